Context: an optimization exercise on an open-source flow, tuned for small area, a short achievable clock period and few clock cycles per item. The choices shown serve that exercise and are no tape-out recipe.
Only simulation tests tie the RTL to the original design; equivalence was not proved.
Order is by start time. A run may have started before the one above it ended, and the first run may already hold edits.
The series may have gaps, and a smaller design here may also do less where the tests do not look.
Power is estimated from default activity; no workload was simulated.

## design/flow/run.sh

```bash
#!/bin/bash
# synth_recipe.tcl (not shown) runs the flow's synth.tcl, then flattens the netlist and writes it again
# the make line also repeats each setting of config.mk as NAME=value (left out here)
make -C /OpenROAD-flow-scripts/flow DESIGN_CONFIG=/design/flow/config.mk WORK_HOME=/design/flow/orfs CLKGATE_MAP_FILE= SYNTH_SCRIPT=/design/flow/synth_recipe.tcl finish
```

## design/flow/config.mk

```make
export PLATFORM = sky130hd
export DESIGN_NAME = sph_harmonic_norm_const_core
export DESIGN_NICKNAME = sph_harmonic_norm_const_core
export VERILOG_FILES = /design/flow/design.v
export SDC_FILE = /design/flow/constraint.sdc
export NUM_CORES = 4
export LEC_CHECK = 0
export CAP_MARGIN = 20
export CORE_MARGIN = 2
export CORE_UTILIZATION = 40
export SLEW_MARGIN = 20
```

## design/flow/constraint.sdc

```tcl
create_clock -name core_clock -period 8.0 [get_ports {clk}]
set_input_delay 1.6000 -clock core_clock [delete_from_list [all_inputs] [get_ports {clk}]]
set_output_delay 1.6000 -clock core_clock [all_outputs]
set_load 0.01 [all_outputs]
```

## design/flow/design.v

```verilog
package sphn_pkg;
    localparam int FIELD_W = 11;
    localparam int EXP_W   = 13;
    localparam logic [52:0] SQRT2_SIG = 53'h16A09E667F3BCD;
    localparam logic [10:0] SQRT2_EXP = 11'd1023;
    localparam logic signed [EXP_W-1:0] SQ_EXP_OFS  = 13'sd1049;
    localparam logic signed [EXP_W-1:0] DV_EXP_OFS  = 13'sd52;
    localparam logic signed [EXP_W-1:0] EXP_OFS     = 13'sd1075;
    localparam logic signed [EXP_W-1:0] SUBN_EXP    = -13'sd1074;
    localparam logic signed [EXP_W-1:0] MIN_ACC_EXP = -13'sd1127;
    localparam logic signed [EXP_W-1:0] ACC_EXP_OFS = 13'sd1127;
    localparam logic [6:0] SQ_STEPS  = 7'd54;
    localparam logic [6:0] DIV_BITS  = 7'd54;
    localparam logic [6:0] MUL_STEPS = 7'd53;
    typedef enum logic [3:0] {
        ST_IDLE,
        ST_CHECK,
        ST_NORM,
        ST_SQP,
        ST_SQ,
        ST_LOOP,
        ST_DIV,
        ST_MULP,
        ST_MUL,
        ST_MNORM,
        ST_MDEN,
        ST_DONE
    } ctrl_state_t;
    typedef enum logic [3:0] {
        OP_NONE,
        OP_LOAD,
        OP_NORM_STEP,
        OP_SQ_PREP,
        OP_SQ_STEP,
        OP_SQ_FIN,
        OP_PROD,
        OP_DIV_STEP,
        OP_DIV_FIN,
        OP_LOAD_SQRT2,
        OP_MUL_PREP,
        OP_MUL_STEP,
        OP_MNORM_STEP,
        OP_MDEN_STEP,
        OP_MFIN
    } dp_op_t;
    typedef struct packed {
        dp_op_t op;
        logic   to_f;
    } dp_cmd_t;
    typedef struct packed {
        logic err;
        logic norm_ok;
        logic sq_end;
        logic k_le_m;
        logic m_nz;
        logic div_end;
        logic mul_end;
        logic mnorm_end;
        logic mden_end;
    } dp_status_t;
endpackage
module sphn_ctrl
(
    input  logic       clk,
    input  logic       rst_n,
    input  logic       start,
    input  sphn_pkg::dp_status_t status,
    output sphn_pkg::dp_cmd_t    cmd,
    output logic       busy,
    output logic       done
);
    sphn_pkg::ctrl_state_t state_reg;
    sphn_pkg::ctrl_state_t state_next;
    logic        first_reg;
    logic        first_next;
    logic        final_reg;
    logic        final_next;
    always_ff @(posedge clk or negedge rst_n)
    begin
        if (!rst_n)
        begin
            state_reg <= sphn_pkg::ST_IDLE;
            first_reg <= 1'b0;
            final_reg <= 1'b0;
        end
        else
        begin
            state_reg <= state_next;
            first_reg <= first_next;
            final_reg <= final_next;
        end
    end
    always_comb
    begin
        state_next = state_reg;
        first_next = first_reg;
        final_next = final_reg;
        cmd.op     = sphn_pkg::OP_NONE;
        cmd.to_f   = 1'b0;
        unique case (state_reg)
            sphn_pkg::ST_IDLE:
            begin
                if (start)
                begin
                    cmd.op     = sphn_pkg::OP_LOAD;
                    first_next = 1'b1;
                    final_next = 1'b0;
                    state_next = sphn_pkg::ST_CHECK;
                end
            end
            sphn_pkg::ST_CHECK:
            begin
                state_next = status.err ? sphn_pkg::ST_DONE : sphn_pkg::ST_NORM;
            end
            sphn_pkg::ST_NORM:
            begin
                if (status.norm_ok)
                begin
                    state_next = sphn_pkg::ST_SQP;
                end
                else
                begin
                    cmd.op = sphn_pkg::OP_NORM_STEP;
                end
            end
            sphn_pkg::ST_SQP:
            begin
                cmd.op     = sphn_pkg::OP_SQ_PREP;
                state_next = sphn_pkg::ST_SQ;
            end
            sphn_pkg::ST_SQ:
            begin
                if (status.sq_end)
                begin
                    cmd.op     = sphn_pkg::OP_SQ_FIN;
                    cmd.to_f   = first_reg;
                    first_next = 1'b0;
                    state_next = first_reg ? sphn_pkg::ST_LOOP : sphn_pkg::ST_MULP;
                end
                else
                begin
                    cmd.op = sphn_pkg::OP_SQ_STEP;
                end
            end
            sphn_pkg::ST_LOOP:
            begin
                priority if (status.k_le_m)
                begin
                    cmd.op     = sphn_pkg::OP_PROD;
                    state_next = sphn_pkg::ST_DIV;
                end
                else if (status.m_nz)
                begin
                    cmd.op     = sphn_pkg::OP_LOAD_SQRT2;
                    final_next = 1'b1;
                    state_next = sphn_pkg::ST_MULP;
                end
                else
                begin
                    state_next = sphn_pkg::ST_DONE;
                end
            end
            sphn_pkg::ST_DIV:
            begin
                if (status.div_end)
                begin
                    cmd.op     = sphn_pkg::OP_DIV_FIN;
                    state_next = sphn_pkg::ST_SQP;
                end
                else
                begin
                    cmd.op = sphn_pkg::OP_DIV_STEP;
                end
            end
            sphn_pkg::ST_MULP:
            begin
                cmd.op     = sphn_pkg::OP_MUL_PREP;
                state_next = sphn_pkg::ST_MUL;
            end
            sphn_pkg::ST_MUL:
            begin
                if (status.mul_end)
                begin
                    state_next = sphn_pkg::ST_MNORM;
                end
                else
                begin
                    cmd.op = sphn_pkg::OP_MUL_STEP;
                end
            end
            sphn_pkg::ST_MNORM:
            begin
                if (status.mnorm_end)
                begin
                    state_next = sphn_pkg::ST_MDEN;
                end
                else
                begin
                    cmd.op = sphn_pkg::OP_MNORM_STEP;
                end
            end
            sphn_pkg::ST_MDEN:
            begin
                if (status.mden_end)
                begin
                    cmd.op     = sphn_pkg::OP_MFIN;
                    state_next = final_reg ? sphn_pkg::ST_DONE : sphn_pkg::ST_LOOP;
                end
                else
                begin
                    cmd.op = sphn_pkg::OP_MDEN_STEP;
                end
            end
            sphn_pkg::ST_DONE:
            begin
                state_next = sphn_pkg::ST_IDLE;
            end
            default:
            begin
                state_next = sphn_pkg::ST_IDLE;
            end
        endcase
    end
    assign busy = state_reg != sphn_pkg::ST_IDLE;
    assign done = state_reg == sphn_pkg::ST_DONE;
endmodule
module sphn_datapath
#(
    parameter int DEGREE_BOUND = 2047
)
(
    input  logic               clk,
    input  logic               rst_n,
    input  logic [sphn_pkg::FIELD_W-1:0] degree,
    input  logic [sphn_pkg::FIELD_W-1:0] order,
    input  logic               cfg_we,
    input  logic [sphn_pkg::FIELD_W-1:0] cfg_wdata,
    input  sphn_pkg::dp_cmd_t            cmd,
    output sphn_pkg::dp_status_t         status,
    output logic [63:0]        factor_bits,
    output logic               range_error
);
    logic [sphn_pkg::FIELD_W-1:0]      max_degree_reg;
    logic [sphn_pkg::FIELD_W-1:0]      l_reg;
    logic [sphn_pkg::FIELD_W-1:0]      m_reg;
    logic [sphn_pkg::FIELD_W:0]        k_reg;
    logic                    err_reg;
    logic [6:0]              cnt_reg;
    logic [52:0]             sq_mant_reg;
    logic signed [sphn_pkg::EXP_W-1:0] sq_e_reg;
    logic [107:0]            sq_x_reg;
    logic [55:0]             sq_rem_reg;
    logic [53:0]             sq_root_reg;
    logic [52:0]             s_sig_reg;
    logic [10:0]             s_exp_reg;
    logic [63:0]             f_reg;
    logic [22:0]             p_reg;
    logic [22:0]             dv_rem_reg;
    logic [53:0]             dv_q_reg;
    logic [5:0]              dv_j_reg;
    logic                    dv_started_reg;
    logic [52:0]             mu_a_reg;
    logic [52:0]             mu_b_reg;
    logic [105:0]            acc_reg;
    logic signed [sphn_pkg::EXP_W-1:0] mx_reg;
    logic                    load_err;
    logic [53:0]             sq_adj;
    logic [57:0]             sq_rs;
    logic [57:0]             sq_trial;
    logic                    sq_ge;
    logic [57:0]             sq_diff;
    logic                    sq_inc;
    logic [53:0]             sq_r;
    logic signed [sphn_pkg::EXP_W-1:0] sq_eo;
    logic [52:0]             sq_sig;
    logic [11:0]             pa;
    logic [11:0]             pb;
    logic [23:0]             pp;
    logic [23:0]             dv_rs;
    logic                    dv_ge;
    logic [23:0]             dv_sub;
    logic                    dv_up;
    logic [53:0]             dv_sum;
    logic [52:0]             dv_mant;
    logic signed [sphn_pkg::EXP_W-1:0] dv_e;
    logic [10:0]             f_exp;
    logic [52:0]             mu_a_init;
    logic signed [sphn_pkg::EXP_W-1:0] ea;
    logic signed [sphn_pkg::EXP_W-1:0] eb;
    logic [105:0]            acc_add;
    logic                    acc_zero;
    logic                    mu_up;
    logic [53:0]             mu_r;
    logic signed [sphn_pkg::EXP_W-1:0] mu_ex;
    logic [63:0]             mu_bits;
    assign load_err = (order > degree) || (degree > max_degree_reg)
                      || (32'(degree) > DEGREE_BOUND);
    assign sq_adj   = sq_e_reg[0] ? {sq_mant_reg, 1'b0} : {1'b0, sq_mant_reg};
    assign sq_rs    = {sq_rem_reg, sq_x_reg[107:106]};
    assign sq_trial = {2'b00, sq_root_reg, 2'b01};
    assign sq_ge    = sq_rs >= sq_trial;
    assign sq_diff  = sq_rs - sq_trial;
    assign sq_inc   = sq_root_reg[0] && ((sq_rem_reg != '0) || sq_root_reg[1]);
    assign sq_r     = {1'b0, sq_root_reg[53:1]} + 54'(sq_inc);
    assign sq_eo    = (sq_e_reg >>> 1) + sphn_pkg::SQ_EXP_OFS + sphn_pkg::EXP_W'(sq_r[53]);
    assign sq_sig   = sq_r[53] ? sq_r[53:1] : sq_r[52:0];
    assign pa      = 12'({1'b0, l_reg} - k_reg + 12'd1);
    assign pb      = 12'({1'b0, l_reg} + k_reg);
    assign pp      = pa * pb;
    assign dv_rs   = {dv_rem_reg, 1'b0};
    assign dv_ge   = dv_rs >= {1'b0, p_reg};
    assign dv_sub  = dv_rs - {1'b0, p_reg};
    assign dv_up   = dv_q_reg[0] && ((dv_rem_reg != '0) || dv_q_reg[1]);
    assign dv_sum  = {1'b0, dv_q_reg[53:1]} + 54'(dv_up);
    assign dv_mant = dv_sum[53] ? dv_sum[53:1] : dv_sum[52:0];
    assign dv_e    = sphn_pkg::EXP_W'(dv_sum[53]) - sphn_pkg::EXP_W'(dv_j_reg) - sphn_pkg::DV_EXP_OFS;
    assign f_exp     = f_reg[62:52];
    assign mu_a_init = {(f_exp != '0), f_reg[51:0]};
    assign ea        = (f_exp == '0) ? sphn_pkg::SUBN_EXP : sphn_pkg::EXP_W'(f_exp) - sphn_pkg::EXP_OFS;
    assign eb        = sphn_pkg::EXP_W'(s_exp_reg) - sphn_pkg::EXP_OFS;
    assign acc_add   = {acc_reg[104:0], 1'b0} + (mu_b_reg[52] ? {53'b0, mu_a_reg} : '0);
    assign acc_zero  = acc_reg == '0;
    assign mu_up     = acc_reg[52] && ((acc_reg[51:0] != '0) || acc_reg[53]);
    assign mu_r      = {1'b0, acc_reg[105:53]} + 54'(mu_up);
    assign mu_ex     = mx_reg + sphn_pkg::ACC_EXP_OFS;
    assign mu_bits   = {1'b0, mu_ex[10:0], 52'b0} + {10'b0, mu_r};
    always_comb
    begin
        status.err       = err_reg;
        status.norm_ok   = sq_mant_reg[52];
        status.sq_end    = cnt_reg == '0;
        status.k_le_m    = k_reg <= {1'b0, m_reg};
        status.m_nz      = m_reg != '0;
        status.div_end   = dv_started_reg && (cnt_reg == sphn_pkg::DIV_BITS);
        status.mul_end   = cnt_reg == '0;
        status.mnorm_end = acc_zero || acc_reg[105];
        status.mden_end  = acc_zero || (mx_reg >= sphn_pkg::MIN_ACC_EXP);
    end
    assign factor_bits = err_reg ? '0 : f_reg;
    assign range_error = err_reg;
    always_ff @(posedge clk or negedge rst_n)
    begin
        if (!rst_n)
        begin
            max_degree_reg <= '0;
        end
        else if (cfg_we)
        begin
            max_degree_reg <= cfg_wdata;
        end
    end
    always_ff @(posedge clk)
    begin
        unique case (cmd.op)
            sphn_pkg::OP_LOAD:
            begin
                l_reg       <= degree;
                m_reg       <= order;
                k_reg       <= 12'd1;
                err_reg     <= load_err;
                sq_mant_reg <= {41'b0, degree, 1'b1};
                sq_e_reg    <= '0;
            end
            sphn_pkg::OP_NORM_STEP:
            begin
                sq_mant_reg <= {sq_mant_reg[51:0], 1'b0};
                sq_e_reg    <= sq_e_reg - 13'sd1;
            end
            sphn_pkg::OP_SQ_PREP:
            begin
                sq_x_reg    <= {sq_adj, 54'b0};
                sq_e_reg    <= sq_e_reg - sphn_pkg::EXP_W'(sq_e_reg[0]);
                sq_rem_reg  <= '0;
                sq_root_reg <= '0;
                cnt_reg     <= sphn_pkg::SQ_STEPS;
            end
            sphn_pkg::OP_SQ_STEP:
            begin
                sq_x_reg    <= {sq_x_reg[105:0], 2'b00};
                sq_rem_reg  <= sq_ge ? sq_diff[55:0] : sq_rs[55:0];
                sq_root_reg <= {sq_root_reg[52:0], sq_ge};
                cnt_reg     <= cnt_reg - 7'd1;
            end
            sphn_pkg::OP_SQ_FIN:
            begin
                s_sig_reg <= sq_sig;
                s_exp_reg <= sq_eo[10:0];
                if (cmd.to_f)
                begin
                    f_reg <= {1'b0, sq_eo[10:0], sq_sig[51:0]};
                end
            end
            sphn_pkg::OP_PROD:
            begin
                p_reg          <= pp[22:0];
                k_reg          <= k_reg + 12'd1;
                dv_rem_reg     <= 23'd1;
                dv_q_reg       <= '0;
                dv_j_reg       <= '0;
                dv_started_reg <= 1'b0;
                cnt_reg        <= '0;
            end
            sphn_pkg::OP_DIV_STEP:
            begin
                dv_rem_reg <= dv_ge ? dv_sub[22:0] : dv_rs[22:0];
                if (!dv_started_reg)
                begin
                    dv_j_reg <= dv_j_reg + 6'd1;
                    if (dv_ge)
                    begin
                        dv_started_reg <= 1'b1;
                        dv_q_reg       <= 54'd1;
                        cnt_reg        <= 7'd1;
                    end
                end
                else
                begin
                    dv_q_reg <= {dv_q_reg[52:0], dv_ge};
                    cnt_reg  <= cnt_reg + 7'd1;
                end
            end
            sphn_pkg::OP_DIV_FIN:
            begin
                sq_mant_reg <= dv_mant;
                sq_e_reg    <= dv_e;
            end
            sphn_pkg::OP_LOAD_SQRT2:
            begin
                s_sig_reg <= sphn_pkg::SQRT2_SIG;
                s_exp_reg <= sphn_pkg::SQRT2_EXP;
            end
            sphn_pkg::OP_MUL_PREP:
            begin
                mu_a_reg <= mu_a_init;
                mu_b_reg <= s_sig_reg;
                mx_reg   <= ea + eb;
                acc_reg  <= '0;
                cnt_reg  <= sphn_pkg::MUL_STEPS;
            end
            sphn_pkg::OP_MUL_STEP:
            begin
                acc_reg  <= acc_add;
                mu_b_reg <= {mu_b_reg[51:0], 1'b0};
                cnt_reg  <= cnt_reg - 7'd1;
            end
            sphn_pkg::OP_MNORM_STEP:
            begin
                acc_reg <= {acc_reg[104:0], 1'b0};
                mx_reg  <= mx_reg - 13'sd1;
            end
            sphn_pkg::OP_MDEN_STEP:
            begin
                acc_reg <= {1'b0, acc_reg[105:2], acc_reg[1] | acc_reg[0]};
                mx_reg  <= mx_reg + 13'sd1;
            end
            sphn_pkg::OP_MFIN:
            begin
                f_reg <= acc_zero ? '0 : mu_bits;
            end
            default:
            begin
            end
        endcase
    end
endmodule
module sph_harmonic_norm_const_core
#(
    parameter int DEGREE_BOUND = 2047
)
(
    input  logic               clk,
    input  logic               rst_n,
    input  logic               start,
    output logic               busy,
    input  logic [sphn_pkg::FIELD_W-1:0] degree,
    input  logic [sphn_pkg::FIELD_W-1:0] order,
    input  logic               cfg_we,
    input  logic [sphn_pkg::FIELD_W-1:0] cfg_wdata,
    output logic               done,
    output logic [63:0]        factor_bits,
    output logic               range_error
);
    sphn_pkg::dp_cmd_t    cmd;
    sphn_pkg::dp_status_t status;
    sphn_ctrl u_ctrl (
        .clk    (clk),
        .rst_n  (rst_n),
        .start  (start),
        .status (status),
        .cmd    (cmd),
        .busy   (busy),
        .done   (done)
    );
    sphn_datapath #(
        .DEGREE_BOUND (DEGREE_BOUND)
    ) u_datapath (
        .clk         (clk),
        .rst_n       (rst_n),
        .degree      (degree),
        .order       (order),
        .cfg_we      (cfg_we),
        .cfg_wdata   (cfg_wdata),
        .cmd         (cmd),
        .status      (status),
        .factor_bits (factor_bits),
        .range_error (range_error)
    );
endmodule
```

==> summary.md, run 1 <==
| Metric | Value |
|---|---|
| Status | finished clean |
| Path type of the worst min-delay path | register to register |
| Syn Inst Count | about 5500 |
| First-pass GRT wire length | between 200000 and 250000 µm |
| First-pass DRT Iterations | 6 |
| H-tree depth | 3 |
| Worst Path Buf+Inv | 6 |
| Final setup viols | 0 |
| CP delay by family, top | adder cells |
| Final worst-path cycle share | between 90 and 100% |
| Largest net degree at the start of global routing | roughly 110 |
| Met1 Wirelength | 65800 µm |
| Most frequent CP cell | fa_1 |
| Clock Tree Buf Depth | 3 |
| Dpl hpwl | ~110000 µm |
| Diode count | 0 |
| Max_cap viols | 0 |
| Worst r2r src | u_datapath.k_reg[0] |
| Initial Utilization | between 40% and 50% |
| CP Launch Type | register |
| Largest stage delay on the critical path | 0.56 ns |
| Core area | about 130000 µm² |
| CTS tree | built |
| RSZ-0062 raised after global routing | no |
| Max FFs per register | between 100 and 150 |
| Die area | about 130000 µm² |
| IO Port Bufs | 103 |
| Post-synth EDFFs | around 730 |
| Most common cell after layout, fill and taps aside | edfxtp_1 |
| FFs w/ async S/R, synth | 2.27% |
| Slew Limit Fails | 0 |
| CP Capture Type | register |
| Top Layer Used | met4 |
| Max Clk Rate | between 100 and 150 MHz |
| Met2 wire length | just under 70000 µm |
| Antenna violations before repair | 0 |
| Drt total wl | around 140000 µm |
| Mean Syn Cell Area | around 9.5 µm² |
| Commonest non-fill, non-tap cells in the layout | edfxtp_1 (731), nand2_1 (667), nor2_1 (493) |
| Synth cell types | 91 |
| DRC Markers | 0 |
| Via density per instance | approximately 5.6 |
| Root Buffer | clkbuf_16 |
| End of the critical path | u_datapath.p_reg[22] |
| Hold path depth | 0 |
| Vias | 40500 |
| CP Launch Point | u_datapath.k_reg[0] |
| Sequential fraction of the synthesis area | 42.7% |
| Row cnt | approximately 130 |
| Drt wl/cell | 19.9 µm |
| Final #Nets | about 5900 |
| Area grow syn2layout | 10.7% |
| Type of the worst setup path | register to register |
| DRT antenna net count | 0 |
| Height of the die | approximately 370 µm |
| Layout cell share with drive strength beyond 1 | 4.75% |
| Drt first-iter violations | between 3000 and 4000 |
| Yosys Warn Count | 2 |
| Critical Path RT | 8.44 ns |
| Flop-to-flop setup slack | around 0.38 ns |
| Post-Syn Area | between 50000 and 60000 µm² |
| Reg2Reg Capture Point | u_datapath.p_reg[22] |
| Die width | 366 µm |
| Peak fanout along the critical path | 9 |
| R2R depth | 32 |
| Worst-Skew Late Latency | 0.70 ns |
| Synth Net Count | between 5000 and 6000 |
| Max transition margin | around 19% |
| Final hold vios | 0 |
| RePlAce Congestion | 0.909 |
| Setup TNS | 0 ns |
| Max Clock Skew | ~0.037 ns |
| Slew @ Worst Pin | between 1 and 1.5 ns |
| Synthesized flop and latch total | ~750 |
| Final Critical Period | between 7 and 8 ns |
| CTS Buf Count | 88 |
| CP max-delay cell | fa_1 |
| Number of global-route vias before repair | about 40000 |
| Synth Flop Type | edfxtp_1 |
| Met3 WL | slightly below 7000 µm |
| Clk slew on worst S/H paths | about 0.060 ns |
| I/O pin count | around 100 |
| Clock sink count | between 700 and 800 |
| CP arrival | 8.07 ns |
| GR Util All Layers | a little over a fifth |
| Levels on crit path | 32 |
| GRT overflow | 0 |
-- cell families after synthesis --
group           Yosys count  share of synthesized area (%)
mux                     131                           2.51
xor+xnor                384                           6.42
buf+inv                 656                           4.86
flops                   748                           42.7
simple gates           2081                           19.0
fa+ha+maj               405                           11.2
other cells               1                        0.00716
compound gates         1099                           13.3
-- metrics by stage --
stage	instance area [µm²]	cells	setup slack, ns	hold slack [ns]	util, %
after floorplan	52300	5505	0.705	0.418	-
after global placement	55000	7119	0.452	0.428	42.4
after detailed placement	55000	7120	0.378	0.433	42.4
after CTS	57900	7278	0.390	0.447	44.7
after global routing	57900	7278	0.0253	0.460	44.7
final	57900	7278	0.376	0.445	44.7
-- repair_timing --
item                       in CTS  in global routing
setup endpoints to repair       0                  3
hold buffers                    0                  0
gates resized for setup         0                  3
setup buffers                   0                  0
hold endpoints to repair        0                  0
-- synthesized netlist by cell type (87+ instances only) --
master / n / share of area (%)
and3_1: 115 / 1.4
edfxtp_1: 731 / 42
nand2_1: 671 / 4.8
ha_1: 300 / 7.2
nor2_1: 494 / 3.5
a21oi_1: 235 / 2.2
xnor2_1: 256 / 4.3
inv_1: 363 / 2.6
and2_1: 87 / 1.0
xor2_1: 128 / 2.1
mux2i_1: 129 / 2.5
a21o_1: 96 / 1.4
nand4_1: 93 / 1.1
fa_1: 105 / 4.0
nand3_1: 148 / 1.4
o21ai_0: 355 / 3.4
nor2b_1: 99 / 1.2
nor3_1: 111 / 1.1
clkbuf_1: 226 / 1.6
-- routing by layer --
metal	track usage, %	vias up
met1	28.7	19800
met2	34.8	995
met3	2.74	196
li1	-	19500
met5	0	-
met4	6.40	0
-- how the worst min path moves through the flow --
| stage | endpoint | start |
|---|---|---|
| 5_1_grt | u_datapath.mu_a_reg[27] | u_datapath.f_reg[27] |
| 4_1_cts | u_datapath.mu_a_reg[27] | u_datapath.f_reg[27] |
| 3_3_place_gp | u_datapath.mu_a_reg[13] | u_datapath.f_reg[13] |
| 3_5_place_dp | u_datapath.mu_a_reg[27] | u_datapath.f_reg[27] |
| 2_1_floorplan | u_datapath.mu_a_reg[0] | u_datapath.f_reg[0] |
| 6_report | u_datapath.mu_a_reg[27] | u_datapath.f_reg[27] |
-- worst reg2reg max path: cells and delay by family (launching register included) --
family	cells	cell delay [ns]
AO/OA/AOI/OAI	12	1.69
XOR/XNOR	2	0.61
adder cells (fa/ha/maj)	8	3.57
buffers and inverters	6	0.56
flip-flops	1	0.42
AND/OR/NAND/NOR	4	0.54
-- cell type report --
class	count	area [µm²]
clock buffers	111	2340
clock inverters	47	597
fillers	12400	71700
inverters	363	1360
multi-input cells	4101	27600
flip-flops and latches	748	22400
well taps	1742	2180
repair buffers	166	1540
Testbench counts, summed over its fixed seeds: cycles 1,800,733, requests 384.
Power of run 1 is left out: the tool's default activity adds up to more than one toggle a clock period on the data nets, which glitch-free logic cannot reach.
==> inputs of run 2 (changes only) <==
==> design/flow/design.v (replaced) <==
package sphn_pkg;
    localparam int FIELD_W = 11;
    localparam logic [52:0] SQRT2_SIG = 53'h16A09E667F3BCD;
    localparam logic [1:0] D_MUL  = 2'd0;
    localparam logic [1:0] D_INIT = 2'd1;
    localparam logic [1:0] D_DIV  = 2'd2;
    localparam logic [1:0] M_IDLE = 2'd0;
    localparam logic [1:0] M_IT   = 2'd1;
    localparam logic [1:0] M_EXT  = 2'd2;
    localparam logic [1:0] M_DONE = 2'd3;
endpackage
module sph_harmonic_norm_const_core
#(
    parameter int DEGREE_BOUND = 2047
)
(
    input  logic               clk,
    input  logic               rst_n,
    input  logic               start,
    output logic               busy,
    input  logic [sphn_pkg::FIELD_W-1:0] degree,
    input  logic [sphn_pkg::FIELD_W-1:0] order,
    input  logic               cfg_we,
    input  logic [sphn_pkg::FIELD_W-1:0] cfg_wdata,
    output logic               done,
    output logic [63:0]        factor_bits,
    output logic               range_error
);
    logic [10:0] maxd_r;
    logic        busy_r;
    logic        done_r;
    logic        run_r;
    logic        chk_r;
    logic        err_r;
    logic [10:0] l_r;
    logic [10:0] m_r;
    logic [11:0] j_r;
    logic        d_act;
    logic        s_act;
    logic        m_act;
    logic        last_r;
    logic        accept;
    logic        err_now;
    logic        err_fin;
    logic        adv;
    logic        d_done;
    logic        s_done;
    logic        m_done;
    logic [11:0] j_nx;
    logic        sq2_nx;
    logic [1:0]  dph;
    logic [3:0]  dcnt;
    logic [21:0] dp;
    logic [23:0] dR;
    logic [53:0] dq;
    logic signed [5:0] dx;
    logic [24:0] da;
    logic [24:0] db;
    logic        dsub;
    logic [25:0] dsum;
    logic [21:0] dmsb;
    logic [4:0]  de;
    logic        dpow2;
    logic [53:0] srad;
    logic [54:0] srem;
    logic [53:0] sT;
    logic signed [7:0] sexp;
    logic [57:0] strial;
    logic        sge;
    logic [53:0] sinc;
    logic [52:0] sxi;
    logic signed [5:0] sxr;
    logic [1:0]  mph;
    logic [5:0]  mcnt;
    logic [52:0] mb;
    logic        mcb;
    logic signed [7:0] mexp;
    logic [53:0] mS;
    logic [53:0] mC;
    logic        mr1;
    logic        mr0;
    logic        mst;
    logic signed [12:0] mx;
    logic [52:0] fm;
    logic [10:0] fE;
    logic        mbit;
    logic [53:0] mpp;
    logic [53:0] mxor;
    logic [53:0] mmaj;
    logic        mext;
    logic        mcin;
    logic [53:0] msum;
    logic        mhi;
    logic        mup;
    logic [10:0] fB;
    logic signed [12:0] mL;
    logic signed [12:0] mBn;
    assign accept  = start && !busy_r;
    assign err_now = (order > degree) || (degree > maxd_r)
                     || (32'(degree) > DEGREE_BOUND);
    assign err_fin = chk_r && err_r;
    assign d_done = (dph == sphn_pkg::D_DIV) && dq[53];
    assign s_done = sT[53];
    assign m_done = (mph == sphn_pkg::M_DONE);
    assign adv    = run_r && !err_fin
                    && (!d_act || d_done) && (!s_act || s_done) && (!m_act || m_done);
    assign j_nx   = j_r + 12'd1;
    assign sq2_nx = (m_r != '0) && (j_nx == {1'b0, m_r} + 12'd2);
    always_ff @(posedge clk or negedge rst_n)
    begin
        if (!rst_n)
        begin
            maxd_r <= '0;
        end
        else if (cfg_we)
        begin
            maxd_r <= cfg_wdata;
        end
    end
    always_ff @(posedge clk or negedge rst_n)
    begin
        if (!rst_n)
        begin
            busy_r <= 1'b0;
            done_r <= 1'b0;
            run_r  <= 1'b0;
            chk_r  <= 1'b0;
        end
        else
        begin
            done_r <= 1'b0;
            chk_r  <= 1'b0;
            if (accept)
            begin
                busy_r <= 1'b1;
                run_r  <= 1'b1;
                chk_r  <= 1'b1;
            end
            else if (err_fin || (adv && last_r))
            begin
                busy_r <= 1'b0;
                run_r  <= 1'b0;
                done_r <= 1'b1;
            end
        end
    end
    always_ff @(posedge clk)
    begin
        if (accept)
        begin
            err_r  <= err_now;
            l_r    <= degree;
            m_r    <= order;
            j_r    <= '0;
            d_act  <= order != '0;
            s_act  <= 1'b1;
            m_act  <= 1'b0;
            last_r <= 1'b0;
        end
        else if (adv)
        begin
            j_r    <= j_nx;
            d_act  <= j_nx < {1'b0, m_r};
            s_act  <= j_nx <= {1'b0, m_r};
            m_act  <= 1'b1;
            last_r <= (m_r == '0) ? (j_nx == 12'd1) : sq2_nx;
        end
    end
    always_comb
    begin
        dmsb = '0;
        de   = '0;
        for (int i = 0; i < 22; i++)
        begin
            if (dp[i])
            begin
                dmsb = 22'(1) << i;
                de   = 5'(i);
            end
        end
    end
    assign dpow2 = dmsb == dp;
    always_comb
    begin
        if (adv)
        begin
            da   = {3'b0, dp};
            db   = {12'b0, j_nx, 1'b0};
            dsub = 1'b1;
        end
        else if (dph == sphn_pkg::D_MUL)
        begin
            da   = {dR, 1'b0};
            db   = dp[11] ? {13'b0, l_r, 1'b1} : '0;
            dsub = 1'b0;
        end
        else
        begin
            da   = {dR, 1'b0};
            db   = {3'b0, dp};
            dsub = 1'b1;
        end
    end
    assign dsum = {1'b0, da} + {1'b0, db ^ {25{dsub}}} + 26'(dsub);
    always_ff @(posedge clk)
    begin
        if (accept)
        begin
            dph  <= sphn_pkg::D_MUL;
            dcnt <= '0;
            dR   <= '0;
            dp   <= {10'b0, degree, 1'b1};
        end
        else if (adv)
        begin
            dp  <= dsum[21:0];
            dph <= sphn_pkg::D_INIT;
        end
        else
        begin
            unique case (dph)
                sphn_pkg::D_MUL:
                begin
                    dR   <= dsum[23:0];
                    dcnt <= dcnt + 4'd1;
                    if (dcnt == 4'd11)
                    begin
                        dp  <= dsum[23:2];
                        dph <= sphn_pkg::D_INIT;
                    end
                    else
                    begin
                        dp <= {dp[20:0], 1'b0};
                    end
                end
                sphn_pkg::D_INIT:
                begin
                    dR  <= dpow2 ? '0 : {2'b0, dmsb};
                    dq  <= {53'b0, dpow2};
                    dx  <= dpow2 ? 6'd0 - {1'b0, de} : ~{1'b0, de};
                    dph <= sphn_pkg::D_DIV;
                end
                default:
                begin
                    if (!dq[53])
                    begin
                        dR <= dsum[25] ? dsum[23:0] : {dR[22:0], 1'b0};
                        dq <= {dq[52:0], dsum[25]};
                    end
                end
            endcase
        end
    end
    assign strial = {1'b0, srem, srad[53:52]} - {2'b0, sT, 2'b01};
    assign sge    = !strial[57];
    assign sinc = {1'b0, dq[53:1]} + 54'(dq[0]);
    assign sxi  = {sinc[53] | sinc[52], sinc[51:0]};
    assign sxr  = dx + 6'(sinc[53]);
    always_ff @(posedge clk)
    begin
        if (accept)
        begin
            srad <= {degree, 1'b1, 42'b0};
            srem <= '0;
            sT   <= '0;
            sexp <= 8'sd7;
        end
        else if (adv)
        begin
            srad <= sxr[0] ? {sxi, 1'b0} : {1'b0, sxi};
            srem <= '0;
            sT   <= '0;
            sexp <= 8'(sxr >>> 1) + 8'sd2;
        end
        else if (!sT[53])
        begin
            srad <= {srad[51:0], 2'b00};
            srem <= sge ? strial[54:0] : {srem[52:0], srad[53:52]};
            sT   <= {sT[52:0], sge};
            sexp <= sexp - 8'sd1;
        end
    end
    assign fB   = (fE == '0) ? 11'd1 : fE;
    assign mbit = mb[0] ^ mcb;
    assign mext = (mph == sphn_pkg::M_EXT) && (mx < -13'sd1074);
    assign mpp  = (mph == sphn_pkg::M_IT && mbit) ? {1'b0, fm} : '0;
    assign mxor = mS ^ mC ^ mpp;
    assign mmaj = (mS & mC) | (mS & mpp) | (mC & mpp);
    assign mup  = mr1 && (mst || mS[0]);
    assign mcin = m_done && mup;
    assign msum = mS + mC + 54'(mcin);
    assign mhi  = msum[52];
    assign mL   = mx + 13'(msum[53]);
    assign mBn  = mL + 13'sd1075;
    always_ff @(posedge clk)
    begin
        if (accept)
        begin
            mph <= sphn_pkg::M_IDLE;
        end
        else if (adv)
        begin
            if (m_done)
            begin
                fm <= {msum[53] | msum[52], msum[51:0]};
                fE <= (msum[53] | msum[52]) ? mBn[10:0] : 11'd0;
            end
            if (j_r == '0)
            begin
                fm <= 53'h10000000000000;
                fE <= 11'd1023;
            end
            mb   <= sq2_nx ? sphn_pkg::SQRT2_SIG : sT[53:1];
            mcb  <= sq2_nx ? 1'b0 : sT[0];
            mexp <= sq2_nx ? -8'sd52 : sexp;
            mS   <= '0;
            mC   <= '0;
            mr1  <= 1'b0;
            mr0  <= 1'b0;
            mst  <= 1'b0;
            mcnt <= '0;
            mph  <= sphn_pkg::M_IT;
        end
        else
        begin
            unique case (mph)
                sphn_pkg::M_IT,
                sphn_pkg::M_EXT:
                begin
                    if (mph == sphn_pkg::M_IT || mext)
                    begin
                        mS  <= {1'b0, mxor[53:1]};
                        mC  <= mmaj;
                        mr1 <= mxor[0];
                        mr0 <= mr1;
                        mst <= mst | mr0;
                        mb  <= {1'b0, mb[52:1]};
                        mcb <= mb[0] & mcb;
                        mcnt <= mcnt + 6'd1;
                        if (mph == sphn_pkg::M_IT && mcnt == '0)
                        begin
                            mx <= 13'(fB) + 13'(mexp) - 13'sd1023;
                        end
                        else if (mph == sphn_pkg::M_EXT)
                        begin
                            mx <= mx + 13'sd1;
                        end
                        if (mph == sphn_pkg::M_IT && mcnt == 6'd52)
                        begin
                            mph <= sphn_pkg::M_EXT;
                        end
                    end
                    else
                    begin
                        mS  <= mhi ? {1'b0, msum[52:0]} : {1'b0, msum[51:0], mr1};
                        mC  <= '0;
                        mr1 <= mhi ? mr1 : mr0;
                        mst <= mhi ? (mr0 | mst) : mst;
                        mx  <= mx + 13'(mhi);
                        mph <= sphn_pkg::M_DONE;
                    end
                end
                default:
                begin
                end
            endcase
        end
        if (err_fin)
        begin
            fm <= '0;
            fE <= '0;
        end
    end
    assign busy        = busy_r;
    assign done        = done_r;
    assign factor_bits = {1'b0, fE, fm[51:0]};
    assign range_error = err_r;
endmodule
==> summary.md, run 2 <==
| Metric | Value |
|---|---|
| Final setup viols | 0 (unchanged) |
| Design area | 44000 µm² (was 57900 µm²) |
| Final #Nets | 4812 (was 5910) |
| Met2 Usage GRT | 33.5% (was 34.8%) |
| DRT antenna net count | 0 (unchanged) |
| Row cnt | 116 (was 132) |
| Max Clock Skew | 0.0289 ns (was 0.0371 ns) |
| CP Capture Type | register (unchanged) |
| Die width | 321 µm (was 366 µm) |
| Yosys Warn Count | 1 (was 2) |
| Synthesized flop and latch total | 592 (was 748) |
| Root Buffer | clkbuf_16 (unchanged) |
| R2R depth | 16 (was 32) |
| Vias | 33800 (was 40500) |
| Worst Hold Launch | m_act (was u_datapath.f_reg[27]) |
| Synth cell types | 90 (was 91) |
| Final Critical Period | 6.12 ns (was 7.62 ns) |
| Busiest grt layer | met2 (unchanged) |
| Clock sink count | 592 (was 748) |
| CP Launch Point | dph[1] (was u_datapath.k_reg[0]) |
| Synth Flop Type | edfxtp_1 (unchanged) |
| Antenna violations before repair | 0 (unchanged) |
| CTS tree | built (unchanged) |
| RSZ-0062 raised after global routing | no (unchanged) |
| Dpl hpwl | 73700 µm (was 105000 µm) |
| RePlAce Congestion | 0.918 (was 0.909) |
| CTS Buf Count | 70 (was 88) |
| Post-Syn Area | 40300 µm² (was 52300 µm²) |
| Critical Path RT | 8.48 ns (was 8.44 ns) |
| GRT overflow | 0 (unchanged) |
| Hold Buf Count CTS | 0 (unchanged) |
| Drt first-iter violations | 2640 (was 3348) |
| Flop-to-flop setup slack | 1.88 ns (was 0.38 ns) |
| Worst-Skew Late Latency | 0.63 ns (was 0.70 ns) |
| Reg2Reg Capture Point | dR[19] (was u_datapath.p_reg[22]) |
| Clk slew on worst S/H paths | 0.06 ns (about the same) |
| Met3 usage | 2.97% (was 2.74%) |
| FFs w/ async S/R, synth | 2.36% (was 2.27%) |
| Most common cell after layout, fill and taps aside | nand2_1 (was edfxtp_1) |
| Max Clk Rate | 163 MHz (was 131 MHz) |
| Die area | 103000 µm² (was 134000 µm²) |
| Slew @ Worst Pin | 1.14 ns (was 1.21 ns) |
| I/O pin count | 104 (unchanged) |
| CP Launch Type | register (unchanged) |
| Area fraction of the dominant cell type after synthesis | 22.1% (was 41.9%) |
| Placed inst area | 41700 µm² (was 55000 µm²) |
| H-tree depth | 3 (unchanged) |
| Max transition margin | 24.1% (was 18.6%) |
| Largest net degree at the start of global routing | 215 (was 111) |
| Post-synth EDFFs | 296 (was 731) |
| Setup Buffers After CTS | 0 (unchanged) |
| Initial Utilization | 40.3% (was 40.4%) |
| Diode count | 0 (unchanged) |
| Peak fanout along the critical path | 110 (was 9) |
| Hold EP | m_act (was u_datapath.mu_a_reg[27]) |
| DRC Markers | 0 (unchanged) |
| CP arrival | 6.60 ns (was 8.07 ns) |
| Commonest non-fill, non-tap cells in the layout | nand2_1 (429), nor2_1 (421), a21oi_1 (405) (was edfxtp_1 (731), nand2_1 (667), nor2_1 (493)) |
| Synth top area cells | edfxtp_1 (22%), dfxtp_1 (14%), ha_1 (6.5%) (was edfxtp_1 (42%), ha_1 (7.2%), nand2_1 (4.8%)) |
| Clock Tree Buf Depth | 3 (unchanged) |
| Post-cts resize count | 0 (unchanged) |
| Drt wl/cell | 18.6 µm (was 19.9 µm) |
| Most common cell in the netlist | nand2_1 (was edfxtp_1) |
| Core Util, Final | 44.0% (was 44.7%) |
| Setup TNS | 0 ns (unchanged) |
| Worst r2r src | dph[1] (was u_datapath.k_reg[0]) |
| Leading area contributor after synthesis | edfxtp_1 (unchanged) |
| GR Util All Layers | 20.8% (was 21.1%) |
| Sequential fraction of the synthesis area | 36.9% (was 42.7%) |
| Drt total wl | 109000 µm (was 144000 µm) |
| Final hold vios | 0 (unchanged) |
| Synth Net Count | 4972 (was 5947) |
| Layout cell share with drive strength beyond 1 | 4.80% (was 4.75%) |
| Area grow syn2layout | 9.15% (was 10.7%) |
| Status | finished clean (unchanged) |
| Max_cap viols | 0 (unchanged) |
| Max FFs per register | 55 (was 106) |
| Type of the worst setup path | register to register (unchanged) |
| Mean Syn Cell Area | 8.63 µm² (was 9.51 µm²) |
| Global Route met1 Usage | 29.2% (was 28.7%) |
| Height of the die | 321 µm (was 366 µm) |
| Slew Limit Fails | 0 (unchanged) |
| Path type of the worst min-delay path | register to register (unchanged) |
| First-pass GRT wire length | 177000 µm (was 226000 µm) |
| Final worst-path cycle share | 76.5% (was 95.3%) |
| Via density per instance | 5.76 (was 5.57) |
| Top cells by count, synth | nand2_1 (430), nor2_1 (427), a21oi_1 (407), o21ai_0 (325), edfxtp_1 (296) (was edfxtp_1 (731), nand2_1 (671), nor2_1 (494), inv_1 (363), o21ai_0 (355)) |
| Syn Inst Count | 4669 (was 5505) |
| Number of global-route vias before repair | 32400 (was 39800) |
| First-pass DRT Iterations | 6 (unchanged) |
| IO Port Bufs | 102 (was 103) |
| Core area | 100000 µm² (was 130000 µm²) |
| Hold path depth | 2 (was 0) |
-- run 2: cell count changes after synthesis, moves of 92 or more --
| cell | previous run | this run |
|---|---|---|
| edfxtp_1 | 731 | 296 |
| ha_1 | 300 | 208 |
| xnor2_1 | 256 | 123 |
| nand2_1 | 671 | 430 |
| dfxtp_1 | 0 | 282 |
| a21oi_1 | 235 | 407 |
| inv_1 | 363 | 193 |
-- run 2: layer usage --
| metal | vias up | part of all wire, % |
|---|---|---|
| li1 | 16600 | - |
| met1 | 16200 | 47 |
| met2 | 866 | 45 |
| met3 | 147 | 5.1 |
| met4 | 0 | 2.4 |
| met5 | - | 0 |
-- run 2: worst max-delay path by stage --
stage / cells after the start / slack, ns / to
2_1_floorplan: 6 / 2.15 / dq[0]
3_3_place_gp: 17 / 2.02 / dR[22]
3_5_place_dp: 17 / 1.95 / dR[22]
4_1_cts: 17 / 1.91 / dR[19]
5_1_grt: 16 / 1.46 / dR[19]
6_report: 16 / 1.88 / dR[19]
-- run 2: layout make-up --
class,instances,area [µm²]
fill,9744,56000
multi-input combinational,3511,23200
sequential,592,14900
clock buffer,106,2060
tap,1298,1620
timing repair buffer,139,1340
inverter,195,742
clock inverter,23,165
-- run 2: cells by family after synthesis --
kind of cell | share of synthesized area [%]
compound gates | 21.1
xor+xnor | 4.48
fa+ha+maj | 9.36
buf+inv | 5.97
flops | 36.9
mux | 4.54
other cells | 0.00931
simple gates | 17.6
-- run 2: worst max-delay path: stages, from the launching register on --
cell,delay (ns)
dfxtp_1,0.31
buf_4,0.39
nand3b_1,0.26
a2111oi_4,0.52
nand2_4,0.22
inv_6,0.68
a21oi_1,0.17
ha_1,0.41
and3_1,0.24
nand4_1,0.16
nor4_1,0.27
nor3_1,0.16
or3_1,0.44
a31oi_4,0.89
mux2_2,0.42
a221oi_1,0.25
a211oi_1,0.08
-- run 2: metrics by stage --
step                instances  setup WS, ns  hold WS [ns]
floorplan                4669          2.15         0.441
global placement         5734          2.02         0.453
detailed placement       5734          1.95         0.463
CTS                      5863          1.91         0.475
global route             5864          1.46         0.490
finish                   5864          1.88         0.475
Testbench counts for the RTL of run 2, summed over its fixed seeds: cycles 602,796, requests 384.
Power of run 2 is not shown: the default activity estimate is doubtful for this run.
==> inputs of run 3 (changes only) <==
--- a/design/flow/design.v
+++ b/design/flow/design.v
@@ -58,6 +58,7 @@
     logic [24:0] db;
     logic        dsub;
     logic [25:0] dsum;
+    logic [21:0] dpn;
     logic [21:0] dmsb;
     logic [4:0]  de;
     logic        dpow2;
@@ -75,33 +76,33 @@
     logic [52:0] mb;
     logic        mcb;
     logic signed [7:0] mexp;
-    logic [53:0] mS;
-    logic [53:0] mC;
+    logic [52:0] ma;
     logic        mr1;
     logic        mr0;
     logic        mst;
-    logic signed [12:0] mx;
+    logic signed [12:0] mxb;
     logic [52:0] fm;
     logic [10:0] fE;
     logic        mbit;
-    logic [53:0] mpp;
-    logic [53:0] mxor;
-    logic [53:0] mmaj;
     logic        mext;
-    logic        mcin;
-    logic [53:0] msum;
+    logic        mfin;
     logic        mhi;
+    logic [52:0] mmant;
+    logic        mguard;
+    logic        msticky;
     logic        mup;
+    logic [52:0] mopa;
+    logic [52:0] mopb;
+    logic [53:0] msum;
     logic [10:0] fB;
-    logic signed [12:0] mL;
-    logic signed [12:0] mBn;
+    logic [10:0] mEn;
     assign accept  = start && !busy_r;
     assign err_now = (order > degree) || (degree > maxd_r)
                      || (32'(degree) > DEGREE_BOUND);
     assign err_fin = chk_r && err_r;
     assign d_done = (dph == sphn_pkg::D_DIV) && dq[53];
     assign s_done = sT[53];
-    assign m_done = (mph == sphn_pkg::M_DONE);
+    assign m_done = mfin;
     assign adv    = run_r && !err_fin
                     && (!d_act || d_done) && (!s_act || s_done) && (!m_act || m_done);
     assign j_nx   = j_r + 12'd1;
@@ -166,20 +167,21 @@
             last_r <= (m_r == '0) ? (j_nx == 12'd1) : sq2_nx;
         end
     end
+    assign dpn = adv ? dsum[21:0] : dp;
     always_comb
     begin
         dmsb = '0;
         de   = '0;
         for (int i = 0; i < 22; i++)
         begin
-            if (dp[i])
+            if (dpn[i])
             begin
                 dmsb = 22'(1) << i;
                 de   = 5'(i);
             end
         end
     end
-    assign dpow2 = dmsb == dp;
+    assign dpow2 = dmsb == dpn;
     always_comb
     begin
         if (adv)
@@ -211,10 +213,13 @@
             dR   <= '0;
             dp   <= {10'b0, degree, 1'b1};
         end
-        else if (adv)
+        else if (adv || dph == sphn_pkg::D_INIT)
         begin
-            dp  <= dsum[21:0];
-            dph <= sphn_pkg::D_INIT;
+            dp  <= dpn;
+            dR  <= dpow2 ? '0 : {2'b0, dmsb};
+            dq  <= {53'b0, dpow2};
+            dx  <= dpow2 ? 6'd0 - {1'b0, de} : ~{1'b0, de};
+            dph <= sphn_pkg::D_DIV;
         end
         else
         begin
@@ -233,13 +238,6 @@
                         dp <= {dp[20:0], 1'b0};
                     end
                 end
-                sphn_pkg::D_INIT:
-                begin
-                    dR  <= dpow2 ? '0 : {2'b0, dmsb};
-                    dq  <= {53'b0, dpow2};
-                    dx  <= dpow2 ? 6'd0 - {1'b0, de} : ~{1'b0, de};
-                    dph <= sphn_pkg::D_DIV;
-                end
                 default:
                 begin
                     if (!dq[53])
@@ -282,16 +280,17 @@
     end
     assign fB   = (fE == '0) ? 11'd1 : fE;
     assign mbit = mb[0] ^ mcb;
-    assign mext = (mph == sphn_pkg::M_EXT) && (mx < -13'sd1074);
-    assign mpp  = (mph == sphn_pkg::M_IT && mbit) ? {1'b0, fm} : '0;
-    assign mxor = mS ^ mC ^ mpp;
-    assign mmaj = (mS & mC) | (mS & mpp) | (mC & mpp);
-    assign mup  = mr1 && (mst || mS[0]);
-    assign mcin = m_done && mup;
-    assign msum = mS + mC + 54'(mcin);
-    assign mhi  = msum[52];
-    assign mL   = mx + 13'(msum[53]);
-    assign mBn  = mL + 13'sd1075;
+    assign mext = (mph == sphn_pkg::M_EXT) && (mxb < 13'sd1);
+    assign mfin = (mph == sphn_pkg::M_EXT) && !mext;
+    assign mhi     = ma[52];
+    assign mmant   = mhi ? ma : {ma[51:0], mr1};
+    assign mguard  = mhi ? mr1 : mr0;
+    assign msticky = mhi ? (mr0 | mst) : mst;
+    assign mup     = mguard && (msticky || mmant[0]);
+    assign mopa = mfin ? mmant : ma;
+    assign mopb = (mph == sphn_pkg::M_IT && mbit) ? fm : '0;
+    assign msum = {1'b0, mopa} + {1'b0, mopb} + 54'(mfin && mup);
+    assign mEn  = mxb[10:0] + 11'(mhi) + 11'(msum[53]);
     always_ff @(posedge clk)
     begin
         if (accept)
@@ -303,7 +302,7 @@
             if (m_done)
             begin
                 fm <= {msum[53] | msum[52], msum[51:0]};
-                fE <= (msum[53] | msum[52]) ? mBn[10:0] : 11'd0;
+                fE <= (msum[53] | msum[52]) ? mEn : 11'd0;
             end
             if (j_r == '0)
             begin
@@ -313,57 +312,34 @@
             mb   <= sq2_nx ? sphn_pkg::SQRT2_SIG : sT[53:1];
             mcb  <= sq2_nx ? 1'b0 : sT[0];
             mexp <= sq2_nx ? -8'sd52 : sexp;
-            mS   <= '0;
-            mC   <= '0;
+            ma   <= '0;
             mr1  <= 1'b0;
             mr0  <= 1'b0;
             mst  <= 1'b0;
             mcnt <= '0;
             mph  <= sphn_pkg::M_IT;
         end
-        else
+        else if (mph == sphn_pkg::M_IT || mext)
         begin
-            unique case (mph)
-                sphn_pkg::M_IT,
-                sphn_pkg::M_EXT:
-                begin
-                    if (mph == sphn_pkg::M_IT || mext)
-                    begin
-                        mS  <= {1'b0, mxor[53:1]};
-                        mC  <= mmaj;
-                        mr1 <= mxor[0];
-                        mr0 <= mr1;
-                        mst <= mst | mr0;
-                        mb  <= {1'b0, mb[52:1]};
-                        mcb <= mb[0] & mcb;
-                        mcnt <= mcnt + 6'd1;
-                        if (mph == sphn_pkg::M_IT && mcnt == '0)
-                        begin
-                            mx <= 13'(fB) + 13'(mexp) - 13'sd1023;
-                        end
-                        else if (mph == sphn_pkg::M_EXT)
-                        begin
-                            mx <= mx + 13'sd1;
-                        end
-                        if (mph == sphn_pkg::M_IT && mcnt == 6'd52)
-                        begin
-                            mph <= sphn_pkg::M_EXT;
-                        end
-                    end
-                    else
-                    begin
-                        mS  <= mhi ? {1'b0, msum[52:0]} : {1'b0, msum[51:0], mr1};
-                        mC  <= '0;
-                        mr1 <= mhi ? mr1 : mr0;
-                        mst <= mhi ? (mr0 | mst) : mst;
-                        mx  <= mx + 13'(mhi);
-                        mph <= sphn_pkg::M_DONE;
-                    end
-                end
-                default:
-                begin
-                end
-            endcase
+            ma  <= msum[53:1];
+            mr1 <= msum[0];
+            mr0 <= mr1;
+            mst <= mst | mr0;
+            mb  <= {1'b0, mb[52:1]};
+            mcb <= mb[0] & mcb;
+            mcnt <= mcnt + 6'd1;
+            if (mph == sphn_pkg::M_IT && mcnt == '0)
+            begin
+                mxb <= 13'(fB) + 13'(mexp) + 13'sd52;
+            end
+            else if (mph == sphn_pkg::M_EXT)
+            begin
+                mxb <= mxb + 13'sd1;
+            end
+            if (mph == sphn_pkg::M_IT && mcnt == 6'd52)
+            begin
+                mph <= sphn_pkg::M_EXT;
+            end
         end
         if (err_fin)
         begin
==> summary.md, run 3 <==
| Metric | Value |
|---|---|
| Syn Inst Count | 4291 (was 4669) |
| Max_cap viols | 0 (unchanged) |
| Commonest non-fill, non-tap cells in the layout | nand2_1 (463), nor2_1 (414), a21oi_1 (351) (was nand2_1 (429), nor2_1 (421), a21oi_1 (405)) |
| I/O pin count | 104 (unchanged) |
| Leading area contributor after synthesis | edfxtp_1 (unchanged) |
| Synth Flop Type | dfxtp_1 (was edfxtp_1) |
| Dpl hpwl | 66400 µm (was 73700 µm) |
| Yosys Warn Count | 1 (unchanged) |
| Clk slew on worst S/H paths | 0.06 ns (about the same) |
| Row cnt | 110 (was 116) |
| Antenna violations before repair | 1 (was 0) |
| CP Launch Type | register (unchanged) |
| Die area | 92700 µm² (was 103000 µm²) |
| Reg area | 13300 µm² (was 14900 µm²) |
| CP arrival | 7.96 ns (was 6.60 ns) |
| Max Clk Rate | 132 MHz (was 163 MHz) |
| Final hold vios | 0 (unchanged) |
| Area of the multi-input gates | 20900 µm² (was 23200 µm²) |
| Fillers | 8869 (was 9744) |
| GRT overflow | 0 (unchanged) |
| Vias | 30300 (was 33800) |
| RePlAce Congestion | 0.910 (was 0.918) |
| Synth Net Count | 4533 (was 4972) |
| Type of the worst setup path | register to register (unchanged) |
| CP Capture Type | register (unchanged) |
| Slew Limit Fails | 0 (unchanged) |
| FFs w/ async S/R, synth | 2.60% (was 2.36%) |
| DRT antenna net count | 0 (unchanged) |
| Area grow syn2layout | 11.0% (was 9.15%) |
| Post-Syn Area | 36100 µm² (was 40300 µm²) |
| Drt first-iter violations | 1960 (was 2640) |
| Sequential fraction of the synthesis area | 36.8% (was 36.9%) |
| Post-synth EDFFs | 243 (was 296) |
| Worst-Skew Late Latency | 0.63 ns (about the same) |
| Clock sink count | 539 (was 592) |
| Max FFs per register | 55 (unchanged) |
| Clock Tree Buf Depth | 3 (unchanged) |
| Core area | 89700 µm² (was 100000 µm²) |
| Layout cell share with drive strength beyond 1 | 6.58% (was 4.80%) |
| IO Port Bufs | 102 (unchanged) |
| GR Util All Layers | 20.4% (was 20.8%) |
| Hold_ws | 0.445 ns (was 0.475 ns) |
| Root Buffer | clkbuf_16 (unchanged) |
| Number of global-route vias before repair | 29100 (was 32400) |
| Slew @ Worst Pin | 0.989 ns (was 1.14 ns) |
| Most common cell after layout, fill and taps aside | nand2_1 (unchanged) |
| Status | finished clean (unchanged) |
| Setup TNS | 0 ns (unchanged) |
| Hold Buf Count CTS | 0 (unchanged) |
| Top cells by count, synth | nand2_1 (464), nor2_1 (418), a21oi_1 (353), o21ai_0 (304), dfxtp_1 (282) (was nand2_1 (430), nor2_1 (427), a21oi_1 (407), o21ai_0 (325), edfxtp_1 (296)) |
| Area fraction of the dominant cell type after synthesis | 20.2% (was 22.1%) |
| Max Clock Skew | 0.0339 ns (was 0.0289 ns) |
| Final Critical Period | 7.59 ns (was 6.12 ns) |
| Peak fanout along the critical path | 54 (was 110) |
| Height of the die | 304 µm (was 321 µm) |
| DRC Markers | 0 (unchanged) |
| RSZ-0062 raised after global routing | no (unchanged) |
| Max transition margin | 34.1% (was 24.1%) |
| Initial Utilization | 40.2% (was 40.3%) |
| Pre-CTS setup slack | 0.574 ns (was 1.95 ns) |
| Final #Nets | 4455 (was 4812) |
| Mean Syn Cell Area | 8.41 µm² (was 8.63 µm²) |
| Via density per instance | 5.57 (was 5.76) |
| Final setup margin | 0.408 ns (was 1.88 ns) |
| Drt wl/cell | 17.8 µm (was 18.6 µm) |
| First-pass DRT Iterations | 7 (was 6) |
| Largest net degree at the start of global routing | 123 (was 215) |
| CTS Buf Count | 70 (unchanged) |
| Path type of the worst min-delay path | register to register (unchanged) |
| Die width | 304 µm (was 321 µm) |
| Synth top area cells | edfxtp_1 (20%), dfxtp_1 (16%), ha_1 (6.9%) (was edfxtp_1 (22%), dfxtp_1 (14%), ha_1 (6.5%)) |
| Critical Path RT | 8.37 ns (was 8.48 ns) |
| Synth cell types | 89 (was 90) |
| Synthesized flop and latch total | 539 (was 592) |
| Final setup viols | 0 (unchanged) |
| CTS tree | built (unchanged) |
| First-pass GRT wire length | 156000 µm (was 177000 µm) |
| Final worst-path cycle share | 94.9% (was 76.5%) |
| Most common cell in the netlist | nand2_1 (unchanged) |
| Drt total wl | 96800 µm (was 109000 µm) |
| H-tree depth | 3 (unchanged) |
-- run 3: cell types whose count changed after synthesis, sizes merged, moves of 37 or more --
cell	change
and3	-52
fa	-53
a22oi	-54
mux2i	-37
clkbuf	-43
mux2	+49
o21ai	-48
a21oi	-55
a211oi	-42
edfxtp	-53
-- run 3: layout make-up --
cell class / count / area share [%]
Multi-Input combinational cell: 3272 / 52.1
Clock inverter: 27 / 0.731
Tap cell: 1176 / 3.67
Clock buffer: 101 / 4.99
Sequential cell: 539 / 33.2
Timing Repair Buffer: 158 / 3.67
Antenna cell: 1 / 0.00624
Inverter: 172 / 1.63
-- run 3: cells by family (layout without fill, tap and decap cells) --
kind of cell	count (synthesis)	count (layout)	share of synthesized area, %
adder cells (fa/ha/maj)	205	205	7.21
flip-flops	539	539	36.8
AND/OR/NAND/NOR	1511	1511	19.7
multiplexers	192	192	5.58
buffers and inverters	480	458	5.62
other	1	2	0.0104
XOR/XNOR	212	212	5.14
AO/OA/AOI/OAI	1151	1151	19.9
-- run 3: path summary, 6_finish.rpt --
check                      cells past startpoint         to  slack [ns]   start
hold reg to reg                                2     fm[52]        0.44  fm[52]
max in group asynchronous                      1  maxd_r[3]        6.01   rst_n
setup / recovery                              20      dx[1]        0.41  mxb[0]
setup reg to reg                              20      dx[1]        0.41  mxb[0]
hold / removal                                 2     fm[52]        0.44  fm[52]
min in group asynchronous                      1      chk_r        1.46   rst_n
-- run 3: worst max-delay path, cell delays in order (launching register included) --
cell	delay, ns
edfxtp_1	0.50
or4_1	0.62
o311a_4	0.45
o21ai_4	0.22
buf_12	0.28
buf_4	0.46
o21ai_0	0.23
ha_1	0.31
a2111oi_0	0.50
o31a_1	0.27
o21ai_0	0.15
a211oi_2	0.48
xor2_1	0.33
o211ai_1	0.30
or3_1	0.46
o2bb2a_1	0.27
o2111ai_1	0.11
nor4_1	0.38
nand4_1	0.33
buf_4	0.32
mux2_4	0.31
-- run 3: timing repair --
action	in CTS	in global routing
endpoints found under the setup margin	0	1
setup buffers	0	0
resized for setup	0	1
-- run 3: metrics by stage --
step | utilization, % | cells | area (µm²)
after floorplan | - | 4291 | 36100
after global placement | 42.1 | 5317 | 37800
after detailed placement | 42.1 | 5317 | 37800
after CTS | 44.7 | 5445 | 40100
after global routing | 44.7 | 5445 | 40100
final | 44.7 | 5446 | 40100
-- run 3: routing by layer --
| metal | vias to the layer above | routed length [µm] | global-route usage (%) |
|---|---|---|---|
| met4 | 2 | 2160 | 5.34 |
| met5 | - | 16 | 0 |
| met1 | 14300 | 45500 | 28.0 |
| met3 | 125 | 4780 | 2.88 |
| li1 | 15200 | - | - |
| met2 | 699 | 44400 | 33.7 |
Testbench counts for the RTL of run 3, summed over its fixed seeds: cycles 592,844, requests 384.
Power of run 3 is not shown: the default activity estimate is doubtful for this run.
==> inputs of run 4 (changes only) <==
==> design/flow/design.v (replaced) <==
package sphn_pkg;
    localparam int FIELD_W = 11;
    localparam logic [52:0] SQRT2_SIG = 53'h16A09E667F3BCD;
    localparam logic [1:0] D_MUL  = 2'd0;
    localparam logic [1:0] D_INIT = 2'd1;
    localparam logic [1:0] D_DIV  = 2'd2;
    localparam logic [1:0] D_UPD  = 2'd3;
    localparam logic [1:0] M_IT   = 2'd0;
    localparam logic [1:0] M_EXT  = 2'd1;
    localparam logic [1:0] M_NRM  = 2'd2;
    localparam logic [1:0] M_FIN  = 2'd3;
endpackage
module sph_harmonic_norm_const_core
#(
    parameter int DEGREE_BOUND = 2047
)
(
    input  logic               clk,
    input  logic               rst_n,
    input  logic               start,
    output logic               busy,
    input  logic [sphn_pkg::FIELD_W-1:0] degree,
    input  logic [sphn_pkg::FIELD_W-1:0] order,
    input  logic               cfg_we,
    input  logic [sphn_pkg::FIELD_W-1:0] cfg_wdata,
    output logic               done,
    output logic [63:0]        factor_bits,
    output logic               range_error
);
    logic [10:0] maxd_r;
    logic        busy_r;
    logic        done_r;
    logic        go_r;
    logic        run_r;
    logic        egt_r;
    logic        err_r;
    logic [10:0] l_r;
    logic [10:0] m_r;
    logic [11:0] k_r;
    logic        d_act;
    logic        s_act;
    logic        m_act;
    logic        last_r;
    logic        sq2n_r;
    logic        accept;
    logic        err_go;
    logic        adv;
    logic        d_done;
    logic        s_done;
    logic        m_done;
    logic [1:0]  dph;
    logic [3:0]  dcnt;
    logic [21:0] dp;
    logic [23:0] dR;
    logic [53:0] dq;
    logic [5:0]  dx;
    logic [24:0] db;
    logic [25:0] dsum;
    logic [21:0] dmsb;
    logic [4:0]  de;
    logic        dpow2;
    logic [53:0] srad;
    logic [54:0] srem;
    logic [53:0] sT;
    logic [7:0]  sexp;
    logic [57:0] strial;
    logic        sge;
    logic [53:0] sinc;
    logic [52:0] sxi;
    logic [5:0]  sxr;
    logic [1:0]  mph;
    logic [5:0]  mcnt;
    logic [52:0] mb;
    logic        mcb;
    logic [7:0]  mexp;
    logic [52:0] ma;
    logic        mr1;
    logic        mr0;
    logic        mst;
    logic [12:0] mxb;
    logic [52:0] fm;
    logic [10:0] fE;
    logic        mbit;
    logic        mpp_r;
    logic        mfin;
    logic        mhi;
    logic [52:0] mmant;
    logic        mguard;
    logic        msticky;
    logic        mup;
    logic [52:0] mopa;
    logic [52:0] mopb;
    logic [53:0] msum;
    logic [10:0] fB;
    logic [10:0] mE0;
    logic [10:0] mE1;
    assign accept = start && !busy_r;
    assign err_go = egt_r || (m_r > l_r);
    assign d_done = dq[53];
    assign s_done = sT[53];
    assign m_done = mph == sphn_pkg::M_FIN;
    assign adv    = run_r && (!d_act || d_done) && (!s_act || s_done) && (!m_act || m_done);
    always_ff @(posedge clk or negedge rst_n)
    begin
        if (!rst_n)
        begin
            maxd_r <= '0;
        end
        else if (cfg_we)
        begin
            maxd_r <= cfg_wdata;
        end
    end
    always_ff @(posedge clk or negedge rst_n)
    begin
        if (!rst_n)
        begin
            busy_r <= 1'b0;
            done_r <= 1'b0;
            go_r   <= 1'b0;
            run_r  <= 1'b0;
        end
        else
        begin
            done_r <= 1'b0;
            go_r   <= accept;
            if (accept)
            begin
                busy_r <= 1'b1;
            end
            else if (go_r)
            begin
                busy_r <= !err_go;
                run_r  <= !err_go;
                done_r <= err_go;
            end
            else if (adv && last_r)
            begin
                busy_r <= 1'b0;
                run_r  <= 1'b0;
                done_r <= 1'b1;
            end
        end
    end
    always_ff @(posedge clk)
    begin
        if (accept)
        begin
            l_r   <= degree;
            m_r   <= order;
            egt_r <= (degree > maxd_r) || (32'(degree) > DEGREE_BOUND);
        end
        if (go_r)
        begin
            err_r <= err_go;
        end
    end
    always_ff @(posedge clk)
    begin
        if (go_r)
        begin
            k_r    <= 12'd1;
            d_act  <= m_r != '0;
            s_act  <= 1'b1;
            m_act  <= 1'b0;
            last_r <= 1'b0;
            sq2n_r <= 1'b0;
        end
        else if (adv)
        begin
            k_r    <= k_r + 12'd1;
            d_act  <= k_r < {1'b0, m_r};
            s_act  <= k_r <= {1'b0, m_r};
            m_act  <= 1'b1;
            last_r <= (m_r == '0) ? (k_r == 12'd1) : sq2n_r;
            sq2n_r <= (m_r != '0) && (k_r == {1'b0, m_r} + 12'd1);
        end
    end
    always_comb
    begin
        dmsb = '0;
        de   = '0;
        for (int i = 0; i < 22; i++)
        begin
            if (dp[i])
            begin
                dmsb = 22'(1) << i;
                de   = 5'(i);
            end
        end
    end
    assign dpow2 = dmsb == dp;
    always_comb
    begin
        unique case (dph)
            sphn_pkg::D_UPD: db = {12'b0, k_r, 1'b0};
            sphn_pkg::D_MUL: db = dp[11] ? ~{13'b0, l_r, 1'b0} : '0;
            default:         db = {3'b0, dp};
        endcase
    end
    assign dsum = {1'b0, dR, 1'b0} - {1'b0, db};
    always_ff @(posedge clk)
    begin
        if (go_r)
        begin
            dph  <= sphn_pkg::D_MUL;
            dcnt <= '0;
            dR   <= '0;
            dq   <= '0;
            dp   <= {10'b0, l_r, 1'b1};
        end
        else if (adv)
        begin
            dp  <= dsum[21:0];
            dq  <= '0;
            dph <= sphn_pkg::D_INIT;
        end
        else
        begin
            unique case (dph)
                sphn_pkg::D_MUL:
                begin
                    dR   <= dsum[23:0];
                    dcnt <= dcnt + 4'd1;
                    if (dcnt == 4'd11)
                    begin
                        dp  <= dsum[23:2];
                        dph <= sphn_pkg::D_INIT;
                    end
                    else
                    begin
                        dp <= {dp[20:0], 1'b0};
                    end
                end
                sphn_pkg::D_INIT:
                begin
                    dR  <= dpow2 ? '0 : {2'b0, dmsb};
                    dq  <= {53'b0, dpow2};
                    dx  <= dpow2 ? 6'd0 - {1'b0, de} : ~{1'b0, de};
                    dph <= sphn_pkg::D_DIV;
                end
                sphn_pkg::D_DIV:
                begin
                    dR <= dsum[25] ? {dR[22:0], 1'b0} : dsum[23:0];
                    dq <= {dq[52:0], !dsum[25]};
                    if (dq[52])
                    begin
                        dR  <= {3'b0, dp[21:1]};
                        dph <= sphn_pkg::D_UPD;
                    end
                end
                default:
                begin
                end
            endcase
        end
    end
    assign strial = {1'b0, srem, srad[53:52]} - {2'b0, sT, 2'b01};
    assign sge    = !strial[57];
    assign sinc = {1'b0, dq[53:1]} + 54'(dq[0]);
    assign sxi  = {sinc[53] | sinc[52], sinc[51:0]};
    assign sxr  = dx + 6'(sinc[53]);
    always_ff @(posedge clk)
    begin
        if (go_r)
        begin
            srad <= {l_r, 1'b1, 42'b0};
            srem <= '0;
            sT   <= '0;
            sexp <= 8'd7;
        end
        else if (adv)
        begin
            srad <= sxr[0] ? {sxi, 1'b0} : {1'b0, sxi};
            srem <= '0;
            sT   <= '0;
            sexp <= {{3{sxr[5]}}, sxr[5:1]} + 8'd2;
        end
        else
        begin
            srad <= {srad[51:0], 2'b00};
            srem <= sge ? strial[54:0] : {srem[52:0], srad[53:52]};
            if (!sT[53])
            begin
                sT   <= {sT[52:0], sge};
                sexp <= sexp - 8'd1;
            end
        end
    end
    assign fB   = (fE == '0) ? 11'd1 : fE;
    assign mbit = mb[1] ^ (mb[0] & mcb);
    assign mfin = mph == sphn_pkg::M_FIN;
    assign mhi     = ma[52];
    assign mmant   = mhi ? ma : {ma[51:0], mr1};
    assign mguard  = mhi ? mr1 : mr0;
    assign msticky = mhi ? (mr0 | mst) : mst;
    assign mup     = mr1 && (mst || ma[0]);
    assign mopa = ma;
    assign mopb = mpp_r ? fm : {52'b0, mfin && mup};
    assign msum = {1'b0, mopa} + {1'b0, mopb};
    assign mE0  = mxb[10:0];
    assign mE1  = mxb[10:0] + 11'd1;
    always_ff @(posedge clk)
    begin
        if (go_r)
        begin
            mph <= sphn_pkg::M_FIN;
        end
        else if (adv)
        begin
            mb   <= sq2n_r ? sphn_pkg::SQRT2_SIG : sT[53:1];
            mcb  <= !sq2n_r && sT[0];
            mpp_r <= sq2n_r ? sphn_pkg::SQRT2_SIG[0] : sT[1] ^ sT[0];
            mexp <= sq2n_r ? 8'hcc : sexp;
            ma   <= '0;
            mr1  <= 1'b0;
            mr0  <= 1'b0;
            mst  <= 1'b0;
            mcnt <= '0;
            mph  <= sphn_pkg::M_IT;
        end
        else if (mph == sphn_pkg::M_IT || mph == sphn_pkg::M_EXT)
        begin
            ma   <= msum[53:1];
            mr1  <= msum[0];
            mr0  <= mr1;
            mst  <= mst | mr0;
            mb   <= {1'b0, mb[52:1]};
            mcb  <= mb[0] & mcb;
            mpp_r <= (mph == sphn_pkg::M_IT) && (mcnt != 6'd52) && mbit;
            mcnt <= mcnt + 6'd1;
            if (mph == sphn_pkg::M_IT)
            begin
                if (mcnt == '0)
                begin
                    mxb <= 13'(fB) + {{5{mexp[7]}}, mexp} + 13'd52;
                end
                if (mcnt == 6'd52)
                begin
                    mph <= mxb[12] || (mxb == '0) ? sphn_pkg::M_EXT : sphn_pkg::M_NRM;
                end
            end
            else
            begin
                mxb <= mxb + 13'd1;
                if (!mxb[12])
                begin
                    mph <= sphn_pkg::M_NRM;
                end
            end
        end
        else if (mph == sphn_pkg::M_NRM)
        begin
            ma  <= mmant;
            mr1 <= mguard;
            mst <= msticky;
            mxb <= mxb + 13'(mhi);
            mph <= sphn_pkg::M_FIN;
        end
    end
    always_ff @(posedge clk)
    begin
        if (go_r && err_go)
        begin
            fm <= '0;
            fE <= '0;
        end
        else if (adv)
        begin
            if (k_r == 12'd1)
            begin
                fm <= 53'h10000000000000;
                fE <= 11'd1023;
            end
            else if (mfin)
            begin
                fm <= {msum[53] | msum[52], msum[51:0]};
                fE <= !(msum[53] | msum[52]) ? 11'd0 : msum[53] ? mE1 : mE0;
            end
        end
    end
    assign busy        = busy_r;
    assign done        = done_r;
    assign factor_bits = {1'b0, fE, fm[51:0]};
    assign range_error = err_r;
endmodule
==> summary.md, run 4 <==
| Metric | Value |
|---|---|
| Status | finished clean (unchanged) |
| H-tree depth | 3 (unchanged) |
| Final worst-path cycle share | 65.2% (was 94.9%) |
| Area fraction of the dominant cell type after synthesis | 20.3% (was 20.2%) |
| Placed inst area | 35800 µm² (was 37800 µm²) |
| Layout cell share with drive strength beyond 1 | 4.91% (was 6.58%) |
| FFs w/ async S/R, synth | 2.76% (was 2.60%) |
| Dpl hpwl | 64100 µm (was 66400 µm) |
| Die area | 88400 µm² (was 92700 µm²) |
| Setup TNS | 0 ns (unchanged) |
| CP Capture Type | register (unchanged) |
| Post-Syn Area | 34400 µm² (was 36100 µm²) |
| Critical Path RT | 8.51 ns (was 8.37 ns) |
| Height of the die | 297 µm (was 304 µm) |
| Via density per instance | 5.59 (was 5.57) |
| Max_cap viols | 0 (unchanged) |
| Final Critical Period | 5.21 ns (was 7.59 ns) |
| GRT overflow | 0 (unchanged) |
| CTS tree | built (unchanged) |
| Final setup viols | 0 (unchanged) |
| DRT antenna net count | 0 (unchanged) |
| Drt first-iter violations | 2107 (was 1960) |
| Clock sink count | 543 (was 539) |
| Row cnt | 107 (was 110) |
| CP arrival | 5.72 ns (was 7.96 ns) |
| Post-synth EDFFs | 180 (was 243) |
| Largest stage delay on the critical path | 0.61 ns (was 0.62 ns) |
| Area grow syn2layout | 10.6% (was 11.0%) |
| Peak fanout along the critical path | 73 (was 54) |
| Initial Utilization | 40.4% (was 40.2%) |
| Post-cts resize count | 0 (unchanged) |
| Slew Limit Fails | 0 (unchanged) |
| Synth top area cells | dfxtp_1 (20%), edfxtp_1 (16%), ha_1 (7.7%) (was edfxtp_1 (20%), dfxtp_1 (16%), ha_1 (6.9%)) |
| Synth cell types | 89 (unchanged) |
| Design area | 38000 µm² (was 40100 µm²) |
| Type of the worst setup path | register to register (unchanged) |
| Largest net degree at the start of global routing | 134 (was 123) |
| Drt wl/cell | 17.9 µm (was 17.8 µm) |
| Mean Syn Cell Area | 8.34 µm² (was 8.41 µm²) |
| Worst-Skew Late Latency | 0.62 ns (was 0.63 ns) |
| Worst-path cell chain | inv_1 > ha_4 > inv_2 > buf_4 > o21ai_0 > ha_1 > or2_2 > a21oi_1 > a21o_1 > o41a_1 > o31ai_4 > a41oi_4 > o21a_1 > nor2_8 > a222oi_1 > a21boi_1 > o21ai_1 (was or4_1 > o311a_4 > o21ai_4 > buf_12 > buf_4 > o21ai_0 > ha_1 > a2111oi_0 > o31a_1 > o21ai_0 > a211oi_2 > xor2_1 > o211ai_1 > or3_1 > o2bb2a_1 > o2111ai_1 > nor4_1 > nand4_1 > buf_4 > mux2_4) |
| Yosys Warn Count | 1 (unchanged) |
| Synth Flop Type | dfxtp_1 (unchanged) |
| Commonest non-fill, non-tap cells in the layout | nand2_1 (507), nor2_1 (395), a21oi_1 (353) (was nand2_1 (463), nor2_1 (414), a21oi_1 (351)) |
| Final hold vios | 0 (unchanged) |
| Max FFs per register | 55 (unchanged) |
| Top cells by count, synth | nand2_1 (508), nor2_1 (398), a21oi_1 (356), dfxtp_1 (348), o21ai_0 (222) (was nand2_1 (464), nor2_1 (418), a21oi_1 (353), o21ai_0 (304), dfxtp_1 (282)) |
| Core area | 85100 µm² (was 89700 µm²) |
| Number of global-route vias before repair | 27700 (was 29100) |
| Root Buffer | clkbuf_16 (unchanged) |
| Setup Buffers After CTS | 0 (unchanged) |
| Hold Buf Count CTS | 0 (unchanged) |
| First-pass GRT wire length | 151000 µm (was 156000 µm) |
| DRC Markers | 0 (unchanged) |
| RSZ-0062 raised after global routing | no (unchanged) |
| Leading area contributor after synthesis | dfxtp_1 (was edfxtp_1) |
| CP Launch Type | register (unchanged) |
| Antenna violations before repair | 0 (was 1) |
| Synthesized flop and latch total | 543 (was 539) |
| Clock Tree Buf Depth | 3 (unchanged) |
| Most common cell in the netlist | nand2_1 (unchanged) |
| Die width | 297 µm (was 304 µm) |
| Most common cell after layout, fill and taps aside | nand2_1 (unchanged) |
| Slew @ Worst Pin | 1.08 ns (was 0.989 ns) |
| RePlAce Congestion | 0.912 (was 0.910) |
| Sequential fraction of the synthesis area | 37.1% (was 36.8%) |
| CP max-delay cell | buf_4 (was or4_1) |
| Path type of the worst min-delay path | register to register (unchanged) |
| Drt total wl | 93200 µm (was 96800 µm) |
| Synth Net Count | 4378 (was 4533) |
| Diode count | 0 (was 1) |
| Fillers | 8413 (was 8869) |
| Max Clk Rate | 192 MHz (was 132 MHz) |
| Clk slew on worst S/H paths | 0.06 ns (about the same) |
| First-pass DRT Iterations | 5 (was 7) |
| CTS Buf Count | 67 (was 70) |
| GR Util All Layers | 20.6% (was 20.4%) |
| Vias | 29200 (was 30300) |
| Max Clock Skew | 0.0342 ns (was 0.0339 ns) |
| Final #Nets | 4273 (was 4455) |
| Max transition margin | 28.2% (was 34.1%) |
| I/O pin count | 104 (unchanged) |
| Syn Inst Count | 4127 (was 4291) |
| IO Port Bufs | 102 (unchanged) |
==> run 4: changes by cell type in the layout (fill, tap and decap cells not counted), sizes merged, moves of 31 or more <==
cell    delta
a21o      -36
o21ai     -79
xnor2     +31
nand2     +45
nor3      -32
edfxtp    -63
and2      -37
mux2      -65
dfxtp     +66
and3      -55
a22oi     +59
nand3     +53
==> run 4: cell families (layout without fill, tap and decap cells) <==
kind of cell / after synthesis / count (layout) / synth area share [%]
flip-flops: 543 / 543 / 37.1
buffers and inverters: 487 / 437 / 5.97
XOR/XNOR: 240 / 240 / 6.11
multiplexers: 137 / 137 / 4.01
other: 1 / 1 / 0.0109
adder cells (fa/ha/maj): 216 / 216 / 7.91
AND/OR/NAND/NOR: 1424 / 1424 / 18.8
AO/OA/AOI/OAI: 1079 / 1079 / 20.1
==> run 4: metrics by stage <==
stage | cells | setup slack [ns] | utilization, % | hold WS [ns]
6_report | 5221 | 2.79 | 44.7 | 0.427
5_1_grt | 5221 | 2.39 | 44.7 | 0.445
4_1_cts | 5221 | 2.82 | 44.7 | 0.426
3_5_place_dp | 5097 | 2.83 | 42.1 | 0.425
3_3_place_gp | 5097 | 2.88 | 42.1 | 0.422
2_1_floorplan | 4127 | 2.71 | - | 0.401
==> run 4: path summary, 6_finish.rpt <==
check                      slack (ns)  cells after the start  startpoint  endpoint
min reg2reg                      0.43                      2    srad[35]  srad[37]
max reg2reg                      2.79                     17      dph[0]     dR[7]
max                              2.79                     17      dph[0]     dR[7]
max in group asynchronous        5.93                      1       rst_n      go_r
min                              0.43                      2    srad[35]  srad[37]
min in group asynchronous        1.46                      1       rst_n    busy_r
==> run 4: cell type report <==
cell class              instances  area (µm²)  area share (%)
flip-flops and latches        543       12800            33.5
clock inverters                26         250           0.658
well taps                    1144        1430            3.76
multi-input cells            3097       19700            51.8
repair buffers                133        1270            3.33
inverters                     180         681            1.79
clock buffers                  98        1950            5.12
==> run 4: layer usage <==
layer	vias to the layer above	share of wire (%)	track usage (%)
li1	14500	-	-
met2	713	45	33.3
met1	13900	47	28.8
met3	126	4.8	2.61
met5	-	0	0
met4	0	2.4	5.76
==> run 4: critical path, delay by kind of cell, from the launching register on <==
kind | cells | cell delay [ns]
AO/OA/AOI/OAI | 10 | 2.54
buffers and inverters | 3 | 0.87
adder cells (fa/ha/maj) | 2 | 0.78
flip-flops | 1 | 0.43
AND/OR/NAND/NOR | 2 | 0.42
Testbench counts for the RTL of run 4, summed over its fixed seeds: cycles 603,180, requests 384.
Power of run 4 is not shown: the default activity estimate is doubtful for this run.
==> inputs of run 5 (changes only) <==
--- a/design/flow/config.mk
+++ b/design/flow/config.mk
@@ -5,6 +5,7 @@
 export SDC_FILE = /design/flow/constraint.sdc
 export NUM_CORES = 4
 export LEC_CHECK = 0
+export ABC_AREA = 1
 export CAP_MARGIN = 20
 export CORE_MARGIN = 2
 export CORE_UTILIZATION = 40
==> summary.md, run 5 <==
| Metric | Value |
|---|---|
| Status | finished clean (unchanged) |
| Diode count | 0 (unchanged) |
| Busiest grt layer | met2 (unchanged) |
| Mean Syn Cell Area | 6.87 µm² (was 8.34 µm²) |
| First-pass DRT Iterations | 6 (was 5) |
| Post-Syn Area | 37600 µm² (was 34400 µm²) |
| Final Critical Period | 5.14 ns (was 5.21 ns) |
| P_leak | 17.6 nW |
| Clock sink count | 543 (unchanged) |
| CP arrival | 5.68 ns (was 5.72 ns) |
| Clock power share | a little under a fifth |
| GRT overflow | 0 (unchanged) |
| Root Buffer | clkbuf_16 (unchanged) |
| Internal power | 8.18 mW |
| Final setup viols | 0 (unchanged) |
| Reg2Reg Capture Point | dR[13] (was dR[7]) |
| Max Clock Skew | 0.0345 ns (was 0.0342 ns) |
| Power share of the combinational group | about 57% |
| Initial Utilization | 40.3% (was 40.4%) |
| Dpl hpwl | 89200 µm (was 64100 µm) |
| Final hold vios | 0 (unchanged) |
| Power Dens Cells | between 300 and 400 nW/µm² |
| Slew Limit Fails | 0 (unchanged) |
| Synth Net Count | 5730 (was 4378) |
| Max rail drop VDD | 321 µV |
| RSZ-0062 raised after global routing | no (unchanged) |
| GR Util All Layers | 24.1% (was 20.6%) |
| Drt wl/cell | 17.7 µm (was 17.9 µm) |
| Hold EP | srad[43] (was srad[37]) |
| Max Clk Rate | 195 MHz (was 192 MHz) |
| Met3 usage | 3.15% (was 2.61%) |
| Hold Buf Count CTS | 0 (unchanged) |
| Met2 Usage GRT | 39.8% (was 33.3%) |
| IO Port Bufs | 102 (unchanged) |
| Final #Nets | 5676 (was 4273) |
| Number of global-route vias before repair | 34500 (was 27700) |
| Final worst-path cycle share | 64.3% (was 65.2%) |
| Leading area contributor after synthesis | dfxtp_1 (unchanged) |
| DRT antenna net count | 0 (unchanged) |
| Area grow syn2layout | 9.88% (was 10.6%) |
| Synth cell types | 61 (was 89) |
| Critical Path RT | 8.54 ns (was 8.51 ns) |
| Drt first-iter violations | 2951 (was 2107) |
| Setup TNS | 0 ns (unchanged) |
| R2R depth | 19 (was 17) |
| Clk slew on worst S/H paths | 0.06 ns (about the same) |
| Core area | 93300 µm² (was 85100 µm²) |
| Post-synth EDFFs | 180 (unchanged) |
| Slew @ Worst Pin | 1.10 ns (was 1.08 ns) |
| Synth top area cells | dfxtp_1 (19%), edfxtp_1 (14%), nand2_1 (12%) (was dfxtp_1 (20%), edfxtp_1 (16%), ha_1 (7.7%)) |
| Clock Tree Buf Depth | 3 (unchanged) |
| CTS Buf Count | 66 (was 67) |
| Antenna violations before repair | 0 (unchanged) |
| Most common cell after layout, fill and taps aside | nand2_1 (unchanged) |
| Worst-Skew Late Latency | 0.65 ns (was 0.62 ns) |
| CP Capture Type | register (unchanged) |
| Worst Hold Launch | srad[41] (was srad[35]) |
| Flop-to-flop setup slack | 2.86 ns (was 2.79 ns) |
| Commonest non-fill, non-tap cells in the layout | nand2_1 (1176), nor2_1 (695), inv_1 (657) (was nand2_1 (507), nor2_1 (395), a21oi_1 (353)) |
| First-pass GRT wire length | 191000 µm (was 151000 µm) |
| Via density per instance | 5.34 (was 5.59) |
| FFs w/ async S/R, synth | 2.76% (unchanged) |
| Max transition margin | 26.5% (was 28.2%) |
| Yosys Warn Count | 1 (unchanged) |
| Top cells by count, synth | nand2_1 (1176), nor2_1 (699), inv_1 (659), a21oi_1 (498), dfxtp_1 (348) (was nand2_1 (508), nor2_1 (398), a21oi_1 (356), dfxtp_1 (348), o21ai_0 (222)) |
| Worst r2r src | dph[0] (unchanged) |
| Net Switching | 8.09 mW |
| Global Route met1 Usage | 33.0% (was 28.8%) |
| Pre-CTS setup slack | 3.00 ns (was 2.83 ns) |
| Synth Flop Type | dfxtp_1 (unchanged) |
| Most common cell in the netlist | nand2_1 (unchanged) |
| Path type of the worst min-delay path | register to register (unchanged) |
| CTS tree | built (unchanged) |
| Syn Inst Count | 5479 (was 4127) |
| Height of the die | 311 µm (was 297 µm) |
| Post-cts resize count | 0 (unchanged) |
| Hold_ws | 0.443 ns (was 0.427 ns) |
| Type of the worst setup path | register to register (unchanged) |
| CP Launch Type | register (unchanged) |
| Final setup margin | 2.86 ns (was 2.79 ns) |
| RePlAce Congestion | 0.978 (was 0.912) |
| Max FFs per register | 55 (unchanged) |
| Hold path depth | 2 (unchanged) |
| Drt total wl | 119000 µm (was 93200 µm) |
| DRC Markers | 0 (unchanged) |
| Setup Buffers After CTS | 0 (unchanged) |
| Max_cap viols | 0 (unchanged) |
| Reg power frac | approximately a quarter |
| H-tree depth | 3 (unchanged) |
| Layout cell share with drive strength beyond 1 | 4.05% (was 4.91%) |
| Synthesized flop and latch total | 543 (unchanged) |
| Sequential fraction of the synthesis area | 33.9% (was 37.1%) |
| Vias | 36000 (was 29200) |
| Sw Ratio | around 50% |
| Core Util, Final | 44.3% (was 44.7%) |
| Peak fanout along the critical path | 89 (was 73) |
| Area fraction of the dominant cell type after synthesis | 18.5% (was 20.3%) |
| I/O pin count | 104 (unchanged) |
| Row cnt | 112 (was 107) |
| Die area | 96500 µm² (was 88400 µm²) |
| Die width | 311 µm (was 297 µm) |
| Largest net degree at the start of global routing | 141 (was 134) |
[run 5: cell count changes after synthesis, sizes merged, moves of 39 or more]
cell    change
o21ai      +88
a21oi     +148
a22oi      -48
a21o       -39
nand3     +196
clkbuf     -73
nor2      +316
mux2i     -131
xnor2     -110
inv       +505
and2       -62
nand2     +678
[run 5: critical path, cell delays in order (launching register included)]
cell and delay [ns]:
dfxtp_1 0.42, inv_1 0.11, ha_1 0.35, inv_4 0.47
buf_4 0.79, o221ai_1 0.28, o21ai_0 0.16, ha_1 0.28
nand2_1 0.15, nor2_1 0.19, nand3_1 0.11, nand3_1 0.14
nand3_1 0.18, nand2_2 0.63, inv_1 0.26, nand2_1 0.12
nand3_1 0.09, nand3_1 0.10, nand2_1 0.05, a21oi_1 0.13
[run 5: how the worst max path moves through the flow]
stage / from / endpoint / slack [ns] / cells past startpoint
floorplan: dq[53] / mb[0] / 3.59 / 8
global placement: dph[0] / dp[20] / 3.14 / 18
detailed placement: dph[0] / dR[13] / 3.00 / 19
CTS: dph[0] / dR[13] / 3.00 / 19
global route: dph[0] / dR[18] / 2.49 / 19
finish: dph[0] / dR[13] / 2.86 / 19
[run 5: routing by layer]
metal	share of wire, %	vias to the layer above
met3	5.6	182
li1	-	18000
met1	46	16700
met2	46	1038
met4	2.9	0
met5	0	-
[run 5: through the flow]
step	instance area, µm²	std cells	power [mW]
6_report	41300	6731	16.3
5_1_grt	41300	6731	17.7
4_1_cts	41300	6731	16.2
3_5_place_dp	39200	6611	13.1
3_3_place_gp	39200	6611	13.1
2_1_floorplan	37600	5479	10.7
[run 5: cells by family (layout without fill, tap and decap cells)]
family / count (synthesis) / after routing / share of synthesized area [%]
XOR/XNOR: 163 / 163 / 3.79
AO/OA/AOI/OAI: 1128 / 1128 / 17.1
multiplexers: 1 / 1 / 0.0299
buffers and inverters: 934 / 932 / 10.1
flip-flops: 543 / 543 / 33.9
other: 1 / 1 / 0.00997
AND/OR/NAND/NOR: 2495 / 2495 / 27.9
adder cells (fa/ha/maj): 214 / 214 / 7.18
[run 5: final cells by class]
cell class,count,area [µm²]
Multi-Input combinational cell,4002,21100
Clock inverter,23,236
Inverter,688,2590
Timing Repair Buffer,124,1200
Tap cell,1254,1570
Fill cell,9933,52000
Sequential cell,543,12800
Clock buffer,97,1900
[run 5: power by group through the flow]
stage	Clock [mW]	Combinational, mW	Sequential [mW]
6_report	3.03	9.24	3.99
5_1_grt	3.19	10.4	4.05
2_1_floorplan	0	6.90	3.83
3_3_place_gp	0	9.08	4.03
3_5_place_dp	0	9.09	4.02
4_1_cts	3.10	9.14	3.97
==> inputs of run 6 (changes only) <==
--- a/design/flow/design.v
+++ b/design/flow/design.v
@@ -45,15 +45,17 @@
     logic        accept;
     logic        err_go;
     logic        adv;
+    logic        adv_r;
+    logic        adv_nx;
     logic        d_done;
     logic        s_done;
     logic        m_done;
     logic [1:0]  dph;
-    logic [3:0]  dcnt;
     logic [21:0] dp;
     logic [23:0] dR;
     logic [53:0] dq;
     logic [5:0]  dx;
+    logic        dmul;
     logic [24:0] db;
     logic [25:0] dsum;
     logic [21:0] dmsb;
@@ -62,17 +64,19 @@
     logic [53:0] srad;
     logic [54:0] srem;
     logic [53:0] sT;
-    logic [7:0]  sexp;
+    logic [4:0]  sexp;
+    logic [4:0]  s0h;
     logic [57:0] strial;
     logic        sge;
-    logic [53:0] sinc;
+    logic [52:0] sinc;
+    logic        sovf;
     logic [52:0] sxi;
     logic [5:0]  sxr;
     logic [1:0]  mph;
     logic [5:0]  mcnt;
     logic [52:0] mb;
     logic        mcb;
-    logic [7:0]  mexp;
+    logic [4:0]  mexp;
     logic [52:0] ma;
     logic        mr1;
     logic        mr0;
@@ -92,14 +96,21 @@
     logic [52:0] mopb;
     logic [53:0] msum;
     logic [10:0] fB;
-    logic [10:0] mE0;
-    logic [10:0] mE1;
+    logic        movf;
+    logic        mcin;
+    logic [12:0] minc;
     assign accept = start && !busy_r;
     assign err_go = egt_r || (m_r > l_r);
     assign d_done = dq[53];
     assign s_done = sT[53];
     assign m_done = mph == sphn_pkg::M_FIN;
-    assign adv    = run_r && (!d_act || d_done) && (!s_act || s_done) && (!m_act || m_done);
+    logic adv_c;
+    assign adv_c  = run_r && (!d_act || d_done) && (!s_act || s_done) && (!m_act || m_done);
+    assign adv    = adv_r;
+    assign adv_nx = run_r && !go_r && !adv_r
+                    && (!d_act || ((dph == sphn_pkg::D_DIV) ? dq[52] : dq[53]))
+                    && (!s_act || sT[53] || sT[52])
+                    && (!m_act || mph == sphn_pkg::M_NRM || mph == sphn_pkg::M_FIN);
     always_ff @(posedge clk or negedge rst_n)
     begin
         if (!rst_n)
@@ -119,10 +130,12 @@
             done_r <= 1'b0;
             go_r   <= 1'b0;
             run_r  <= 1'b0;
+            adv_r  <= 1'b0;
         end
         else
         begin
             done_r <= 1'b0;
+            adv_r  <= adv_nx;
             go_r   <= accept;
             if (accept)
             begin
@@ -190,24 +203,17 @@
         end
     end
     assign dpow2 = dmsb == dp;
-    always_comb
-    begin
-        unique case (dph)
-            sphn_pkg::D_UPD: db = {12'b0, k_r, 1'b0};
-            sphn_pkg::D_MUL: db = dp[11] ? ~{13'b0, l_r, 1'b0} : '0;
-            default:         db = {3'b0, dp};
-        endcase
-    end
+    assign dmul = dph == sphn_pkg::D_MUL;
+    assign db   = (!dmul || dq[11]) ? {{3{dmul}}, dp} : '0;
     assign dsum = {1'b0, dR, 1'b0} - {1'b0, db};
     always_ff @(posedge clk)
     begin
         if (go_r)
         begin
             dph  <= sphn_pkg::D_MUL;
-            dcnt <= '0;
             dR   <= '0;
-            dq   <= '0;
-            dp   <= {10'b0, l_r, 1'b1};
+            dq   <= {41'b0, 1'b1, l_r, 1'b1};
+            dp   <= {10'h3ff, ~l_r, 1'b1};
         end
         else if (adv)
         begin
@@ -221,16 +227,12 @@
                 sphn_pkg::D_MUL:
                 begin
                     dR   <= dsum[23:0];
-                    dcnt <= dcnt + 4'd1;
-                    if (dcnt == 4'd11)
+                    dq   <= {dq[52:0], 1'b0};
+                    if (dq[23])
                     begin
                         dp  <= dsum[23:2];
                         dph <= sphn_pkg::D_INIT;
                     end
-                    else
-                    begin
-                        dp <= {dp[20:0], 1'b0};
-                    end
                 end
                 sphn_pkg::D_INIT:
                 begin
@@ -246,6 +248,7 @@
                     if (dq[52])
                     begin
                         dR  <= {3'b0, dp[21:1]};
+                        dp  <= {9'b0, k_r, 1'b0};
                         dph <= sphn_pkg::D_UPD;
                     end
                 end
@@ -257,9 +260,21 @@
     end
     assign strial = {1'b0, srem, srad[53:52]} - {2'b0, sT, 2'b01};
     assign sge    = !strial[57];
-    assign sinc = {1'b0, dq[53:1]} + 54'(dq[0]);
-    assign sxi  = {sinc[53] | sinc[52], sinc[51:0]};
-    assign sxr  = dx + 6'(sinc[53]);
+    always_comb
+    begin
+        s0h = '0;
+        for (int i = 0; i < 12; i++)
+        begin
+            if ({l_r, 1'b1} >> i != 12'd0)
+            begin
+                s0h = 5'(i >> 1);
+            end
+        end
+    end
+    assign sinc = dq[53:1] + 53'(dq[0]);
+    assign sovf = &dq;
+    assign sxi  = {sinc[52] | sovf, sinc[51:0]};
+    assign sxr  = dx + 6'(sovf);
     always_ff @(posedge clk)
     begin
         if (go_r)
@@ -267,14 +282,14 @@
             srad <= {l_r, 1'b1, 42'b0};
             srem <= '0;
             sT   <= '0;
-            sexp <= 8'd7;
+            sexp <= s0h;
         end
         else if (adv)
         begin
             srad <= sxr[0] ? {sxi, 1'b0} : {1'b0, sxi};
             srem <= '0;
             sT   <= '0;
-            sexp <= {{3{sxr[5]}}, sxr[5:1]} + 8'd2;
+            sexp <= sxr[5:1];
         end
         else
         begin
@@ -283,7 +298,6 @@
             if (!sT[53])
             begin
                 sT   <= {sT[52:0], sge};
-                sexp <= sexp - 8'd1;
             end
         end
     end
@@ -298,8 +312,9 @@
     assign mopa = ma;
     assign mopb = mpp_r ? fm : {52'b0, mfin && mup};
     assign msum = {1'b0, mopa} + {1'b0, mopb};
-    assign mE0  = mxb[10:0];
-    assign mE1  = mxb[10:0] + 11'd1;
+    assign movf = mup && (&ma);
+    assign mcin = (mph == sphn_pkg::M_EXT) || (mph == sphn_pkg::M_NRM && mhi) || (mfin && movf);
+    assign minc = mxb + 13'(mcin);
     always_ff @(posedge clk)
     begin
         if (go_r)
@@ -311,7 +326,7 @@
             mb   <= sq2n_r ? sphn_pkg::SQRT2_SIG : sT[53:1];
             mcb  <= !sq2n_r && sT[0];
             mpp_r <= sq2n_r ? sphn_pkg::SQRT2_SIG[0] : sT[1] ^ sT[0];
-            mexp <= sq2n_r ? 8'hcc : sexp;
+            mexp <= sq2n_r ? 5'd0 : sexp;
             ma   <= '0;
             mr1  <= 1'b0;
             mr0  <= 1'b0;
@@ -333,7 +348,7 @@
             begin
                 if (mcnt == '0)
                 begin
-                    mxb <= 13'(fB) + {{5{mexp[7]}}, mexp} + 13'd52;
+                    mxb <= 13'(fB) + {{8{mexp[4]}}, mexp};
                 end
                 if (mcnt == 6'd52)
                 begin
@@ -342,7 +357,7 @@
             end
             else
             begin
-                mxb <= mxb + 13'd1;
+                mxb <= minc;
                 if (!mxb[12])
                 begin
                     mph <= sphn_pkg::M_NRM;
@@ -354,7 +369,7 @@
             ma  <= mmant;
             mr1 <= mguard;
             mst <= msticky;
-            mxb <= mxb + 13'(mhi);
+            mxb <= minc;
             mph <= sphn_pkg::M_FIN;
         end
     end
@@ -374,8 +389,8 @@
             end
             else if (mfin)
             begin
-                fm <= {msum[53] | msum[52], msum[51:0]};
-                fE <= !(msum[53] | msum[52]) ? 11'd0 : msum[53] ? mE1 : mE0;
+                fm <= {movf | msum[52], msum[51:0]};
+                fE <= !(movf | msum[52]) ? 11'd0 : minc[10:0];
             end
         end
     end
--- a/design/flow/config.mk
+++ b/design/flow/config.mk
@@ -8,5 +8,7 @@
 export ABC_AREA = 1
 export CAP_MARGIN = 20
 export CORE_MARGIN = 2
-export CORE_UTILIZATION = 40
+export CORE_UTILIZATION = 55
+export PLACE_DENSITY = 0.8
+export SETUP_SLACK_MARGIN = 4.5
 export SLEW_MARGIN = 20
==> summary.md, run 6 <==
| Metric | Value |
|---|---|
| Post-Syn Area | 35900 µm² (was 37600 µm²) |
| GRT overflow | 0 (unchanged) |
| Area fraction of the dominant cell type after synthesis | 18.1% (was 18.5%) |
| Most common cell in the netlist | nand2_1 (unchanged) |
| Met2 wire length | 48200 µm (was 54300 µm) |
| Top Layer Used | met4 (unchanged) |
| Vias | 34900 (was 36000) |
| GR Util All Layers | 30.6% (was 24.1%) |
| Status | finished clean (unchanged) |
| Met3 WL | 8850 µm (was 6710 µm) |
| CP Launch Type | register (unchanged) |
| Dpl hpwl | 77300 µm (was 89200 µm) |
| Pre-CTS setup slack | 3.50 ns (was 3.00 ns) |
| Largest net degree at the start of global routing | 107 (was 141) |
| Final hold vios | 0 (unchanged) |
| First-pass GRT wire length | 169000 µm (was 191000 µm) |
| Area grow syn2layout | 10.6% (was 9.88%) |
| Synth top area cells | dfxtp_1 (18%), edfxtp_1 (16%), nand2_1 (12%) (was dfxtp_1 (19%), edfxtp_1 (14%), nand2_1 (12%)) |
| Max Clk Rate | 296 MHz (was 195 MHz) |
| Synthesized flop and latch total | 534 (was 543) |
| Fillers | 5885 (was 9933) |
| Root Buffer | clkbuf_16 (unchanged) |
| Number of global-route vias before repair | 32700 (was 34500) |
| RePlAce Congestion | 1.01 (was 0.978) |
| Clk slew on worst S/H paths | 0.06 ns (about the same) |
| IO Port Bufs | 102 (unchanged) |
| R2R depth | 11 (was 19) |
| Via density per instance | 5.83 (was 5.34) |
| Area share of fa/ha/maj cells after synthesis | 6.97% (was 7.18%) |
| Die area | 67300 µm² (was 96500 µm²) |
| Synth Net Count | 5338 (was 5730) |
| Slew @ Worst Pin | 0.982 ns (was 1.10 ns) |
| Reg area | 12700 µm² (was 12800 µm²) |
| Initial Utilization | 55.7% (was 40.3%) |
| Largest family of logic cells by synthesized area | simple AND/OR/NAND/NOR gates (unchanged) |
| Most common cell after layout, fill and taps aside | nand2_1 (unchanged) |
| Die width | 259 µm (was 311 µm) |
| Path type of the worst min-delay path | register to register (unchanged) |
| Setup TNS | 0 ns (unchanged) |
| Antenna violations before repair | 0 (unchanged) |
| Worst r2r src | dph[0] (unchanged) |
| Yosys Warn Count | 1 (unchanged) |
| Area of the multi-input gates | 19900 µm² (was 21100 µm²) |
| Commonest non-fill, non-tap cells in the layout | nand2_1 (1126), inv_1 (656), a21oi_1 (480) (was nand2_1 (1176), nor2_1 (695), inv_1 (657)) |
| Clock Tree Buf Depth | 3 (unchanged) |
| Xor/xnor cell area share of the yosys netlist | 3.76% (was 3.79%) |
| First-pass DRT Iterations | 6 (unchanged) |
| Final worst-path cycle share | 42.2% (was 64.3%) |
| Core area | 64500 µm² (was 93300 µm²) |
| CP Capture Type | register (unchanged) |
| Final setup viols | 0 (unchanged) |
| Layout cell share with drive strength beyond 1 | 5.30% (was 4.05%) |
| Reg2Reg Capture Point | dp[1] (was dR[13]) |
| Synth Flop Type | dfxtp_1 (unchanged) |
| Flop-to-flop setup slack | 4.62 ns (was 2.86 ns) |
| Hold EP | srad[41] (was srad[43]) |
| Final #Nets | 5315 (was 5676) |
| Leading area contributor after synthesis | dfxtp_1 (unchanged) |
| Peak fanout along the critical path | 21 (was 89) |
| Drt wl/cell | 17.9 µm (was 17.7 µm) |
| I/O pin count | 104 (unchanged) |
| Hold Buf Count CTS | 0 (unchanged) |
| Sequential fraction of the synthesis area | 35.4% (was 33.9%) |
| Type of the worst setup path | register to register (unchanged) |
| Multiplexer area fraction after synthesis | 0.0314% (was 0.0299%) |
| DRT antenna net count | 0 (unchanged) |
| Final setup margin | 4.62 ns (was 2.86 ns) |
| CTS tree | built (unchanged) |
| RSZ-0062 raised after global routing | no (unchanged) |
| DRC Markers | 0 (unchanged) |
| Mean Syn Cell Area | 7.03 µm² (was 6.87 µm²) |
| Drt total wl | 107000 µm (was 119000 µm) |
| H-tree depth | 2 (was 3) |
| Post-synthesis simple-gate area fraction | 26.4% (was 27.9%) |
| Syn Inst Count | 5103 (was 5479) |
| Height of the die | 259 µm (was 311 µm) |
| FFs w/ async S/R, synth | 3.00% (was 2.76%) |
| Synth cell types | 67 (was 61) |
| Final Critical Period | 3.38 ns (was 5.14 ns) |
| Critical Path RT | 8.40 ns (was 8.54 ns) |
| Worst-Skew Late Latency | 0.66 ns (was 0.65 ns) |
| Max_cap viols | 0 (unchanged) |
| Drt first-iter violations | 3826 (was 2951) |
| Post-synth EDFFs | 193 (was 180) |
| Max Clock Skew | 0.0220 ns (was 0.0345 ns) |
| CP arrival | 3.78 ns (was 5.68 ns) |
| Met1 Wirelength | 46200 µm (was 54600 µm) |
| Diode count | 0 (unchanged) |
| Top cells by count, synth | nand2_1 (1128), inv_1 (659), a21oi_1 (482), nor2_1 (453), o21ai_0 (367) (was nand2_1 (1176), nor2_1 (699), inv_1 (659), a21oi_1 (498), dfxtp_1 (348)) |
| Row cnt | 93 (was 112) |
| Hold_ws | 0.438 ns (was 0.443 ns) |
| Fraction of the mapped netlist area in compound gates | 17.2% (was 17.1%) |
| Clock sink count | 534 (was 543) |
| Hold path depth | 2 (unchanged) |
| Max FFs per register | 55 (unchanged) |
| Worst Hold Launch | srad[39] (was srad[41]) |
| Max transition margin | 34.5% (was 26.5%) |
| CTS Buf Count | 58 (was 66) |
| Slew Limit Fails | 0 (unchanged) |
[run 6: cell count changes in the layout (fill, tap and decap cells not counted), sizes merged, moves of 15 or more]
| cell | previous run | this run |
|---|---|---|
| xor2 | 133 | 110 |
| o31ai | 30 | 14 |
| nor2 | 715 | 465 |
| nor3 | 85 | 70 |
| inv | 689 | 669 |
| dfxtp | 348 | 325 |
| nand4 | 77 | 96 |
| buf | 22 | 39 |
| nand2 | 1187 | 1136 |
| a21oi | 505 | 484 |
| ha | 211 | 195 |
| o21ai | 319 | 379 |
| nand3 | 350 | 329 |
[run 6: cell type report]
| class | instances | area share, % |
|---|---|---|
| Clock buffer | 81 | 4.26 |
| Tap cell | 855 | 2.70 |
| Sequential cell | 534 | 32.0 |
| Multi-Input combinational cell | 3672 | 50.1 |
| Clock inverter | 29 | 0.971 |
| Timing Repair Buffer | 143 | 3.57 |
| Inverter | 671 | 6.41 |
[run 6: per-stage QoR]
step / cell area [µm²] / utilization, % / instances
6_report: 39700 / 61.6 / 5985
5_1_grt: 39700 / 61.6 / 5985
4_1_cts: 39300 / 60.9 / 5969
3_5_place_dp: 37100 / 57.5 / 5856
3_3_place_gp: 37100 / 57.5 / 5855
2_1_floorplan: 35900 / - / 5103
[run 6: metal layers]
metal | track usage, % | up-vias
met5 | 0 | -
li1 | - | 17000
met1 | 41.9 | 16200
met2 | 49.6 | 1449
met4 | 10.7 | 0
met3 | 4.34 | 234
[run 6: timing repair]
| item | CTS | global route |
|---|---|---|
| setup buffers | 3 | 11 |
| cloned | 0 | 5 |
| pin swaps | 2 | 12 |
| resized for setup | 18 | 57 |
| setup endpoints to repair | 223 | 283 |
[run 6: how the worst max path moves through the flow]
stage                     startpoint  slack [ns]  cells after the start  endpoint
final                         dph[0]        4.62                     11     dp[1]
after global routing          ma[43]        4.43                     13     fE[9]
after CTS                     dph[0]        4.48                      8    dq[22]
after detailed placement      dph[0]        3.50                      8    dq[22]
after global placement        dph[0]        3.29                      7    dq[27]
after floorplan                 go_r        4.79                      5     mb[0]
[run 6: critical path, stage by stage (launching register included)]
cell        delay (ns)
dfxtp_1           0.34
inv_1             0.12
ha_2              0.43
inv_1             0.30
nor2_1            0.16
buf_4             0.29
inv_1             0.20
a21oi_1           0.24
a21oi_1           0.16
nor2_2            0.37
clkinvlp_4        0.25
buf_4             0.24
[run 6: kinds of logic (layout without fill, tap and decap cells)]
kind of cell	after synthesis	after routing
muxes	1	1
DFF	534	534
adders and majority gates	198	198
and+or+nand+nor	2205	2208
AOI/OAI and AO/OA	1110	1110
other	1	1
xor gates and xnor gates	154	154
buffers and inverters	900	924
Testbench counts for the RTL of run 6, summed over its fixed seeds: cycles 603,180, requests 384.
Power of run 6 is not shown: the default activity estimate is doubtful for this run.
==> inputs of run 7 (changes only) <==
--- a/design/flow/config.mk
+++ b/design/flow/config.mk
@@ -5,7 +5,6 @@
 export SDC_FILE = /design/flow/constraint.sdc
 export NUM_CORES = 4
 export LEC_CHECK = 0
-export ABC_AREA = 1
 export CAP_MARGIN = 20
 export CORE_MARGIN = 2
 export CORE_UTILIZATION = 55
==> summary.md, run 7 <==
| Metric | Value |
|---|---|
| Status | stopped before the end (was finished clean) |
| Exit stage | 5_1_grt |
| Log Error | [ERROR GRT-0229] Vertical edge usage exceeds the maximum allowed. (27, 21) usage=65535 limit=2200 |
| Post-synth EDFFs | 193 (unchanged) |
| Sequential fraction of the synthesis area | 37.8% (was 35.4%) |
| Synth cell types | 103 (was 67) |
| Die width | 251 µm (was 259 µm) |
| Most common cell in the netlist | nor2_1 (was nand2_1) |
| Area fraction of the dominant cell type after synthesis | 19.4% (was 18.1%) |
| Root Buffer | clkbuf_16 (unchanged) |
| Syn Inst Count | 3944 (was 5103) |
| Synthesized flop and latch total | 534 (unchanged) |
| Hold Buf Count CTS | 0 (unchanged) |
| CTS Buf Count | 59 (was 58) |
| Synth Flop Type | dfxtp_1 (unchanged) |
| Largest net degree at the start of global routing | between 60 and 70 |
| FFs w/ async S/R, synth | 3.00% (unchanged) |
| Post-Syn Area | 33600 µm² (was 35900 µm²) |
| Worst EP post-GRT repair | fE[9]$_SDFFE_PP0P_/D |
| RePlAce Congestion | 0.937 (was 1.01) |
| IO Port Bufs | 102 (unchanged) |
| WEP type | sequential cell input |
| Mean Syn Cell Area | 8.52 µm² (was 7.03 µm²) |
| Leading area contributor after synthesis | dfxtp_1 (unchanged) |
| Synth Net Count | 4179 (was 5338) |
| I/O pin count | 104 (unchanged) |
| Initial Utilization | 55.7% (about the same) |
| H-tree depth | 2 (unchanged) |
| Row cnt | 90 (was 93) |
| Clock Tree Buf Depth | 3 (unchanged) |
| Clock sink count | 534 (unchanged) |
| Placed inst area | 34600 µm² (was 37100 µm²) |
| Top cells by count, synth | nor2_1 (434), nand2_1 (379), a21oi_1 (330), dfxtp_1 (325), o21ai_0 (210) (was nand2_1 (1128), inv_1 (659), a21oi_1 (482), nor2_1 (453), o21ai_0 (367)) |
| Height of the die | 251 µm (was 259 µm) |
| Synth top area cells | dfxtp_1 (19%), edfxtp_1 (17%), ha_1 (7.3%) (was dfxtp_1 (18%), edfxtp_1 (16%), nand2_1 (12%)) |
| Dpl hpwl | 60100 µm (was 77300 µm) |
| Yosys Warn Count | 1 (unchanged) |
==> run 7: cell families after synthesis <==
kind of cell | synth area share, %
multiplexers | 3.45
AND/OR/NAND/NOR | 18.5
buffers and inverters | 6.04
XOR/XNOR | 5.19
adder cells (fa/ha/maj) | 7.50
other | 0.0112
flip-flops | 37.8
AO/OA/AOI/OAI | 21.5
==> run 7: worst max path at each step <==
| stage | slack (ns) | startpoint | endpoint | cells past startpoint |
|---|---|---|---|---|
| 4_1_cts | 4.30 | mpp_r | fE[9] | 16 |
| 3_3_place_gp | 3.67 | dq[21] | srad[44] | 14 |
| 3_5_place_dp | 3.51 | dq[21] | srad[44] | 14 |
| 2_1_floorplan | 4.50 | dph[0] | dR[8] | 18 |
==> run 7: per-stage QoR <==
stage / instances / utilization [%] / setup slack (ns)
after global placement: 4571 / 57.3 / 3.67
after floorplan: 3944 / - / 4.50
after detailed placement: 4571 / 57.3 / 3.51
after CTS: 4704 / 62.1 / 4.30
==> run 7: timing repair <==
action | 4_1_cts
setup buffers | 14
gates resized for setup | 134
setup endpoints to repair | 239
pin swaps | 29
gates cloned | 7
==> inputs of run 8 (changes only) <==
--- a/design/flow/config.mk
+++ b/design/flow/config.mk
@@ -7,7 +7,6 @@
 export LEC_CHECK = 0
 export CAP_MARGIN = 20
 export CORE_MARGIN = 2
-export CORE_UTILIZATION = 55
-export PLACE_DENSITY = 0.8
+export CORE_UTILIZATION = 40
 export SETUP_SLACK_MARGIN = 4.5
 export SLEW_MARGIN = 20
==> summary.md, run 8 <==
| Metric | Value |
|---|---|
| CP delay by family, top | simple AND/OR/NAND/NOR gates |
| Type of the worst setup path | register to register |
| Max transition margin | 26.4% |
| DRC Markers | 0 |
| Most common cell after layout, fill and taps aside | nor2_1 |
| Worst-Skew Late Latency | between 0.6 and 0.7 ns |
| GRT overflow | 0 |
| Clk slew on worst S/H paths | around 0.06 ns |
| Yosys Warn Count | 1 (unchanged) |
| CP Launch Type | register |
| Vias | roughly 30000 |
| First-pass DRT Iterations | 5 |
| Drt total wl | around 100000 µm |
| Antenna violations before repair | 0 |
| Largest net degree at the start of global routing | 63 |
| Final #Nets | approximately 4200 |
| RePlAce Congestion | 0.886 (was 0.937) |
| Die area | about 86000 µm² |
| Area grow syn2layout | 18.5% |
| IO Port Bufs | 102 (unchanged) |
| CP arrival | around 4.2 ns |
| Commonest non-fill, non-tap cells in the layout | nor2_1 (415), nand2_1 (372), dfxtp_1 (306) |
| Synthesized flop and latch total | 534 (unchanged) |
| Post-Syn Area | 33600 µm² (unchanged) |
| Final hold vios | 0 |
| Most common cell in the netlist | nor2_1 (unchanged) |
| Peak fanout along the critical path | 27 |
| Max FFs per register | 55 |
| Setup TNS | 0 ns |
| Met3 usage | 4.09% |
| Slew @ Worst Pin | roughly 1.1 ns |
| Max_cap viols | 0 |
| Synth top area cells | dfxtp_1 (19%), edfxtp_1 (17%), ha_1 (7.3%) (unchanged) |
| CP Capture Type | register |
| Synth Net Count | 4179 (unchanged) |
| Largest stage delay on the critical path | 0.49 ns |
| Number of global-route vias before repair | roughly 28000 |
| Clock sink count | 534 (unchanged) |
| Critical Path RT | roughly 8.5 ns |
| Leading area contributor after synthesis | dfxtp_1 (unchanged) |
| Max Clock Skew | roughly 0.027 ns |
| Sequential fraction of the synthesis area | 37.8% (unchanged) |
| FFs w/ async S/R, synth | 3.00% (unchanged) |
| Die width | 294 µm (was 251 µm) |
| Slew Limit Fails | 0 |
| Drt wl/cell | between 15 and 20 µm |
| Row cnt | 106 (was 90) |
| DRT antenna net count | 0 |
| Final setup viols | 0 |
| Core area | ~83000 µm² |
| RSZ-0062 raised after global routing | yes |
| Synth cell types | 103 (unchanged) |
| First-pass GRT wire length | roughly 150000 µm |
| Mean Syn Cell Area | 8.52 µm² (unchanged) |
| Global Route met1 Usage | between 20% and 30% |
| CTS tree | built |
| GR Util All Layers | between 20% and 30% |
| Final worst-path cycle share | between 40 and 50% |
| Max Clk Rate | roughly 270 MHz |
| Met2 Usage GRT | 36.4% |
| Busiest grt layer | met2 |
| Layout cell share with drive strength beyond 1 | ~14% |
| Root Buffer | clkbuf_16 (unchanged) |
| Fillers | 7918 |
| Synth Flop Type | dfxtp_1 (unchanged) |
| Final Critical Period | 3.74 ns |
| Dpl hpwl | 64400 µm (was 60100 µm) |
| Hold Buf Count CTS | 0 (unchanged) |
| I/O pin count | 104 (unchanged) |
| Clock Tree Buf Depth | 3 (unchanged) |
| Worst-path cell chain | buf_4 > bufbuf_16 > and2_1 > ha_2 > and4_1 > and3_1 > and3_1 > nand3_1 > and3_4 > a21oi_2 > or3_4 > a211oi_4 > buf_6 > nor3_2 |
| Via density per instance | roughly 5.8 |
| Most frequent CP cell | and3_1 |
| H-tree depth | 3 (was 2) |
| Top cells by count, synth | nor2_1 (434), nand2_1 (379), a21oi_1 (330), dfxtp_1 (325), o21ai_0 (210) (unchanged) |
| Core Util, Final | between 40 and 50% |
| Syn Inst Count | 3944 (unchanged) |
| CP max-delay cell | edfxtp_1 |
| Path type of the worst min-delay path | register to register |
| Status | finished clean (was stopped before the end) |
| Worst Path Buf+Inv | 3 |
| Initial Utilization | 40.3% (was 55.7%) |
| Post-synth EDFFs | 193 (unchanged) |
| Area fraction of the dominant cell type after synthesis | 19.4% (unchanged) |
| CTS Buf Count | 66 (was 59) |
| Drt first-iter violations | between 2000 and 2500 |
| Height of the die | 294 µm (was 251 µm) |
-- run 8: cell counts after synthesis --
No cell type changed its count.
-- run 8: worst paths after layout --
check	from	to	slack [ns]	cells after the start
min	d_act	adv_r	0.42	1
min in group asynchronous	rst_n	run_r	1.47	1
min reg2reg	d_act	adv_r	0.42	1
max	mpp_r	fE[6]	4.26	14
max in group asynchronous	rst_n	go_r	5.89	1
max reg2reg	mpp_r	fE[6]	4.26	14
-- run 8: stage by stage --
step / setup WS, ns / area, µm² / cells / hold WS (ns)
global route: 4.13 / 39800 / 5087 / 0.444
global placement: 2.53 / 35000 / 4871 / 0.402
finish: 4.26 / 39800 / 5088 / 0.417
CTS: 4.29 / 38300 / 5042 / 0.419
detailed placement: 2.46 / 35000 / 4871 / 0.407
floorplan: 4.50 / 33600 / 3944 / 0.391
-- run 8: timing repair --
action	CTS	global route
endpoints found under the setup margin	237	201
gates cloned	8	2
pin swaps	39	116
setup buffers	41	43
resized for setup	160	228
-- run 8: worst register-to-register path: stages, from the launching register on --
cell	delay [ns]
edfxtp_1	0.49
buf_4	0.19
bufbuf_16	0.30
and2_1	0.18
ha_2	0.32
and4_1	0.24
and3_1	0.22
and3_1	0.21
nand3_1	0.09
and3_4	0.22
a21oi_2	0.08
or3_4	0.42
a211oi_4	0.35
buf_6	0.22
nor3_2	0.05
-- run 8: per-layer routing --
metal / share of wire [%] / vias to the layer above
li1: - / 14200
met1: 44 / 14200
met2: 46 / 944
met3: 6.5 / 179
met4: 3.0 / 0
met5: 0 / -
-- run 8: cell type report --
type | count | area, µm² | share of cell area [%]
flip-flops and latches | 534 | 12800 | 32.0
clock buffers | 92 | 1880 | 4.72
inverters | 170 | 656 | 1.65
repair inverters | 1 | 8.76 | 0.0220
diodes | 1 | 2.50 | 0.00628
repair buffers | 233 | 2290 | 5.75
well taps | 1080 | 1350 | 3.39
multi-input cells | 2947 | 20600 | 51.8
clock inverters | 30 | 273 | 0.685
-- run 8: cells by family after synthesis --
group / after synthesis / share of synthesized area (%)
AO/OA/AOI/OAI: 1111 / 21.5
XOR/XNOR: 199 / 5.19
adder cells (fa/ha/maj): 200 / 7.50
buffers and inverters: 467 / 6.04
flip-flops: 534 / 37.8
multiplexers: 114 / 3.45
other: 1 / 0.0112
AND/OR/NAND/NOR: 1318 / 18.5
Power of run 8 is not shown: the default activity estimate is doubtful for this run.
==> inputs of run 9 (changes only) <==
--- a/design/flow/design.v
+++ b/design/flow/design.v
@@ -34,7 +34,6 @@
     logic        run_r;
     logic        egt_r;
     logic        err_r;
-    logic [10:0] l_r;
     logic [10:0] m_r;
     logic [11:0] k_r;
     logic        d_act;
@@ -100,7 +99,7 @@
     logic        mcin;
     logic [12:0] minc;
     assign accept = start && !busy_r;
-    assign err_go = egt_r || (m_r > l_r);
+    assign err_go = egt_r;
     assign d_done = dq[53];
     assign s_done = sT[53];
     assign m_done = mph == sphn_pkg::M_FIN;
@@ -140,12 +139,13 @@
             if (accept)
             begin
                 busy_r <= 1'b1;
+                run_r  <= 1'b1;
             end
-            else if (go_r)
+            else if (go_r && err_go)
             begin
-                busy_r <= !err_go;
-                run_r  <= !err_go;
-                done_r <= err_go;
+                busy_r <= 1'b0;
+                run_r  <= 1'b0;
+                done_r <= 1'b1;
             end
             else if (adv && last_r)
             begin
@@ -159,9 +159,8 @@
     begin
         if (accept)
         begin
-            l_r   <= degree;
             m_r   <= order;
-            egt_r <= (degree > maxd_r) || (32'(degree) > DEGREE_BOUND);
+            egt_r <= (order > degree) || (degree > maxd_r) || (32'(degree) > DEGREE_BOUND);
         end
         if (go_r)
         begin
@@ -170,10 +169,10 @@
     end
     always_ff @(posedge clk)
     begin
-        if (go_r)
+        if (accept)
         begin
             k_r    <= 12'd1;
-            d_act  <= m_r != '0;
+            d_act  <= order != '0;
             s_act  <= 1'b1;
             m_act  <= 1'b0;
             last_r <= 1'b0;
@@ -208,12 +207,12 @@
     assign dsum = {1'b0, dR, 1'b0} - {1'b0, db};
     always_ff @(posedge clk)
     begin
-        if (go_r)
+        if (accept)
         begin
             dph  <= sphn_pkg::D_MUL;
             dR   <= '0;
-            dq   <= {41'b0, 1'b1, l_r, 1'b1};
-            dp   <= {10'h3ff, ~l_r, 1'b1};
+            dq   <= {41'b0, 1'b1, degree, 1'b1};
+            dp   <= {10'h3ff, ~degree, 1'b1};
         end
         else if (adv)
         begin
@@ -265,7 +264,7 @@
         s0h = '0;
         for (int i = 0; i < 12; i++)
         begin
-            if ({l_r, 1'b1} >> i != 12'd0)
+            if ({degree, 1'b1} >> i != 12'd0)
             begin
                 s0h = 5'(i >> 1);
             end
@@ -277,9 +276,9 @@
     assign sxr  = dx + 6'(sovf);
     always_ff @(posedge clk)
     begin
-        if (go_r)
+        if (accept)
         begin
-            srad <= {l_r, 1'b1, 42'b0};
+            srad <= {degree, 1'b1, 42'b0};
             srem <= '0;
             sT   <= '0;
             sexp <= s0h;
@@ -317,7 +316,7 @@
     assign minc = mxb + 13'(mcin);
     always_ff @(posedge clk)
     begin
-        if (go_r)
+        if (accept)
         begin
             mph <= sphn_pkg::M_FIN;
         end
--- a/design/flow/config.mk
+++ b/design/flow/config.mk
@@ -5,8 +5,10 @@
 export SDC_FILE = /design/flow/constraint.sdc
 export NUM_CORES = 4
 export LEC_CHECK = 0
+export ABC_AREA = 1
 export CAP_MARGIN = 20
 export CORE_MARGIN = 2
-export CORE_UTILIZATION = 40
-export SETUP_SLACK_MARGIN = 4.5
+export CORE_UTILIZATION = 50
+export PLACE_DENSITY = 0.75
+export SETUP_SLACK_MARGIN = 5.0
 export SLEW_MARGIN = 20
==> summary.md, run 9 <==
| Metric | Value |
|---|---|
| P_leak | around 19 nW |
| Most common cell after layout, fill and taps aside | nand2_1 (was nor2_1) |
| Drt wl/cell | 18.6 µm (was 19.6 µm) |
| Syn Inst Count | 5279 (was 3944) |
| Via density per instance | 5.77 (was 5.79) |
| Max_cap viols | 0 (unchanged) |
| Root Buffer | clkbuf_16 (unchanged) |
| Max FFs per register | 55 (unchanged) |
| I/O pin count | 104 (unchanged) |
| Dpl hpwl | 79700 µm (was 64400 µm) |
| Layout cell share with drive strength beyond 1 | 14.2% (was 14.1%) |
| Initial Utilization | 50.6% (was 40.3%) |
| CP arrival | 3.59 ns (was 4.20 ns) |
| RSZ-0062 raised after global routing | yes (unchanged) |
| Sequential fraction of the synthesis area | 34.1% (was 37.8%) |
| IO Port Bufs | 102 (unchanged) |
| CP delay by family, top | simple AND/OR/NAND/NOR gates (unchanged) |
| Antenna violations before repair | 0 (unchanged) |
| Top cells by count, synth | nand2_1 (1219), nor2_1 (638), inv_1 (630), a21oi_1 (473), nand3_1 (343) (was nor2_1 (434), nand2_1 (379), a21oi_1 (330), dfxtp_1 (325), o21ai_0 (210)) |
| CTS Buf Count | 59 (was 66) |
| Most common cell in the netlist | nand2_1 (was nor2_1) |
| Post-Syn Area | 36300 µm² (was 33600 µm²) |
| Synthesized flop and latch total | 522 (was 534) |
| Diode count | 0 (was 1) |
| Max Clock Skew | 0.0379 ns (was 0.0266 ns) |
| Row cnt | 98 (was 106) |
| Height of the die | 273 µm (was 294 µm) |
| Vias | 36700 (was 29500) |
| Post-synth EDFFs | 182 (was 193) |
| Core area | 71600 µm² (was 83400 µm²) |
| Area grow syn2layout | 19.0% (was 18.5%) |
| DRC Markers | 0 (unchanged) |
| Final hold vios | 0 (unchanged) |
| Max transition margin | 35.8% (was 26.4%) |
| CP Capture Type | register (unchanged) |
| Status | finished clean (unchanged) |
| Slew Limit Fails | 0 (unchanged) |
| Core Util, Final | 60.2% (was 47.7%) |
| Area fraction of the dominant cell type after synthesis | 17.9% (was 19.4%) |
| Final setup viols | 0 (unchanged) |
| CP max-delay cell | nor4_4 (was edfxtp_1) |
| GRT overflow | 0 (unchanged) |
| Worst Path Buf+Inv | 1 (was 3) |
| Synth cell types | 67 (was 103) |
| Mean Syn Cell Area | 6.87 µm² (was 8.52 µm²) |
| Commonest non-fill, non-tap cells in the layout | nand2_1 (1137), inv_1 (615), nor2_1 (575) (was nor2_1 (415), nand2_1 (372), dfxtp_1 (306)) |
| Final #Nets | 5602 (was 4188) |
| Max rail drop VDD | 253 µV |
| Die area | 74700 µm² (was 86300 µm²) |
| DRT antenna net count | 0 (unchanged) |
| Clk slew on worst S/H paths | 0.06 ns (about the same) |
| Clock sink count | 522 (was 534) |
| RePlAce Congestion | 0.994 (was 0.886) |
| Power Dens Cells | approximately 420 nW/µm² |
| Synth Flop Type | dfxtp_1 (unchanged) |
| Drt total wl | 118000 µm (was 99800 µm) |
| Peak fanout along the critical path | 3 (was 27) |
| Yosys Warn Count | 1 (unchanged) |
| Worst-Skew Late Latency | 0.67 ns (was 0.63 ns) |
| First-pass GRT wire length | 181000 µm (was 154000 µm) |
| Worst-path cell chain | nand4_1 > nor4_4 > nand4_1 > a21oi_2 > ha_2 > ha_4 > nand2_4 > nor3_4 > nand3_2 > buf_6 > xor2_2 > nand2_1 > nand3_2 > a21oi_1 (was buf_4 > bufbuf_16 > and2_1 > ha_2 > and4_1 > and3_1 > and3_1 > nand3_1 > and3_4 > a21oi_2 > or3_4 > a211oi_4 > buf_6 > nor3_2) |
| CTS tree | built (unchanged) |
| Largest net degree at the start of global routing | 75 (was 63) |
| Leading area contributor after synthesis | dfxtp_1 (unchanged) |
| Setup TNS | 0 ns (unchanged) |
| Type of the worst setup path | register to register (unchanged) |
| Final worst-path cycle share | 38.4% (was 46.7%) |
| Critical Path RT | 8.52 ns (was 8.46 ns) |
| Final Critical Period | 3.07 ns (was 3.74 ns) |
| Number of global-route vias before repair | 34000 (was 27900) |
| GR Util All Layers | 29.9% (was 22.2%) |
| Path type of the worst min-delay path | register to register (unchanged) |
| FFs w/ async S/R, synth | 2.87% (was 3.00%) |
| Largest stage delay on the critical path | 0.47 ns (was 0.49 ns) |
| Clock Tree Buf Depth | 3 (unchanged) |
| Die width | 273 µm (was 294 µm) |
| Max Clk Rate | 326 MHz (was 267 MHz) |
| First-pass DRT Iterations | 6 (was 5) |
| CP Launch Type | register (unchanged) |
| Synth Net Count | 5514 (was 4179) |
| Synth top area cells | dfxtp_1 (18%), edfxtp_1 (15%), nand2_1 (13%) (was dfxtp_1 (19%), edfxtp_1 (17%), ha_1 (7.3%)) |
| H-tree depth | 2 (was 3) |
| Drt first-iter violations | 3603 (was 2166) |
| Slew @ Worst Pin | 0.961 ns (was 1.10 ns) |
run 9: kinds of logic after synthesis:
logic type / synth area share (%)
xor+xnor: 3.48
buf+inv: 9.93
simple gates: 30.3
fa+ha+maj: 6.90
flops: 34.1
compound gates: 15.3
other cells: 0.0103
mux: 0.0311
run 9: metal layers:
layer / up-vias / share of wire [%] / GRT usage (%)
met4: 0 / 3.8 / 9.56
met5: - / 0 / 0
met3: 312 / 7.7 / 4.33
met1: 17200 / 43 / 41.1
met2: 1515 / 45 / 48.3
li1: 17700 / - / -
run 9: where the power goes:
part	internal (mW)	switching, mW
combinational	3.67	6.85
clock	1.56	1.23
sequential	3.87	0.759
run 9: area by class of cell:
class | count | area (µm²)
fill | 6559 | 28500
timing repair inverter | 2 | 12.5
clock buffer | 71 | 1550
multi-input combinational | 3892 | 22700
clock inverter | 41 | 427
sequential | 522 | 12400
inverter | 649 | 2510
tap | 950 | 1190
timing repair buffer | 241 | 2390
run 9: stage by stage:
step	setup slack, ns	instance area [µm²]	instances	total power [mW]	hold WS [ns]
2_1_floorplan	4.85	36300	5279	11.3	0.393
3_3_place_gp	2.43	37500	6123	13.5	0.416
3_5_place_dp	2.38	37500	6123	13.6	0.420
4_1_cts	4.93	40800	6298	16.9	0.430
5_1_grt	4.81	43100	6368	19.2	0.453
6_report	4.93	43100	6368	17.9	0.428
run 9: path summary, 6_finish.rpt:
| check | slack (ns) | depth (start not counted) | start | endpoint |
|---|---|---|---|---|
| worst max-delay path | 4.93 | 14 | ma[20] | fE[8] |
| worst min-delay path | 0.43 | 2 | srad[35] | srad[37] |
| worst max register to register | 4.93 | 14 | ma[20] | fE[8] |
| worst min register to register | 0.43 | 2 | srad[35] | srad[37] |
| max in group asynchronous | 5.92 | 1 | rst_n | adv_r |
| min in group asynchronous | 1.43 | 1 | rst_n | go_r |
run 9: tightest hold or removal path, delay by kind of cell, from the launching register on:
family	cells	cell delay [ns]
DFF	1	0.30
and+or+nand+nor	2	0.10
run 9: what timing repair did:
action | 4_1_cts | 5_1_grt
hold buffers | 0 | 0
setup buffers | 48 | 61
setup endpoints to repair | 622 | 278
resized for setup | 262 | 407
pin swaps | 29 | 116
gates cloned | 15 | 9
Testbench counts for the RTL of run 9, summed over its fixed seeds: cycles 602,796, requests 384.
==> inputs of run 10 (changes only) <==
--- a/design/flow/config.mk
+++ b/design/flow/config.mk
@@ -8,7 +8,7 @@
 export ABC_AREA = 1
 export CAP_MARGIN = 20
 export CORE_MARGIN = 2
-export CORE_UTILIZATION = 50
-export PLACE_DENSITY = 0.75
-export SETUP_SLACK_MARGIN = 5.0
+export CORE_UTILIZATION = 55
+export PLACE_DENSITY = 0.8
+export SETUP_SLACK_MARGIN = 4.5
 export SLEW_MARGIN = 20
==> summary.md, run 10 <==
| Metric | Value |
|---|---|
| Status | finished clean (unchanged) |
| GR Util All Layers | 31.5% (was 29.9%) |
| Row cnt | 94 (was 98) |
| R2R depth | 14 (unchanged) |
| Setup TNS | 0 ns (unchanged) |
| Area grow syn2layout | 10.4% (was 19.0%) |
| Antenna violations before repair | 2 (was 0) |
| Max transition margin | 35.6% (was 35.8%) |
| RSZ-0062 raised after global routing | no (was yes) |
| Final cell count without fillers | 6176 (was 6368) |
| Max FFs per register | 55 (unchanged) |
| Placed insts | 6042 (was 6123) |
| Most common cell after layout, fill and taps aside | nand2_1 (unchanged) |
| I/O pin count | 104 (unchanged) |
| Final setup viols | 0 (unchanged) |
| Largest net degree at the start of global routing | 83 (was 75) |
| Clk slew on worst S/H paths | 0.06 ns (about the same) |
| CP delay by family, top | buffers and inverters (was simple AND/OR/NAND/NOR gates) |
| Commonest non-fill, non-tap cells in the layout | nand2_1 (1216), nor2_1 (629), inv_1 (627) (was nand2_1 (1137), inv_1 (615), nor2_1 (575)) |
| Synthesized flop and latch total | 522 (unchanged) |
| Core area | 65500 µm² (was 71600 µm²) |
| Peak fanout along the critical path | 3 (unchanged) |
| Post-Syn Area | 36300 µm² (unchanged) |
| Final Critical Period | 3.38 ns (was 3.07 ns) |
| Path type of the worst min-delay path | register to register (unchanged) |
| Dpl hpwl | 79700 µm (about the same) |
| Worst-Skew Late Latency | 0.67 ns (about the same) |
| Synth Net Count | 5514 (unchanged) |
| Max_cap viols | 0 (unchanged) |
| H-tree depth | 2 (unchanged) |
| Syn Inst Count | 5279 (unchanged) |
| Area fraction of the dominant cell type after synthesis | 17.9% (unchanged) |
| First-pass DRT Iterations | 7 (was 6) |
| Max Clk Rate | 296 MHz (was 326 MHz) |
| Reg2Reg Capture Point | ma[25] (was fE[8]) |
| Die area | 68000 µm² (was 74700 µm²) |
| Height of the die | 261 µm (was 273 µm) |
| Sequential fraction of the synthesis area | 34.1% (unchanged) |
| Root Buffer | clkbuf_16 (unchanged) |
| Final hold vios | 0 (unchanged) |
| Slew @ Worst Pin | 0.965 ns (was 0.961 ns) |
| Vias | 35800 (was 36700) |
| Die width | 261 µm (was 273 µm) |
| RePlAce Congestion | 0.990 (was 0.994) |
| Drt total wl | 111000 µm (was 118000 µm) |
| Mean Syn Cell Area | 6.87 µm² (unchanged) |
| Hold EP | srad[6] (was srad[37]) |
| Clock sink count | 522 (unchanged) |
| Hold path depth | 2 (unchanged) |
| Max rail drop VDD | 250 µV (was 253 µV) |
| CP Capture Type | output pin (was register) |
| Worst r2r src | mpp_r (was ma[20]) |
| Type of the worst setup path | register to output pin (was register to register) |
| Leading area contributor after synthesis | dfxtp_1 (unchanged) |
| Synth top area cells | dfxtp_1 (18%), edfxtp_1 (15%), nand2_1 (13%) (unchanged) |
| Synth Flop Type | dfxtp_1 (unchanged) |
| Drt wl/cell | 17.9 µm (was 18.6 µm) |
| P_leak | 17.4 nW (was 18.9 nW) |
| Worst Hold Launch | srad[4] (was srad[35]) |
| Top cells by count, synth | nand2_1 (1219), nor2_1 (638), inv_1 (630), a21oi_1 (473), nand3_1 (343) (unchanged) |
| DRC Markers | 0 (unchanged) |
| Final worst-path cycle share | 42.2% (was 38.4%) |
| Power Dens Cells | 423 nW/µm² (was 416 nW/µm²) |
| Critical Path RT | 6.40 ns (was 8.52 ns) |
| Post-synth EDFFs | 182 (unchanged) |
| DRT antenna net count | 0 (unchanged) |
| CP max-delay cell | clkdlybuf4s50_1 (was nor4_4) |
| Drt first-iter violations | 3368 (was 3603) |
| CP Launch Type | register (unchanged) |
| GRT overflow | 0 (unchanged) |
| Hold Buf Count CTS | 0 (unchanged) |
| Final #Nets | 5498 (was 5602) |
| First-pass GRT wire length | 174000 µm (was 181000 µm) |
| Synth cell types | 67 (unchanged) |
| CTS Buf Count | 56 (was 59) |
| Clock Tree Buf Depth | 3 (unchanged) |
| CP arrival | 1.78 ns (was 3.59 ns) |
| Worst Path Buf+Inv | 1 (unchanged) |
| Via density per instance | 5.80 (was 5.77) |
| Layout cell share with drive strength beyond 1 | 5.72% (was 14.2%) |
| FFs w/ async S/R, synth | 2.87% (unchanged) |
| Most common cell in the netlist | nand2_1 (unchanged) |
| CTS tree | built (unchanged) |
| Initial Utilization | 55.3% (was 50.6%) |
| Max Clock Skew | 0.0464 ns (was 0.0379 ns) |
| Worst-path cell chain | clkdlybuf4s50_1 (was nand4_1 > nor4_4 > nand4_1 > a21oi_2 > ha_2 > ha_4 > nand2_4 > nor3_4 > nand3_2 > buf_6 > xor2_2 > nand2_1 > nand3_2 > a21oi_1) |
| Yosys Warn Count | 1 (unchanged) |
| Slew Limit Fails | 0 (unchanged) |
| Number of global-route vias before repair | 33500 (was 34000) |
| Flop-to-flop setup slack | 4.64 ns (was 4.93 ns) |
| IO Port Bufs | 102 (unchanged) |
| Largest stage delay on the critical path | 0.61 ns (was 0.47 ns) |
## run 10: cell counts after synthesis
Identical to the previous run, type by type.
## run 10: through the flow
| step | util, % | setup WS (ns) | power, mW | hold WS (ns) | instance area (µm²) |
|---|---|---|---|---|---|
| 6_report | 61.1 | 4.62 | 17.0 | 0.434 | 40000 |
| 4_1_cts | 60.5 | 4.51 | 16.6 | 0.436 | 39700 |
| 3_3_place_gp | 57.1 | 2.81 | 13.4 | 0.418 | 37400 |
| 3_5_place_dp | 57.1 | 2.71 | 13.6 | 0.428 | 37400 |
| 5_1_grt | 61.1 | 4.41 | 18.3 | 0.452 | 40000 |
| 2_1_floorplan | - | 4.53 | 11.3 | 0.393 | 36300 |
## run 10: logic make-up after synthesis
logic type | count (synthesis) | synth area share [%]
xor gates and xnor gates | 144 | 3.48
and+or+nand+nor | 2544 | 30.3
AOI/OAI and AO/OA | 992 | 15.3
muxes | 1 | 0.0311
DFF | 522 | 34.1
adders and majority gates | 198 | 6.90
other | 1 | 0.0103
buffers and inverters | 877 | 9.93
## run 10: how the worst max path moves through the flow
stage | cells past startpoint | start | to | slack [ns]
final | 1 | fm[2] | factor_bits[2] | 4.62
after global routing | 20 | dq[0] | sexp[3] | 4.41
after CTS | 17 | mpp_r | fE[2] | 4.51
after detailed placement | 8 | start | srad[27] | 2.71
after global placement | 8 | start | srad[9] | 2.81
after floorplan | 5 | start | ma[0] | 4.53
## run 10: cell type report
type / instances / area (µm²)
Fill cell: 6112 / 25500
Multi-Input combinational cell: 3883 / 20600
Sequential cell: 522 / 12400
Inverter: 649 / 2480
Timing Repair Buffer: 151 / 1520
Clock buffer: 67 / 1510
Tap cell: 864 / 1080
Clock inverter: 39 / 513
Antenna cell: 1 / 2.50
## run 10: timing repair
item,4_1_cts,5_1_grt
cloned,1,3
hold endpoints to repair,0,0
pin swaps,3,9
setup endpoints to repair,366,305
resized for setup,35,46
setup buffers,5,18
## run 10: power breakdown
part / switching [mW] / internal, mW
Combinational: 6.35 / 3.16
Clock: 1.20 / 1.66
Sequential: 0.722 / 3.86
Total: 8.28 / 8.67
## run 10: metal layers
layer  GRT usage [%]  part of all wire, %  vias up
met5               0                    0        -
met4            11.1                  3.2        0
met3            4.47                  8.3      238
met2            50.1                   45     1446
met1            43.6                   44    16700
li1                -                    -    17400
==> inputs of run 11 (changes only) <==
--- a/design/flow/config.mk
+++ b/design/flow/config.mk
@@ -8,7 +8,7 @@
 export ABC_AREA = 1
 export CAP_MARGIN = 20
 export CORE_MARGIN = 2
-export CORE_UTILIZATION = 55
-export PLACE_DENSITY = 0.8
-export SETUP_SLACK_MARGIN = 4.5
+export CORE_UTILIZATION = 60
+export PLACE_DENSITY = 0.85
+export SETUP_SLACK_MARGIN = 5.0
 export SLEW_MARGIN = 20
==> summary.md, run 11 <==
| Metric | Value |
|---|---|
| Height of the die | 250 µm (was 261 µm) |
| Status | finished clean (unchanged) |
| Synth cell types | 67 (unchanged) |
| Largest net degree at the start of global routing | 76 (was 83) |
| CTS Buf Count | 56 (unchanged) |
| Slew @ Worst Pin | 0.906 ns (was 0.965 ns) |
| Synth Flop Type | dfxtp_1 (unchanged) |
| Max transition margin | 39.4% (was 35.6%) |
| RePlAce Congestion | 1.01 (was 0.990) |
| DRC Markers | 0 (unchanged) |
| Worst Path Buf+Inv | 1 (unchanged) |
| Setup TNS | 0 ns (unchanged) |
| Synth top area cells | dfxtp_1 (18%), edfxtp_1 (15%), nand2_1 (13%) (unchanged) |
| Synthesized flop and latch total | 522 (unchanged) |
| Path type of the worst min-delay path | register to register (unchanged) |
| Placed inst area | 37300 µm² (was 37400 µm²) |
| First-pass DRT Iterations | 9 (was 7) |
| Leading area contributor after synthesis | dfxtp_1 (unchanged) |
| Max Clock Skew | 0.0368 ns (was 0.0464 ns) |
| Mean Syn Cell Area | 6.87 µm² (unchanged) |
| Final hold vios | 0 (unchanged) |
| GR Util All Layers | 35.7% (was 31.5%) |
| Type of the worst setup path | register to register (was register to output pin) |
| Worst-Skew Late Latency | 0.67 ns (about the same) |
| Met1 Wirelength | 47600 µm (was 48200 µm) |
| Row cnt | 90 (was 94) |
| RSZ-0062 raised after global routing | yes (was no) |
| Area grow syn2layout | 17.2% (was 10.4%) |
| Drt wl/cell | 19.3 µm (was 17.9 µm) |
| Top cells by count, synth | nand2_1 (1219), nor2_1 (638), inv_1 (630), a21oi_1 (473), nand3_1 (343) (unchanged) |
| Max FFs per register | 55 (unchanged) |
| CP max-delay cell | nor4_4 (was clkdlybuf4s50_1) |
| Number of global-route vias before repair | 35000 (was 33500) |
| Via density per instance | 6.10 (was 5.80) |
| Drt first-iter violations | 4085 (was 3368) |
| Most common cell after layout, fill and taps aside | nand2_1 (unchanged) |
| IO Port Bufs | 102 (unchanged) |
| DRT antenna net count | 0 (unchanged) |
| Power Dens Cells | 425 nW/µm² (was 423 nW/µm²) |
| Top Layer Used | met5 (was met4) |
| Placed insts | 5957 (was 6042) |
| Final Critical Period | 3.13 ns (was 3.38 ns) |
| P_leak | 18.7 nW (was 17.4 nW) |
| Max Clk Rate | 319 MHz (was 296 MHz) |
| Critical Path RT | 8.50 ns (was 6.40 ns) |
| CP delay by family, top | simple AND/OR/NAND/NOR gates (was buffers and inverters) |
| Hold_ws | 0.444 ns (was 0.434 ns) |
| FFs w/ async S/R, synth | 2.87% (unchanged) |
| Die width | 250 µm (was 261 µm) |
| Design area | 42500 µm² (was 40000 µm²) |
| Clock Tree Buf Depth | 3 (unchanged) |
| CP Capture Type | register (was output pin) |
| CTS tree | built (unchanged) |
| Worst-path cell chain | nand4_1 > nor4_4 > nand4_1 > a21oi_2 > ha_2 > ha_4 > nand2_4 > nor3_4 > nand3_2 > buf_6 > xor2_2 > nand2_1 > nand3_2 > a21oi_2 (was clkdlybuf4s50_1) |
| Max_cap viols | 0 (unchanged) |
| First-pass GRT wire length | 182000 µm (was 174000 µm) |
| Area fraction of the dominant cell type after synthesis | 17.9% (unchanged) |
| Root Buffer | clkbuf_16 (unchanged) |
| H-tree depth | 2 (unchanged) |
| Core area | 60000 µm² (was 65500 µm²) |
| Post-synth EDFFs | 182 (unchanged) |
| Clock sink count | 522 (unchanged) |
| Final #Nets | 5597 (was 5498) |
| Peak fanout along the critical path | 3 (unchanged) |
| Post-Syn Area | 36300 µm² (unchanged) |
| Dpl hpwl | 78400 µm (was 79700 µm) |
| Syn Inst Count | 5279 (unchanged) |
| Commonest non-fill, non-tap cells in the layout | nand2_1 (1170), inv_1 (615), nor2_1 (583) (was nand2_1 (1216), nor2_1 (629), inv_1 (627)) |
| Antenna violations before repair | 1 (was 2) |
| Met3 WL | 12100 µm (was 9130 µm) |
| Clk slew on worst S/H paths | 0.07 ns (was 0.06 ns) |
| Sequential fraction of the synthesis area | 34.1% (unchanged) |
| Yosys Warn Count | 1 (unchanged) |
| Largest stage delay on the critical path | 0.52 ns (was 0.61 ns) |
| CP arrival | 3.63 ns (was 1.78 ns) |
| Max rail drop VDD | 296 µV (was 250 µV) |
| Die area | 62400 µm² (was 68000 µm²) |
| CP Launch Type | register (unchanged) |
| Slew Limit Fails | 0 (unchanged) |
| Vias | 37800 (was 35800) |
| Synth Net Count | 5514 (unchanged) |
| Final worst-path cycle share | 39.1% (was 42.2%) |
| I/O pin count | 104 (unchanged) |
| Diode count | 0 (was 1) |
| Initial Utilization | 60.4% (was 55.3%) |
| Most common cell in the netlist | nand2_1 (unchanged) |
| Final cell count without fillers | 6192 (was 6176) |
| Drt total wl | 120000 µm (was 111000 µm) |
| Met2 wire length | 53900 µm (was 49800 µm) |
| Final setup viols | 0 (unchanged) |
| Layout cell share with drive strength beyond 1 | 12.4% (was 5.72%) |
| GRT overflow | 0 (unchanged) |
## run 11: cell types whose count changed in the layout (fill, tap and decap cells not counted), sizes merged
cell	before	now
buf	48	135
clkdlybuf4s50	102	32
dlygate4sd2	0	65
bufbuf	0	3
dlymetal6s2s	0	3
inv	646	643
nand2	1236	1239
o21a	17	20
clkbuf	68	70
clkdlybuf4s15	0	2
clkinv	26	28
clkinvlp	7	9
diode	1	0
## run 11: per-layer routing
metal  vias up  global-route usage [%]
met5         -                       0
met4         2                    14.6
met3       449                    6.08
met2      2071                    58.1
met1     17600                    47.1
li1      17600                       -
## run 11: cell families after synthesis
logic type	after synthesis	share of synthesized area, %
adder cells (fa/ha/maj)	198	6.90
flip-flops	522	34.1
other	1	0.0103
buffers and inverters	877	9.93
multiplexers	1	0.0311
XOR/XNOR	144	3.48
AND/OR/NAND/NOR	2544	30.3
AO/OA/AOI/OAI	992	15.3
## run 11: layout make-up
class                           instances  area (µm²)
Fill cell                            4817       17500
Sequential cell                       522       12400
Tap cell                              782         978
Timing Repair inverter                  4        56.3
Multi-Input combinational cell       3889       22100
Clock buffer                           70        1560
Clock inverter                         36         504
Inverter                              649        2520
Timing Repair Buffer                  240        2350
## run 11: where the power goes
group / internal, mW / leakage [nW] / switching (mW) / total, mW
clock network: 1.69 / 0.994 / 1.21 / 2.90
logic: 3.63 / 13.1 / 6.90 / 10.5
registers: 3.86 / 4.57 / 0.747 / 4.61
## run 11: through the flow
step / total power [mW] / worst slack, ns / utilization (%)
2_1_floorplan: 11.3 / 4.85 / -
3_3_place_gp: 13.4 / 3.12 / 62.2
3_5_place_dp: 13.6 / 3.15 / 62.2
4_1_cts: 17.0 / 4.92 / 68.1
5_1_grt: 19.2 / 4.80 / 70.8
6_report: 18.0 / 4.87 / 70.8
## run 11: tightest hold or removal path, stage by stage (launching register included)
cell,delay [ns]
dfxtp_1,0.31
nand2_1,0.05
nand3_1,0.06
## run 11: repair_timing
action	CTS	global route
pin swaps	39	72
hold buffers	0	0
setup buffers	66	45
resized for setup	255	310
setup endpoints to repair	533	487
cloned	13	5
## run 11: path summary, 6_finish.rpt
kind                           from  endpoint  slack, ns  depth (start not counted)
setup / recovery             ma[26]     fE[8]       4.87                         14
hold / removal             srad[51]  srad[53]       0.44                          2
setup reg to reg             ma[26]     fE[8]       4.87                         14
hold reg to reg            srad[51]  srad[53]       0.44                          2
max in group asynchronous     rst_n     adv_r       5.99                          1
min in group asynchronous     rst_n      go_r       1.41                          1
==> inputs of run 12 (changes only) <==
--- a/design/flow/config.mk
+++ b/design/flow/config.mk
@@ -8,7 +8,8 @@
 export ABC_AREA = 1
 export CAP_MARGIN = 20
 export CORE_MARGIN = 2
-export CORE_UTILIZATION = 60
-export PLACE_DENSITY = 0.85
+export CORE_UTILIZATION = 50
+export CTS_BUF_LIST = sky130_fd_sc_hd__clkbuf_8
+export PLACE_DENSITY = 0.75
 export SETUP_SLACK_MARGIN = 5.0
 export SLEW_MARGIN = 20
==> summary.md, run 12 <==
| Metric | Value |
|---|---|
| Status | finished clean (unchanged) |
| Clock sink count | 522 (unchanged) |
| CTS Buf Count | 93 (was 56) |
| Via density per instance | 5.72 (was 6.10) |
| Largest stage delay on the critical path | 0.51 ns (was 0.52 ns) |
| Number of global-route vias before repair | 34100 (was 35000) |
| Drt first-iter violations | 3466 (was 4085) |
| Clk slew on worst S/H paths | 0.06 ns (was 0.07 ns) |
| Critical Path RT | 6.40 ns (was 8.50 ns) |
| Post-synth EDFFs | 182 (unchanged) |
| Top cells by count, synth | nand2_1 (1219), nor2_1 (638), inv_1 (630), a21oi_1 (473), nand3_1 (343) (unchanged) |
| Placed inst area | 37500 µm² (was 37300 µm²) |
| CP Launch Type | register (unchanged) |
| Worst r2r src | mpp_r (was ma[26]) |
| Vias | 36800 (was 37800) |
| Root Buffer | clkbuf_8 (was clkbuf_16) |
| Max FFs per register | 55 (unchanged) |
| H-tree depth | 3 (was 2) |
| CP Capture Type | output pin (was register) |
| Max transition margin | 39.3% (was 39.4%) |
| Sequential fraction of the synthesis area | 34.1% (unchanged) |
| Worst-path cell chain | buf_2 (was nand4_1 > nor4_4 > nand4_1 > a21oi_2 > ha_2 > ha_4 > nand2_4 > nor3_4 > nand3_2 > buf_6 > xor2_2 > nand2_1 > nand3_2 > a21oi_2) |
| Layout cell share with drive strength beyond 1 | 15.3% (was 12.4%) |
| Hold_ws | 0.426 ns (was 0.444 ns) |
| I/O pin count | 104 (unchanged) |
| Final #Nets | 5632 (was 5597) |
| RSZ-0062 raised after global routing | yes (unchanged) |
| Hold EP | srad[37] (was srad[53]) |
| Fillers | 6543 (was 4817) |
| Core area | 71600 µm² (was 60000 µm²) |
| Leading area contributor after synthesis | dfxtp_1 (unchanged) |
| Peak fanout along the critical path | 1 (was 3) |
| GRT overflow | 0 (unchanged) |
| Final setup viols | 0 (unchanged) |
| Area fraction of the dominant cell type after synthesis | 17.9% (unchanged) |
| CP arrival | 1.43 ns (was 3.63 ns) |
| Synth cell types | 67 (unchanged) |
| Reg2Reg Capture Point | ma[25] (was fE[8]) |
| Area of the multi-input gates | 22800 µm² (was 22100 µm²) |
| Hold path depth | 2 (unchanged) |
| Post-Syn Area | 36300 µm² (unchanged) |
| Worst-Skew Late Latency | 0.75 ns (was 0.67 ns) |
| Max_cap viols | 0 (unchanged) |
| Most common cell in the netlist | nand2_1 (unchanged) |
| Worst Path Buf+Inv | 1 (unchanged) |
| Final worst-path cycle share | 37.9% (was 39.1%) |
| Mean Syn Cell Area | 6.87 µm² (unchanged) |
| Drt wl/cell | 18.5 µm (was 19.3 µm) |
| Synth top area cells | dfxtp_1 (18%), edfxtp_1 (15%), nand2_1 (13%) (unchanged) |
| DRC Markers | 0 (unchanged) |
| Syn Inst Count | 5279 (unchanged) |
| Initial Utilization | 50.6% (was 60.4%) |
| Max Clock Skew | 0.0718 ns (was 0.0368 ns) |
| Design area | 43300 µm² (was 42500 µm²) |
| Max rail drop VDD | 225 µV (was 296 µV) |
| Core Util, Final | 60.5% (was 70.8%) |
| Slew Limit Fails | 0 (unchanged) |
| Die area | 74700 µm² (was 62400 µm²) |
| First-pass DRT Iterations | 7 (was 9) |
| Dpl hpwl | 79700 µm (was 78400 µm) |
| Die width | 273 µm (was 250 µm) |
| CP delay by family, top | flip-flops (was simple AND/OR/NAND/NOR gates) |
| IO Port Bufs | 102 (unchanged) |
| DRT antenna net count | 0 (unchanged) |
| Antenna violations before repair | 1 (unchanged) |
| Synth Net Count | 5514 (unchanged) |
| GR Util All Layers | 29.9% (was 35.7%) |
| R2R depth | 15 (was 14) |
| Slew @ Worst Pin | 0.910 ns (was 0.906 ns) |
| Most common cell after layout, fill and taps aside | nand2_1 (unchanged) |
| First-pass GRT wire length | 181000 µm (was 182000 µm) |
| Final Critical Period | 3.03 ns (was 3.13 ns) |
| FFs w/ async S/R, synth | 2.87% (unchanged) |
| Final hold vios | 0 (unchanged) |
| Path type of the worst min-delay path | register to register (unchanged) |
| Commonest non-fill, non-tap cells in the layout | nand2_1 (1140), inv_1 (652), nor2_1 (575) (was nand2_1 (1170), inv_1 (615), nor2_1 (583)) |
| Setup TNS | 0 ns (unchanged) |
| Worst Hold Launch | srad[35] (was srad[51]) |
| P_leak | 18.8 nW (was 18.7 nW) |
| Height of the die | 273 µm (was 250 µm) |
| Flop-to-flop setup slack | 4.97 ns (was 4.87 ns) |
| Yosys Warn Count | 1 (unchanged) |
| Area grow syn2layout | 19.5% (was 17.2%) |
| Type of the worst setup path | register to output pin (was register to register) |
| Max Clk Rate | 330 MHz (was 319 MHz) |
| Synth Flop Type | dfxtp_1 (unchanged) |
| Reg area | 12400 µm² (about the same) |
| Row cnt | 98 (was 90) |
| RePlAce Congestion | 0.994 (was 1.01) |
| Synthesized flop and latch total | 522 (unchanged) |
| Power Dens Cells | 414 nW/µm² (was 425 nW/µm²) |
| CTS tree | built (unchanged) |
| Drt total wl | 119000 µm (was 120000 µm) |
| Largest net degree at the start of global routing | 99 (was 76) |
| CP max-delay cell | edfxtp_1 (was nor4_4) |
| Clock Tree Buf Depth | 3 (unchanged) |
## run 12: cell types whose count changed in the layout (fill, tap and decap cells not counted), moves of 21 or more
cell             before   now
clkbuf_16            58     4
clkbuf_8              6   111
clkdlybuf4s15_1       2    25
dlygate4sd2_1        65    21
inv_1               615   652
nand2_1            1170  1140
nand2_2              43    64
## run 12: report_power, final
| group | internal (mW) | leakage [nW] | switching (mW) |
|---|---|---|---|
| clock network | 1.44 | 1.17 | 1.24 |
| registers | 3.87 | 4.58 | 0.771 |
| logic | 3.70 | 13.1 | 6.90 |
| total | 9.01 | 18.8 | 8.91 |
## run 12: worst max-delay path by stage
stage	startpoint	end	slack, ns	cells past startpoint
3_3_place_gp	start	srad[27]	2.43	8
5_1_grt	mpp_r	ma[22]	4.84	16
6_report	err_r	range_error	4.97	1
4_1_cts	mpp_r	fE[7]	4.96	18
3_5_place_dp	start	srad[9]	2.38	8
2_1_floorplan	start	mb[0]	4.85	4
## run 12: layout make-up
type / count / share of cell area (%)
antenna: 1 / 0.00578
clock buffer: 111 / 3.53
clock inverter: 65 / 1.07
inverter: 649 / 5.84
multi-input combinational: 3893 / 52.6
sequential: 522 / 28.6
tap: 950 / 2.74
timing repair buffer: 233 / 5.49
timing repair inverter: 5 / 0.113
## run 12: per-layer routing
| metal | track usage, % | vias up | part of all wire [%] |
|---|---|---|---|
| met1 | 40.6 | 17100 | 43 |
| met3 | 4.62 | 331 | 8.4 |
| met5 | 0 | - | 0 |
| met2 | 47.7 | 1619 | 45 |
| li1 | - | 17800 | - |
| met4 | 11.4 | 0 | 4.1 |
## run 12: timing repair
item / 4_1_cts / 5_1_grt
setup buffers: 39 / 63
pin swaps: 33 / 128
hold buffers: 0 / 0
cloned: 15 / 12
gates resized for setup: 329 / 440
endpoints found under the setup margin: 590 / 345
## run 12: logic make-up after synthesis
kind of cell / count (synthesis) / synth area share, %
adders and majority gates: 198 / 6.90
xor gates and xnor gates: 144 / 3.48
AOI/OAI and AO/OA: 992 / 15.3
other: 1 / 0.0103
buffers and inverters: 877 / 9.93
muxes: 1 / 0.0311
DFF: 522 / 34.1
and+or+nand+nor: 2544 / 30.3
## run 12: metrics by stage
step	instances	power [mW]	setup slack (ns)
after global routing	6429	19.2	4.84
after global placement	6123	13.5	2.43
after CTS	6353	16.8	4.96
after detailed placement	6123	13.6	2.38
after floorplan	5279	11.3	4.85
final	6429	17.9	4.97
## run 12: worst min-delay path, stage by stage (launching register included)
cell	delay, ns
dfxtp_1	0.30
nand2_1	0.05
nand3_2	0.05
==> inputs of run 13 (changes only) <==
--- a/design/flow/design.v
+++ b/design/flow/design.v
@@ -57,6 +57,7 @@
     logic        dmul;
     logic [24:0] db;
     logic [25:0] dsum;
+    logic [21:0] dabove;
     logic [21:0] dmsb;
     logic [4:0]  de;
     logic        dpow2;
@@ -65,6 +66,7 @@
     logic [53:0] sT;
     logic [4:0]  sexp;
     logic [4:0]  s0h;
+    logic [5:0]  s0pr;
     logic [57:0] strial;
     logic        sge;
     logic [52:0] sinc;
@@ -190,18 +192,19 @@
     end
     always_comb
     begin
-        dmsb = '0;
+        dabove[21] = 1'b0;
+        for (int i = 20; i >= 0; i--)
+        begin
+            dabove[i] = dabove[i+1] | dp[i+1];
+        end
+        dmsb = dp & ~dabove;
         de   = '0;
         for (int i = 0; i < 22; i++)
         begin
-            if (dp[i])
-            begin
-                dmsb = 22'(1) << i;
-                de   = 5'(i);
-            end
+            de = de | ({5{dmsb[i]}} & 5'(i));
         end
     end
-    assign dpow2 = dmsb == dp;
+    assign dpow2 = (dp & dabove) == '0;
     assign dmul = dph == sphn_pkg::D_MUL;
     assign db   = (!dmul || dq[11]) ? {{3{dmul}}, dp} : '0;
     assign dsum = {1'b0, dR, 1'b0} - {1'b0, db};
@@ -261,13 +264,15 @@
     assign sge    = !strial[57];
     always_comb
     begin
-        s0h = '0;
-        for (int i = 0; i < 12; i++)
+        s0pr  = '0;
+        s0h   = '0;
+        for (int i = 0; i < 6; i++)
         begin
-            if ({degree, 1'b1} >> i != 12'd0)
-            begin
-                s0h = 5'(i >> 1);
-            end
+            s0pr[i] = |({degree, 1'b1} >> (2 * i));
+        end
+        for (int i = 1; i < 6; i++)
+        begin
+            s0h = s0h + 5'(s0pr[i]);
         end
     end
     assign sinc = dq[53:1] + 53'(dq[0]);
==> summary.md, run 13 <==
| Metric | Value |
|---|---|
| Yosys Warn Count | 1 (unchanged) |
| Antenna violations before repair | 6 (was 1) |
| R2R depth | 20 (was 15) |
| Drt first-iter violations | 4826 (was 3466) |
| Drt total wl | 130000 µm (was 119000 µm) |
| Final hold vios | 0 (unchanged) |
| First-pass DRT Iterations | 13 (was 7) |
| IO Port Bufs | 102 (unchanged) |
| Synth cell types | 71 (was 67) |
| Max rail drop VDD | 573 µV (was 225 µV) |
| Peak fanout along the critical path | 7 (was 1) |
| Top cells by count, synth | nand2_1 (883), inv_1 (569), a21oi_1 (491), nor2_1 (442), dfxtp_1 (325) (was nand2_1 (1219), nor2_1 (638), inv_1 (630), a21oi_1 (473), nand3_1 (343)) |
| Hold path depth | 2 (unchanged) |
| Post-synthesis simple-gate area fraction | 22.2% (was 30.3%) |
| Leading area contributor after synthesis | dfxtp_1 (unchanged) |
| P_leak | 19.3 nW (was 18.8 nW) |
| Largest family of logic cells by synthesized area | simple AND/OR/NAND/NOR gates (unchanged) |
| Syn Inst Count | 4586 (was 5279) |
| Sw Ratio | 47.8% (was 49.7%) |
| Slew Limit Fails | 0 (unchanged) |
| Internal power | 10.4 mW (was 9.01 mW) |
| Worst-path cell chain | buf_6 > buf_8 > buf_16 > nand2_1 > inv_1 > ha_4 > nand2_2 > nor2_2 > o21ai_2 > nand2_1 > nand2_1 > nand2_1 > nand2_1 > o211ai_1 > buf_4 > a21o_1 > a21oi_2 > o2111ai_2 > o211ai_1 > inv_1 (was buf_2) |
| Max FFs per register | 55 (unchanged) |
| CP Launch Type | register (unchanged) |
| Fraction of the mapped netlist area in compound gates | 19.1% (was 15.3%) |
| Status | finished clean (unchanged) |
| Most common cell in the netlist | nand2_1 (unchanged) |
| DRT antenna net count | 0 (unchanged) |
| GRT overflow | 0 (unchanged) |
| Max Clock Skew | 0.0811 ns (was 0.0718 ns) |
| Type of the worst setup path | register to register (was register to output pin) |
| Max transition margin | 20.5% (was 39.3%) |
| Post-synth EDFFs | 182 (unchanged) |
| Final cell count without fillers | 5939 (was 6429) |
| Critical Path RT | 8.61 ns (was 6.40 ns) |
| Row cnt | 95 (was 98) |
| Largest net degree at the start of global routing | 89 (was 99) |
| Height of the die | 264 µm (was 273 µm) |
| Clk slew on worst S/H paths | 0.07 ns (was 0.06 ns) |
| Final #Nets | 5221 (was 5632) |
| Xor/xnor cell area share of the yosys netlist | 4.68% (was 3.48%) |
| Root Buffer | clkbuf_8 (unchanged) |
| Worst Hold Launch | srad[13] (was srad[35]) |
| Number of global-route vias before repair | 33600 (was 34100) |
| RSZ-0062 raised after global routing | yes (unchanged) |
| Vias | 36900 (was 36800) |
| Most common cell after layout, fill and taps aside | nand2_1 (unchanged) |
| CP Capture Type | register (was output pin) |
| Placed insts | 5353 (was 6123) |
| Placed inst area | 35300 µm² (was 37500 µm²) |
| Commonest non-fill, non-tap cells in the layout | nand2_1 (733), inv_1 (527), nor2_1 (389) (was nand2_1 (1140), inv_1 (652), nor2_1 (575)) |
| Worst-Skew Late Latency | 0.75 ns (about the same) |
| Hold EP | srad[15] (was srad[37]) |
| Synth top area cells | dfxtp_1 (19%), edfxtp_1 (16%), nand2_1 (9.8%) (was dfxtp_1 (18%), edfxtp_1 (15%), nand2_1 (13%)) |
| Post-Syn Area | 33700 µm² (was 36300 µm²) |
| H-tree depth | 3 (unchanged) |
| Reg2Reg Capture Point | ma[52] (was ma[25]) |
| Multiplexer area fraction after synthesis | 0.0669% (was 0.0311%) |
| Max_cap viols | 0 (unchanged) |
| Via density per instance | 6.22 (was 5.72) |
| GR Util All Layers | 31.2% (was 29.9%) |
| Max Clk Rate | 265 MHz (was 330 MHz) |
| Mean Syn Cell Area | 7.34 µm² (was 6.87 µm²) |
| Final worst-path cycle share | 47.2% (was 37.9%) |
| First-pass GRT wire length | 177000 µm (was 181000 µm) |
| Core area | 66900 µm² (was 71600 µm²) |
| Design area | 45400 µm² (was 43300 µm²) |
| CTS tree | built (unchanged) |
| Initial Utilization | 50.3% (was 50.6%) |
| Clock power share | 12.8% (was 15.0%) |
| Net Switching | 9.57 mW (was 8.91 mW) |
| Largest stage delay on the critical path | 0.43 ns (was 0.51 ns) |
| Power Dens Cells | 441 nW/µm² (was 414 nW/µm²) |
| RePlAce Congestion | 0.955 (was 0.994) |
| Core Util, Final | 67.8% (was 60.5%) |
| Synth Flop Type | dfxtp_1 (unchanged) |
| Clock sink count | 522 (unchanged) |
| Area share of fa/ha/maj cells after synthesis | 7.58% (was 6.90%) |
| Flop-to-flop setup slack | 4.22 ns (was 4.97 ns) |
| Path type of the worst min-delay path | register to register (unchanged) |
| FFs w/ async S/R, synth | 2.87% (unchanged) |
| I/O pin count | 104 (unchanged) |
| Setup TNS | 0 ns (unchanged) |
| Die width | 264 µm (was 273 µm) |
| CP arrival | 4.39 ns (was 1.43 ns) |
| Most frequent CP cell | nand2_1 |
| Final Critical Period | 3.78 ns (was 3.03 ns) |
| Worst r2r src | mpp_r (unchanged) |
| CP max-delay cell | edfxtp_1 (unchanged) |
| Synth Net Count | 4824 (was 5514) |
| Die area | 69400 µm² (was 74700 µm²) |
| Synthesized flop and latch total | 522 (unchanged) |
| Area fraction of the dominant cell type after synthesis | 19.3% (was 17.9%) |
| Layout cell share with drive strength beyond 1 | 27.2% (was 15.3%) |
| Power share of the combinational group | 63.8% (was 59.2%) |
| Area grow syn2layout | 34.8% (was 19.5%) |
| Reg power frac | 23.4% (was 25.9%) |
| Final setup viols | 0 (unchanged) |
| Slew @ Worst Pin | 1.18 ns (was 0.910 ns) |
| Clock Tree Buf Depth | 3 (unchanged) |
| DRC Markers | 0 (unchanged) |
| Dpl hpwl | 68200 µm (was 79700 µm) |
| Sequential fraction of the synthesis area | 36.7% (was 34.1%) |
| CTS Buf Count | 92 (was 93) |
| Drt wl/cell | 21.9 µm (was 18.5 µm) |
run 13: cell count changes after synthesis, moves of 31 or more:
cell | before | now
o211ai_1 | 27 | 64
nand3_1 | 343 | 193
o21ai_0 | 235 | 284
a31oi_1 | 32 | 65
nand2_1 | 1219 | 883
o21ai_1 | 48 | 1
nor2_1 | 638 | 442
nand3b_1 | 41 | 6
xnor2_1 | 30 | 61
nand4_1 | 90 | 52
inv_1 | 630 | 569
run 13: cell type report:
| type | count | area, µm² |
|---|---|---|
| Multi-Input combinational cell | 3258 | 22400 |
| Fill cell | 4886 | 21500 |
| Sequential cell | 522 | 12400 |
| Timing Repair Buffer | 526 | 5210 |
| Inverter | 579 | 2330 |
| Clock buffer | 109 | 1500 |
| Tap cell | 873 | 1090 |
| Clock inverter | 64 | 347 |
| Timing Repair inverter | 4 | 46.3 |
| Antenna cell | 4 | 10.0 |
run 13: cells by family (layout without fill, tap and decap cells):
logic type,Yosys count,after routing
adder cells (fa/ha/maj),201,201
other,1,5
AO/OA/AOI/OAI,1115,1115
flip-flops,522,522
XOR/XNOR,180,180
AND/OR/NAND/NOR,1754,1759
buffers and inverters,811,1282
multiplexers,2,2
run 13: repair_timing:
| item | 4_1_cts | 5_1_grt |
|---|---|---|
| setup buffers | 268 | 118 |
| endpoints found under the setup margin | 539 | 313 |
| cloned | 21 | 2 |
| resized for setup | 758 | 548 |
| hold buffers | 0 | 0 |
| pin swaps | 229 | 290 |
run 13: worst max-delay path, delay by kind of cell (launching register included):
family / cells / cell delay, ns
fa+ha+maj: 1 / 0.36
flops: 1 / 0.43
compound gates: 6 / 0.98
simple gates: 7 / 0.96
buf+inv: 6 / 0.90
run 13: how the worst max path moves through the flow:
stage,endpoint,from,slack (ns)
after global routing,fm[49],mpp_r,4.03
after CTS,srad[33],dq[1],4.19
final,ma[52],mpp_r,4.22
after global placement,dp[11],start,3.37
after detailed placement,dp[10],start,3.32
after floorplan,sexp[0],degree[10],4.57
run 13: power by group through the flow:
| stage | logic (mW) | clock network [mW] | registers, mW |
|---|---|---|---|
| floorplan | 6.16 | 0 | 4.34 |
| global placement | 7.88 | 0 | 4.56 |
| detailed placement | 8.00 | 0 | 4.56 |
| CTS | 10.5 | 2.54 | 4.58 |
| global route | 13.6 | 2.70 | 4.75 |
| finish | 12.8 | 2.56 | 4.69 |
run 13: routing by layer:
metal  wire length (µm)  up-vias  part of all wire (%)  GRT usage (%)
met4              10300        4                   7.9           17.3
met3              14400      902                    11           5.49
li1                   -    16300                     -              -
met1              47100    17100                    36           37.9
met5                 26        -                 0.020              0
met2              58300     2626                    45           52.5
run 13: per-stage QoR:
step                      power (mW)  worst slack [ns]  hold WS [ns]
after global routing            21.1              4.03         0.448
after detailed placement        12.6              3.32         0.426
after global placement          12.4              3.37         0.419
after CTS                       17.6              4.19         0.431
final                           20.0              4.22         0.439
after floorplan                 10.5              4.57         0.402
Testbench counts for the RTL of run 13, summed over its fixed seeds: cycles 602,796, requests 384.
==> inputs of run 14 (changes only) <==
--- a/design/flow/design.v
+++ b/design/flow/design.v
@@ -10,6 +10,47 @@
     localparam logic [1:0] M_NRM  = 2'd2;
     localparam logic [1:0] M_FIN  = 2'd3;
 endpackage
+module sphn_add
+#(
+    parameter int W = 8
+)
+(
+    input  logic [W-1:0] a,
+    input  logic [W-1:0] b,
+    input  logic         ci,
+    output logic [W-1:0] s,
+    output logic         co
+);
+    logic [W-1:0] pp;
+    logic [W-1:0] gg;
+    logic [W-1:0] pg;
+    logic [W-1:0] gp;
+    always_comb
+    begin
+        pp = a ^ b;
+        gg = a & b;
+        gp = gg;
+        pg = pp;
+        gp[0] = gg[0] | (pp[0] & ci);
+        for (int l = 0; l < 6; l++)
+        begin
+            for (int i = 0; i < W; i++)
+            begin
+                if ((1 << l) < W && (i >> l) % 2 == 1)
+                begin
+                    gp[i] = gp[i] | (pg[i] & gp[((i >> l) << l) - 1]);
+                    pg[i] = pg[i] & pg[((i >> l) << l) - 1];
+                end
+            end
+        end
+        s[0] = pp[0] ^ ci;
+        for (int i = 1; i < W; i++)
+        begin
+            s[i] = pp[i] ^ gp[i-1];
+        end
+        co = gp[W-1];
+    end
+endmodule
 module sph_harmonic_norm_const_core
 #(
     parameter int DEGREE_BOUND = 2047
@@ -36,6 +77,9 @@
     logic        err_r;
     logic [10:0] m_r;
     logic [11:0] k_r;
+    logic [11:0] k_inc;
+    logic        ogt;
+    logic        dgt;
     logic        d_act;
     logic        s_act;
     logic        m_act;
@@ -112,6 +156,23 @@
                     && (!d_act || ((dph == sphn_pkg::D_DIV) ? dq[52] : dq[53]))
                     && (!s_act || sT[53] || sT[52])
                     && (!m_act || mph == sphn_pkg::M_NRM || mph == sphn_pkg::M_FIN);
+    always_comb
+    begin
+        logic c;
+        ogt = 1'b0;
+        dgt = 1'b0;
+        for (int i = 0; i < 11; i++)
+        begin
+            ogt = (order[i] & ~degree[i]) | (~(order[i] ^ degree[i]) & ogt);
+            dgt = (degree[i] & ~maxd_r[i]) | (~(degree[i] ^ maxd_r[i]) & dgt);
+        end
+        c = 1'b1;
+        for (int i = 0; i < 12; i++)
+        begin
+            k_inc[i] = k_r[i] ^ c;
+            c        = c & k_r[i];
+        end
+    end
     always_ff @(posedge clk or negedge rst_n)
     begin
         if (!rst_n)
@@ -162,7 +223,7 @@
         if (accept)
         begin
             m_r   <= order;
-            egt_r <= (order > degree) || (degree > maxd_r) || (32'(degree) > DEGREE_BOUND);
+            egt_r <= ogt || dgt || (32'(degree) > DEGREE_BOUND);
         end
         if (go_r)
         begin
@@ -182,12 +243,12 @@
         end
         else if (adv)
         begin
-            k_r    <= k_r + 12'd1;
-            d_act  <= k_r < {1'b0, m_r};
-            s_act  <= k_r <= {1'b0, m_r};
+            k_r    <= k_inc;
+            d_act  <= d_act && (k_r != {1'b0, m_r});
+            s_act  <= d_act;
             m_act  <= 1'b1;
             last_r <= (m_r == '0) ? (k_r == 12'd1) : sq2n_r;
-            sq2n_r <= (m_r != '0) && (k_r == {1'b0, m_r} + 12'd1);
+            sq2n_r <= (m_r != '0) && s_act && !d_act;
         end
     end
     always_comb
@@ -207,7 +268,13 @@
     assign dpow2 = (dp & dabove) == '0;
     assign dmul = dph == sphn_pkg::D_MUL;
     assign db   = (!dmul || dq[11]) ? {{3{dmul}}, dp} : '0;
-    assign dsum = {1'b0, dR, 1'b0} - {1'b0, db};
+    sphn_add #(.W(26)) u_dadd (
+        .a  ({1'b0, dR, 1'b0}),
+        .b  (~{1'b0, db}),
+        .ci (1'b1),
+        .s  (dsum),
+        .co ()
+    );
     always_ff @(posedge clk)
     begin
         if (accept)
@@ -260,7 +327,13 @@
             endcase
         end
     end
-    assign strial = {1'b0, srem, srad[53:52]} - {2'b0, sT, 2'b01};
+    sphn_add #(.W(58)) u_sadd (
+        .a  ({1'b0, srem, srad[53:52]}),
+        .b  (~{2'b0, sT, 2'b01}),
+        .ci (1'b1),
+        .s  (strial),
+        .co ()
+    );
     assign sge    = !strial[57];
     always_comb
     begin
@@ -315,7 +388,13 @@
     assign mup     = mr1 && (mst || ma[0]);
     assign mopa = ma;
     assign mopb = mpp_r ? fm : {52'b0, mfin && mup};
-    assign msum = {1'b0, mopa} + {1'b0, mopb};
+    sphn_add #(.W(53)) u_madd (
+        .a  (mopa),
+        .b  (mopb),
+        .ci (1'b0),
+        .s  (msum[52:0]),
+        .co (msum[53])
+    );
     assign movf = mup && (&ma);
     assign mcin = (mph == sphn_pkg::M_EXT) || (mph == sphn_pkg::M_NRM && mhi) || (mfin && movf);
     assign minc = mxb + 13'(mcin);
==> summary.md, run 14 <==
| Metric | Value |
|---|---|
| Critical Path RT | 8.59 ns (was 8.61 ns) |
| Top cells by count, synth | nand2_1 (807), inv_1 (543), a21oi_1 (384), nor2_1 (358), dfxtp_1 (325) (was nand2_1 (883), inv_1 (569), a21oi_1 (491), nor2_1 (442), dfxtp_1 (325)) |
| RSZ-0062 raised after global routing | yes (unchanged) |
| Clk slew on worst S/H paths | 0.06 ns (was 0.07 ns) |
| Area grow syn2layout | 29.0% (was 34.8%) |
| Final cell count without fillers | 5252 (was 5939) |
| Max Clock Skew | 0.0525 ns (was 0.0811 ns) |
| Synth Flop Type | dfxtp_1 (unchanged) |
| Final hold vios | 0 (unchanged) |
| Dpl hpwl | 52700 µm (was 68200 µm) |
| Slew @ Worst Pin | 1.15 ns (was 1.18 ns) |
| FFs w/ async S/R, synth | 2.87% (unchanged) |
| Drt wl/cell | 19.0 µm (was 21.9 µm) |
| CTS Buf Count | 92 (unchanged) |
| Largest stage delay on the critical path | 0.44 ns (was 0.43 ns) |
| Worst-Skew Late Latency | 0.74 ns (was 0.75 ns) |
| Sequential fraction of the synthesis area | 39.6% (was 36.7%) |
| Drt total wl | 99800 µm (was 130000 µm) |
| IO Port Bufs | 102 (unchanged) |
| Worst Path Buf+Inv | 2 (was 6) |
| Initial Utilization | 50.6% (was 50.3%) |
| Final Critical Period | 3.74 ns (was 3.78 ns) |
| Fillers | 4658 (was 4886) |
| Drt first-iter violations | 3319 (was 4826) |
| Max_cap viols | 0 (unchanged) |
| Most common cell after layout, fill and taps aside | nand2_1 (unchanged) |
| Height of the die | 254 µm (was 264 µm) |
| H-tree depth | 3 (unchanged) |
| Path type of the worst min-delay path | register to register (unchanged) |
| Layout cell share with drive strength beyond 1 | 24.1% (was 27.2%) |
| Post-Syn Area | 31200 µm² (was 33700 µm²) |
| GR Util All Layers | 27.1% (was 31.2%) |
| First-pass DRT Iterations | 11 (was 13) |
| Slew Limit Fails | 0 (unchanged) |
| Leading area contributor after synthesis | dfxtp_1 (unchanged) |
| Die area | 64400 µm² (was 69400 µm²) |
| GRT overflow | 0 (unchanged) |
| Synth cell types | 70 (was 71) |
| Design area | 40300 µm² (was 45400 µm²) |
| Row cnt | 91 (was 95) |
| Core Util, Final | 65.3% (was 67.8%) |
| Peak fanout along the critical path | 8 (was 7) |
| Syn Inst Count | 4094 (was 4586) |
| Final worst-path cycle share | 46.7% (was 47.2%) |
| Synth Net Count | 4338 (was 4824) |
| Type of the worst setup path | register to register (unchanged) |
| CP arrival | 4.33 ns (was 4.39 ns) |
| Antenna violations before repair | 1 (was 6) |
| Worst-path cell chain | ha_4 > nand3_4 > nor3_4 > nand3_2 > nor2_4 > nand2_2 > nor2_2 > nand4_1 > nor2_1 > nand4_1 > nor2_1 > nand4_1 > nor3_2 > nand4_1 > nor2_2 > nand4_1 > nor2_4 > ha_4 > nor2_4 > buf_6 > buf_12 > a22oi_1 > o21ai_1 (was buf_6 > buf_8 > buf_16 > nand2_1 > inv_1 > ha_4 > nand2_2 > nor2_2 > o21ai_2 > nand2_1 > nand2_1 > nand2_1 > nand2_1 > o211ai_1 > buf_4 > a21o_1 > a21oi_2 > o2111ai_2 > o211ai_1 > inv_1) |
| Max transition margin | 23.5% (was 20.5%) |
| Post-synth EDFFs | 182 (unchanged) |
| Final #Nets | 4580 (was 5221) |
| Most common cell in the netlist | nand2_1 (unchanged) |
| CP delay by family, top | simple AND/OR/NAND/NOR gates (was compound AO/OA/AOI/OAI gates) |
| DRC Markers | 0 (unchanged) |
| Clock sink count | 522 (unchanged) |
| Number of global-route vias before repair | 27800 (was 33600) |
| CP Launch Type | register (unchanged) |
| RePlAce Congestion | 0.909 (was 0.955) |
| Largest net degree at the start of global routing | 108 (was 89) |
| P_leak | 17.6 nW (was 19.3 nW) |
| Root Buffer | clkbuf_8 (unchanged) |
| First-pass GRT wire length | 142000 µm (was 177000 µm) |
| Power Dens Cells | 420 nW/µm² (was 441 nW/µm²) |
| I/O pin count | 104 (unchanged) |
| Via density per instance | 5.87 (was 6.22) |
| Max Clk Rate | 267 MHz (was 265 MHz) |
| Clock Tree Buf Depth | 3 (unchanged) |
| Most frequent CP cell | nand4_1 (was nand2_1) |
| Mean Syn Cell Area | 7.62 µm² (was 7.34 µm²) |
| Hold Buf Count CTS | 0 (unchanged) |
| Max rail drop VDD | 351 µV (was 573 µV) |
| Setup TNS | 0 ns (unchanged) |
| Placed inst area | 33000 µm² (was 35300 µm²) |
| Status | finished clean (unchanged) |
| Commonest non-fill, non-tap cells in the layout | nand2_1 (693), inv_1 (540), nor2_1 (314) (was nand2_1 (733), inv_1 (527), nor2_1 (389)) |
| Synthesized flop and latch total | 522 (unchanged) |
| DRT antenna net count | 0 (unchanged) |
| Max FFs per register | 55 (unchanged) |
| Area fraction of the dominant cell type after synthesis | 20.8% (was 19.3%) |
| Vias | 30900 (was 36900) |
| CTS tree | built (unchanged) |
| Die width | 254 µm (was 264 µm) |
| Core area | 61700 µm² (was 66900 µm²) |
| CP max-delay cell | edfxtp_1 (unchanged) |
| Synth top area cells | dfxtp_1 (21%), edfxtp_1 (18%), nand2_1 (9.7%) (was dfxtp_1 (19%), edfxtp_1 (16%), nand2_1 (9.8%)) |
| Final setup viols | 0 (unchanged) |
| Placed insts | 4826 (was 5353) |
| Yosys Warn Count | 4 (was 1) |
| CP Capture Type | register (unchanged) |
-- run 14: where the power goes --
part | internal, mW | leakage [nW] | switching, mW
Combinational | 4.06 | 12.0 | 5.94
Sequential | 3.77 | 4.57 | 0.699
Clock | 1.24 | 1.06 | 1.21
Total | 9.08 | 17.6 | 7.85
-- run 14: tightest hold or removal path, stage by stage, from the launching register on --
cell and delay (ns):
dfxtp_1 0.30, nand2_1 0.05, nand4_1 0.08
-- run 14: kinds of logic after synthesis --
group                      share of synthesized area, %
and+or+nand+nor                                    21.2
other                                            0.0120
adders and majority gates                          8.76
DFF                                                39.6
muxes                                            0.0361
xor gates and xnor gates                           3.73
buffers and inverters                              10.3
AOI/OAI and AO/OA                                  16.4
-- run 14: layer usage --
metal / share of wire, % / GRT usage (%)
met1: 39 / 34.7
met2: 46 / 44.9
met3: 9.8 / 4.80
met4: 5.4 / 11.5
met5: 0 / 0
-- run 14: area by class of cell --
class / count / area [µm²] / area share [%]
sequential: 522 / 12400 / 30.8
multi-input combinational: 2786 / 18800 / 46.8
timing repair buffer: 371 / 3870 / 9.61
clock inverter: 63 / 292 / 0.724
clock buffer: 109 / 1500 / 3.73
timing repair inverter: 3 / 25.0 / 0.0621
inverter: 560 / 2280 / 5.66
tap: 837 / 1050 / 2.60
antenna: 1 / 2.50 / 0.00621
-- run 14: metrics by stage --
stage | worst slack (ns) | hold slack, ns | power (mW)
6_report | 4.26 | 0.444 | 16.9
5_1_grt | 4.03 | 0.454 | 17.8
4_1_cts | 4.48 | 0.435 | 15.0
3_5_place_dp | 3.17 | 0.425 | 10.9
3_3_place_gp | 3.18 | 0.423 | 10.7
2_1_floorplan | 4.20 | 0.415 | 9.35
-- run 14: worst paths after layout --
check,from,endpoint,slack [ns],depth (start not counted)
setup / recovery,dq[1],srad[2],4.26,23
hold / removal,srad[47],srad[49],0.44,2
setup reg to reg,dq[1],srad[2],4.26,23
hold reg to reg,srad[47],srad[49],0.44,2
max in group asynchronous,rst_n,adv_r,5.95,1
min in group asynchronous,rst_n,go_r,1.40,1
-- run 14: timing repair --
item / in CTS / in global routing
endpoints found under the setup margin: 556 / 375
setup buffers: 131 / 92
gates resized for setup: 490 / 453
pin swaps: 171 / 243
gates cloned: 24 / 5
Testbench counts for the RTL of run 14, summed over its fixed seeds: cycles 602,796, requests 384.
==> inputs of run 15 (changes only) <==
--- a/design/flow/design.v
+++ b/design/flow/design.v
@@ -102,6 +102,7 @@
     logic [24:0] db;
     logic [25:0] dsum;
     logic [21:0] dabove;
+    logic [21:0] dsfx;
     logic [21:0] dmsb;
     logic [4:0]  de;
     logic        dpow2;
@@ -253,11 +254,18 @@
     end
     always_comb
     begin
-        dabove[21] = 1'b0;
-        for (int i = 20; i >= 0; i--)
+        dsfx = dp;
+        for (int l = 0; l < 5; l++)
         begin
-            dabove[i] = dabove[i+1] | dp[i+1];
+            for (int r = 0; r < 22; r++)
+            begin
+                if ((r >> l) % 2 == 1)
+                begin
+                    dsfx[21 - r] = dsfx[21 - r] | dsfx[21 - (((r >> l) << l) - 1)];
+                end
+            end
         end
+        dabove = {1'b0, dsfx[21:1]};
         dmsb = dp & ~dabove;
         de   = '0;
         for (int i = 0; i < 22; i++)
==> summary.md, run 15 <==
| Metric | Value |
|---|---|
| Area fraction of the dominant cell type after synthesis | 20.1% (was 20.8%) |
| Row cnt | 93 (was 91) |
| Final worst-path cycle share | 43.7% (was 46.7%) |
| Most common cell after layout, fill and taps aside | nand2_1 (unchanged) |
| Worst Hold Launch | srad[48] (was srad[47]) |
| Clock Tree Buf Depth | 3 (unchanged) |
| Yosys Warn Count | 4 (unchanged) |
| Critical Path RT | 8.58 ns (was 8.59 ns) |
| Via density per instance | 5.95 (was 5.87) |
| Leading area contributor after synthesis | dfxtp_1 (unchanged) |
| Final hold vios | 0 (unchanged) |
| P_leak | 19.1 nW (was 17.6 nW) |
| Clock sink count | 522 (unchanged) |
| Sequential fraction of the synthesis area | 38.2% (was 39.6%) |
| First-pass GRT wire length | 155000 µm (was 142000 µm) |
| Height of the die | 258 µm (was 254 µm) |
| RePlAce Congestion | 0.925 (was 0.909) |
| CP Launch Point | dp[21] (was dq[1]) |
| Path type of the worst min-delay path | register to register (unchanged) |
| First-pass DRT Iterations | 10 (was 11) |
| Synth Flop Type | dfxtp_1 (unchanged) |
| Antenna violations before repair | 2 (was 1) |
| GRT overflow | 0 (unchanged) |
| Number of global-route vias before repair | 30000 (was 27800) |
| Reg power frac | 25.6% (was 26.4%) |
| Top cells by count, synth | nand2_1 (988), inv_1 (556), nor2_1 (400), a21oi_1 (359), dfxtp_1 (325) (was nand2_1 (807), inv_1 (543), a21oi_1 (384), nor2_1 (358), dfxtp_1 (325)) |
| Drt first-iter violations | 4297 (was 3319) |
| Largest net degree at the start of global routing | 104 (was 108) |
| Worst-Skew Late Latency | 0.77 ns (was 0.74 ns) |
| Net Switching | 8.26 mW (was 7.85 mW) |
| Core area | 64100 µm² (was 61700 µm²) |
| Peak fanout along the critical path | 12 (was 8) |
| Internal power | 9.12 mW (was 9.08 mW) |
| Setup TNS | 0 ns (unchanged) |
| FFs w/ async S/R, synth | 2.87% (unchanged) |
| Final Critical Period | 3.50 ns (was 3.74 ns) |
| CP arrival | 4.08 ns (was 4.33 ns) |
| CTS tree | built (unchanged) |
| Layout cell share with drive strength beyond 1 | 25.5% (was 24.1%) |
| I/O pin count | 104 (unchanged) |
| Post-synth EDFFs | 182 (unchanged) |
| Drt total wl | 112000 µm (was 99800 µm) |
| DRC Markers | 0 (unchanged) |
| Area grow syn2layout | 30.6% (was 29.0%) |
| Synth Net Count | 4609 (was 4338) |
| Dpl hpwl | 56900 µm (was 52700 µm) |
| CP Capture Type | register (unchanged) |
| Sw Ratio | 47.5% (was 46.4%) |
| Most common cell in the netlist | nand2_1 (unchanged) |
| GR Util All Layers | 28.7% (was 27.1%) |
| Die width | 258 µm (was 254 µm) |
| CP Launch Type | register (unchanged) |
| Clock power share | 15.0% (was 14.5%) |
| CTS Buf Count | 94 (was 92) |
| Commonest non-fill, non-tap cells in the layout | nand2_1 (807), inv_1 (533), nor2_1 (363) (was nand2_1 (693), inv_1 (540), nor2_1 (314)) |
| Initial Utilization | 50.4% (was 50.6%) |
| Final setup viols | 0 (unchanged) |
| Post-Syn Area | 32300 µm² (was 31200 µm²) |
| Final cell count without fillers | 5557 (was 5252) |
| DRT antenna net count | 0 (unchanged) |
| Type of the worst setup path | register to register (unchanged) |
| Mean Syn Cell Area | 7.40 µm² (was 7.62 µm²) |
| Synth top area cells | dfxtp_1 (20%), edfxtp_1 (17%), nand2_1 (11%) (was dfxtp_1 (21%), edfxtp_1 (18%), nand2_1 (9.7%)) |
| Power Dens Cells | 412 nW/µm² (was 420 nW/µm²) |
| Worst r2r src | dp[21] (was dq[1]) |
| Syn Inst Count | 4365 (was 4094) |
| Power share of the combinational group | 59.4% (was 59.1%) |
| Max transition margin | 18.6% (was 23.5%) |
| Drt wl/cell | 20.1 µm (was 19.0 µm) |
| Slew Limit Fails | 0 (unchanged) |
| Max_cap viols | 0 (unchanged) |
| Max Clock Skew | 0.0677 ns (was 0.0525 ns) |
| IO Port Bufs | 102 (unchanged) |
| Max FFs per register | 55 (unchanged) |
| Synth cell types | 76 (was 70) |
| Clk slew on worst S/H paths | 0.07 ns (was 0.06 ns) |
| Status | finished clean (unchanged) |
| Hold Buf Count CTS | 0 (unchanged) |
| Root Buffer | clkbuf_8 (unchanged) |
| Placed insts | 5109 (was 4826) |
| Final #Nets | 4864 (was 4580) |
| RSZ-0062 raised after global routing | yes (unchanged) |
| Max Clk Rate | 286 MHz (was 267 MHz) |
| Vias | 33100 (was 30900) |
| Die area | 66700 µm² (was 64400 µm²) |
| Max rail drop VDD | 395 µV (was 351 µV) |
| H-tree depth | 3 (unchanged) |
| Synthesized flop and latch total | 522 (unchanged) |
| Slew @ Worst Pin | 1.21 ns (was 1.15 ns) |
-- run 15: cell count changes after synthesis, sizes merged, moves of 13 or more --
| cell | change |
|---|---|
| a21oi | -23 |
| nor2 | +48 |
| nand3 | +109 |
| xor2 | -14 |
| nand2 | +185 |
| nand3b | +22 |
| o211ai | -26 |
| o21ai | -44 |
| inv | +13 |
-- run 15: layout make-up --
class / instances / area [µm²]
Multi-Input combinational cell: 3045 / 20500
Clock buffer: 110 / 1510
Antenna cell: 1 / 2.50
Clock inverter: 67 / 388
Sequential cell: 522 / 12400
Inverter: 575 / 2300
Timing Repair Buffer: 374 / 3900
Tap cell: 855 / 1070
Timing Repair inverter: 8 / 119
Fill cell: 4682 / 21900
-- run 15: path summary, 6_finish.rpt --
check	endpoint	slack, ns	depth (start not counted)
setup / recovery	dR[2]	4.50	12
hold / removal	srad[50]	0.45	2
setup reg to reg	dR[2]	4.50	12
hold reg to reg	srad[50]	0.45	2
max in group asynchronous	done_r	5.88	1
min in group asynchronous	maxd_r[6]	1.40	1
-- run 15: cells by family after synthesis --
group	Yosys count	synth area share, %
adders and majority gates	207	8.46
DFF	522	38.2
other	1	0.0116
buffers and inverters	813	10.4
AOI/OAI and AO/OA	784	14.1
and+or+nand+nor	1915	25.5
muxes	2	0.0620
xor gates and xnor gates	121	3.28
-- run 15: power groups by stage --
stage          sequential (mW)  clock (mW)  combinational [mW]
5_1_grt                   4.51        2.73                11.1
6_report                  4.46        2.61                10.3
4_1_cts                   4.36        2.59                8.44
3_3_place_gp              4.37           0                6.66
3_5_place_dp              4.38           0                6.82
2_1_floorplan             4.17           0                5.45
-- run 15: metrics by stage --
stage / utilization [%] / hold slack [ns] / power (mW) / instance area, µm² / setup WS (ns)
3_3_place_gp: 52.5 / 0.417 / 11.0 / 33600 / 2.55
2_1_floorplan: - / 0.413 / 9.62 / 32600 / 4.56
6_report: 65.8 / 0.451 / 17.4 / 42200 / 4.50
4_1_cts: 60.9 / 0.444 / 15.4 / 39000 / 4.72
5_1_grt: 65.8 / 0.471 / 18.3 / 42200 / 4.39
3_5_place_dp: 52.5 / 0.431 / 11.2 / 33600 / 2.50
-- run 15: worst max-delay path: stages, from the launching register on --
cell and delay (ns):
dfxtp_1 0.40, nor2_4 0.23, nand3_4 0.14, nor3_4 0.36
nand3_2 0.20, o21ai_0 0.22, o21ai_0 0.17, nor2_1 0.49
nand4_2 0.60, nand2_1 0.24, nand3_1 0.13, nand2_1 0.10
a21oi_1 0.07
-- run 15: what timing repair did --
item                       CTS  global route
setup endpoints to repair  557           413
cloned                      37             4
pin swaps                  170           267
setup buffers              137            92
gates resized for setup    581           596
-- run 15: metal layers --
metal / global-route usage (%) / part of all wire [%] / vias to the layer above
li1: - / - / 15000
met1: 35.6 / 37 / 15400
met2: 48.0 / 46 / 2092
met3: 5.18 / 10 / 640
met4: 14.2 / 6.3 / 0
met5: 0 / 0 / -
Testbench counts for the RTL of run 15, summed over its fixed seeds: cycles 602,796, requests 384.
==> inputs of run 16 (changes only) <==
--- a/design/flow/design.v
+++ b/design/flow/design.v
@@ -77,9 +77,6 @@
     logic        err_r;
     logic [10:0] m_r;
     logic [11:0] k_r;
-    logic [11:0] k_inc;
-    logic        ogt;
-    logic        dgt;
     logic        d_act;
     logic        s_act;
     logic        m_act;
@@ -101,8 +98,6 @@
     logic        dmul;
     logic [24:0] db;
     logic [25:0] dsum;
-    logic [21:0] dabove;
-    logic [21:0] dsfx;
     logic [21:0] dmsb;
     logic [4:0]  de;
     logic        dpow2;
@@ -111,7 +106,6 @@
     logic [53:0] sT;
     logic [4:0]  sexp;
     logic [4:0]  s0h;
-    logic [5:0]  s0pr;
     logic [57:0] strial;
     logic        sge;
     logic [52:0] sinc;
@@ -157,23 +151,6 @@
                     && (!d_act || ((dph == sphn_pkg::D_DIV) ? dq[52] : dq[53]))
                     && (!s_act || sT[53] || sT[52])
                     && (!m_act || mph == sphn_pkg::M_NRM || mph == sphn_pkg::M_FIN);
-    always_comb
-    begin
-        logic c;
-        ogt = 1'b0;
-        dgt = 1'b0;
-        for (int i = 0; i < 11; i++)
-        begin
-            ogt = (order[i] & ~degree[i]) | (~(order[i] ^ degree[i]) & ogt);
-            dgt = (degree[i] & ~maxd_r[i]) | (~(degree[i] ^ maxd_r[i]) & dgt);
-        end
-        c = 1'b1;
-        for (int i = 0; i < 12; i++)
-        begin
-            k_inc[i] = k_r[i] ^ c;
-            c        = c & k_r[i];
-        end
-    end
     always_ff @(posedge clk or negedge rst_n)
     begin
         if (!rst_n)
@@ -224,7 +201,7 @@
         if (accept)
         begin
             m_r   <= order;
-            egt_r <= ogt || dgt || (32'(degree) > DEGREE_BOUND);
+            egt_r <= (order > degree) || (degree > maxd_r) || (32'(degree) > DEGREE_BOUND);
         end
         if (go_r)
         begin
@@ -244,36 +221,28 @@
         end
         else if (adv)
         begin
-            k_r    <= k_inc;
-            d_act  <= d_act && (k_r != {1'b0, m_r});
-            s_act  <= d_act;
+            k_r    <= k_r + 12'd1;
+            d_act  <= k_r < {1'b0, m_r};
+            s_act  <= k_r <= {1'b0, m_r};
             m_act  <= 1'b1;
             last_r <= (m_r == '0) ? (k_r == 12'd1) : sq2n_r;
-            sq2n_r <= (m_r != '0) && s_act && !d_act;
+            sq2n_r <= (m_r != '0) && (k_r == {1'b0, m_r} + 12'd1);
         end
     end
     always_comb
     begin
-        dsfx = dp;
-        for (int l = 0; l < 5; l++)
-        begin
-            for (int r = 0; r < 22; r++)
-            begin
-                if ((r >> l) % 2 == 1)
-                begin
-                    dsfx[21 - r] = dsfx[21 - r] | dsfx[21 - (((r >> l) << l) - 1)];
-                end
-            end
-        end
-        dabove = {1'b0, dsfx[21:1]};
-        dmsb = dp & ~dabove;
+        dmsb = '0;
         de   = '0;
         for (int i = 0; i < 22; i++)
         begin
-            de = de | ({5{dmsb[i]}} & 5'(i));
+            if (dp[i])
+            begin
+                dmsb = 22'(1) << i;
+                de   = 5'(i);
+            end
         end
     end
-    assign dpow2 = (dp & dabove) == '0;
+    assign dpow2 = dmsb == dp;
     assign dmul = dph == sphn_pkg::D_MUL;
     assign db   = (!dmul || dq[11]) ? {{3{dmul}}, dp} : '0;
     sphn_add #(.W(26)) u_dadd (
@@ -345,15 +314,13 @@
     assign sge    = !strial[57];
     always_comb
     begin
-        s0pr  = '0;
-        s0h   = '0;
-        for (int i = 0; i < 6; i++)
-        begin
-            s0pr[i] = |({degree, 1'b1} >> (2 * i));
-        end
-        for (int i = 1; i < 6; i++)
+        s0h = '0;
+        for (int i = 0; i < 12; i++)
         begin
-            s0h = s0h + 5'(s0pr[i]);
+            if ({degree, 1'b1} >> i != 12'd0)
+            begin
+                s0h = 5'(i >> 1);
+            end
         end
     end
     assign sinc = dq[53:1] + 53'(dq[0]);
==> summary.md, run 16 <==
| Metric | Value |
|---|---|
| Path type of the worst min-delay path | register to register (unchanged) |
| Worst r2r src | dq[11] (was dp[21]) |
| Most common cell in the netlist | nand2_1 (unchanged) |
| Worst Path Buf+Inv | 18 (was 0) |
| RSZ-0062 raised after global routing | yes (unchanged) |
| H-tree depth | 3 (unchanged) |
| IO Port Bufs | 102 (unchanged) |
| Final hold vios | 0 (unchanged) |
| Hold Buf Count CTS | 0 (unchanged) |
| CP max-delay cell | edfxtp_1 (was nand4_2) |
| Top cells by count, synth | nand2_1 (890), inv_1 (513), a21oi_1 (435), nor2_1 (351), dfxtp_1 (325) (was nand2_1 (988), inv_1 (556), nor2_1 (400), a21oi_1 (359), dfxtp_1 (325)) |
| First-pass GRT wire length | 151000 µm (was 155000 µm) |
| Hold path depth | 1 (was 2) |
| Commonest non-fill, non-tap cells in the layout | nand2_1 (746), inv_1 (508), a21oi_1 (338) (was nand2_1 (807), inv_1 (533), nor2_1 (363)) |
| CP arrival | 3.98 ns (was 4.08 ns) |
| Synth Net Count | 4523 (was 4609) |
| Slew Limit Fails | 0 (unchanged) |
| Die width | 258 µm (about the same) |
| Largest stage delay on the critical path | 0.40 ns (was 0.60 ns) |
| FFs w/ async S/R, synth | 2.87% (unchanged) |
| Worst Hold Launch | d_act (was srad[48]) |
| Flop-to-flop setup slack | 4.61 ns (was 4.50 ns) |
| Max FFs per register | 55 (unchanged) |
| Clock sink count | 522 (unchanged) |
| Leading area contributor after synthesis | dfxtp_1 (unchanged) |
| RePlAce Congestion | 0.911 (was 0.925) |
| Mean Syn Cell Area | 7.53 µm² (was 7.40 µm²) |
| Worst-Skew Late Latency | 0.71 ns (was 0.77 ns) |
| Max_cap viols | 0 (unchanged) |
| GRT overflow | 0 (unchanged) |
| DRC Markers | 0 (unchanged) |
| Synth cell types | 68 (was 76) |
| Most frequent CP cell | buf_6 |
| Setup TNS | 0 ns (unchanged) |
| Final Critical Period | 3.39 ns (was 3.50 ns) |
| Drt first-iter violations | 2982 (was 4297) |
| Max Clk Rate | 295 MHz (was 286 MHz) |
| Sequential fraction of the synthesis area | 38.3% (was 38.2%) |
| Dpl hpwl | 54900 µm (was 56900 µm) |
| Via density per instance | 5.89 (was 5.95) |
| Reg2Reg Capture Point | srad[16] (was dR[2]) |
| Max transition margin | 25.4% (was 18.6%) |
| P_leak | 18.3 nW (was 19.1 nW) |
| R2R depth | 24 (was 12) |
| I/O pin count | 104 (unchanged) |
| Status | finished clean (unchanged) |
| Hold EP | adv_r (was srad[50]) |
| Synth Flop Type | dfxtp_1 (unchanged) |
| CTS Buf Count | 92 (was 94) |
| Power Dens Cells | 432 nW/µm² (was 412 nW/µm²) |
| Die area | 66500 µm² (was 66700 µm²) |
| GR Util All Layers | 27.4% (was 28.7%) |
| Row cnt | 93 (unchanged) |
| Drt total wl | 103000 µm (was 112000 µm) |
| Vias | 32100 (was 33100) |
| Root Buffer | clkbuf_8 (unchanged) |
| Final Power | 18.0 mW (was 17.4 mW) |
| Synth top area cells | dfxtp_1 (20%), edfxtp_1 (17%), nand2_1 (10%) (was dfxtp_1 (20%), edfxtp_1 (17%), nand2_1 (11%)) |
| Most common cell after layout, fill and taps aside | nand2_1 (unchanged) |
| Max rail drop VDD | 561 µV (was 395 µV) |
| Largest net degree at the start of global routing | 75 (was 104) |
| CP Capture Type | register (unchanged) |
| Layout cell share with drive strength beyond 1 | 24.3% (was 25.5%) |
| Area grow syn2layout | 29.1% (was 30.6%) |
| Slew @ Worst Pin | 1.12 ns (was 1.21 ns) |
| Levels on crit path | 24 (was 12) |
| Post-synth EDFFs | 182 (unchanged) |
| Post-Syn Area | 32200 µm² (was 32300 µm²) |
| Height of the die | 258 µm (about the same) |
| Critical Path RT | 8.60 ns (was 8.58 ns) |
| Peak fanout along the critical path | 2 (was 12) |
| Synthesized flop and latch total | 522 (unchanged) |
| Yosys Warn Count | 4 (unchanged) |
| Max Clock Skew | 0.0439 ns (was 0.0677 ns) |
| Antenna violations before repair | 1 (was 2) |
| Initial Utilization | 50.2% (was 50.4%) |
| Clk slew on worst S/H paths | 0.07 ns (about the same) |
| Final setup viols | 0 (unchanged) |
| Area fraction of the dominant cell type after synthesis | 20.2% (was 20.1%) |
| Worst-path cell chain | nand2_2 > nor2_4 > nand2_2 > buf_6 > buf_6 > buf_6 > buf_4 > buf_4 > buf_4 > buf_4 > buf_4 > buf_4 > buf_4 > buf_6 > buf_6 > buf_6 > buf_6 > buf_6 > buf_6 > buf_6 > buf_6 > o31ai_4 > nand2_2 > o21ai_1 (was nor2_4 > nand3_4 > nor3_4 > nand3_2 > o21ai_0 > o21ai_0 > nor2_1 > nand4_2 > nand2_1 > nand3_1 > nand2_1 > a21oi_1) |
| DRT antenna net count | 0 (unchanged) |
| Final #Nets | 4775 (was 4864) |
| Core area | 64100 µm² (unchanged) |
| Syn Inst Count | 4276 (was 4365) |
| Number of global-route vias before repair | 29900 (was 30000) |
| Clock Tree Buf Depth | 3 (unchanged) |
| First-pass DRT Iterations | 10 (unchanged) |
| Type of the worst setup path | register to register (unchanged) |
| CP delay by family, top | buffers and inverters (was simple AND/OR/NAND/NOR gates) |
| CP Launch Type | register (unchanged) |
| CTS tree | built (unchanged) |
| Drt wl/cell | 18.9 µm (was 20.1 µm) |
| Final worst-path cycle share | 42.3% (was 43.7%) |
-- run 16: cell count changes after synthesis, sizes merged, moves of 23 or more --
cell and delta:
o21ai +27, nor2 -42, nand4 +23, a31oi -32, inv -39, a21oi +76
nand2 -92
-- run 16: per-stage QoR --
| step | hold slack, ns | cell area, µm² | util, % | setup slack [ns] | cells |
|---|---|---|---|---|---|
| after detailed placement | 0.399 | 33500 | 52.3 | 2.74 | 5026 |
| final | 0.400 | 41600 | 64.9 | 4.61 | 5460 |
| after global routing | 0.435 | 41600 | 64.9 | 4.47 | 5460 |
| after CTS | 0.403 | 38900 | 60.7 | 4.73 | 5389 |
| after floorplan | 0.393 | 32400 | - | 4.59 | 4276 |
| after global placement | 0.396 | 33500 | 52.3 | 2.84 | 5026 |
-- run 16: worst max path at each step --
stage	from	endpoint	slack [ns]
global placement	start	srad[39]	2.84
floorplan	start	ma[0]	4.59
CTS	dq[11]	srad[3]	4.73
finish	dq[11]	srad[16]	4.61
detailed placement	start	srad[17]	2.74
global route	dq[5]	srad[5]	4.47
-- run 16: final cells by class --
cell class,count,area (µm²)
Fill cell,4727,22500
Multi-Input combinational cell,3000,20200
Sequential cell,522,12400
Timing Repair Buffer,376,3970
Inverter,531,2080
Clock buffer,103,1420
Tap cell,855,1070
Clock inverter,67,397
Timing Repair inverter,5,37.5
Antenna cell,1,2.50
-- run 16: cell families after synthesis --
family / synth area share (%)
simple gates: 24.3
compound gates: 15.4
buf+inv: 9.85
flops: 38.3
fa+ha+maj: 8.55
xor+xnor: 3.48
other cells: 0.0116
mux: 0.0350
-- run 16: what timing repair did --
action / 4_1_cts / 5_1_grt
gates resized for setup: 516 / 506
setup buffers: 166 / 66
gates cloned: 27 / 4
pin swaps: 182 / 220
endpoints found under the setup margin: 545 / 475
-- run 16: report_power, final --
| group | total [mW] | switching [mW] | internal [mW] |
|---|---|---|---|
| registers | 4.64 | 0.767 | 3.87 |
| logic | 10.8 | 6.37 | 4.46 |
| clock network | 2.52 | 1.21 | 1.31 |
-- run 16: routing by layer --
layer,GRT usage (%),part of all wire (%),vias to the layer above
li1,-,-,14800
met1,33.5,38,15000
met2,47.1,48,1781
met3,4.26,8.1,533
met4,13.4,5.7,0
met5,0,0,-
Testbench counts for the RTL of run 16, summed over its fixed seeds: cycles 602,796, requests 384.
==> inputs of run 17 (changes only) <==
--- a/design/flow/design.v
+++ b/design/flow/design.v
@@ -10,47 +10,6 @@
     localparam logic [1:0] M_NRM  = 2'd2;
     localparam logic [1:0] M_FIN  = 2'd3;
 endpackage
-module sphn_add
-#(
-    parameter int W = 8
-)
-(
-    input  logic [W-1:0] a,
-    input  logic [W-1:0] b,
-    input  logic         ci,
-    output logic [W-1:0] s,
-    output logic         co
-);
-    logic [W-1:0] pp;
-    logic [W-1:0] gg;
-    logic [W-1:0] pg;
-    logic [W-1:0] gp;
-    always_comb
-    begin
-        pp = a ^ b;
-        gg = a & b;
-        gp = gg;
-        pg = pp;
-        gp[0] = gg[0] | (pp[0] & ci);
-        for (int l = 0; l < 6; l++)
-        begin
-            for (int i = 0; i < W; i++)
-            begin
-                if ((1 << l) < W && (i >> l) % 2 == 1)
-                begin
-                    gp[i] = gp[i] | (pg[i] & gp[((i >> l) << l) - 1]);
-                    pg[i] = pg[i] & pg[((i >> l) << l) - 1];
-                end
-            end
-        end
-        s[0] = pp[0] ^ ci;
-        for (int i = 1; i < W; i++)
-        begin
-            s[i] = pp[i] ^ gp[i-1];
-        end
-        co = gp[W-1];
-    end
-endmodule
 module sph_harmonic_norm_const_core
 #(
     parameter int DEGREE_BOUND = 2047
@@ -77,6 +36,9 @@
     logic        err_r;
     logic [10:0] m_r;
     logic [11:0] k_r;
+    logic [11:0] k_inc;
+    logic        ogt;
+    logic        dgt;
     logic        d_act;
     logic        s_act;
     logic        m_act;
@@ -151,6 +113,23 @@
                     && (!d_act || ((dph == sphn_pkg::D_DIV) ? dq[52] : dq[53]))
                     && (!s_act || sT[53] || sT[52])
                     && (!m_act || mph == sphn_pkg::M_NRM || mph == sphn_pkg::M_FIN);
+    always_comb
+    begin
+        logic c;
+        ogt = 1'b0;
+        dgt = 1'b0;
+        for (int i = 0; i < 11; i++)
+        begin
+            ogt = (order[i] & ~degree[i]) | (~(order[i] ^ degree[i]) & ogt);
+            dgt = (degree[i] & ~maxd_r[i]) | (~(degree[i] ^ maxd_r[i]) & dgt);
+        end
+        c = 1'b1;
+        for (int i = 0; i < 12; i++)
+        begin
+            k_inc[i] = k_r[i] ^ c;
+            c        = c & k_r[i];
+        end
+    end
     always_ff @(posedge clk or negedge rst_n)
     begin
         if (!rst_n)
@@ -201,7 +180,7 @@
         if (accept)
         begin
             m_r   <= order;
-            egt_r <= (order > degree) || (degree > maxd_r) || (32'(degree) > DEGREE_BOUND);
+            egt_r <= ogt || dgt || (32'(degree) > DEGREE_BOUND);
         end
         if (go_r)
         begin
@@ -221,12 +200,12 @@
         end
         else if (adv)
         begin
-            k_r    <= k_r + 12'd1;
-            d_act  <= k_r < {1'b0, m_r};
-            s_act  <= k_r <= {1'b0, m_r};
+            k_r    <= k_inc;
+            d_act  <= d_act && (k_r != {1'b0, m_r});
+            s_act  <= d_act;
             m_act  <= 1'b1;
             last_r <= (m_r == '0) ? (k_r == 12'd1) : sq2n_r;
-            sq2n_r <= (m_r != '0) && (k_r == {1'b0, m_r} + 12'd1);
+            sq2n_r <= (m_r != '0) && s_act && !d_act;
         end
     end
     always_comb
@@ -245,13 +224,7 @@
     assign dpow2 = dmsb == dp;
     assign dmul = dph == sphn_pkg::D_MUL;
     assign db   = (!dmul || dq[11]) ? {{3{dmul}}, dp} : '0;
-    sphn_add #(.W(26)) u_dadd (
-        .a  ({1'b0, dR, 1'b0}),
-        .b  (~{1'b0, db}),
-        .ci (1'b1),
-        .s  (dsum),
-        .co ()
-    );
+    assign dsum = {1'b0, dR, 1'b0} - {1'b0, db};
     always_ff @(posedge clk)
     begin
         if (accept)
@@ -304,13 +277,7 @@
             endcase
         end
     end
-    sphn_add #(.W(58)) u_sadd (
-        .a  ({1'b0, srem, srad[53:52]}),
-        .b  (~{2'b0, sT, 2'b01}),
-        .ci (1'b1),
-        .s  (strial),
-        .co ()
-    );
+    assign strial = {1'b0, srem, srad[53:52]} - {2'b0, sT, 2'b01};
     assign sge    = !strial[57];
     always_comb
     begin
@@ -363,13 +330,7 @@
     assign mup     = mr1 && (mst || ma[0]);
     assign mopa = ma;
     assign mopb = mpp_r ? fm : {52'b0, mfin && mup};
-    sphn_add #(.W(53)) u_madd (
-        .a  (mopa),
-        .b  (mopb),
-        .ci (1'b0),
-        .s  (msum[52:0]),
-        .co (msum[53])
-    );
+    assign msum = {1'b0, mopa} + {1'b0, mopb};
     assign movf = mup && (&ma);
     assign mcin = (mph == sphn_pkg::M_EXT) || (mph == sphn_pkg::M_NRM && mhi) || (mfin && movf);
     assign minc = mxb + 13'(mcin);
==> summary.md, run 17 <==
| Metric | Value |
|---|---|
| Reg area | 12400 µm² (about the same) |
| Top cells by count, synth | nand2_1 (1034), inv_1 (561), nor2_1 (484), a21oi_1 (482), dfxtp_1 (325) (was nand2_1 (890), inv_1 (513), a21oi_1 (435), nor2_1 (351), dfxtp_1 (325)) |
| Drt first-iter violations | 3695 (was 2982) |
| Area of the multi-input gates | 21900 µm² (was 20200 µm²) |
| Placed inst area | 35400 µm² (was 33500 µm²) |
| Fillers | 5457 (was 4727) |
| Worst-path cell chain | nand2_2 > nor3_4 > nand4_1 > nor3_1 > nand4_1 > nor2_2 > nand4_1 > nor2_2 > nand4_1 > nor3_2 > ha_1 > inv_2 > nor2_4 > buf_12 > clkinvlp_4 > buf_6 > o221ai_2 (was nand2_2 > nor2_4 > nand2_2 > buf_6 > buf_6 > buf_6 > buf_4 > buf_4 > buf_4 > buf_4 > buf_4 > buf_4 > buf_4 > buf_6 > buf_6 > buf_6 > buf_6 > buf_6 > buf_6 > buf_6 > buf_6 > o31ai_4 > nand2_2 > o21ai_1) |
| Most common cell after layout, fill and taps aside | nand2_1 (unchanged) |
| Pre-CTS setup slack | 2.62 ns (was 2.74 ns) |
| Post-synth EDFFs | 182 (unchanged) |
| Final Power | 17.8 mW (was 18.0 mW) |
| Slew Limit Fails | 0 (unchanged) |
| Setup TNS | 0 ns (unchanged) |
| CP Capture Type | register (unchanged) |
| Worst r2r src | dq[11] (unchanged) |
| Core Util, Final | 64.0% (was 64.9%) |
| Synthesized flop and latch total | 522 (unchanged) |
| Sw Ratio | 47.7% (was 46.4%) |
| Final Critical Period | 3.55 ns (was 3.39 ns) |
| Net Switching | 8.47 mW (was 8.35 mW) |
| Synth cell types | 71 (was 68) |
| Final cell count without fillers | 5963 (was 5460) |
| Slew @ Worst Pin | 1.19 ns (was 1.12 ns) |
| Max rail drop VDD | 266 µV (was 561 µV) |
| Final setup margin | 4.45 ns (was 4.61 ns) |
| CP arrival | 4.17 ns (was 3.98 ns) |
| Max FFs per register | 55 (unchanged) |
| Die area | 70400 µm² (was 66500 µm²) |
| Reg power frac | 25.3% (was 25.8%) |
| H-tree depth | 3 (unchanged) |
| Design area | 43100 µm² (was 41600 µm²) |
| RSZ-0062 raised after global routing | yes (unchanged) |
| FFs w/ async S/R, synth | 2.87% (unchanged) |
| Clock power share | 15.2% (was 14.0%) |
| Via density per instance | 5.99 (was 5.89) |
| Max Clk Rate | 281 MHz (was 295 MHz) |
| Core area | 67400 µm² (was 64100 µm²) |
| Clk slew on worst S/H paths | 0.07 ns (about the same) |
| Placed insts | 5556 (was 5026) |
| Hold path depth | 2 (was 1) |
| CTS tree | built (unchanged) |
| R2R depth | 17 (was 24) |
| Max transition margin | 20.8% (was 25.4%) |
| Flop-to-flop setup slack | 4.45 ns (was 4.61 ns) |
| GR Util All Layers | 29.8% (was 27.4%) |
| Hold_ws | 0.447 ns (was 0.400 ns) |
| Layout cell share with drive strength beyond 1 | 20.8% (was 24.3%) |
| Vias | 35700 (was 32100) |
| Initial Utilization | 50.6% (was 50.2%) |
| DRT antenna net count | 0 (unchanged) |
| Leading area contributor after synthesis | dfxtp_1 (unchanged) |
| Post-Syn Area | 34100 µm² (was 32200 µm²) |
| Most common cell in the netlist | nand2_1 (unchanged) |
| Hold EP | srad[38] (was adv_r) |
| GRT overflow | 0 (unchanged) |
| Max_cap viols | 0 (unchanged) |
| Final setup viols | 0 (unchanged) |
| Root Buffer | clkbuf_8 (unchanged) |
| Syn Inst Count | 4787 (was 4276) |
| CP delay by family, top | simple AND/OR/NAND/NOR gates (was buffers and inverters) |
| Worst-Skew Late Latency | 0.72 ns (was 0.71 ns) |
| Internal power | 9.29 mW (was 9.64 mW) |
| CP Launch Type | register (unchanged) |
| Power share of the combinational group | 59.5% (was 60.2%) |
| Status | finished clean (unchanged) |
| Most frequent CP cell | nand4_1 (was buf_6) |
| Synth Flop Type | dfxtp_1 (unchanged) |
| I/O pin count | 104 (unchanged) |
| Peak fanout along the critical path | 12 (was 2) |
| Commonest non-fill, non-tap cells in the layout | nand2_1 (930), inv_1 (542), nor2_1 (414) (was nand2_1 (746), inv_1 (508), a21oi_1 (338)) |
| Drt total wl | 115000 µm (was 103000 µm) |
| Critical Path RT | 8.62 ns (was 8.60 ns) |
| RePlAce Congestion | 0.978 (was 0.911) |
| Antenna violations before repair | 1 (unchanged) |
| Dpl hpwl | 71800 µm (was 54900 µm) |
| Final worst-path cycle share | 44.4% (was 42.3%) |
| Mean Syn Cell Area | 7.13 µm² (was 7.53 µm²) |
| Sequential fraction of the synthesis area | 36.2% (was 38.3%) |
| Largest net degree at the start of global routing | 76 (was 75) |
| CP max-delay cell | edfxtp_1 (unchanged) |
| Power Dens Cells | 412 nW/µm² (was 432 nW/µm²) |
| Type of the worst setup path | register to register (unchanged) |
| Height of the die | 265 µm (was 258 µm) |
| Row cnt | 95 (was 93) |
| Clock Tree Buf Depth | 3 (unchanged) |
| DRC Markers | 0 (unchanged) |
| Final #Nets | 5242 (was 4775) |
| Path type of the worst min-delay path | register to register (unchanged) |
| Final hold vios | 0 (unchanged) |
| Reg2Reg Capture Point | srad[5] (was srad[16]) |
| Worst Hold Launch | srad[36] (was d_act) |
| Die width | 265 µm (was 258 µm) |
| Number of global-route vias before repair | 32600 (was 29900) |
| First-pass DRT Iterations | 7 (was 10) |
| IO Port Bufs | 102 (unchanged) |
| CTS Buf Count | 90 (was 92) |
| Area fraction of the dominant cell type after synthesis | 19.1% (was 20.2%) |
| Area grow syn2layout | 26.3% (was 29.1%) |
| Yosys Warn Count | 1 (was 4) |
| P_leak | 18.6 nW (was 18.3 nW) |
| Hold Buf Count CTS | 0 (unchanged) |
| Clock sink count | 522 (unchanged) |
| Largest stage delay on the critical path | 0.49 ns (was 0.40 ns) |
| First-pass GRT wire length | 171000 µm (was 151000 µm) |
| Synth Net Count | 5016 (was 4523) |
| Synth top area cells | dfxtp_1 (19%), edfxtp_1 (16%), nand2_1 (11%) (was dfxtp_1 (20%), edfxtp_1 (17%), nand2_1 (10%)) |
| Worst Path Buf+Inv | 4 (was 18) |
| Max Clock Skew | 0.0588 ns (was 0.0439 ns) |
| Drt wl/cell | 19.3 µm (was 18.9 µm) |
## run 17: metal layers
layer  wire length [µm]  global-route usage [%]  vias up
met3               9770                    4.97      495
met4               5800                    11.6        0
met5                  0                       0        -
met1              46000                    38.6    16700
li1                   -                       -    16500
met2              53700                    49.6     1984
## run 17: worst max-delay path by stage
stage,from,to,slack [ns],depth (start not counted)
2_1_floorplan,start,ma[0],4.25,4
3_3_place_gp,start,srad[42],2.74,10
3_5_place_dp,start,srad[47],2.62,9
4_1_cts,dq[1],srad[42],4.56,18
5_1_grt,dq[11],srad[24],4.35,16
6_report,dq[11],srad[5],4.45,17
## run 17: power groups by stage
stage | Clock [mW] | Combinational [mW] | Sequential [mW]
4_1_cts | 2.70 | 8.97 | 4.42
5_1_grt | 2.82 | 11.5 | 4.56
3_5_place_dp | 0 | 7.90 | 4.44
3_3_place_gp | 0 | 7.75 | 4.44
2_1_floorplan | 0 | 6.06 | 4.21
6_report | 2.69 | 10.6 | 4.49
## run 17: cell families after synthesis
logic type	share of synthesized area, %
adder cells (fa/ha/maj)	7.10
flip-flops	36.2
AND/OR/NAND/NOR	26.4
other	0.0110
AO/OA/AOI/OAI	16.8
multiplexers	0.0293
XOR/XNOR	3.82
buffers and inverters	9.58
## run 17: layout make-up
class / instances / area share, %
Clock buffer: 115 / 3.67
Sequential cell: 522 / 28.8
Tap cell: 873 / 2.53
Timing Repair Buffer: 356 / 8.26
Antenna cell: 1 / 0.00580
Inverter: 575 / 5.15
Multi-Input combinational cell: 3468 / 50.7
Clock inverter: 53 / 0.923
## run 17: worst register-to-register path, stage by stage, from the launching register on
cell        delay (ns)
edfxtp_1          0.49
nand2_2           0.15
nor3_4            0.28
nand4_1           0.20
nor3_1            0.17
nand4_1           0.15
nor2_2            0.17
nand4_1           0.17
nor2_2            0.16
nand4_1           0.15
nor3_2            0.25
ha_1              0.25
inv_2             0.07
nor2_4            0.20
buf_12            0.16
clkinvlp_4        0.10
buf_6             0.17
o221ai_2          0.19
## run 17: what timing repair did
| item | in CTS | in global routing |
|---|---|---|
| pin swaps | 89 | 193 |
| setup endpoints to repair | 554 | 322 |
| cloned | 19 | 5 |
| setup buffers | 94 | 120 |
| gates resized for setup | 503 | 478 |
Testbench counts for the RTL of run 17, summed over its fixed seeds: cycles 602,796, requests 384.

==> afterwards: timing with drivers on the ports <==
No port has a modelled driver above. Below, the same layouts with a new extraction and two added sets of constraints. Step 1 (the two cells are an assumption about what drives the block):
set clk [get_ports {clk}]
set_driving_cell -lib_cell sky130_fd_sc_hd__clkbuf_16 $clk
set_driving_cell -lib_cell sky130_fd_sc_hd__buf_2 [delete_from_list [all_inputs] $clk]
Step 2 also shifts input and output timing later by t, the mid clock arrival at the registers, as if the neighbouring blocks saw the same clock. a / b / c = no drivers / after step 1 / after step 2; a / b = the first two.
run | t, ns | setup WS [ns] | worst register clock-pin slew, ns | worst data-port slew with drivers (ns) | cell pins on the clock port's net
run 1 | 0.760 | 0.376 / 0.376 / 0.376 | 0.06 / 0.06 | 0.08 | 1
run 2 | 0.691 | 1.877 / 1.877 / 1.877 | 0.06 / 0.06 | 0.05 | 1
run 3 | 0.677 | 0.408 / 0.408 / 0.408 | 0.06 / 0.06 | 0.10 | 1
run 4 | 0.667 | 2.786 / 2.786 / 2.786 | 0.06 / 0.06 | 0.06 | 1
run 5 | 0.702 | 2.859 / 2.859 / 2.859 | 0.06 / 0.06 | 0.05 | 1
run 6 | 0.709 | 4.621 / 4.611 / 4.328 | 0.07 / 0.07 | 0.05 | 1
run 8 | 0.681 | 4.260 / 4.260 / 4.077 | 0.06 / 0.06 | 0.04 | 1
run 9 | 0.718 | 4.928 / 4.928 / 4.401 | 0.07 / 0.07 | 0.05 | 1
run 10 | 0.716 | 4.621 / 4.554 / 3.982 | 0.07 / 0.07 | 0.07 | 1
run 11 | 0.720 | 4.870 / 4.870 / 4.389 | 0.07 / 0.07 | 0.05 | 1
run 12 | 0.781 | 4.969 / 4.903 / 4.423 | 0.07 / 0.07 | 0.04 | 1
run 13 | 0.784 | 4.221 / 4.221 / 3.700 | 0.08 / 0.08 | 0.05 | 1
run 14 | 0.773 | 4.261 / 4.261 / 3.721 | 0.07 / 0.07 | 0.05 | 1
run 15 | 0.792 | 4.502 / 4.502 / 4.102 | 0.08 / 0.08 | 0.08 | 1
run 16 | 0.754 | 4.615 / 4.615 / 4.293 | 0.07 / 0.07 | 0.05 | 1
run 17 | 0.758 | 4.446 / 4.446 / 3.921 | 0.08 / 0.08 | 0.04 | 1
After both steps setup and hold are still met in every run listed. For run 10, which loses most, drivers alone change the setup slack by -0.067 ns; drivers and shift together by -0.639 ns.
